What follows belongs to an exercise in optimizing a design on an open flow for small area and a short achievable clock period; a production flow would make more cautious choices.
RTL that was checked went through simulation tests only; none was proved equivalent to the original.
The runs stand in the order in which they began. Some may have run side by side, so a run need not build on the results above it, and the first need not be the original design.
Not every run is shown, and edits may drop behaviour that the tests do not exercise.
No functional check of the RTL was part of runs 1 to 3, 6 to 10, 20 and 21.

$ cat flow/design.v
package riscv_dbg_pkg;
  typedef enum logic [1:0] {
    ST_IDLE  = 2'd0,
    ST_ARMED = 2'd1,
    ST_POST  = 2'd2,
    ST_DONE  = 2'd3
  } trace_state_t;
  localparam logic MODE_STOP_FULL = 1'b0;
  localparam logic MODE_RING_TRIG = 1'b1;
  function automatic integer entry_w(input integer xlen, input integer num_regs);
    entry_w = xlen * (2 + num_regs);
  endfunction
endpackage
module trace_ram #(
  parameter int ROWS  = 15,
  parameter int WIDTH = 192,
  parameter int TAP0  = 6,
  parameter int SW    = 4
) (
  input  logic             clk,
  input  logic [WIDTH-1:0] wdata,
  input  logic             shift,
  input  logic             ld,
  input  logic [SW-1:0]    sel,
  output logic [WIDTH-1:0] rdata
);
  logic [WIDTH-1:0] stage;
  logic [WIDTH-1:0] mem [ROWS];
  always_ff @(posedge clk) begin
    stage <= wdata;
  end
  always_ff @(posedge clk) begin
    if (shift) begin
      mem[0] <= stage;
      for (int i = 1; i < ROWS; i++) begin
        mem[i] <= mem[i-1];
      end
    end
  end
  always_ff @(posedge clk) begin
    if (ld) begin
      rdata <= mem[TAP0 + int'(sel)];
    end
  end
endmodule
module riscv_trace_buffer #(
  parameter int XLEN       = 32,
  parameter int NUM_REGS   = 4,
  parameter int DEPTH      = 16,
  parameter int POST_DEPTH = 8
) (
  input  logic                     clk,
  input  logic                     reset,
  input  logic [XLEN-1:0]          pc_dbg,
  input  logic [XLEN-1:0]          instr_dbg,
  input  logic [NUM_REGS*XLEN-1:0] regs_dbg,
  input  logic                     arm,
  input  logic                     clear,
  input  logic                     mode,
  input  logic                     trig_en,
  input  logic [XLEN-1:0]          trig_pc,
  output logic                     busy,
  output logic                     triggered,
  output logic                     wrapped,
  output logic                     rd_valid,
  input  logic                     rd_ready,
  output logic [XLEN-1:0]          rd_pc,
  output logic [XLEN-1:0]          rd_instr,
  output logic [NUM_REGS*XLEN-1:0] rd_regs,
  output logic                     rd_last
);
  localparam int AW = $clog2(DEPTH);
  localparam int CW = AW + 1;
  localparam int EW = riscv_dbg_pkg::entry_w(XLEN, NUM_REGS);
  localparam logic [CW-1:0] DEPTH_C = CW'(DEPTH);
  localparam logic [CW-1:0] POST_C  = CW'(POST_DEPTH);
  localparam logic [CW-1:0] ONE_C   = CW'(1);
  localparam int TAP0 = POST_DEPTH - 1;
  localparam int NSEL = DEPTH - 1 - TAP0;
  localparam int SW   = (NSEL > 1) ? $clog2(NSEL) : 1;
  localparam logic [SW-1:0] SEL_MAX = SW'(NSEL - 1);
  localparam int RSW  = $clog2(NSEL + 1);
  riscv_dbg_pkg::trace_state_t  state, state_n;
  logic          mode_q, mode_n;
  logic [CW-1:0] count, count_n, post_cnt, post_cnt_n, rd_left, rd_left_n;
  logic          triggered_n, wrapped_n, first_q, first_n;
  logic [SW-1:0] sel_q, sel_n;
  logic [XLEN-1:0] pc_q;
  logic          busy_n, rd_valid_n, rd_last_n;
  logic          cap, trig_hit, pop, go_done, shift, ld;
  logic          cap_q, merged_q, merged_n;
  logic [RSW-1:0] rsel;
  logic [EW-1:0] wdata, rdata;
  assign cap      = busy && (first_q || (pc_dbg != pc_q));
  assign trig_hit = (state == riscv_dbg_pkg::ST_ARMED) && (mode_q == riscv_dbg_pkg::MODE_RING_TRIG) && trig_en && (pc_dbg == trig_pc);
  assign pop      = rd_valid && rd_ready;
  always_comb begin
    state_n     = state;
    mode_n      = mode_q;
    count_n     = count;
    post_cnt_n  = post_cnt;
    rd_left_n   = rd_left;
    triggered_n = triggered;
    wrapped_n   = wrapped;
    first_n     = first_q;
    sel_n       = sel_q;
    go_done     = 1'b0;
    case (state)
      riscv_dbg_pkg::ST_IDLE: begin
        if (arm) begin
          state_n     = riscv_dbg_pkg::ST_ARMED;
          mode_n      = mode;
          count_n     = '0;
          triggered_n = 1'b0;
          wrapped_n   = 1'b0;
          first_n     = 1'b1;
          sel_n       = SEL_MAX;
        end
      end
      riscv_dbg_pkg::ST_ARMED, riscv_dbg_pkg::ST_POST: begin
        if (cap) begin
          count_n  = (count == DEPTH_C) ? count : count + ONE_C;
          first_n  = 1'b0;
          if (count == DEPTH_C) begin
            wrapped_n = 1'b1;
          end
          if (mode_q == riscv_dbg_pkg::MODE_STOP_FULL) begin
            go_done = (count_n == DEPTH_C);
          end else if (state == riscv_dbg_pkg::ST_POST) begin
            post_cnt_n = post_cnt - ONE_C;
            go_done    = (post_cnt == ONE_C);
          end else if (trig_hit) begin
            triggered_n = 1'b1;
            sel_n       = (count >= CW'(NSEL - 1)) ? SEL_MAX : count[SW-1:0];
            if (POST_DEPTH == 0) begin
              go_done = 1'b1;
            end else begin
              state_n    = riscv_dbg_pkg::ST_POST;
              post_cnt_n = POST_C;
            end
          end
        end
      end
      riscv_dbg_pkg::ST_DONE: begin
        if (pop) begin
          rd_left_n = rd_left - ONE_C;
          if (rd_left == ONE_C) begin
            state_n = riscv_dbg_pkg::ST_IDLE;
          end
        end
      end
      default: state_n = riscv_dbg_pkg::ST_IDLE;
    endcase
    if (go_done) begin
      state_n   = riscv_dbg_pkg::ST_DONE;
      rd_left_n = count_n;
    end
    if (clear) begin
      state_n   = riscv_dbg_pkg::ST_IDLE;
      rd_left_n = '0;
    end
    busy_n     = (state_n == riscv_dbg_pkg::ST_ARMED) || (state_n == riscv_dbg_pkg::ST_POST);
    merged_n   = (state == riscv_dbg_pkg::ST_DONE) && (merged_q || (cap_q && pop));
    rd_valid_n = (state_n == riscv_dbg_pkg::ST_DONE) && (rd_left_n != '0);
    rd_last_n  = (state_n == riscv_dbg_pkg::ST_DONE) && (rd_left_n == ONE_C);
  end
  always_ff @(posedge clk or posedge reset) begin
    if (reset) begin
      state     <= riscv_dbg_pkg::ST_IDLE;
      mode_q    <= riscv_dbg_pkg::MODE_STOP_FULL;
      count     <= '0;
      post_cnt  <= '0;
      rd_left   <= '0;
      triggered <= 1'b0;
      wrapped   <= 1'b0;
      first_q   <= 1'b0;
      sel_q     <= '0;
      busy      <= 1'b0;
      rd_valid  <= 1'b0;
      rd_last   <= 1'b0;
      cap_q     <= 1'b0;
      merged_q  <= 1'b0;
    end else begin
      state     <= state_n;
      mode_q    <= mode_n;
      count     <= count_n;
      post_cnt  <= post_cnt_n;
      rd_left   <= rd_left_n;
      triggered <= triggered_n;
      wrapped   <= wrapped_n;
      first_q   <= first_n;
      sel_q     <= sel_n;
      busy      <= busy_n;
      rd_valid  <= rd_valid_n;
      rd_last   <= rd_last_n;
      cap_q     <= cap;
      merged_q  <= merged_n;
    end
  end
  always_ff @(posedge clk) begin
    pc_q <= pc_dbg;
  end
  assign shift = cap_q || pop;
  assign ld    = !rd_valid || rd_ready;
  assign rsel  = RSW'(sel_q) + RSW'(!(cap_q || merged_q));
  assign wdata = {regs_dbg, instr_dbg, pc_dbg};
  trace_ram #(
    .ROWS  (DEPTH - 1),
    .WIDTH (EW),
    .TAP0  (TAP0 - 1),
    .SW    (RSW)
  ) u_ram (
    .clk   (clk),
    .wdata (wdata),
    .shift (shift),
    .ld    (ld),
    .sel   (rsel),
    .rdata (rdata)
  );
  assign rd_pc    = rdata[XLEN-1:0];
  assign rd_instr = rdata[2*XLEN-1:XLEN];
  assign rd_regs  = rdata[EW-1:2*XLEN];
endmodule
$ cat flow/constraint.sdc
create_clock -name core_clock -period 5.5 [get_ports {clk}]
set_input_delay 1.1000 -clock core_clock [delete_from_list [all_inputs] [get_ports {clk}]]
set_output_delay 1.1000 -clock core_clock [all_outputs]
set_load 0.01 [all_outputs]
$ cat flow/config.mk
export PLATFORM = sky130hd
export DESIGN_NAME = riscv_trace_buffer
export DESIGN_NICKNAME = riscv_trace_buffer
export VERILOG_FILES = /design/flow/design.v
export SDC_FILE = /design/flow/constraint.sdc
export NUM_CORES = 4
export LEC_CHECK = 0
export CAP_MARGIN = 20
export CORE_MARGIN = 2
export CORE_UTILIZATION = 40
export SETUP_SLACK_MARGIN = 2.8
export SLEW_MARGIN = 20
$ cat flow/run.sh
#!/bin/bash
# synth_recipe.tcl (not shown) runs the flow's synth.tcl, then flattens the netlist and writes it again
# the make line also repeats each setting of config.mk as NAME=value (left out here)
make -C /OpenROAD-flow-scripts/flow DESIGN_CONFIG=/design/flow/config.mk WORK_HOME=/design/flow/orfs CLKGATE_MAP_FILE= SYNTH_SCRIPT=/design/flow/synth_recipe.tcl finish
==> key figures, run 1 <==
GRT
  – All-Layer GR Usage: 22.7%
  – Largest net degree at the start of global routing: 142
  – Antenna violations before repair: 38
  – First-pass GRT wire length: 491,000 um
  – Met3 Track Usage GR: 4.28%
  – Vias in the first global route: 65,100
  – GRT overflow: 0
  – Most Crowded Layer GR: met2
  – Met2 usage in global routing: 35.0%
  – Grt met1 use: 32.6%

Critical path
  – Critical-path top delay cell: dfrtp_1
  – CP required: 6.14 ns
  – Max Fanout on Critical Path: 6
  – Critical Path Source Type: flip-flop
  – CP Capture Type: flip-flop
  – Crit path largest cell delay: 0.40 ns
  – Crit path kind: reg -> reg
  – WP data arrival: 3.92 ns
  – Worst-path cell chain: nor2_4, ha_4, inv_4, ha_4, buf_8, buf_12, nor2b_4, buf_12, buf_16, buf_16, buf_6, a222oi_1, o22ai_2, a2111oi_4, nand2_1

Synth
  – Largest area contributor in the netlist: edfxtp_1
  – Yosys warnings: 3
  – Asr flop ratio synth: 0.881%
  – Main synth FF type: edfxtp_1
  – Syn_area_per_cell: 19.4 um2
  – Sequential area share after synthesis: 82.6%
  – Synthesized area: 117,000 um2
  – Area fraction of the dominant cell type after synthesis: 78.7%
  – Synth Register Bits: 3,293
  – Synth area leaders: edfxtp_1, dfxtp_1, mux2_2
  – EDFF count, synth: 3,072
  – Synth cell types: 76
  – Synthesized Nets: 6,299
  – Synth Instances: 6,054

Detailed routing
  – Routed Antenna Nets: 0
  – Total Wirelength: 356,000 um
  – Vias/cell: 5.99
  – Drt drc: 0
  – Initial DRC count: 10,500
  – 1st-pass router iterations: 9
  – Via Count: 67,300
  – Drt wl/cell: 31.7 um

Clock tree
  – Clock root buffer: clkbuf_16
  – CTS tree: done
  – Clk Latency, worst-skew pair: 0.93 ns
  – Clock slew at reported path FFs: 0.06 ns
  – Sink Count: 3,293
  – CTS Buffer Depth: 4
  – H-tree depth: 5
  – # hold bufs at CTS: 0
  – Cts bufs inserted: 343

Layout
  – Seq. cell area: 96,900 um2
  – Synthesis-to-layout area growth: 26.7%
  – Layout filler cell count: 23,100
  – Multi-input logic area: 21,800 um2
  – Design area: 149,000 um2
  – Share of cells above drive strength 1: 27.3%
  – Fin cells: 11,200
  – Final net count: 7,271

Run
  – Max-cap viol count: 0

Placement
  – IO buf count: 427
  – Post-placement cell count: 10,200
  – Dpl cell area: 127,000 um2
  – HPWL after DPL: 156,000 um
  – DP Worst Slack: 1.19 ns
  – RePlAce Congestion: 0.820

Run status
  – Outcome: finished clean

Timing
  – Final worst slack: 2.22 ns
  – # setup viols final: 0
  – Slew margin rel.: 37.7%
  – Skew final: 0.0663 ns
  – RSZ-0062 raised after global routing: true
  – Minimum clock period after layout: 3.28 ns
  – Peak Freq: 304 MHz
  – Total Neg Setup Slack: 0 ns
  – Worst Tran Pin Value: 0.935 ns
  – Final Hold Fails: 0
  – Period utilisation layout: 59.7%
  – Final Max Tran Viols: 0

Die
  – Core area: 291,000 um2
  – I/O pins: 428
  – Initial Util: 40.3%
  – Die ar.: 298,000 um2
  – Die W: 545 um
  – Die H: 545 um
  – Row cnt: 198

Min path
  – Hold WC Path Type: in -> reg
[cells in the final DEF, fill, tap and decap left out, types with 44 or more instances in the layout]
master           count
o22ai_1             69
o21ai_0             54
clkinv_1            55
clkdlybuf4s50_1    195
mux2_2             296
clkinv_2            57
mux2i_1             44
buf_2              138
buf_12             126
a21oi_1             78
a22oi_1            241
a222oi_1           241
edfxtp_1          3072
nand3_1            103
buf_4              177
a221oi_2            62
dfxtp_1            170
nand2_1            257
a22o_1             285
buf_16             157
a2111oi_2           72
buf_6               52
clkbuf_16          358
clkbuf_1            67
[worst paths after layout]
path / startpoint / to / slack [ns] / depth (start not counted)
max in group asynchronous: reset / busy / 4.63 / 3
setup reg to reg: merged_q / u_ram.rdata[102] / 2.22 / 15
min in group asynchronous: reset / state[1] / 0.55 / 3
setup / recovery: merged_q / u_ram.rdata[102] / 2.22 / 15
hold / removal: pc_dbg[18] / u_ram.stage[18] / 0.33 / 1
hold reg to reg: u_ram.stage[53] / u_ram.mem[0][53] / 0.38 / 0
[per-layer routing]
metal / up-vias / routed length, um
met1: 35400 / 148000
li1: 27400 / -
met3: 539 / 33400
met4: 18 / 11300
met2: 3881 / 162000
met5: - / 118
[cell usage after synthesis, drive strengths merged, types with 53 or more instances]
cell     number
nand2       273
a221oi       86
dfxtp       192
a222oi      241
clkbuf      222
a22o        295
a22oi       284
o22ai       111
nor2         53
a21oi        91
edfxtp     3072
a2111oi     111
buf         134
mux2        297
o21ai        98
nand3       105
[cell families (layout without fill, tap and decap cells)]
logic type,count (synthesis),count (layout),synth area share [%]
flip-flops,3293,3293,82.6
AO/OA/AOI/OAI,1385,1387,9.45
AND/OR/NAND/NOR,543,546,2.15
buffers and inverters,376,1632,1.33
multiplexers,373,373,3.85
XOR/XNOR,70,70,0.523
adder cells (fa/ha/maj),14,14,0.149
other,0,15,0
[worst max-delay path: cells and delay by family, from the launching register on]
| kind | cells | cell delay (ns) |
|---|---|---|
| buf+inv | 7 | 0.88 |
| compound gates | 3 | 0.86 |
| simple gates | 3 | 0.31 |
| flops | 1 | 0.40 |
| fa+ha+maj | 2 | 0.52 |
[flip-flops by register name, summed over array words and instances, names as in the netlist, 2 cells and up]
| signal | count |
|---|---|
| rd_left | 5 |
| post_cnt | 5 |
| sel_q | 3 |
| u_ram.stage | 192 |
| count | 5 |
| u_ram.mem | 2880 |
| u_ram.rdata | 192 |
| state | 2 |
[final cells by class]
class	instances	area share, %
clock inverter	184	1.43
antenna	15	0.0253
sequential	3293	65.2
multi-input combinational	2390	14.7
timing repair buffer	978	9.01
clock buffer	450	6.34
tap	3900	3.28
inverter	20	0.0522
[what timing repair did]
item | 4_1_cts | 5_1_grt
resized for setup | 1467 | 269
setup buffers | 196 | 77
gates cloned | 133 | 12
endpoints found under the setup margin | 639 | 823
pin swaps | 515 | 304
[metrics by stage]
stage | hold slack (ns) | util [%]
after global placement | 0.389 | 43.6
after detailed placement | 0.389 | 43.6
after floorplan | 0.386 | -
final | 0.334 | 51.0
after global routing | 0.310 | 51.0
after CTS | 0.376 | 50.3
Power of run 1 is not shown: the default activity estimate is doubtful for this run.
==> run 2: changes to the inputs <==
--- a/flow/config.mk
+++ b/flow/config.mk
@@ -8,5 +8,5 @@
 export CAP_MARGIN = 20
 export CORE_MARGIN = 2
 export CORE_UTILIZATION = 40
-export SETUP_SLACK_MARGIN = 2.8
+export SETUP_SLACK_MARGIN = 3.2
 export SLEW_MARGIN = 20
==> run 2 against run 1 <==
Still clean on timing, DRC and antenna. Setup slack lost 0.060 ns. Cell count is 0.57% higher. Clock-buffer cell count unchanged. Hold slack hardly changed. Critical path type unchanged. Largest cell class unchanged.
==> key figures, run 2 <==
Run status
  – Outcome: finished clean

Die
  – Initial Util: 40.3% (unchanged)
  – Row cnt: 198 (unchanged)
  – I/O pins: 428 (unchanged)
  – Die H: 545 um (unchanged)
  – Die ar.: 298,000 um2 (unchanged)
  – Die W: 545 um (unchanged)
  – Core area: 291,000 um2 (unchanged)

Layout
  – Final net count: 7,335 (+0.88%)
  – Synthesis-to-layout area growth: 28.1%
  – Share of cells above drive strength 1: 29.5% (+2.2 points)
  – Design area: 150,000 um2 (+1.1%)
  – Seq. cell area: 96,900 um2 (about the same)
  – Max reg flops: 2,880 (unchanged)
  – Layout filler cell count: 22,900 (-0.89%)
  – Biggest regs: u_ram.mem: 2880 flops, u_ram.rdata: 192 flops, u_ram.stage: 192 flops
  – Most frequent cells in the layout: edfxtp_1, clkbuf_16, mux2_2, a22o_1, nand2_1
  – Multi-input logic area: 22,200 um2 (+1.9%)
  – Largest Register: u_ram.mem
  – Commonest non-fill, non-tap cell in the layout: edfxtp_1

Critical path
  – CP required: 6.14 ns (about the same)
  – Crit path kind: reg -> reg
  – CP Capture Type: flip-flop
  – Critical Path Source Type: flip-flop
  – Max Fanout on Critical Path: 7 (+1)
  – WP data arrival: 3.98 ns (+0.06 ns)

Run
  – Max-cap viol count: 0 (unchanged)

Synth
  – Synth Instances: 6,054 (unchanged)
  – Synth Register Bits: 3,293 (unchanged)
  – Main synth FF type: edfxtp_1
  – Synth area leaders: edfxtp_1, dfxtp_1, mux2_2
  – Synth cell types: 76 (unchanged)
  – Largest area contributor in the netlist: edfxtp_1
  – Top-count cell post-synth: edfxtp_1
  – Area fraction of the dominant cell type after synthesis: 78.7% (unchanged)
  – Syn_area_per_cell: 19.4 um2 (unchanged)
  – Synthesized area: 117,000 um2 (unchanged)
  – Synthesized Nets: 6,299 (unchanged)
  – Yosys warnings: 3 (unchanged)
  – List of most frequent post-synthesis cells: edfxtp_1, mux2_2, a22o_1
  – EDFF count, synth: 3,072 (unchanged)
  – Asr flop ratio synth: 0.881% (unchanged)
  – Sequential area share after synthesis: 82.6% (unchanged)

Timing
  – # setup viols final: 0 (unchanged)
  – Peak Freq: 299 MHz (-1.8%)
  – Minimum clock period after layout: 3.34 ns (+0.0600 ns)
  – Skew final: 0.0663 ns (-0.0000113 ns)
  – Final Hold Fails: 0 (unchanged)
  – Worst Tran Pin Value: 0.889 ns (-0.0458 ns)
  – RSZ-0062 raised after global routing: true
  – Slew margin rel.: 40.7% (+3.1 points)
  – Final Max Tran Viols: 0 (unchanged)
  – Total Neg Setup Slack: 0 ns (unchanged)
  – Period utilisation layout: 60.8% (+1.1 points)

Placement
  – Dpl cell area: 127,000 um2 (unchanged)
  – RePlAce Congestion: 0.820 (unchanged)
  – HPWL after DPL: 156,000 um (unchanged)
  – IO buf count: 427 (unchanged)

Clock tree
  – Clock slew at reported path FFs: 0.07 ns (about the same)
  – CTS tree: done
  – Clock root buffer: clkbuf_16
  – CTS Buffer Depth: 4 (unchanged)
  – Cts bufs inserted: 343 (unchanged)
  – H-tree depth: 5 (unchanged)
  – Clk Latency, worst-skew pair: 0.94 ns (about the same)
  – Sink Count: 3,293 (unchanged)

GRT
  – Largest net degree at the start of global routing: 90 (-37%)
  – All-Layer GR Usage: 22.9% (+0.27 points)
  – Vias in the first global route: 65,600 (+0.73%)
  – GRT overflow: 0 (unchanged)
  – Antenna violations before repair: 29 (-24%)
  – First-pass GRT wire length: 497,000 um (+1.2%)

Detailed routing
  – Initial DRC count: 10,400 (-1.6%)
  – 1st-pass router iterations: 11 (+2)
  – Routed Antenna Nets: 0 (unchanged)
  – Drt wl/cell: 31.8 um (+0.50%)
  – Drt drc: 0 (unchanged)
  – Via Count: 67,700 (+0.58%)
  – Total Wirelength: 359,000 um (+1.1%)
  – Vias/cell: 5.99 (about the same)

Min path
  – Hold WC Path Type: in -> reg
==> run 2: cell types whose count changed in the layout (fill, tap and decap cells not counted), moves of 18 or more <==
| cell | before | now |
|---|---|---|
| clkdlybuf4s50_1 | 195 | 166 |
| buf_2 | 138 | 171 |
| xnor2_1 | 31 | 13 |
| buf_6 | 52 | 103 |
| xnor2_2 | 8 | 26 |
| buf_16 | 157 | 190 |
| clkdlybuf4s15_1 | 36 | 3 |
| buf_12 | 126 | 103 |
==> run 2: logic make-up after synthesis <==
| family | synth area share [%] |
|---|---|
| xor gates and xnor gates | 0.523 |
| and+or+nand+nor | 2.15 |
| DFF | 82.6 |
| adders and majority gates | 0.149 |
| muxes | 3.85 |
| AOI/OAI and AO/OA | 9.45 |
| buffers and inverters | 1.33 |
==> run 2: final timing paths <==
kind	slack (ns)	cells after the start	endpoint	from
min in group asynchronous	0.54	3	state[1]	reset
min	0.33	1	u_ram.stage[9]	pc_dbg[9]
min reg2reg	0.38	0	u_ram.mem[0][53]	u_ram.stage[53]
max reg2reg	2.16	15	u_ram.rdata[12]	merged_q
max in group asynchronous	4.63	3	busy	reset
max	2.16	15	u_ram.rdata[12]	merged_q
==> run 2: metal layers <==
layer	up-vias	global-route usage, %	wire length, um
met5	-	0	49
met3	560	3.85	33500
met4	8	7.44	11900
met1	35400	33.3	150000
li1	27600	-	-
met2	4103	35.3	164000
==> run 2: critical path: stages, from the launching register on <==
cell	delay (ns)
dfrtp_1	0.40
nor2_4	0.15
ha_4	0.21
inv_4	0.05
ha_4	0.30
buf_8	0.12
buf_12	0.10
nor2b_4	0.04
buf_12	0.15
buf_16	0.16
buf_12	0.14
buf_16	0.15
a222oi_1	0.44
o22ai_2	0.20
a2111oi_4	0.24
nand3_1	0.16
==> run 2: what timing repair did <==
item,CTS,global route
gates resized for setup,1752,347
cloned,147,24
hold buffers,0,0
setup buffers,239,72
endpoints found under the setup margin,3074,1831
pin swaps,552,311
==> run 2: area by class of cell <==
class / instances / share of cell area (%)
sequential: 3293 / 64.5
multi-input combinational: 2391 / 14.8
timing repair buffer: 1041 / 9.69
clock buffer: 450 / 6.28
tap: 3900 / 3.25
clock inverter: 184 / 1.42
inverter: 20 / 0.0541
antenna: 15 / 0.0250
==> run 2: per-stage QoR <==
step / std cells / hold WS (ns) / utilization, % / setup slack (ns)
2_1_floorplan: 6054 / 0.386 / - / -14.86
3_3_place_gp: 10200 / 0.389 / 43.6 / 1.24
3_5_place_dp: 10200 / 0.389 / 43.6 / 1.19
4_1_cts: 11200 / 0.280 / 50.7 / 2.26
5_1_grt: 11300 / 0.320 / 51.6 / 2.11
6_report: 11300 / 0.334 / 51.6 / 2.16
Power of run 2 is not shown: the default activity estimate is doubtful for this run.
==> run 3: changes to the inputs <==
--- a/flow/design.v
+++ b/flow/design.v
@@ -15,16 +15,16 @@
   parameter int ROWS  = 15,
   parameter int WIDTH = 192,
   parameter int TAP0  = 6,
-  parameter int SW    = 4
+  parameter int NSEL  = 9
 ) (
   input  logic             clk,
   input  logic [WIDTH-1:0] wdata,
   input  logic             shift,
   input  logic             ld,
-  input  logic [SW-1:0]    sel,
+  input  logic [NSEL-1:0]  sel,
   output logic [WIDTH-1:0] rdata
 );
-  logic [WIDTH-1:0] stage;
+  logic [WIDTH-1:0] stage, pick;
   logic [WIDTH-1:0] mem [ROWS];
   always_ff @(posedge clk) begin
     stage <= wdata;
@@ -37,9 +37,15 @@
       end
     end
   end
+  always_comb begin
+    pick = '0;
+    for (int i = 0; i < NSEL; i++) begin
+      pick = pick | ({WIDTH{sel[i]}} & mem[TAP0 + i]);
+    end
+  end
   always_ff @(posedge clk) begin
     if (ld) begin
-      rdata <= mem[TAP0 + int'(sel)];
+      rdata <= pick;
     end
   end
 endmodule
@@ -79,7 +85,6 @@
   localparam int NSEL = DEPTH - 1 - TAP0;
   localparam int SW   = (NSEL > 1) ? $clog2(NSEL) : 1;
   localparam logic [SW-1:0] SEL_MAX = SW'(NSEL - 1);
-  localparam int RSW  = $clog2(NSEL + 1);
   riscv_dbg_pkg::trace_state_t  state, state_n;
   logic          mode_q, mode_n;
   logic [CW-1:0] count, count_n, post_cnt, post_cnt_n, rd_left, rd_left_n;
@@ -89,7 +94,7 @@
   logic          busy_n, rd_valid_n, rd_last_n;
   logic          cap, trig_hit, pop, go_done, shift, ld;
   logic          cap_q, merged_q, merged_n;
-  logic [RSW-1:0] rsel;
+  logic [NSEL:0] rsel_q, rsel_n;
   logic [EW-1:0] wdata, rdata;
   assign cap      = busy && (first_q || (pc_dbg != pc_q));
   assign trig_hit = (state == riscv_dbg_pkg::ST_ARMED) && (mode_q == riscv_dbg_pkg::MODE_RING_TRIG) && trig_en && (pc_dbg == trig_pc);
@@ -163,6 +168,8 @@
     merged_n   = (state == riscv_dbg_pkg::ST_DONE) && (merged_q || (cap_q && pop));
     rd_valid_n = (state_n == riscv_dbg_pkg::ST_DONE) && (rd_left_n != '0);
     rd_last_n  = (state_n == riscv_dbg_pkg::ST_DONE) && (rd_left_n == ONE_C);
+    rsel_n     = '0;
+    rsel_n[int'(sel_n) + ((cap || merged_n) ? 0 : 1)] = 1'b1;
   end
   always_ff @(posedge clk or posedge reset) begin
     if (reset) begin
@@ -180,6 +187,7 @@
       rd_last   <= 1'b0;
       cap_q     <= 1'b0;
       merged_q  <= 1'b0;
+      rsel_q    <= '0;
     end else begin
       state     <= state_n;
       mode_q    <= mode_n;
@@ -195,6 +203,7 @@
       rd_last   <= rd_last_n;
       cap_q     <= cap;
       merged_q  <= merged_n;
+      rsel_q    <= rsel_n;
     end
   end
   always_ff @(posedge clk) begin
@@ -202,19 +211,18 @@
   end
   assign shift = cap_q || pop;
   assign ld    = !rd_valid || rd_ready;
-  assign rsel  = RSW'(sel_q) + RSW'(!(cap_q || merged_q));
   assign wdata = {regs_dbg, instr_dbg, pc_dbg};
   trace_ram #(
     .ROWS  (DEPTH - 1),
     .WIDTH (EW),
     .TAP0  (TAP0 - 1),
-    .SW    (RSW)
+    .NSEL  (NSEL + 1)
   ) u_ram (
     .clk   (clk),
     .wdata (wdata),
     .shift (shift),
     .ld    (ld),
-    .sel   (rsel),
+    .sel   (rsel_q),
     .rdata (rdata)
   );
   assign rd_pc    = rdata[XLEN-1:0];
--- a/flow/config.mk
+++ b/flow/config.mk
@@ -8,5 +8,5 @@
 export CAP_MARGIN = 20
 export CORE_MARGIN = 2
 export CORE_UTILIZATION = 40
-export SETUP_SLACK_MARGIN = 3.2
+export SETUP_SLACK_MARGIN = 3.0
 export SLEW_MARGIN = 20
==> run 3 against run 2 <==
Register-to-register slack improved by 0.04 ns. Clock-buffer cell count decreased by 25. Fmax decreased by 1.2%. Critical path depth decreased by 2. First-iteration DRC count decreased by 39%. Setup slack got worse by 0.040 ns. Cell count decreased by 18%. Clock skew decreased by 0.0054 ns. Critical path type is now in -> reg. Hold slack improved by 0.012 ns. Non-clock buffer count decreased by 482. Routed wire length decreased by 40%.
==> key figures, run 3 <==
Placement
  – IO buf count: 427 (unchanged)
  – HPWL after DPL: 111,000 um (-29%)
  – RePlAce Congestion: 0.782 (-4.7%)
  – Dpl cell area: 117,000 um2 (-7.8%)
  – Post-placement cell count: 8,646 (-15%)

Detailed routing
  – Met2 routed WL: 99,900 um (-39%)
  – Wl on met1: 93,800 um (-38%)
  – Total Wirelength: 216,000 um (-40%)
  – Routed Antenna Nets: 0 (unchanged)
  – Initial DRC count: 6,277 (-39%)
  – 1st-pass router iterations: 9 (-2)
  – Wire length on met3: 16,000 um (-52%)
  – Drt wl/cell: 23.2 um (-27%)
  – Via Count: 49,700 (-27%)
  – DR top layer: met4
  – Vias/cell: 5.34 (-11%)
  – Drt drc: 0 (unchanged)

Clock tree
  – CTS Buffer Depth: 4 (unchanged)
  – Sink Count: 3,302 (+0.27%)
  – Cts bufs inserted: 339 (-1.2%)
  – Clk Latency, worst-skew pair: 0.89 ns (-0.05 ns)
  – Clock slew at reported path FFs: 0.06 ns (about the same)
  – CTS tree: done
  – H-tree depth: 5 (unchanged)
  – Clock root buffer: clkbuf_16
  – # hold bufs at CTS: 0 (unchanged)

Critical path
  – WP data arrival: 4.19 ns (+0.21 ns)
  – CP Capture Type: flip-flop
  – Max Fanout on Critical Path: 3 (-4)
  – Crit path kind: in -> reg
  – CP required: 6.31 ns (+0.17 ns)
  – Critical Path Source Type: input port

Timing
  – Worst Tran Pin Value: 0.956 ns (+0.0668 ns)
  – Slew margin rel.: 36.3% (-4.5 points)
  – Minimum clock period after layout: 3.38 ns (+0.0405 ns)
  – Hold WS: 0.347 ns (+0.0123 ns)
  – Final Max Tran Viols: 0 (unchanged)
  – Total Neg Setup Slack: 0 ns (unchanged)
  – Final Hold Fails: 0 (unchanged)
  – Period utilisation layout: 61.5% (+0.74 points)
  – Skew final: 0.0609 ns (-0.00544 ns)
  – # setup viols final: 0 (unchanged)
  – RSZ-0062 raised after global routing: true
  – Peak Freq: 295 MHz (-1.2%)

Layout
  – Layout filler cell count: 21,500 (-6.1%)
  – Fin cells: 9,309 (-18%)
  – Design area: 128,000 um2 (-15%)
  – Share of cells above drive strength 1: 17.2% (-12 points)
  – Max reg flops: 2,880 (unchanged)
  – Largest Register: u_ram.mem
  – Final net count: 5,714 (-22%)
  – Most frequent cells in the layout: edfxtp_1, clkbuf_16, nand3_1, a22o_1, a22oi_1
  – Commonest non-fill, non-tap cell in the layout: edfxtp_1
  – Synthesis-to-layout area growth: 19.2%
  – Biggest regs: u_ram.mem: 2880 flops, u_ram.rdata: 192 flops, u_ram.stage: 192 flops

Synth
  – List of most frequent post-synthesis cells: edfxtp_1, nand3_1, a22o_1, a22oi_1, a222oi_1
  – Synth area leaders: edfxtp_1, dfxtp_1, a222oi_1
  – Synth Register Bits: 3,302 (+0.27%)
  – Top-count cell post-synth: edfxtp_1
  – Asr flop ratio synth: 1.15% (+0.27 points)
  – Syn_area_per_cell: 22.6 um2 (+17%)
  – Synth Instances: 4,765 (-21%)
  – Synth cell types: 76 (unchanged)
  – Yosys warnings: 3 (unchanged)
  – Main synth FF type: edfxtp_1
  – Largest area contributor in the netlist: edfxtp_1
  – Sequential area share after synthesis: 90.1% (+7.6 points)
  – Synthesized area: 108,000 um2 (-8.2%)
  – Area fraction of the dominant cell type after synthesis: 85.7% (+7.0 points)
  – EDFF count, synth: 3,072 (unchanged)
  – Synthesized Nets: 5,013 (-20%)

GRT
  – Largest net degree at the start of global routing: 171 (+90%)
  – Antenna violations before repair: 11 (-62%)
  – All-Layer GR Usage: 15.2% (-7.8 points)
  – Vias in the first global route: 49,400 (-25%)
  – GRT overflow: 0 (unchanged)
  – First-pass GRT wire length: 317,000 um (-36%)

Die
  – Die W: 523 um (-4.1%)
  – Row cnt: 190 (-4.0%)
  – I/O pins: 428 (unchanged)
  – Die ar.: 273,000 um2 (-8.1%)
  – Core area: 268,000 um2 (-8.0%)
  – Initial Util: 40.2% (-0.059 points)
  – Die H: 523 um (-4.1%)

Min path
  – Hold WC Path Type: in -> reg

Run
  – Max-cap viol count: 0 (unchanged)

Run status
  – Outcome: finished clean
-- run 3: cells by family (layout without fill, tap and decap cells) --
family	count (synthesis)	count (layout)	synth area share, %
AOI/OAI and AO/OA	841	842	6.79
xor gates and xnor gates	67	67	0.545
DFF	3302	3302	90.1
muxes	4	4	0.0441
other	0	5	0
and+or+nand+nor	311	311	1.51
adders and majority gates	17	17	0.198
buffers and inverters	223	1209	0.795
-- run 3: area by class of cell --
type / instances / area (um2) / area share (%)
antenna: 5 / 12.5 / 0.00975
inverter: 23 / 86.3 / 0.0673
clock buffer: 425 / 9260 / 7.21
tap: 3552 / 4440 / 3.46
sequential: 3302 / 97100 / 75.6
timing repair buffer: 559 / 5030 / 3.92
clock inverter: 202 / 2340 / 1.82
multi-input combinational: 1241 / 10100 / 7.88
-- run 3: critical path, cell delays in order --
cell	delay (ns)
buf_8	0.10
xor2_2	0.16
nor4_2	0.31
nand4_1	0.25
or3_4	0.40
and4bb_4	0.39
o41ai_4	0.09
a31o_1	0.25
ha_2	0.20
ha_4	0.17
ha_4	0.22
or3b_4	0.41
nor3_2	0.15
-- run 3: final timing paths --
path                                  start  cells after the start                 to  slack [ns]
min in group asynchronous             reset                      3          rsel_q[3]        0.86
hold reg to reg            u_ram.stage[164]                      0  u_ram.mem[0][164]        0.36
hold / removal                   pc_dbg[25]                      1    u_ram.stage[25]        0.35
max in group asynchronous             reset                      3           state[1]        4.24
setup / recovery                trig_pc[25]                     13          rsel_q[7]        2.12
setup reg to reg            u_ram.stage[21]                     12          rsel_q[7]        2.20
-- run 3: routing by layer --
metal,global-route usage (%),vias up
li1,-,21500
met1,21.8,25800
met2,23.2,1998
met3,3.05,399
met4,5.13,0
met5,0,-
-- run 3: repair_timing --
item | CTS | global route
resized for setup | 1052 | 80
setup buffers | 19 | 11
hold endpoints to repair | 0 | 0
pin swaps | 45 | 34
gates cloned | 1 | 0
setup endpoints to repair | 2425 | 247
-- run 3: through the flow --
stage	setup slack (ns)	utilization, %
floorplan	-14.86	-
detailed placement	0.410	43.7
global route	2.07	47.9
finish	2.12	47.9
CTS	2.18	47.8
global placement	0.394	43.7
Power of run 3 is not shown: the default activity estimate is doubtful for this run.
==> run 4: changes to the inputs <==
==> flow/design.v (replaced) <==
package riscv_dbg_pkg;
  typedef enum logic [1:0] {
    ST_IDLE  = 2'd0,
    ST_ARMED = 2'd1,
    ST_POST  = 2'd2,
    ST_DONE  = 2'd3
  } trace_state_t;
  localparam logic MODE_STOP_FULL = 1'b0;
  localparam logic MODE_RING_TRIG = 1'b1;
  function automatic integer entry_w(input integer xlen, input integer num_regs);
    entry_w = xlen * (2 + num_regs);
  endfunction
endpackage
module trace_ram #(
  parameter int ROWS  = 15,
  parameter int WIDTH = 192,
  parameter int TAP0  = 6,
  parameter int NSEL  = 9
) (
  input  logic             clk,
  input  logic [WIDTH-1:0] wdata,
  input  logic             shift,
  input  logic             ld,
  input  logic [NSEL-1:0]  sel,
  output logic [WIDTH-1:0] rdata
);
  logic [WIDTH-1:0] stage, pick;
  logic [WIDTH-1:0] mem [ROWS];
  always_ff @(posedge clk) begin
    stage <= wdata;
  end
  always_ff @(posedge clk) begin
    if (shift) begin
      mem[0] <= stage;
      for (int i = 1; i < ROWS; i++) begin
        mem[i] <= mem[i-1];
      end
    end
  end
  always_comb begin
    pick = '0;
    for (int i = 0; i < NSEL; i++) begin
      pick = pick | ({WIDTH{sel[i]}} & mem[TAP0 + i]);
    end
  end
  always_ff @(posedge clk) begin
    if (ld) begin
      rdata <= pick;
    end
  end
endmodule
module riscv_trace_buffer #(
  parameter int XLEN       = 32,
  parameter int NUM_REGS   = 4,
  parameter int DEPTH      = 16,
  parameter int POST_DEPTH = 8
) (
  input  logic                     clk,
  input  logic                     reset,
  input  logic [XLEN-1:0]          pc_dbg,
  input  logic [XLEN-1:0]          instr_dbg,
  input  logic [NUM_REGS*XLEN-1:0] regs_dbg,
  input  logic                     arm,
  input  logic                     clear,
  input  logic                     mode,
  input  logic                     trig_en,
  input  logic [XLEN-1:0]          trig_pc,
  output logic                     busy,
  output logic                     triggered,
  output logic                     wrapped,
  output logic                     rd_valid,
  input  logic                     rd_ready,
  output logic [XLEN-1:0]          rd_pc,
  output logic [XLEN-1:0]          rd_instr,
  output logic [NUM_REGS*XLEN-1:0] rd_regs,
  output logic                     rd_last
);
  localparam int AW = $clog2(DEPTH);
  localparam int CW = AW + 1;
  localparam int EW = riscv_dbg_pkg::entry_w(XLEN, NUM_REGS);
  localparam logic [CW-1:0] DEPTH_C = CW'(DEPTH);
  localparam logic [CW-1:0] POST_C  = CW'(POST_DEPTH);
  localparam logic [CW-1:0] ONE_C   = CW'(1);
  localparam logic [CW-1:0] TWO_C   = CW'(2);
  localparam int TAP0 = POST_DEPTH - 1;
  localparam int NSEL = DEPTH - 1 - TAP0;
  logic          armed_q, post_q, mode_q, first_q, cap_q, merged_q;
  logic [CW-1:0] count, post_cnt, rd_left;
  logic [NSEL-1:0] osel_q;
  logic [NSEL:0]   rsel_q;
  logic [XLEN-1:0] pc_q;
  logic          idle, cnt_full, gd, last_pop;
  logic [CW-1:0] cnt_inc;
  logic [NSEL-1:0] osel_trig;
  logic          chg, teq, cap, fire, gdone, pop, start;
  logic          shift, ld;
  logic [EW-1:0] wdata, rdata;
  assign idle     = !busy && !rd_valid;
  assign cnt_full = (count == DEPTH_C);
  assign cnt_inc  = cnt_full ? count : count + ONE_C;
  assign gd       = mode_q ? (post_q && (post_cnt == ONE_C)) : (cnt_inc == DEPTH_C);
  assign last_pop = (rd_left == ONE_C);
  always_comb begin
    osel_trig = '0;
    if (count >= CW'(NSEL - 1)) osel_trig[NSEL-1] = 1'b1;
    else                        osel_trig[count[$clog2(NSEL)-1:0]] = 1'b1;
  end
  assign chg   = (pc_dbg != pc_q);
  assign teq   = trig_en && (pc_dbg == trig_pc);
  assign cap   = busy && (first_q || chg);
  assign fire  = cap && armed_q && mode_q && teq;
  assign gdone = cap && gd;
  assign pop   = rd_valid && rd_ready;
  assign start = idle && arm;
  always_ff @(posedge clk or posedge reset) begin
    if (reset) begin
      armed_q   <= 1'b0;
      post_q    <= 1'b0;
      busy      <= 1'b0;
      rd_valid  <= 1'b0;
      rd_last   <= 1'b0;
      mode_q    <= 1'b0;
      first_q   <= 1'b0;
      count     <= '0;
      post_cnt  <= '0;
      rd_left   <= '0;
      triggered <= 1'b0;
      wrapped   <= 1'b0;
      osel_q    <= '0;
      cap_q     <= 1'b0;
      merged_q  <= 1'b0;
      rsel_q    <= '0;
    end else begin
      armed_q   <= !clear && (start || (armed_q && !fire && !gdone));
      post_q    <= !clear && (fire || (post_q && !gdone));
      busy      <= !clear && (start || (busy && !gdone));
      rd_valid  <= !clear && (gdone || (rd_valid && !(pop && last_pop)));
      rd_last   <= !clear && (gdone ? (cnt_inc == ONE_C)
                                    : (rd_valid && (pop ? (rd_left == TWO_C) : last_pop)));
      rd_left   <= clear ? '0 : gdone ? cnt_inc : pop ? rd_left - ONE_C : rd_left;
      mode_q    <= start ? mode : mode_q;
      first_q   <= start || (first_q && !cap);
      count     <= start ? '0 : cap ? cnt_inc : count;
      post_cnt  <= fire ? POST_C : (cap && post_q) ? post_cnt - ONE_C : post_cnt;
      triggered <= !start && (triggered || fire);
      wrapped   <= !start && (wrapped || (cap && cnt_full));
      osel_q    <= start ? NSEL'(1) << (NSEL - 1) : fire ? osel_trig : osel_q;
      cap_q     <= cap;
      merged_q  <= rd_valid && (merged_q || (cap_q && rd_ready));
      rsel_q    <= (cap || (rd_valid && (merged_q || (cap_q && rd_ready)))) ? {1'b0, osel_q}
                                                                           : {osel_q, 1'b0};
    end
  end
  always_ff @(posedge clk) begin
    pc_q <= pc_dbg;
  end
  assign shift = cap_q || pop;
  assign ld    = !rd_valid || rd_ready;
  assign wdata = {regs_dbg, instr_dbg, pc_dbg};
  trace_ram #(
    .ROWS  (DEPTH - 1),
    .WIDTH (EW),
    .TAP0  (TAP0 - 1),
    .NSEL  (NSEL + 1)
  ) u_ram (
    .clk   (clk),
    .wdata (wdata),
    .shift (shift),
    .ld    (ld),
    .sel   (rsel_q),
    .rdata (rdata)
  );
  assign rd_pc    = rdata[XLEN-1:0];
  assign rd_instr = rdata[2*XLEN-1:XLEN];
  assign rd_regs  = rdata[EW-1:2*XLEN];
endmodule
==> run 4 against run 3 <==
Flip-flop and latch count up 5. Critical path depth down 12. Via count down 1.1%. Global-route usage up 0.083 points. Non-clock buffer count up 7. Die area down 0.20%. Register-to-register slack better by 0.81 ns. Largest cell class unchanged. Critical path type is now reg -> out. Design area down 0.46%. First-iteration DRC count down 4.0%.
==> key figures, run 4 <==
Critical path
  – Max Fanout on Critical Path: 1 (-2)
  – Origin of the critical flop-to-flop path: rsel_q[8]
  – Worst-path cell chain: buf_2
  – CP Buf/Inv Count: 1 (unchanged)
  – Crit path largest cell delay: 0.49 ns (+0.08 ns)
  – Reg-to-reg endpoint: u_ram.rdata[112]
  – Crit path kind: reg -> out
  – Delay-heaviest family, CP: flip-flops
  – CP required: 4.40 ns (-1.91 ns)
  – Critical-path top delay cell: edfxtp_1
  – Worst reg2reg setup slack: 3.01 ns (+0.81 ns)
  – Reg2Reg Depth: 3 (-9)
  – WP data arrival: 1.57 ns (-2.62 ns)
  – Critical Path Source Type: flip-flop
  – CP Capture Type: primary output

Die
  – Die ar.: 273,000 um2 (-0.20%)
  – Core area: 268,000 um2 (about the same)
  – Row cnt: 190 (unchanged)
  – Die H: 522 um (-0.10%)
  – Initial Util: 40.1% (-0.046 points)
  – Die W: 522 um (-0.10%)
  – I/O pins: 428 (unchanged)

Detailed routing
  – Drt drc: 0 (unchanged)
  – Initial DRC count: 6,027 (-4.0%)
  – Via Count: 49,100 (-1.1%)
  – Vias/cell: 5.31 (-0.58%)
  – Routed Antenna Nets: 0 (unchanged)
  – Total Wirelength: 216,000 um (about the same)
  – Drt wl/cell: 23.3 um (+0.54%)
  – 1st-pass router iterations: 6 (-3)

Clock tree
  – Clock root buffer: clkbuf_16
  – Clk Latency, worst-skew pair: 0.88 ns (about the same)
  – CTS tree: done
  – Cts bufs inserted: 331 (-2.4%)
  – # hold bufs at CTS: 0 (unchanged)
  – H-tree depth: 5 (unchanged)
  – Clock slew at reported path FFs: 0.06 ns (about the same)
  – CTS Buffer Depth: 4 (unchanged)
  – Sink Count: 3,307 (+0.15%)

Synth
  – Mux contribution to synthesized area: 0.148% (+0.10 points)
  – Synth Instances: 4,722 (-0.90%)
  – Adder and majority cell fraction of the synthesized area: 0.116% (-0.081 points)
  – Synth area leaders: edfxtp_1, dfxtp_1, a222oi_1
  – Synthesized Nets: 4,963 (-1.0%)
  – Synthesized area: 107,000 um2 (-0.20%)
  – Syn_area_per_cell: 22.8 um2 (+0.71%)
  – Yosys warnings: 3 (unchanged)
  – Main synth FF type: edfxtp_1
  – Synth cell types: 55 (-28%)
  – Largest area contributor in the netlist: edfxtp_1
  – Simple-Gate Fraction of Synth Area: 1.42% (-0.092 points)
  – List of most frequent post-synthesis cells: edfxtp_1, nand3_1, a22o_1
  – Compound-Gate Fraction of Synth Area: 6.55% (-0.24 points)
  – Sequential area share after synthesis: 90.4% (+0.30 points)
  – Synth Register Bits: 3,307 (+0.15%)
  – Top-count cell post-synth: edfxtp_1
  – Largest family of logic cells by synthesized area: compound AO/OA/AOI/OAI gates
  – Asr flop ratio synth: 1.30% (+0.15 points)
  – EDFF count, synth: 3,072 (unchanged)
  – Area fraction of the dominant cell type after synthesis: 85.8% (+0.17 points)
  – Xor and xnor area share after synthesis: 0.595% (+0.050 points)

Layout
  – Layout filler cell count: 21,800 (+1.0%)
  – Share of cells above drive strength 1: 15.0% (-2.2 points)
  – Fin cells: 9,258 (-0.55%)
  – Largest Register: u_ram.mem
  – Max reg flops: 2,880 (unchanged)
  – Final net count: 5,664 (-0.88%)
  – Biggest regs: u_ram.mem: 2880 flops, u_ram.rdata: 192 flops, u_ram.stage: 192 flops
  – Commonest non-fill, non-tap cell in the layout: edfxtp_1
  – Synthesis-to-layout area growth: 18.9%
  – Most frequent cells in the layout: edfxtp_1, clkbuf_16, clkdlybuf4s50_1, nand3_1, a22o_1

GRT
  – GRT overflow: 0 (unchanged)
  – Vias in the first global route: 48,900 (-1.0%)
  – Antenna violations before repair: 13 (+2)
  – All-Layer GR Usage: 15.3% (+0.083 points)
  – First-pass GRT wire length: 318,000 um (+0.17%)
  – Largest net degree at the start of global routing: 116 (-32%)

Timing
  – Worst Tran Pin Value: 1.11 ns (+0.150 ns)
  – # setup viols final: 0 (unchanged)
  – Skew final: 0.0666 ns (+0.00573 ns)
  – Final Hold Fails: 0 (unchanged)
  – Minimum clock period after layout: 2.67 ns (-0.714 ns)
  – Total Neg Setup Slack: 0 ns (unchanged)
  – Peak Freq: 374 MHz (+27%)
  – Final Max Tran Viols: 0 (unchanged)
  – Slew margin rel.: 26.2% (-10 points)
  – RSZ-0062 raised after global routing: true
  – Period utilisation layout: 48.6% (-13 points)

Min path
  – Critical hold path startpoint: u_ram.mem[0][156]
  – Hold EP: u_ram.mem[1][156]
  – Hold WC Path Type: reg -> reg
  – Hold Crit Depth: 0 (-1)

Run status
  – Outcome: finished clean

Placement
  – HPWL after DPL: 112,000 um (+1.4%)
  – Post-placement cell count: 8,623 (-0.27%)
  – RePlAce Congestion: 0.751 (-3.9%)
  – IO buf count: 427 (unchanged)

Run
  – Max-cap viol count: 0 (unchanged)
run 4: changes by cell type in the layout (fill, tap and decap cells not counted), moves of 11 or more:
| cell | before | now |
|---|---|---|
| buf_2 | 185 | 152 |
| clkbuf_1 | 51 | 73 |
| clkdlybuf4s50_1 | 164 | 214 |
| clkinv_4 | 13 | 0 |
| dlygate4sd2_1 | 12 | 1 |
| dlymetal6s2s_1 | 2 | 15 |
| xnor2_1 | 7 | 40 |
| xor2_1 | 51 | 33 |
run 4: area by class of cell:
class	count	area [um2]	area share [%]
Sequential cell	3307	97200	76.1
Multi-Input combinational cell	1204	9570	7.49
Clock buffer	430	9000	7.05
Timing Repair Buffer	566	5530	4.33
Tap cell	3552	4440	3.48
Clock inverter	184	1970	1.55
Inverter	13	48.8	0.0382
Antenna cell	2	5.00	0.00392
run 4: kinds of logic after synthesis:
family                   Yosys count
flip-flops                      3307
AO/OA/AOI/OAI                    812
AND/OR/NAND/NOR                  293
buffers and inverters            212
XOR/XNOR                          73
multiplexers                      15
adder cells (fa/ha/maj)           10
run 4: worst max path at each step:
stage / start / to / depth (start not counted)
after floorplan: rd_ready / u_ram.mem[0][0] / 2
after global placement: pc_dbg[2] / triggered / 9
after detailed placement: rd_ready / u_ram.mem[0][163] / 5
after CTS: u_ram.rdata[3] / rd_pc[3] / 1
after global routing: u_ram.rdata[140] / rd_regs[76] / 1
final: u_ram.rdata[3] / rd_pc[3] / 1
run 4: routing by layer:
| metal | global-route usage, % | routed length (um) | share of wire (%) | vias to the layer above |
|---|---|---|---|---|
| met5 | 0 | 54 | 0.025 | - |
| met4 | 4.32 | 4840 | 2.2 | 10 |
| met3 | 2.83 | 15400 | 7.1 | 322 |
| met2 | 24.0 | 102000 | 47 | 1958 |
| met1 | 21.8 | 93400 | 43 | 25500 |
| li1 | - | - | - | 21400 |
run 4: per-stage QoR:
stage | setup WS [ns] | hold slack (ns) | utilization (%) | instance area (um2)
4_1_cts | 2.73 | 0.353 | 47.6 | 128000
3_5_place_dp | 1.55 | 0.389 | 43.7 | 117000
2_1_floorplan | -16.26 | 0.386 | - | 107000
3_3_place_gp | 1.55 | 0.386 | 43.7 | 117000
5_1_grt | 2.77 | 0.364 | 47.7 | 128000
6_report | 2.83 | 0.363 | 47.7 | 128000
run 4: timing repair:
action                      CTS  global route
pin swaps                     1            12
setup buffers                 9             6
cloned                        2             2
setup endpoints to repair  2869          1000
resized for setup           867            43
Power of run 4 is not shown: the default activity estimate is doubtful for this run.
==> run 5: changes to the inputs <==
--- a/flow/config.mk
+++ b/flow/config.mk
@@ -7,6 +7,8 @@
 export LEC_CHECK = 0
 export CAP_MARGIN = 20
 export CORE_MARGIN = 2
-export CORE_UTILIZATION = 40
+export CORE_UTILIZATION = 60
+export CTS_CLUSTER_DIAMETER = 80
+export CTS_CLUSTER_SIZE = 30
 export SETUP_SLACK_MARGIN = 3.0
 export SLEW_MARGIN = 20
==> run 5 against run 4 <==
Synthesized cell count unchanged. Die area down 33%. Sequential share of layout area up 5.2 points. First-iteration DRC count up 0.55%. Clock-buffer cell count down 244. Critical path depth unchanged. Critical endpoint is now rd_regs[90].
==> key figures, run 5 <==
Synth
  – Largest area contributor in the netlist: edfxtp_1
  – Area fraction of the dominant cell type after synthesis: 85.8% (unchanged)
  – Synth Register Bits: 3,307 (unchanged)
  – Synth area leaders: edfxtp_1, dfxtp_1, a222oi_1
  – Yosys warnings: 3 (unchanged)
  – Synthesized Nets: 4,963 (unchanged)
  – List of most frequent post-synthesis cells: edfxtp_1, nand3_1, a22o_1
  – Synth cell types: 55 (unchanged)
  – Main synth FF type: edfxtp_1
  – Synthesized area: 107,000 um2 (unchanged)
  – Top-count cell post-synth: edfxtp_1
  – Asr flop ratio synth: 1.30% (unchanged)
  – Synth Instances: 4,722 (unchanged)
  – EDFF count, synth: 3,072 (unchanged)
  – Sequential area share after synthesis: 90.4% (unchanged)
  – Syn_area_per_cell: 22.8 um2 (unchanged)

Layout
  – Share of cells above drive strength 1: 10.6% (-4.4 points)
  – Max reg flops: 2,880 (unchanged)
  – Synthesis-to-layout area growth: 11.2%
  – Most frequent cells in the layout: edfxtp_1, clkdlybuf4s50_1, nand3_1, a22o_1
  – Biggest regs: u_ram.mem: 2880 flops, u_ram.rdata: 192 flops, u_ram.stage: 192 flops
  – Largest Register: u_ram.mem
  – Commonest non-fill, non-tap cell in the layout: edfxtp_1
  – Final net count: 5,456 (-3.7%)

Die
  – Core area: 178,000 um2 (-33%)
  – Die ar.: 183,000 um2 (-33%)
  – Row cnt: 155 (-18%)
  – Die H: 427 um (-18%)
  – Die W: 427 um (-18%)
  – I/O pins: 428 (unchanged)
  – Initial Util: 60.3% (+20 points)

Critical path
  – Worst-path cell chain: buf_2
  – Crit path largest cell delay: 0.54 ns (+0.05 ns)
  – CP required: 4.40 ns (about the same)
  – CP Buf/Inv Count: 1 (unchanged)
  – Reg2Reg Depth: 7 (+4)
  – Max Fanout on Critical Path: 1 (unchanged)
  – CP Capture Type: primary output
  – WP data arrival: 1.56 ns (about the same)
  – Worst reg2reg setup slack: 3.06 ns (+0.05 ns)
  – Origin of the critical flop-to-flop path: count[1]
  – Critical Path Source Type: flip-flop
  – Reg-to-reg endpoint: rd_left[2]
  – Crit path kind: reg -> out
  – Critical Path Start: u_ram.rdata[154]
  – Delay-heaviest family, CP: flip-flops
  – Critical-path top delay cell: edfxtp_1

GRT
  – Vias in the first global route: 45,700 (-6.5%)
  – Largest net degree at the start of global routing: 133 (+15%)
  – First-pass GRT wire length: 289,000 um (-8.9%)
  – All-Layer GR Usage: 21.2% (+6.0 points)
  – GRT overflow: 0 (unchanged)
  – Antenna violations before repair: 5 (-8)

Timing
  – Peak Freq: 377 MHz (+0.59%)
  – Minimum clock period after layout: 2.66 ns (-0.0157 ns)
  – Worst Tran Pin Value: 0.961 ns (-0.146 ns)
  – Final worst slack: 2.84 ns (+0.0157 ns)
  – Slew margin rel.: 36.0% (+9.7 points)
  – Final Max Tran Viols: 0 (unchanged)
  – Total Neg Setup Slack: 0 ns (unchanged)
  – Period utilisation layout: 48.3% (-0.29 points)
  – Skew final: 0.0225 ns (-0.0441 ns)
  – # setup viols final: 0 (unchanged)
  – RSZ-0062 raised after global routing: true
  – Final Hold Fails: 0 (unchanged)

Detailed routing
  – 1st-pass router iterations: 8 (+2)
  – Wire length on met3: 12,000 um (-22%)
  – Drt drc: 0 (unchanged)
  – Wl on met1: 84,300 um (-9.8%)
  – Initial DRC count: 6,060 (+0.55%)
  – Drt wl/cell: 25.8 um (+11%)
  – Met2 routed WL: 96,400 um (-5.8%)
  – Via Count: 47,200 (-3.9%)
  – Total Wirelength: 198,000 um (-8.2%)
  – Vias/cell: 6.15 (+16%)
  – DR top layer: met4
  – Routed Antenna Nets: 0 (unchanged)

Clock tree
  – CTS Buffer Depth: 3 (-1)
  – Clk Latency, worst-skew pair: 0.81 ns (-0.07 ns)
  – Clock slew at reported path FFs: 0.10 ns (+0.04 ns)
  – Sink Count: 3,307 (unchanged)
  – Cts bufs inserted: 140 (-58%)
  – # hold bufs at CTS: 0 (unchanged)
  – H-tree depth: 4 (-1)
  – Clock root buffer: clkbuf_16
  – CTS tree: done

Run
  – Max-cap viol count: 0 (unchanged)

Placement
  – IO buf count: 427 (unchanged)
  – RePlAce Congestion: 0.784 (+4.4%)
  – DP Worst Slack: 1.63 ns (+0.0736 ns)
  – HPWL after DPL: 104,000 um (-7.4%)

Min path
  – Hold WC Path Type: reg -> reg
  – Hold Crit Depth: 0 (unchanged)
  – Critical hold path startpoint: u_ram.stage[80]
  – Hold EP: u_ram.mem[0][80]

Run status
  – Outcome: finished clean
-- run 5: per-stage QoR --
stage	cell area, um2	cells	hold slack, ns	util (%)
after detailed placement	115000	7410	0.389	64.7
after floorplan	107000	4722	0.386	-
after CTS	119000	7668	0.412	66.9
after global routing	120000	7673	0.413	67.1
final	120000	7676	0.410	67.1
after global placement	115000	7410	0.386	64.7
-- run 5: kinds of logic (layout without fill, tap and decap cells) --
group	count (synthesis)	count (layout)	synth area share [%]
AOI/OAI and AO/OA	812	812	6.55
muxes	15	15	0.148
other	0	3	0
adders and majority gates	10	10	0.116
xor gates and xnor gates	73	73	0.595
buffers and inverters	212	807	0.758
DFF	3307	3307	90.4
and+or+nand+nor	293	294	1.42
-- run 5: metal layers --
metal  track usage, %  vias up
li1                 -    20800
met1             31.1    24500
met2             34.0     1669
met3             2.90      261
met4             6.35        0
met5                0        -
-- run 5: final cells by class --
class,count,area (um2)
flip-flops and latches,3307,97200
fillers,11500,58700
multi-input cells,1204,9580
repair buffers,549,5270
clock buffers,186,3890
well taps,2355,2950
clock inverters,59,587
inverters,13,48.8
diodes,3,7.51
-- run 5: how the worst max path moves through the flow --
stage | endpoint | slack [ns] | cells past startpoint
global placement | triggered | 1.62 | 9
detailed placement | u_ram.mem[0][181] | 1.63 | 5
finish | rd_regs[90] | 2.84 | 1
floorplan | u_ram.mem[0][0] | -16.26 | 2
global route | rd_regs[38] | 2.79 | 1
CTS | rd_regs[38] | 2.76 | 1
-- run 5: repair_timing --
item / CTS / global route
gates resized for setup: 850 / 54
cloned: 2 / 2
setup endpoints to repair: 2986 / 646
pin swaps: 8 / 12
setup buffers: 11 / 3
Power of run 5 is not shown: the default activity estimate is doubtful for this run.
==> run 6: changes to the inputs <==
--- a/flow/design.v
+++ b/flow/design.v
@@ -14,8 +14,8 @@
 module trace_ram #(
   parameter int ROWS  = 15,
   parameter int WIDTH = 192,
-  parameter int TAP0  = 6,
-  parameter int NSEL  = 9
+  parameter int TAP0  = 7,
+  parameter int NSEL  = 8
 ) (
   input  logic             clk,
   input  logic [WIDTH-1:0] wdata,
@@ -24,14 +24,11 @@
   input  logic [NSEL-1:0]  sel,
   output logic [WIDTH-1:0] rdata
 );
-  logic [WIDTH-1:0] stage, pick;
+  logic [WIDTH-1:0] pick;
   logic [WIDTH-1:0] mem [ROWS];
   always_ff @(posedge clk) begin
-    stage <= wdata;
-  end
-  always_ff @(posedge clk) begin
     if (shift) begin
-      mem[0] <= stage;
+      mem[0] <= wdata;
       for (int i = 1; i < ROWS; i++) begin
         mem[i] <= mem[i-1];
       end
@@ -84,10 +81,9 @@
   localparam logic [CW-1:0] TWO_C   = CW'(2);
   localparam int TAP0 = POST_DEPTH - 1;
   localparam int NSEL = DEPTH - 1 - TAP0;
-  logic          armed_q, post_q, mode_q, first_q, cap_q, merged_q;
+  logic          armed_q, post_q, mode_q, first_q;
   logic [CW-1:0] count, post_cnt, rd_left;
   logic [NSEL-1:0] osel_q;
-  logic [NSEL:0]   rsel_q;
   logic [XLEN-1:0] pc_q;
   logic          idle, cnt_full, gd, last_pop;
   logic [CW-1:0] cnt_inc;
@@ -127,9 +123,6 @@
       triggered <= 1'b0;
       wrapped   <= 1'b0;
       osel_q    <= '0;
-      cap_q     <= 1'b0;
-      merged_q  <= 1'b0;
-      rsel_q    <= '0;
     end else begin
       armed_q   <= !clear && (start || (armed_q && !fire && !gdone));
       post_q    <= !clear && (fire || (post_q && !gdone));
@@ -145,29 +138,25 @@
       triggered <= !start && (triggered || fire);
       wrapped   <= !start && (wrapped || (cap && cnt_full));
       osel_q    <= start ? NSEL'(1) << (NSEL - 1) : fire ? osel_trig : osel_q;
-      cap_q     <= cap;
-      merged_q  <= rd_valid && (merged_q || (cap_q && rd_ready));
-      rsel_q    <= (cap || (rd_valid && (merged_q || (cap_q && rd_ready)))) ? {1'b0, osel_q}
-                                                                           : {osel_q, 1'b0};
     end
   end
   always_ff @(posedge clk) begin
     pc_q <= pc_dbg;
   end
-  assign shift = cap_q || pop;
+  assign shift = cap || pop;
   assign ld    = !rd_valid || rd_ready;
   assign wdata = {regs_dbg, instr_dbg, pc_dbg};
   trace_ram #(
     .ROWS  (DEPTH - 1),
     .WIDTH (EW),
-    .TAP0  (TAP0 - 1),
-    .NSEL  (NSEL + 1)
+    .TAP0  (TAP0),
+    .NSEL  (NSEL)
   ) u_ram (
     .clk   (clk),
     .wdata (wdata),
     .shift (shift),
     .ld    (ld),
-    .sel   (rsel_q),
+    .sel   (osel_q),
     .rdata (rdata)
   );
   assign rd_pc    = rdata[XLEN-1:0];
==> run 6 against run 5 <==
Via count is 4.3% higher. Global-route usage is 3.6 points higher. Clock skew is 0.0030 ns higher. Flip-flop and latch count is 171 lower.
==> key figures, run 6 <==
Run status
  – Outcome: finished clean

Layout
  – Share of cells above drive strength 1: 21.1% (+11 points)
  – Layout filler cell count: 9,329 (-19%)
  – Commonest non-fill, non-tap cell in the layout: edfxtp_1
  – Largest Register: u_ram.mem
  – Synthesis-to-layout area growth: 25.6%
  – Most frequent cells in the layout: edfxtp_1, a22oi_1, buf_16, clkbuf_16, nand4_1
  – Max reg flops: 2,880 (unchanged)
  – Final net count: 5,873 (+7.6%)
  – Biggest regs: u_ram.mem: 2880 flops, u_ram.rdata: 192 flops, pc_q: 32 flops
  – Design area: 130,000 um2 (+8.4%)

Synth
  – List of most frequent post-synthesis cells: edfxtp_1, a22oi_1, nand4_1
  – Synth Register Bits: 3,136 (-5.2%)
  – EDFF count, synth: 3,072 (unchanged)
  – Asr flop ratio synth: 1.02% (-0.28 points)
  – Main synth FF type: edfxtp_1
  – Largest area contributor in the netlist: edfxtp_1
  – Synth cell types: 52 (-5.5%)
  – Syn_area_per_cell: 22.8 um2 (+0.22%)
  – Area fraction of the dominant cell type after synthesis: 89.4% (+3.6 points)
  – Synth Instances: 4,522 (-4.2%)
  – Yosys warnings: 3 (unchanged)
  – Synthesized Nets: 4,762 (-4.0%)
  – Synth area leaders: edfxtp_1, a22oi_1, nand4_1
  – Synthesized area: 103,000 um2 (-4.0%)
  – Sequential area share after synthesis: 90.8% (+0.42 points)
  – Top-count cell post-synth: edfxtp_1

Detailed routing
  – Drt wl/cell: 28.4 um (+9.8%)
  – Vias/cell: 6.19 (+0.57%)
  – Initial DRC count: 5,649 (-6.8%)
  – Routed Antenna Nets: 0 (unchanged)
  – Via Count: 49,300 (+4.3%)
  – Total Wirelength: 226,000 um (+14%)
  – Drt drc: 0 (unchanged)
  – 1st-pass router iterations: 6 (-2)

Timing
  – Period utilisation layout: 52.4% (+4.1 points)
  – Worst Tran Pin Value: 1.03 ns (+0.0705 ns)
  – Slew margin rel.: 31.3% (-4.7 points)
  – # setup viols final: 0 (unchanged)
  – RSZ-0062 raised after global routing: true
  – Final Max Tran Viols: 0 (unchanged)
  – Peak Freq: 347 MHz (-7.9%)
  – Final Hold Fails: 0 (unchanged)
  – Hold WS: 0.411 ns (+0.000953 ns)
  – Skew final: 0.0255 ns (+0.00300 ns)
  – Minimum clock period after layout: 2.88 ns (+0.228 ns)
  – Total Neg Setup Slack: 0 ns (unchanged)
  – Final worst slack: 2.62 ns (-0.228 ns)

Die
  – Die W: 419 um (-2.0%)
  – Die ar.: 175,000 um2 (-4.0%)
  – Core area: 171,000 um2 (-4.0%)
  – Die H: 419 um (-2.0%)
  – Initial Util: 60.3% (about the same)
  – Row cnt: 152 (-1.9%)
  – I/O pins: 428 (unchanged)

Run
  – Max-cap viol count: 0 (unchanged)

Clock tree
  – Sink Count: 3,136 (-5.2%)
  – H-tree depth: 4 (unchanged)
  – CTS Buffer Depth: 3 (unchanged)
  – Cts bufs inserted: 138 (-1.4%)
  – CTS tree: done
  – Clock slew at reported path FFs: 0.11 ns (about the same)
  – Clock root buffer: clkbuf_16
  – Clk Latency, worst-skew pair: 0.79 ns (-0.02 ns)
  – # hold bufs at CTS: 0 (unchanged)

Critical path
  – Worst-path cell chain: buf_2, xor2_1, nor4_4, nand4_1, o31ai_4, buf_6, nand2_8, buf_16, buf_16, buf_12, buf_16, buf_12, buf_12, buf_16
  – CP most frequent cell: buf_16
  – WP data arrival: 3.44 ns (+1.88 ns)
  – Origin of the critical flop-to-flop path: pc_q[21]
  – Crit path kind: in -> reg
  – CP Buf/Inv Count: 9 (+8)
  – CP Capture Type: flip-flop
  – CP required: 6.05 ns (+1.65 ns)
  – Crit path largest cell delay: 0.27 ns (-0.27 ns)
  – Worst reg2reg setup slack: 2.69 ns (-0.37 ns)
  – Critical Path Source Type: input port
  – Critical-path top delay cell: o31ai_4
  – Reg-to-reg endpoint: u_ram.mem[14][65]
  – Reg2Reg Depth: 13 (+6)
  – Delay-heaviest family, CP: buffers and inverters
  – Max Fanout on Critical Path: 8 (+7)

Placement
  – DP Worst Slack: 0.941 ns (-0.685 ns)
  – HPWL after DPL: 101,000 um (-2.9%)
  – Dpl cell area: 111,000 um2 (-4.2%)
  – RePlAce Congestion: 0.759 (-3.2%)
  – IO buf count: 427 (unchanged)

Min path
  – Hold EP: u_ram.mem[6][46]
  – Hold WC Path Type: reg -> reg
  – Hold Crit Depth: 0 (unchanged)
  – Critical hold path startpoint: u_ram.mem[5][46]

GRT
  – All-Layer GR Usage: 24.8% (+3.6 points)
  – First-pass GRT wire length: 317,000 um (+9.6%)
  – Vias in the first global route: 47,500 (+3.9%)
  – Largest net degree at the start of global routing: 118 (-11%)
  – Antenna violations before repair: 19 (+14)
  – GRT overflow: 0 (unchanged)
[run 6: worst max path at each step]
stage,slack (ns),start,endpoint,depth (start not counted)
after floorplan,-8.67,pc_dbg[18],u_ram.mem[0][0],6
after global placement,0.96,pc_dbg[1],u_ram.mem[0][21],8
after detailed placement,0.94,pc_dbg[1],u_ram.mem[0][21],8
after CTS,2.64,pc_q[21],u_ram.mem[14][68],13
after global routing,2.62,pc_dbg[25],u_ram.mem[12][68],14
final,2.62,pc_dbg[12],u_ram.mem[14][65],14
[run 6: area by class of cell]
type	instances	area, um2	share of cell area (%)
antenna	9	22.5	0.0174
clock buffer	153	3660	2.82
clock inverter	73	852	0.658
inverter	15	56.3	0.0435
multi-input combinational	1198	8950	6.91
sequential	3136	93700	72.4
tap	2233	2790	2.16
timing repair buffer	1144	19500	15.0
[run 6: repair_timing]
action,4_1_cts,5_1_grt
resized for setup,1494,145
gates cloned,298,102
pin swaps,12,10
setup endpoints to repair,3115,3060
setup buffers,183,55
[run 6: per-stage QoR]
stage | utilization, % | cells
CTS | 73.7 | 7795
floorplan | - | 4522
global placement | 64.6 | 7088
global route | 75.7 | 7960
detailed placement | 64.6 | 7088
finish | 75.7 | 7961
[run 6: metal layers]
metal	track usage, %	vias to the layer above	part of all wire, %
li1	-	21100	-
met5	0	-	0.012
met1	36.5	25800	42
met3	4.00	258	6.5
met4	6.79	4	2.4
met2	39.5	2051	49
[run 6: cells by family (layout without fill, tap and decap cells)]
group,count (synthesis),count (layout),synth area share [%]
AOI/OAI and AO/OA,803,803,5.82
xor gates and xnor gates,72,72,0.611
buffers and inverters,190,1385,0.716
and+or+nand+nor,297,299,1.73
other,0,9,0
muxes,15,15,0.178
adders and majority gates,9,9,0.109
DFF,3136,3136,90.8
Power of run 6 is not shown: the default activity estimate is doubtful for this run.
==> run 7: changes to the inputs <==
--- a/flow/design.v
+++ b/flow/design.v
@@ -14,8 +14,8 @@
 module trace_ram #(
   parameter int ROWS  = 15,
   parameter int WIDTH = 192,
-  parameter int TAP0  = 7,
-  parameter int NSEL  = 8
+  parameter int TAP0  = 6,
+  parameter int NSEL  = 9
 ) (
   input  logic             clk,
   input  logic [WIDTH-1:0] wdata,
@@ -24,26 +24,27 @@
   input  logic [NSEL-1:0]  sel,
   output logic [WIDTH-1:0] rdata
 );
-  logic [WIDTH-1:0] pick;
+  logic [WIDTH-1:0] stage, pick;
   logic [WIDTH-1:0] mem [ROWS];
   always_ff @(posedge clk) begin
+    stage <= wdata;
+  end
+  always_ff @(posedge clk) begin
     if (shift) begin
-      mem[0] <= wdata;
+      mem[0] <= stage;
       for (int i = 1; i < ROWS; i++) begin
         mem[i] <= mem[i-1];
       end
     end
   end
   always_comb begin
-    pick = '0;
+    pick = {WIDTH{!ld}} & rdata;
     for (int i = 0; i < NSEL; i++) begin
-      pick = pick | ({WIDTH{sel[i]}} & mem[TAP0 + i]);
+      pick = pick | ({WIDTH{ld && sel[i]}} & mem[TAP0 + i]);
     end
   end
   always_ff @(posedge clk) begin
-    if (ld) begin
-      rdata <= pick;
-    end
+    rdata <= pick;
   end
 endmodule
 module riscv_trace_buffer #(
@@ -81,11 +82,12 @@
   localparam logic [CW-1:0] TWO_C   = CW'(2);
   localparam int TAP0 = POST_DEPTH - 1;
   localparam int NSEL = DEPTH - 1 - TAP0;
-  logic          armed_q, post_q, mode_q, first_q;
+  logic          armed_q, post_q, mode_q, first_q, cap_q, merged_q, gd;
   logic [CW-1:0] count, post_cnt, rd_left;
   logic [NSEL-1:0] osel_q;
+  logic [NSEL:0]   rsel_q;
   logic [XLEN-1:0] pc_q;
-  logic          idle, cnt_full, gd, last_pop;
+  logic          idle, cnt_full, gd_cap, last_pop;
   logic [CW-1:0] cnt_inc;
   logic [NSEL-1:0] osel_trig;
   logic          chg, teq, cap, fire, gdone, pop, start;
@@ -94,7 +96,7 @@
   assign idle     = !busy && !rd_valid;
   assign cnt_full = (count == DEPTH_C);
   assign cnt_inc  = cnt_full ? count : count + ONE_C;
-  assign gd       = mode_q ? (post_q && (post_cnt == ONE_C)) : (cnt_inc == DEPTH_C);
+  assign gd_cap   = mode_q ? (post_q && (post_cnt == TWO_C)) : (cnt_inc == DEPTH_C - ONE_C);
   assign last_pop = (rd_left == ONE_C);
   always_comb begin
     osel_trig = '0;
@@ -123,6 +125,10 @@
       triggered <= 1'b0;
       wrapped   <= 1'b0;
       osel_q    <= '0;
+      gd        <= 1'b0;
+      cap_q     <= 1'b0;
+      merged_q  <= 1'b0;
+      rsel_q    <= '0;
     end else begin
       armed_q   <= !clear && (start || (armed_q && !fire && !gdone));
       post_q    <= !clear && (fire || (post_q && !gdone));
@@ -138,25 +144,30 @@
       triggered <= !start && (triggered || fire);
       wrapped   <= !start && (wrapped || (cap && cnt_full));
       osel_q    <= start ? NSEL'(1) << (NSEL - 1) : fire ? osel_trig : osel_q;
+      gd        <= !start && !fire && (cap ? gd_cap : gd);
+      cap_q     <= cap;
+      merged_q  <= rd_valid && (merged_q || (cap_q && rd_ready));
+      rsel_q    <= (cap || (rd_valid && (merged_q || (cap_q && rd_ready)))) ? {1'b0, osel_q}
+                                                                           : {osel_q, 1'b0};
     end
   end
   always_ff @(posedge clk) begin
     pc_q <= pc_dbg;
   end
-  assign shift = cap || pop;
+  assign shift = cap_q || pop;
   assign ld    = !rd_valid || rd_ready;
   assign wdata = {regs_dbg, instr_dbg, pc_dbg};
   trace_ram #(
     .ROWS  (DEPTH - 1),
     .WIDTH (EW),
-    .TAP0  (TAP0),
-    .NSEL  (NSEL)
+    .TAP0  (TAP0 - 1),
+    .NSEL  (NSEL + 1)
   ) u_ram (
     .clk   (clk),
     .wdata (wdata),
     .shift (shift),
     .ld    (ld),
-    .sel   (osel_q),
+    .sel   (rsel_q),
     .rdata (rdata)
   );
   assign rd_pc    = rdata[XLEN-1:0];
==> run 7 against run 6 <==
Sequential share of layout area increased by 6.9 points. Flip-flop and latch count increased by 172. Design area decreased by 6.8%. Synthesized cell count increased by 14%. Via count increased by 3.1%. Clock-buffer cell count increased by 31. Non-clock buffer count decreased by 526. Critical endpoint is now rd_valid. Highest routed layer is now met4.
==> key figures, run 7 <==
Timing
  – Minimum clock period after layout: 2.55 ns (-0.337 ns)
  – RSZ-0062 raised after global routing: true
  – Peak Freq: 393 MHz (+13%)
  – Slew margin rel.: 37.4% (+6.2 points)
  – Total Neg Setup Slack: 0 ns (unchanged)
  – Skew final: 0.0244 ns (-0.00107 ns)
  – Worst Tran Pin Value: 0.937 ns (-0.0940 ns)
  – # setup viols final: 0 (unchanged)
  – Period utilisation layout: 46.3% (-6.1 points)
  – Final Max Tran Viols: 0 (unchanged)
  – Final Hold Fails: 0 (unchanged)

Critical path
  – CP required: 4.40 ns (-1.65 ns)
  – Delay-heaviest family, CP: flip-flops
  – Origin of the critical flop-to-flop path: rd_valid
  – Max Fanout on Critical Path: 2 (-6)
  – WP data arrival: 1.45 ns (-1.99 ns)
  – Crit path kind: reg -> out
  – CP Capture Type: primary output
  – CP Buf/Inv Count: 1 (-8)
  – Critical-path top delay cell: dfrtp_4
  – Worst-path cell chain: buf_6
  – Worst reg2reg setup slack: 3.07 ns (+0.38 ns)
  – Reg2Reg Depth: 8 (-5)
  – Crit path largest cell delay: 0.51 ns (+0.24 ns)
  – Reg-to-reg endpoint: u_ram.rdata[116]
  – Critical Path Source Type: flip-flop

Synth
  – Synth area leaders: edfxtp_1, dfxtp_1, a221oi_1
  – Synth Register Bits: 3,308 (+5.5%)
  – Top-count cell post-synth: edfxtp_1
  – Main synth FF type: edfxtp_1
  – Yosys warnings: 3 (unchanged)
  – Largest area contributor in the netlist: edfxtp_1
  – List of most frequent post-synthesis cells: edfxtp_1, dfxtp_1, a221oi_1
  – EDFF count, synth: 2,880 (-6.3%)
  – Asr flop ratio synth: 1.33% (+0.31 points)
  – Synth cell types: 56 (+7.7%)
  – Synthesized Nets: 5,385 (+13%)
  – Area fraction of the dominant cell type after synthesis: 80.6% (-8.8 points)
  – Syn_area_per_cell: 20.9 um2 (-8.6%)
  – Synthesized area: 107,000 um2 (+4.0%)
  – Sequential area share after synthesis: 88.8% (-2.0 points)
  – Synth Instances: 5,144 (+14%)

Layout
  – Seq. cell area: 95,600 um2 (+2.0%)
  – Max reg flops: 2,880 (unchanged)
  – Synthesis-to-layout area growth: 12.5%
  – Biggest regs: u_ram.mem: 2880 flops, u_ram.rdata: 192 flops, u_ram.stage: 192 flops
  – Layout filler cell count: 11,600 (+24%)
  – Commonest non-fill, non-tap cell in the layout: edfxtp_1
  – Most frequent cells in the layout: edfxtp_1, a221oi_1, nor2_1, clkdlybuf4s50_1, a22oi_1
  – Largest Register: u_ram.mem
  – Multi-input logic area: 11,200 um2 (+25%)
  – Share of cells above drive strength 1: 14.7% (-6.5 points)
  – Final net count: 5,912 (+0.66%)

Clock tree
  – Clock slew at reported path FFs: 0.11 ns (about the same)
  – Clk Latency, worst-skew pair: 0.83 ns (+0.04 ns)
  – CTS tree: done
  – Cts bufs inserted: 143 (+3.6%)
  – # hold bufs at CTS: 0 (unchanged)
  – Clock root buffer: clkbuf_16
  – CTS Buffer Depth: 3 (unchanged)
  – Sink Count: 3,308 (+5.5%)
  – H-tree depth: 4 (unchanged)

Detailed routing
  – Drt wl/cell: 26.6 um (-6.1%)
  – 1st-pass router iterations: 8 (+2)
  – Met2 routed WL: 102,000 um (-8.4%)
  – Total Wirelength: 217,000 um (-4.0%)
  – Routed Antenna Nets: 0 (unchanged)
  – DR top layer: met4
  – Via Count: 50,800 (+3.1%)
  – Initial DRC count: 7,030 (+24%)
  – Vias/cell: 6.24 (+0.90%)
  – Wire length on met3: 16,500 um (+13%)
  – Drt drc: 0 (unchanged)
  – Wl on met1: 91,500 um (-3.6%)

Die
  – Die ar.: 182,000 um2 (+4.0%)
  – Initial Util: 60.3% (about the same)
  – Core area: 178,000 um2 (+4.0%)
  – Die W: 427 um (+2.0%)
  – Die H: 427 um (+2.0%)
  – Row cnt: 155 (+2.0%)
  – I/O pins: 428 (unchanged)

GRT
  – Antenna violations before repair: 7 (-12)
  – All-Layer GR Usage: 23.4% (-1.4 points)
  – GRT overflow: 0 (unchanged)
  – Largest net degree at the start of global routing: 155 (+31%)
  – Vias in the first global route: 48,800 (+2.8%)
  – First-pass GRT wire length: 315,000 um (-0.50%)

Run
  – Max-cap viol count: 0 (unchanged)

Run status
  – Outcome: finished clean

Placement
  – HPWL after DPL: 117,000 um (+16%)
  – IO buf count: 427 (unchanged)
  – RePlAce Congestion: 0.781 (+2.9%)

Min path
  – Critical hold path startpoint: u_ram.mem[2][52]
  – Hold EP: u_ram.mem[3][52]
  – Hold Crit Depth: 0 (unchanged)
  – Hold WC Path Type: reg -> reg
==> run 7: cell count changes after synthesis, sizes merged, moves of 23 or more <==
cell / change
nand2: +102
buf: +71
dfxtp: +352
o21ai: +137
a22oi: -553
nand3: +59
a221o: +23
a222oi: +191
nand4: -165
edfxtp: -192
nor2: +223
a221oi: +338
==> run 7: kinds of logic (layout without fill, tap and decap cells) <==
kind of cell    Yosys count  count (layout)  share of synthesized area, %
flops                  3308            3308                          88.8
other cells               0               2                             0
mux                      10              10                         0.127
fa+ha+maj                10              10                         0.117
xor+xnor                 73              73                         0.596
simple gates            530             540                          2.17
buf+inv                 260             887                         0.983
compound gates          953             953                          7.20
==> run 7: area by class of cell <==
type,instances,share of cell area [%]
antenna,2,0.00415
clock buffer,184,3.20
clock inverter,71,0.630
inverter,14,0.0456
multi-input combinational,1586,9.29
sequential,3308,79.3
tap,2355,2.44
timing repair buffer,618,5.13
==> run 7: how the worst max path moves through the flow <==
stage	start	endpoint	slack, ns	cells after the start
after global routing	rd_valid	rd_valid	2.89	1
after detailed placement	rd_ready	u_ram.rdata[29]	1.21	7
after global placement	rd_ready	u_ram.rdata[88]	1.27	7
final	rd_valid	rd_valid	2.95	1
after CTS	rd_valid	rd_valid	2.90	1
after floorplan	rd_ready	u_ram.mem[0][0]	-16.26	2
==> run 7: per-layer routing <==
layer	up-vias	GRT usage, %
met4	0	7.79
met3	300	3.58
met5	-	0
met2	2256	36.0
met1	26100	35.0
li1	22100	-
==> run 7: per-stage QoR <==
| step | utilization [%] | hold WS, ns | cells | setup WS, ns | cell area [um2] |
|---|---|---|---|---|---|
| 3_3_place_gp | 64.8 | 0.386 | 7825 | 1.27 | 115000 |
| 4_1_cts | 67.7 | 0.404 | 8128 | 2.90 | 120000 |
| 5_1_grt | 67.8 | 0.408 | 8136 | 2.89 | 121000 |
| 6_report | 67.8 | 0.409 | 8138 | 2.95 | 121000 |
| 2_1_floorplan | - | 0.386 | 5144 | -16.26 | 107000 |
| 3_5_place_dp | 64.8 | 0.389 | 7825 | 1.21 | 115000 |
==> run 7: repair_timing <==
action                                   CTS  global route
endpoints found under the setup margin  3250           212
cloned                                     9             1
resized for setup                       1217            35
pin swaps                                 10             5
setup buffers                             39             7
Power of run 7 is not shown: the default activity estimate is doubtful for this run.
==> run 8: changes to the inputs <==
==> flow/flow/run.sh (new file) <==
#!/bin/bash
# Own layout flow: the standard ORFS flow (standard.sh, unchanged synthesis), with the port
# buffers made from a plain buffer cell instead of the one buffer_ports picks on its own, and
# the resizer allowed to swap cells across footprints. Every port still gets its buffer.
set -euo pipefail
cd "$(dirname "$0")/.."
bash standard.sh \
  "BUFFER_PORTS_ARGS=-buffer_cell sky130_fd_sc_hd__buf_2" \
  MATCH_CELL_FOOTPRINT=0 \
  finish > flow_standard.log 2>&1
==> flow/standard.sh (new file) <==
#!/bin/bash
# synth_recipe.tcl (not shown) runs the flow's synth.tcl, then flattens the netlist and writes it again
# the make line also repeats each setting of config.mk as NAME=value (left out here)
make -C /OpenROAD-flow-scripts/flow DESIGN_CONFIG=/design/flow/config.mk WORK_HOME=/design/flow/orfs CLKGATE_MAP_FILE= SYNTH_SCRIPT=/design/flow/synth_recipe.tcl "${@:-finish}"
removed: flow/run.sh
==> run 8 against run 7 <==
Global-route usage is essentially flat. First-iteration DRC count grew 5.3%. Flip-flop and latch count is the same. Highest routed layer unchanged. Clock-buffer cell count grew 6. Cell count shrank 0.47%. Setup slack lost 0.12 ns. Utilization shrank 0.90 points.
==> key figures, run 8 <==
Run status
  – Outcome: finished clean

Run
  – Max-cap viol count: 0 (unchanged)

Timing
  – Worst Tran Pin Value: 1.01 ns (+0.0683 ns)
  – RSZ-0062 raised after global routing: true
  – # setup viols final: 0 (unchanged)
  – Final Hold Fails: 0 (unchanged)
  – Period utilisation layout: 48.5% (+2.3 points)
  – Slew margin rel.: 33.0% (-4.5 points)
  – Peak Freq: 375 MHz (-4.6%)
  – Total Neg Setup Slack: 0 ns (unchanged)
  – Hold WS: 0.366 ns (-0.0422 ns)
  – Minimum clock period after layout: 2.67 ns (+0.124 ns)
  – Final Max Tran Viols: 0 (unchanged)
  – Skew final: 0.0279 ns (+0.00349 ns)

Critical path
  – WP data arrival: 3.36 ns (+1.91 ns)
  – CP required: 6.19 ns (+1.79 ns)
  – Crit path kind: reg -> reg
  – Critical Path Source Type: flip-flop
  – Max Fanout on Critical Path: 68 (+66)
  – CP Capture Type: flip-flop

Clock tree
  – Clk Latency, worst-skew pair: 0.83 ns (about the same)
  – Sink Count: 3,308 (unchanged)
  – CTS Buffer Depth: 3 (unchanged)
  – Clock slew at reported path FFs: 0.11 ns (about the same)
  – Cts bufs inserted: 144 (+0.70%)
  – Clock root buffer: clkbuf_16
  – H-tree depth: 4 (unchanged)
  – # hold bufs at CTS: 0 (unchanged)
  – CTS tree: done

Synth
  – Synthesized area: 107,000 um2 (unchanged)
  – Synth Register Bits: 3,308 (unchanged)
  – Syn_area_per_cell: 20.9 um2 (unchanged)
  – EDFF count, synth: 2,880 (unchanged)
  – Synth cell types: 56 (unchanged)
  – Asr flop ratio synth: 1.33% (unchanged)
  – Yosys warnings: 3 (unchanged)
  – Top-count cell post-synth: edfxtp_1
  – Sequential area share after synthesis: 88.8% (unchanged)
  – Main synth FF type: edfxtp_1
  – Synth area leaders: edfxtp_1, dfxtp_1, a221oi_1
  – Area fraction of the dominant cell type after synthesis: 80.6% (unchanged)
  – Synth Instances: 5,144 (unchanged)
  – Synthesized Nets: 5,385 (unchanged)
  – Largest area contributor in the netlist: edfxtp_1
  – List of most frequent post-synthesis cells: edfxtp_1, dfxtp_1, a221oi_1

GRT
  – Largest net degree at the start of global routing: 178 (+15%)
  – GRT overflow: 0 (unchanged)
  – First-pass GRT wire length: 314,000 um (-0.41%)
  – Vias in the first global route: 48,400 (-0.85%)
  – Antenna violations before repair: 4 (-3)
  – All-Layer GR Usage: 23.5% (+0.031 points)

Die
  – Core area: 178,000 um2 (unchanged)
  – Die W: 427 um (unchanged)
  – Die H: 427 um (unchanged)
  – I/O pins: 428 (unchanged)
  – Row cnt: 155 (unchanged)
  – Initial Util: 60.3% (unchanged)
  – Die ar.: 182,000 um2 (unchanged)

Placement
  – RePlAce Congestion: 0.778 (-0.37%)
  – IO buf count: 427 (unchanged)
  – HPWL after DPL: 114,000 um (-3.0%)

Detailed routing
  – Wl on met1: 92,600 um (+1.3%)
  – Via Count: 50,500 (-0.57%)
  – Total Wirelength: 218,000 um (+0.74%)
  – Wire length on met3: 16,300 um (-1.2%)
  – Met2 routed WL: 103,000 um (+1.4%)
  – Routed Antenna Nets: 0 (unchanged)
  – Vias/cell: 6.24 (-0.10%)
  – Drt drc: 0 (unchanged)
  – Initial DRC count: 7,401 (+5.3%)
  – DR top layer: met4
  – 1st-pass router iterations: 9 (+1)
  – Drt wl/cell: 27.0 um (+1.2%)

Layout
  – Post-layout util: 66.9% (-0.90 points)
  – Synthesis-to-layout area growth: 11.0%
  – Largest Register: u_ram.mem
  – Share of cells above drive strength 1: 17.7% (+3.0 points)
  – Biggest regs: u_ram.mem: 2880 flops, u_ram.rdata: 192 flops, u_ram.stage: 192 flops
  – Layout filler cell count: 11,800 (+1.9%)
  – Max reg flops: 2,880 (unchanged)
  – Final net count: 5,874 (-0.64%)
  – Most frequent cells in the layout: edfxtp_1, buf_2, a221oi_1, dfxtp_1, nor2_1
  – Commonest non-fill, non-tap cell in the layout: edfxtp_1

Min path
  – Hold WC Path Type: in -> reg
## run 8: worst paths after layout
check / end / startpoint / slack (ns) / cells after the start
min in group asynchronous: mode_q / reset / 0.48 / 2
hold reg to reg: u_ram.mem[0][70] / u_ram.stage[70] / 0.41 / 0
hold / removal: u_ram.stage[44] / instr_dbg[12] / 0.37 / 1
max in group asynchronous: rd_valid / reset / 4.32 / 2
setup reg to reg: u_ram.rdata[100] / rd_valid / 2.83 / 9
setup / recovery: u_ram.rdata[100] / rd_valid / 2.83 / 9
## run 8: critical path, cell delays in order (launching register included)
cell      delay [ns]
dfrtp_4         0.53
buf_4           0.17
buf_4           0.19
nor2b_4         0.16
buf_12          0.15
buf_16          0.17
a221oi_1        0.46
nor2_1          0.08
a221oi_1        0.23
nand3_1         0.13
## run 8: cells by family after synthesis
family | share of synthesized area (%)
buffers and inverters | 0.983
adder cells (fa/ha/maj) | 0.117
flip-flops | 88.8
AO/OA/AOI/OAI | 7.20
XOR/XNOR | 0.596
multiplexers | 0.127
AND/OR/NAND/NOR | 2.17
## run 8: cell type report
class | count | area, um2 | area share [%]
clock buffers | 190 | 3990 | 3.35
multi-input cells | 1591 | 11300 | 9.52
flip-flops and latches | 3308 | 95600 | 80.3
repair buffers | 574 | 4550 | 3.82
well taps | 2355 | 2950 | 2.47
inverters | 14 | 52.6 | 0.0441
diodes | 3 | 7.51 | 0.00630
clock inverters | 65 | 639 | 0.537
## run 8: what timing repair did
action / CTS / global route
setup endpoints to repair: 1853 / 182
setup buffers: 23 / 17
pin swaps: 6 / 2
gates resized for setup: 397 / 40
gates cloned: 14 / 3
## run 8: per-layer routing
metal | GRT usage (%) | vias to the layer above
li1 | - | 22000
met5 | 0 | -
met1 | 34.9 | 26200
met3 | 4.11 | 258
met4 | 7.24 | 0
met2 | 36.2 | 2035
## run 8: stage by stage
stage | std cells | area (um2) | worst slack [ns]
2_1_floorplan | 5144 | 107000 | -16.26
3_5_place_dp | 7785 | 113000 | 1.65
4_1_cts | 8077 | 119000 | 2.78
3_3_place_gp | 7785 | 113000 | 1.68
6_report | 8100 | 119000 | 2.83
5_1_grt | 8098 | 119000 | 2.87
Power of run 8 is not shown: the default activity estimate is doubtful for this run.
==> run 9: changes to the inputs <==
--- a/flow/design.v
+++ b/flow/design.v
@@ -12,22 +12,25 @@
   endfunction
 endpackage
 module trace_ram #(
-  parameter int ROWS  = 15,
+  parameter int ROWS  = 14,
   parameter int WIDTH = 192,
   parameter int TAP0  = 6,
-  parameter int NSEL  = 9
+  parameter int NSEL  = 8
 ) (
   input  logic             clk,
   input  logic [WIDTH-1:0] wdata,
+  input  logic             hold_stage,
   input  logic             shift,
-  input  logic             ld,
   input  logic [NSEL-1:0]  sel,
+  output logic [WIDTH-1:0] stage,
   output logic [WIDTH-1:0] rdata
 );
-  logic [WIDTH-1:0] stage, pick;
+  logic [WIDTH-1:0] pick;
   logic [WIDTH-1:0] mem [ROWS];
   always_ff @(posedge clk) begin
-    stage <= wdata;
+    if (!hold_stage) begin
+      stage <= wdata;
+    end
   end
   always_ff @(posedge clk) begin
     if (shift) begin
@@ -38,9 +41,9 @@
     end
   end
   always_comb begin
-    pick = {WIDTH{!ld}} & rdata;
+    pick = {WIDTH{sel == '0}} & rdata;
     for (int i = 0; i < NSEL; i++) begin
-      pick = pick | ({WIDTH{ld && sel[i]}} & mem[TAP0 + i]);
+      pick = pick | ({WIDTH{sel[i]}} & mem[TAP0 + i]);
     end
   end
   always_ff @(posedge clk) begin
@@ -80,19 +83,19 @@
   localparam logic [CW-1:0] POST_C  = CW'(POST_DEPTH);
   localparam logic [CW-1:0] ONE_C   = CW'(1);
   localparam logic [CW-1:0] TWO_C   = CW'(2);
-  localparam int TAP0 = POST_DEPTH - 1;
-  localparam int NSEL = DEPTH - 1 - TAP0;
-  logic          armed_q, post_q, mode_q, first_q, cap_q, merged_q, gd;
+  localparam int TAP0 = POST_DEPTH - 2;
+  localparam int NSEL = DEPTH - 2 - TAP0;
+  logic          armed_q, post_q, mode_q, first_q, cap_q, gd;
   logic [CW-1:0] count, post_cnt, rd_left;
   logic [NSEL-1:0] osel_q;
-  logic [NSEL:0]   rsel_q;
-  logic [XLEN-1:0] pc_q;
+  logic [NSEL-1:0] rsel;
   logic          idle, cnt_full, gd_cap, last_pop;
   logic [CW-1:0] cnt_inc;
   logic [NSEL-1:0] osel_trig;
   logic          chg, teq, cap, fire, gdone, pop, start;
-  logic          shift, ld;
-  logic [EW-1:0] wdata, rdata;
+  logic          shift;
+  logic [EW-1:0] wdata, stage, rdata;
+  logic [XLEN-1:0] pc_q;
   assign idle     = !busy && !rd_valid;
   assign cnt_full = (count == DEPTH_C);
   assign cnt_inc  = cnt_full ? count : count + ONE_C;
@@ -103,6 +106,7 @@
     if (count >= CW'(NSEL - 1)) osel_trig[NSEL-1] = 1'b1;
     else                        osel_trig[count[$clog2(NSEL)-1:0]] = 1'b1;
   end
+  assign pc_q  = stage[XLEN-1:0];
   assign chg   = (pc_dbg != pc_q);
   assign teq   = trig_en && (pc_dbg == trig_pc);
   assign cap   = busy && (first_q || chg);
@@ -127,8 +131,6 @@
       osel_q    <= '0;
       gd        <= 1'b0;
       cap_q     <= 1'b0;
-      merged_q  <= 1'b0;
-      rsel_q    <= '0;
     end else begin
       armed_q   <= !clear && (start || (armed_q && !fire && !gdone));
       post_q    <= !clear && (fire || (post_q && !gdone));
@@ -146,29 +148,28 @@
       osel_q    <= start ? NSEL'(1) << (NSEL - 1) : fire ? osel_trig : osel_q;
       gd        <= !start && !fire && (cap ? gd_cap : gd);
       cap_q     <= cap;
-      merged_q  <= rd_valid && (merged_q || (cap_q && rd_ready));
-      rsel_q    <= (cap || (rd_valid && (merged_q || (cap_q && rd_ready)))) ? {1'b0, osel_q}
-                                                                           : {osel_q, 1'b0};
     end
   end
-  always_ff @(posedge clk) begin
-    pc_q <= pc_dbg;
+  always_comb begin
+    if (rd_valid)   rsel = rd_ready ? osel_q : '0;
+    else if (cap_q) rsel = osel_q;
+    else            rsel = {osel_q[NSEL-2:0], 1'b0};
   end
-  assign shift = cap_q || pop;
-  assign ld    = !rd_valid || rd_ready;
+  assign shift = rd_valid ? rd_ready : cap_q;
   assign wdata = {regs_dbg, instr_dbg, pc_dbg};
   trace_ram #(
-    .ROWS  (DEPTH - 1),
+    .ROWS  (DEPTH - 2),
     .WIDTH (EW),
-    .TAP0  (TAP0 - 1),
-    .NSEL  (NSEL + 1)
+    .TAP0  (TAP0),
+    .NSEL  (NSEL)
   ) u_ram (
-    .clk   (clk),
-    .wdata (wdata),
-    .shift (shift),
-    .ld    (ld),
-    .sel   (rsel_q),
-    .rdata (rdata)
+    .clk        (clk),
+    .wdata      (wdata),
+    .hold_stage (rd_valid),
+    .shift      (shift),
+    .sel        (rsel),
+    .stage      (stage),
+    .rdata      (rdata)
   );
   assign rd_pc    = rdata[XLEN-1:0];
   assign rd_instr = rdata[2*XLEN-1:XLEN];
==> flow/run.sh (new file) <==
#!/bin/bash
# synth_recipe.tcl (not shown) runs the flow's synth.tcl, then flattens the netlist and writes it again
# the make line also repeats each setting of config.mk as NAME=value (left out here)
make -C /OpenROAD-flow-scripts/flow DESIGN_CONFIG=/design/flow/config.mk WORK_HOME=/design/flow/orfs CLKGATE_MAP_FILE= SYNTH_SCRIPT=/design/flow/synth_recipe.tcl finish
removed: flow/flow/run.sh
removed: flow/standard.sh
==> run 9 against run 8 <==
Clock skew is 0.0099 ns higher. Die area is 4.5% lower. Clock-buffer cell count is 21 lower. Global-route usage is 0.85 points higher. Synthesized area is 4.5% lower. Synthesized cell count is 8.3% lower. Largest cell class unchanged. Highest routed layer unchanged.
==> key figures, run 9 <==
Layout
  – Final net count: 5,560 (-5.3%)
  – Largest Register: u_ram.mem
  – Max reg flops: 2,688 (-6.7%)
  – Share of cells above drive strength 1: 19.3% (+1.5 points)
  – Commonest non-fill, non-tap cell in the layout: edfxtp_1
  – Synthesis-to-layout area growth: 15.9%
  – Layout filler cell count: 10,400 (-12%)
  – Seq. cell area: 91,400 um2 (-4.3%)
  – Design area: 119,000 um2 (-0.26%)
  – Multi-input logic area: 11,400 um2 (+0.29%)
  – Biggest regs: u_ram.mem: 2688 flops, u_ram.rdata: 192 flops, u_ram.stage: 192 flops
  – Most frequent cells in the layout: edfxtp_1, a22oi_1, inv_1, a22o_1, clkdlybuf4s50_1
  – Post-layout util: 70.1% (+3.2 points)

Placement
  – RePlAce Congestion: 0.776 (-0.27%)
  – IO buf count: 427 (unchanged)
  – Dpl cell area: 110,000 um2 (-2.7%)
  – HPWL after DPL: 100,000 um (-12%)

Die
  – Row cnt: 151 (-2.6%)
  – Initial Util: 60.5% (+0.20 points)
  – I/O pins: 428 (unchanged)
  – Die H: 417 um (-2.3%)
  – Die W: 417 um (-2.3%)
  – Core area: 169,000 um2 (-4.8%)
  – Die ar.: 174,000 um2 (-4.5%)

Detailed routing
  – Total Wirelength: 218,000 um (-0.24%)
  – Vias/cell: 6.20 (-0.51%)
  – Initial DRC count: 5,671 (-23%)
  – Drt drc: 0 (unchanged)
  – Drt wl/cell: 28.5 um (+5.7%)
  – 1st-pass router iterations: 5 (-4)
  – Via Count: 47,400 (-6.1%)
  – Routed Antenna Nets: 0 (unchanged)

Synth
  – Syn_area_per_cell: 21.7 um2 (+4.1%)
  – Sequential area share after synthesis: 89.0% (+0.18 points)
  – Adder and majority cell fraction of the synthesized area: 0.122% (+0.0055 points)
  – Largest area contributor in the netlist: edfxtp_1
  – Synthesized area: 102,000 um2 (-4.5%)
  – Top-count cell post-synth: edfxtp_1
  – Synthesized Nets: 4,959 (-7.9%)
  – Xor and xnor area share after synthesis: 0.633% (+0.037 points)
  – Simple-Gate Fraction of Synth Area: 0.524% (-1.7 points)
  – Main synth FF type: edfxtp_1
  – Yosys warnings: 3 (unchanged)
  – Asr flop ratio synth: 1.09% (-0.24 points)
  – Mux contribution to synthesized area: 0.162% (+0.035 points)
  – Compound-Gate Fraction of Synth Area: 8.03% (+0.84 points)
  – Synth Instances: 4,718 (-8.3%)
  – Largest family of logic cells by synthesized area: compound AO/OA/AOI/OAI gates
  – EDFF count, synth: 2,880 (unchanged)
  – Synth cell types: 49 (-13%)
  – Synth Register Bits: 3,106 (-6.1%)
  – List of most frequent post-synthesis cells: edfxtp_1, a22oi_1, inv_1
  – Area fraction of the dominant cell type after synthesis: 84.4% (+3.8 points)
  – Synth area leaders: edfxtp_1, dfxtp_1, a22oi_1

GRT
  – GRT overflow: 0 (unchanged)
  – All-Layer GR Usage: 24.3% (+0.85 points)
  – Largest net degree at the start of global routing: 100 (-44%)
  – Antenna violations before repair: 9 (+5)
  – First-pass GRT wire length: 307,000 um (-2.4%)
  – Vias in the first global route: 45,500 (-5.9%)

Critical path
  – CP Capture Type: flip-flop
  – Critical Path Source Type: flip-flop
  – Crit path kind: reg -> reg
  – WP data arrival: 3.44 ns (+0.08 ns)
  – Max Fanout on Critical Path: 8 (-88%)
  – CP required: 6.21 ns (+0.02 ns)
  – Worst reg2reg setup slack: 2.77 ns (-0.06 ns)

Run status
  – Outcome: finished clean

Clock tree
  – Clock slew at reported path FFs: 0.10 ns (about the same)
  – Sink Count: 3,106 (-6.1%)
  – Clock root buffer: clkbuf_16
  – CTS Buffer Depth: 3 (unchanged)
  – CTS tree: done
  – H-tree depth: 4 (unchanged)
  – Clk Latency, worst-skew pair: 0.80 ns (-0.03 ns)
  – Cts bufs inserted: 139 (-3.5%)

Timing
  – # setup viols final: 0 (unchanged)
  – Total Neg Setup Slack: 0 ns (unchanged)
  – Minimum clock period after layout: 2.73 ns (+0.0629 ns)
  – Final Max Tran Viols: 0 (unchanged)
  – Slew margin rel.: 39.0% (+6.1 points)
  – Period utilisation layout: 49.7% (+1.1 points)
  – Worst Tran Pin Value: 0.915 ns (-0.0908 ns)
  – Final Hold Fails: 0 (unchanged)
  – Skew final: 0.0379 ns (+0.00994 ns)
  – RSZ-0062 raised after global routing: true
  – Peak Freq: 366 MHz (-2.3%)

Min path
  – Hold WC Path Type: reg -> reg

Run
  – Max-cap viol count: 0 (unchanged)
-- run 9: cells by family after synthesis --
logic type	after synthesis
flip-flops	3106
AO/OA/AOI/OAI	1004
buffers and inverters	405
AND/OR/NAND/NOR	103
XOR/XNOR	74
multiplexers	16
adder cells (fa/ha/maj)	10
-- run 9: worst paths after layout --
check                                 from              end  cells past startpoint
setup / recovery                  rd_valid  u_ram.rdata[76]                     14
hold / removal             u_ram.mem[3][2]  u_ram.mem[4][2]                      0
setup reg to reg                  rd_valid  u_ram.rdata[76]                     14
hold reg to reg            u_ram.mem[3][2]  u_ram.mem[4][2]                      0
max in group asynchronous            reset         rd_valid                      3
min in group asynchronous            reset      post_cnt[2]                      3
-- run 9: per-stage QoR --
step	setup WS, ns	std cells	hold WS [ns]
5_1_grt	2.70	7644	0.401
2_1_floorplan	-41.05	4718	0.400
3_5_place_dp	0.992	7231	0.405
3_3_place_gp	1.05	7231	0.400
4_1_cts	2.86	7617	0.394
6_report	2.77	7647	0.400
-- run 9: repair_timing --
item	4_1_cts	5_1_grt
setup endpoints to repair	2925	2226
pin swaps	35	30
resized for setup	1253	233
cloned	61	14
setup buffers	77	13
hold buffers	0	0
-- run 9: worst max-delay path: stages, from the launching register on --
cell       delay [ns]
dfrtp_4          0.51
buf_8            0.14
nand2_4          0.07
o21ai_4          0.08
buf_6            0.13
buf_6            0.11
a22o_4           0.23
buf_12           0.13
nor4_4           0.29
nand2_4          0.10
buf_16           0.17
buf_16           0.17
buf_6            0.14
buf_16           0.15
o2111ai_4        0.19
-- run 9: layer usage --
metal	wire [um]	up-vias	global-route usage (%)
li1	-	20600	-
met1	90800	24700	35.4
met2	104000	1777	38.1
met3	15200	319	4.02
met4	7780	0	8.52
met5	0	-	0
-- run 9: area by class of cell --
type | count | share of cell area, %
repair buffers | 655 | 6.49
diodes | 3 | 0.00632
well taps | 2218 | 2.34
flip-flops and latches | 3106 | 77.0
multi-input cells | 1210 | 9.57
clock buffers | 169 | 3.13
inverters | 207 | 0.660
clock inverters | 79 | 0.833
Power of run 9 is not shown: the default activity estimate is doubtful for this run.
==> run 10: changes to the inputs <==
--- a/flow/config.mk
+++ b/flow/config.mk
@@ -7,7 +7,7 @@
 export LEC_CHECK = 0
 export CAP_MARGIN = 20
 export CORE_MARGIN = 2
-export CORE_UTILIZATION = 60
+export CORE_UTILIZATION = 75
 export CTS_CLUSTER_DIAMETER = 80
 export CTS_CLUSTER_SIZE = 30
 export SETUP_SLACK_MARGIN = 3.0
==> run 10 against run 9 <==
First-iteration DRC count grew 27%. Register-to-register slack is essentially flat. Synthesized cell count unchanged. Fmax increased by 0.25%. Largest cell class unchanged.
==> key figures, run 10 <==
Clock tree
  – Cts bufs inserted: 116 (-17%)
  – Clk Latency, worst-skew pair: 0.79 ns (about the same)
  – CTS tree: done
  – Clock slew at reported path FFs: 0.11 ns (about the same)
  – Sink Count: 3,106 (unchanged)
  – H-tree depth: 3 (-1)
  – CTS Buffer Depth: 3 (unchanged)
  – Clock root buffer: clkbuf_16

Critical path
  – Max Fanout on Critical Path: 36 (+28)
  – Origin of the critical flop-to-flop path: rd_valid
  – CP required: 6.13 ns (-0.08 ns)
  – Reg-to-reg endpoint: u_ram.rdata[70]
  – Critical Path Source Type: flip-flop
  – Worst reg2reg setup slack: 2.77 ns (about the same)
  – Reg2Reg Depth: 9 (-5)
  – CP Capture Type: flip-flop
  – WP data arrival: 3.36 ns (-0.08 ns)
  – Crit path kind: reg -> reg

Synth
  – Synth Instances: 4,718 (unchanged)
  – Main synth FF type: edfxtp_1
  – Yosys warnings: 3 (unchanged)
  – Synth area leaders: edfxtp_1, dfxtp_1, a22oi_1
  – Sequential area share after synthesis: 89.0% (unchanged)
  – List of most frequent post-synthesis cells: edfxtp_1, a22oi_1, inv_1
  – Synthesized Nets: 4,959 (unchanged)
  – Top-count cell post-synth: edfxtp_1
  – Asr flop ratio synth: 1.09% (unchanged)
  – Synth cell types: 49 (unchanged)
  – Area fraction of the dominant cell type after synthesis: 84.4% (unchanged)
  – Synthesized area: 102,000 um2 (unchanged)
  – Syn_area_per_cell: 21.7 um2 (unchanged)
  – Largest area contributor in the netlist: edfxtp_1
  – EDFF count, synth: 2,880 (unchanged)
  – Synth Register Bits: 3,106 (unchanged)

Die
  – Initial Util: 75.6% (+15 points)
  – Die W: 374 um (-10%)
  – I/O pins: 428 (unchanged)
  – Core area: 135,000 um2 (-20%)
  – Die H: 374 um (-10%)
  – Row cnt: 135 (-11%)
  – Die ar.: 140,000 um2 (-20%)

GRT
  – Antenna violations before repair: 7 (-2)
  – Vias in the first global route: 47,400 (+4.1%)
  – All-Layer GR Usage: 29.9% (+5.6 points)
  – First-pass GRT wire length: 305,000 um (-0.38%)
  – Largest net degree at the start of global routing: 118 (+18%)
  – GRT overflow: 0 (unchanged)

Timing
  – Peak Freq: 367 MHz (+0.25%)
  – Skew final: 0.0310 ns (-0.00690 ns)
  – # setup viols final: 0 (unchanged)
  – Slew margin rel.: 45.6% (+6.6 points)
  – Minimum clock period after layout: 2.73 ns (-0.00680 ns)
  – Total Neg Setup Slack: 0 ns (unchanged)
  – Final Hold Fails: 0 (unchanged)
  – Worst Tran Pin Value: 0.816 ns (-0.0984 ns)
  – Period utilisation layout: 49.6% (-0.12 points)
  – Final Max Tran Viols: 0 (unchanged)
  – Final worst slack: 2.77 ns (+0.00680 ns)
  – RSZ-0062 raised after global routing: true

Run status
  – Outcome: finished clean

Detailed routing
  – Initial DRC count: 7,195 (+27%)
  – Total Wirelength: 236,000 um (+8.2%)
  – Vias/cell: 6.98 (+12%)
  – Drt drc: 0 (unchanged)
  – Drt wl/cell: 32.8 um (+15%)
  – 1st-pass router iterations: 8 (+3)
  – Via Count: 50,100 (+5.7%)
  – Routed Antenna Nets: 0 (unchanged)

Placement
  – HPWL after DPL: 105,000 um (+4.6%)
  – DP Worst Slack: 0.996 ns (+0.00391 ns)
  – IO buf count: 427 (unchanged)
  – RePlAce Congestion: 0.779 (+0.34%)

Layout
  – Most frequent cells in the layout: edfxtp_1, a22oi_1, inv_1, a22o_1, clkdlybuf4s50_1
  – Biggest regs: u_ram.mem: 2688 flops, u_ram.rdata: 192 flops, u_ram.stage: 192 flops
  – Share of cells above drive strength 1: 17.2% (-2.1 points)
  – Largest Register: u_ram.mem
  – Max reg flops: 2,688 (unchanged)
  – Synthesis-to-layout area growth: 13.8%
  – Final net count: 5,539 (-0.38%)
  – Post-layout util: 86.1% (+16 points)
  – Commonest non-fill, non-tap cell in the layout: edfxtp_1

Min path
  – Hold WC Path Type: reg -> reg
  – Hold Crit Depth: 0 (unchanged)
  – Critical hold path startpoint: u_ram.mem[5][104]
  – Hold EP: u_ram.mem[6][104]

Run
  – Max-cap viol count: 0 (unchanged)
[run 10: how the worst max path moves through the flow]
| stage | endpoint | cells after the start | slack, ns | start |
|---|---|---|---|---|
| 5_1_grt | osel_q[4] | 8 | 2.76 | trig_pc[20] |
| 4_1_cts | rd_valid | 1 | 2.91 | rd_valid |
| 2_1_floorplan | u_ram.rdata[129] | 8 | -41.05 | rd_valid |
| 6_report | u_ram.rdata[70] | 9 | 2.77 | rd_valid |
| 3_5_place_dp | u_ram.rdata[44] | 8 | 1.0 | rd_ready |
| 3_3_place_gp | u_ram.rdata[63] | 8 | 1.03 | rd_ready |
[run 10: stage by stage]
| stage | instance area (um2) | hold WS (ns) | std cells |
|---|---|---|---|
| after floorplan | 103000 | 0.400 | 4718 |
| after global placement | 109000 | 0.400 | 6785 |
| after detailed placement | 109000 | 0.405 | 6785 |
| after CTS | 114000 | 0.405 | 7114 |
| after global routing | 117000 | 0.413 | 7182 |
| final | 117000 | 0.409 | 7185 |
[run 10: critical path, stage by stage (launching register included)]
cell and delay [ns]:
dfrtp_4 0.53, buf_12 0.16, nand2_8 0.10, o21ai_4 0.14, a22o_4 0.32, buf_12 0.15, buf_16 0.17, a22o_1 0.30
a221oi_1 0.41, o2111ai_2 0.22
[run 10: what timing repair did]
item / in CTS / in global routing
pin swaps: 25 / 26
hold buffers: 0 / 0
endpoints found under the setup margin: 3099 / 2081
setup buffers: 78 / 21
cloned: 32 / 45
gates resized for setup: 1140 / 232
[run 10: per-layer routing]
metal	up-vias	part of all wire, %	global-route usage [%]
li1	20600	-	-
met5	-	0	0
met1	25600	36	43.0
met3	505	11	5.10
met4	0	4.1	9.44
met2	3504	49	48.4
[run 10: layout make-up]
| type | count | area (um2) |
|---|---|---|
| repair buffers | 652 | 7300 |
| multi-input cells | 1215 | 11300 |
| fillers | 5294 | 18900 |
| diodes | 5 | 12.5 |
| clock inverters | 21 | 249 |
| clock buffers | 198 | 3300 |
| inverters | 207 | 785 |
| well taps | 1781 | 2230 |
| flip-flops and latches | 3106 | 91400 |
[run 10: kinds of logic after synthesis]
| kind of cell | share of synthesized area [%] |
|---|---|
| compound gates | 8.03 |
| fa+ha+maj | 0.122 |
| mux | 0.162 |
| buf+inv | 1.54 |
| simple gates | 0.524 |
| flops | 89.0 |
| xor+xnor | 0.633 |
Power of run 10 is not shown: the default activity estimate is doubtful for this run.
==> run 11: changes to the inputs <==
--- a/flow/design.v
+++ b/flow/design.v
@@ -22,6 +22,7 @@
   input  logic             hold_stage,
   input  logic             shift,
   input  logic [NSEL-1:0]  sel,
+  input  logic             hold,
   output logic [WIDTH-1:0] stage,
   output logic [WIDTH-1:0] rdata
 );
@@ -41,7 +42,7 @@
     end
   end
   always_comb begin
-    pick = {WIDTH{sel == '0}} & rdata;
+    pick = {WIDTH{hold}} & rdata;
     for (int i = 0; i < NSEL; i++) begin
       pick = pick | ({WIDTH{sel[i]}} & mem[TAP0 + i]);
     end
@@ -88,7 +89,8 @@
   logic          armed_q, post_q, mode_q, first_q, cap_q, gd;
   logic [CW-1:0] count, post_cnt, rd_left;
   logic [NSEL-1:0] osel_q;
-  logic [NSEL-1:0] rsel;
+  logic [NSEL-1:0] rs_q, rsel;
+  logic          hb_q, ld, rhold;
   logic          idle, cnt_full, gd_cap, last_pop;
   logic [CW-1:0] cnt_inc;
   logic [NSEL-1:0] osel_trig;
@@ -131,6 +133,8 @@
       osel_q    <= '0;
       gd        <= 1'b0;
       cap_q     <= 1'b0;
+      rs_q      <= '0;
+      hb_q      <= 1'b0;
     end else begin
       armed_q   <= !clear && (start || (armed_q && !fire && !gdone));
       post_q    <= !clear && (fire || (post_q && !gdone));
@@ -148,13 +152,13 @@
       osel_q    <= start ? NSEL'(1) << (NSEL - 1) : fire ? osel_trig : osel_q;
       gd        <= !start && !fire && (cap ? gd_cap : gd);
       cap_q     <= cap;
+      rs_q      <= (cap || rd_valid) ? osel_q : {osel_q[NSEL-2:0], 1'b0};
+      hb_q      <= !(cap || rd_valid) && osel_q[NSEL-1];
     end
   end
-  always_comb begin
-    if (rd_valid)   rsel = rd_ready ? osel_q : '0;
-    else if (cap_q) rsel = osel_q;
-    else            rsel = {osel_q[NSEL-2:0], 1'b0};
-  end
+  assign ld    = !rd_valid || rd_ready;
+  assign rsel  = ld ? rs_q : '0;
+  assign rhold = !ld || hb_q;
   assign shift = rd_valid ? rd_ready : cap_q;
   assign wdata = {regs_dbg, instr_dbg, pc_dbg};
   trace_ram #(
@@ -168,6 +172,7 @@
     .hold_stage (rd_valid),
     .shift      (shift),
     .sel        (rsel),
+    .hold       (rhold),
     .stage      (stage),
     .rdata      (rdata)
   );
--- a/flow/config.mk
+++ b/flow/config.mk
@@ -7,8 +7,9 @@
 export LEC_CHECK = 0
 export CAP_MARGIN = 20
 export CORE_MARGIN = 2
-export CORE_UTILIZATION = 75
+export CORE_UTILIZATION = 60
 export CTS_CLUSTER_DIAMETER = 80
 export CTS_CLUSTER_SIZE = 30
 export SETUP_SLACK_MARGIN = 3.0
 export SLEW_MARGIN = 20
+export TNS_END_PERCENT = 10
==> run 11 against run 10 <==
Clock skew up 0.00051 ns. Cell count up 5.0%. Global-route usage down 8.1 points. Synthesized cell count down 0.55%. Clock-buffer cell count down 20. Setup slack better by 0.059 ns. Synthesized area about the same. Flip-flop and latch count up 9. Critical path type is now in -> reg.
==> key figures, run 11 <==
Clock tree
  – Sink Count: 3,115 (+0.29%)
  – Clk Latency, worst-skew pair: 0.84 ns (+0.05 ns)
  – Cts bufs inserted: 139 (+20%)
  – # hold bufs at CTS: 0 (unchanged)
  – CTS Buffer Depth: 3 (unchanged)
  – Clock root buffer: clkbuf_16
  – H-tree depth: 4 (+1)
  – Clock slew at reported path FFs: 0.10 ns (about the same)
  – CTS tree: done

Detailed routing
  – Routed Antenna Nets: 0 (unchanged)
  – Drt drc: 0 (unchanged)
  – Vias/cell: 6.10 (-13%)
  – Initial DRC count: 5,232 (-27%)
  – Via Count: 46,000 (-8.3%)
  – Drt wl/cell: 25.8 um (-21%)
  – Total Wirelength: 195,000 um (-17%)
  – 1st-pass router iterations: 6 (-2)

Critical path
  – Critical Path Source Type: input port
  – Reg2Reg Depth: 7 (-2)
  – CP required: 6.26 ns (+0.13 ns)
  – Worst reg2reg setup slack: 2.95 ns (+0.18 ns)
  – Max Fanout on Critical Path: 25 (-31%)
  – WP data arrival: 3.43 ns (+0.07 ns)
  – Origin of the critical flop-to-flop path: rd_valid
  – CP Capture Type: flip-flop
  – Reg-to-reg endpoint: u_ram.mem[4][86]
  – Crit path kind: in -> reg

Timing
  – Worst Tran Pin Value: 0.920 ns (+0.104 ns)
  – Final Max Tran Viols: 0 (unchanged)
  – Final worst slack: 2.83 ns (+0.0586 ns)
  – Total Neg Setup Slack: 0 ns (unchanged)
  – Minimum clock period after layout: 2.67 ns (-0.0586 ns)
  – Skew final: 0.0315 ns (+0.000508 ns)
  – Slew margin rel.: 38.6% (-6.9 points)
  – Peak Freq: 375 MHz (+2.2%)
  – RSZ-0062 raised after global routing: true
  – Period utilisation layout: 48.5% (-1.1 points)
  – Final Hold Fails: 0 (unchanged)
  – # setup viols final: 0 (unchanged)

Die
  – Die W: 417 um (+12%)
  – Core area: 169,000 um2 (+25%)
  – Row cnt: 151 (+12%)
  – Die H: 417 um (+12%)
  – I/O pins: 428 (unchanged)
  – Initial Util: 60.4% (-15 points)
  – Die ar.: 174,000 um2 (+25%)

Min path
  – Hold Crit Depth: 0 (unchanged)
  – Hold EP: u_ram.mem[1][115]
  – Hold WC Path Type: reg -> reg
  – Critical hold path startpoint: u_ram.mem[0][115]

Synth
  – Main synth FF type: edfxtp_1
  – Asr flop ratio synth: 1.38% (+0.29 points)
  – List of most frequent post-synthesis cells: edfxtp_1, a22o_1, a221oi_1, dfxtp_1, nand3_1
  – Synthesized Nets: 4,933 (-0.52%)
  – Top-count cell post-synth: edfxtp_1
  – Largest area contributor in the netlist: edfxtp_1
  – Synth area leaders: edfxtp_1, dfxtp_1, a22o_1
  – EDFF count, synth: 2,880 (unchanged)
  – Synthesized area: 102,000 um2 (about the same)
  – Syn_area_per_cell: 21.8 um2 (+0.49%)
  – Sequential area share after synthesis: 89.3% (+0.27 points)
  – Synth Register Bits: 3,115 (+0.29%)
  – Synth Instances: 4,692 (-0.55%)
  – Synth cell types: 60 (+22%)
  – Area fraction of the dominant cell type after synthesis: 84.5% (about the same)
  – Yosys warnings: 3 (unchanged)

GRT
  – First-pass GRT wire length: 284,000 um (-7.1%)
  – Vias in the first global route: 44,800 (-5.4%)
  – Antenna violations before repair: 8 (+1)
  – GRT overflow: 0 (unchanged)
  – Largest net degree at the start of global routing: 144 (+22%)
  – All-Layer GR Usage: 21.8% (-8.1 points)

Placement
  – DP Worst Slack: 1.51 ns (+0.509 ns)
  – IO buf count: 427 (unchanged)
  – Dpl cell area: 110,000 um2 (+0.82%)
  – RePlAce Congestion: 0.783 (+0.60%)
  – HPWL after DPL: 103,000 um (-1.2%)
  – Post-placement cell count: 7,230 (+6.6%)

Layout
  – Design area: 116,000 um2 (-0.75%)
  – Layout filler cell count: 10,800 (+100%)
  – Biggest regs: u_ram.mem: 2688 flops, u_ram.rdata: 192 flops, u_ram.stage: 192 flops
  – Synthesis-to-layout area growth: 13.0%
  – Max reg flops: 2,688 (unchanged)
  – Largest Register: u_ram.mem
  – Commonest non-fill, non-tap cell in the layout: edfxtp_1
  – Final net count: 5,446 (-1.7%)
  – Fin cells: 7,542 (+5.0%)
  – Most frequent cells in the layout: edfxtp_1, a22o_1, clkdlybuf4s50_1, a221oi_1, nand3_1
  – Share of cells above drive strength 1: 9.42% (-7.7 points)

Run
  – Max-cap viol count: 0 (unchanged)

Run status
  – Outcome: finished clean
run 11: changes by cell type in the layout (fill, tap and decap cells not counted), sizes merged, moves of 150 or more:
cell / delta
nand3: +161
a22oi: -222
o2111ai: -191
buf: -239
a21oi: +150
inv: -180
run 11: timing repair:
action                                  in CTS  in global routing
endpoints found under the setup margin    3010               2497
gates resized for setup                    409                 47
pin swaps                                   14                 11
setup buffers                               23                  1
endpoints found under the hold margin        0                  0
cloned                                      15                 13
run 11: per-layer routing:
metal / GRT usage (%) / share of wire, % / vias to the layer above
li1: - / - / 20400
met1: 31.8 / 43 / 23900
met2: 34.8 / 49 / 1443
met3: 2.99 / 5.2 / 251
met4: 7.24 / 3.2 / 0
met5: 0 / 0 / -
run 11: logic make-up (layout without fill, tap and decap cells):
kind of cell	after synthesis	in the layout	share of synthesized area, %
flip-flops	3115	3115	89.3
AO/OA/AOI/OAI	961	961	7.48
AND/OR/NAND/NOR	308	318	1.54
buffers and inverters	212	831	0.830
XOR/XNOR	72	72	0.616
multiplexers	14	14	0.148
adder cells (fa/ha/maj)	10	10	0.122
other	0	3	0
run 11: worst max-delay path: stages:
cell and delay (ns):
clkdlybuf4s50_1 0.62, nand2b_4 0.26, and2_4 0.52, buf_4 0.49, a22o_1 0.21, a221oi_1 0.05, nand3_1 0.12
run 11: layout make-up:
class / count / area (um2) / share of cell area, %
Sequential cell: 3115 / 91500 / 79.1
Multi-Input combinational cell: 1375 / 10300 / 8.90
Timing Repair Buffer: 560 / 6160 / 5.32
Clock buffer: 178 / 3870 / 3.34
Tap cell: 2218 / 2780 / 2.40
Clock inverter: 79 / 1020 / 0.885
Inverter: 14 / 65.1 / 0.0562
Antenna cell: 3 / 7.51 / 0.00649
run 11: how the worst max path moves through the flow:
stage                                from           endpoint  slack, ns  depth (start not counted)
after floorplan                  rd_valid    u_ram.mem[0][0]     -38.89                          2
after global placement           rd_ready   u_ram.rdata[120]       1.56                          6
after detailed placement         rd_ready   u_ram.rdata[156]       1.51                          6
after CTS                 u_ram.rdata[35]        rd_instr[3]       2.81                          1
after global routing             rd_ready  u_ram.mem[1][128]       2.78                          6
final                            rd_ready    u_ram.rdata[30]       2.83                          7
run 11: through the flow:
step / utilization (%) / hold slack (ns)
after global routing: 68.3 / 0.393
after detailed placement: 64.9 / 0.405
after CTS: 68.0 / 0.395
after floorplan: - / 0.400
after global placement: 64.9 / 0.400
final: 68.3 / 0.397
Power of run 11 is not shown: the default activity estimate is doubtful for this run.
==> run 12: changes to the inputs <==
--- a/flow/config.mk
+++ b/flow/config.mk
@@ -12,4 +12,3 @@
 export CTS_CLUSTER_SIZE = 30
 export SETUP_SLACK_MARGIN = 3.0
 export SLEW_MARGIN = 20
-export TNS_END_PERCENT = 10
==> run 12 against run 11 <==
Flip-flop and latch count stayed put. Die area stayed put. Design area is 0.42% higher. Cell count is 0.42% higher. Hold slack worse by 0.0017 ns. Non-clock buffer count is 32 higher. Utilization is 0.28 points higher. Clock skew is 0.00091 ns higher. Critical path depth is 6 lower. Global-route usage is 0.29 points higher. Critical endpoint is now rd_valid. Synthesized cell count stayed put.
==> key figures, run 12 <==
Timing
  – Skew final: 0.0324 ns (+0.000914 ns)
  – Slew margin rel.: 43.9% (+5.3 points)
  – Period utilisation layout: 46.4% (-2.1 points)
  – # setup viols final: 0 (unchanged)
  – Minimum clock period after layout: 2.55 ns (-0.117 ns)
  – Final Max Tran Viols: 0 (unchanged)
  – Final Hold Fails: 0 (unchanged)
  – Peak Freq: 392 MHz (+4.6%)
  – Total Neg Setup Slack: 0 ns (unchanged)
  – Final worst slack: 2.95 ns (+0.117 ns)
  – RSZ-0062 raised after global routing: true
  – Worst Tran Pin Value: 0.839 ns (-0.0813 ns)

Min path
  – Hold Crit Depth: 0 (unchanged)
  – Hold EP: u_ram.mem[1][115]
  – Critical hold path startpoint: u_ram.mem[0][115]
  – Hold WC Path Type: reg -> reg

Placement
  – DP Worst Slack: 1.51 ns (unchanged)
  – HPWL after DPL: 103,000 um (unchanged)
  – IO buf count: 427 (unchanged)
  – RePlAce Congestion: 0.783 (unchanged)
  – Dpl cell area: 110,000 um2 (unchanged)
  – Post-placement cell count: 7,230 (unchanged)

Critical path
  – Max Fanout on Critical Path: 2 (-92%)
  – WP data arrival: 1.45 ns (-1.98 ns)
  – CP Buf/Inv Count: 1 (-1)
  – Reg-to-reg endpoint: u_ram.mem[1][133]
  – Crit path largest cell delay: 0.50 ns (-0.12 ns)
  – Worst reg2reg setup slack: 2.99 ns (+0.04 ns)
  – Critical Path Source Type: flip-flop
  – CP Capture Type: primary output
  – Critical-path top delay cell: dfrtp_4
  – Crit path kind: reg -> out
  – CP required: 4.40 ns (-1.86 ns)
  – Reg2Reg Depth: 7 (unchanged)
  – Delay-heaviest family, CP: flip-flops
  – Origin of the critical flop-to-flop path: rd_valid
  – Worst-path cell chain: buf_6

Layout
  – Fin cells: 7,574 (+0.42%)
  – Largest Register: u_ram.mem
  – Most frequent cells in the layout: edfxtp_1, a22o_1, clkdlybuf4s50_1, a221oi_1, nand3_1
  – Commonest non-fill, non-tap cell in the layout: edfxtp_1
  – Layout filler cell count: 10,700 (-0.66%)
  – Biggest regs: u_ram.mem: 2688 flops, u_ram.rdata: 192 flops, u_ram.stage: 192 flops
  – Max reg flops: 2,688 (unchanged)
  – Synthesis-to-layout area growth: 13.5%
  – Design area: 116,000 um2 (+0.42%)
  – Share of cells above drive strength 1: 14.8% (+5.4 points)
  – Final net count: 5,480 (+0.62%)

Clock tree
  – Cts bufs inserted: 139 (unchanged)
  – CTS Buffer Depth: 3 (unchanged)
  – Sink Count: 3,115 (unchanged)
  – Clock root buffer: clkbuf_16
  – # hold bufs at CTS: 0 (unchanged)
  – CTS tree: done
  – H-tree depth: 4 (unchanged)
  – Clock slew at reported path FFs: 0.10 ns (about the same)
  – Clk Latency, worst-skew pair: 0.84 ns (about the same)

Synth
  – List of most frequent post-synthesis cells: edfxtp_1, a22o_1, a221oi_1, dfxtp_1, nand3_1
  – Syn_area_per_cell: 21.8 um2 (unchanged)
  – Yosys warnings: 3 (unchanged)
  – Synth Instances: 4,692 (unchanged)
  – Sequential area share after synthesis: 89.3% (unchanged)
  – Main synth FF type: edfxtp_1
  – EDFF count, synth: 2,880 (unchanged)
  – Area fraction of the dominant cell type after synthesis: 84.5% (unchanged)
  – Synthesized Nets: 4,933 (unchanged)
  – Synth area leaders: edfxtp_1, dfxtp_1, a22o_1
  – Top-count cell post-synth: edfxtp_1
  – Synth cell types: 60 (unchanged)
  – Asr flop ratio synth: 1.38% (unchanged)
  – Synthesized area: 102,000 um2 (unchanged)
  – Synth Register Bits: 3,115 (unchanged)
  – Largest area contributor in the netlist: edfxtp_1

Die
  – Die ar.: 174,000 um2 (unchanged)
  – Initial Util: 60.4% (unchanged)
  – Die H: 417 um (unchanged)
  – Core area: 169,000 um2 (unchanged)
  – I/O pins: 428 (unchanged)
  – Row cnt: 151 (unchanged)
  – Die W: 417 um (unchanged)

Detailed routing
  – Drt drc: 0 (unchanged)
  – Initial DRC count: 5,229 (-0.057%)
  – Routed Antenna Nets: 0 (unchanged)
  – Via Count: 46,100 (+0.28%)
  – Drt wl/cell: 25.9 um (+0.41%)
  – Vias/cell: 6.09 (-0.14%)
  – Total Wirelength: 196,000 um (+0.83%)
  – 1st-pass router iterations: 6 (unchanged)

GRT
  – First-pass GRT wire length: 287,000 um (+1.1%)
  – Antenna violations before repair: 6 (-2)
  – Largest net degree at the start of global routing: 134 (-6.9%)
  – GRT overflow: 0 (unchanged)
  – All-Layer GR Usage: 22.1% (+0.29 points)
  – Vias in the first global route: 45,200 (+0.84%)

Run status
  – Outcome: finished clean

Run
  – Max-cap viol count: 0 (unchanged)
run 12: cell count changes in the layout (fill, tap and decap cells not counted), moves of 4 or more:
cell / delta
buf_6: +93
buf_12: -10
clkdlybuf4s18_2: -4
clkdlybuf4s15_2: -29
clkdlybuf4s15_1: -15
dfxtp_4: +24
dfxtp_1: -103
buf_2: +73
dfxtp_2: +79
buf_16: +24
dlymetal6s2s_1: -21
buf_4: +42
dlygate4sd2_1: -123
run 12: logic make-up (layout without fill, tap and decap cells):
kind of cell | Yosys count | in the layout | share of synthesized area, %
muxes | 14 | 14 | 0.148
other | 0 | 1 | 0
AOI/OAI and AO/OA | 961 | 961 | 7.48
buffers and inverters | 212 | 863 | 0.830
xor gates and xnor gates | 72 | 72 | 0.616
and+or+nand+nor | 308 | 320 | 1.54
DFF | 3115 | 3115 | 89.3
adders and majority gates | 10 | 10 | 0.122
run 12: area by class of cell:
cell class,instances,area (um2),area share [%]
inverters,14,67.6,0.0581
multi-input cells,1377,10300,8.87
well taps,2218,2780,2.39
repair buffers,592,6440,5.54
clock inverters,79,1020,0.881
diodes,1,2.50,0.00215
flip-flops and latches,3115,91700,78.9
clock buffers,178,3870,3.33
run 12: worst max path at each step:
stage | from | to | slack [ns] | cells after the start
2_1_floorplan | rd_valid | u_ram.mem[0][0] | -38.89 | 2
3_3_place_gp | rd_ready | u_ram.rdata[120] | 1.56 | 6
3_5_place_dp | rd_ready | u_ram.rdata[156] | 1.51 | 6
4_1_cts | rd_valid | rd_valid | 2.87 | 1
5_1_grt | rd_valid | u_ram.mem[12][135] | 2.89 | 7
6_report | rd_valid | rd_valid | 2.95 | 1
run 12: stage by stage:
stage	hold slack, ns	util [%]
2_1_floorplan	0.400	-
3_3_place_gp	0.400	64.9
3_5_place_dp	0.405	64.9
4_1_cts	0.395	68.4
5_1_grt	0.393	68.6
6_report	0.395	68.6
run 12: routing by layer:
layer,track usage [%],wire (um),part of all wire (%),vias up
met4,7.11,5830,3.0,0
met5,0,0,0,-
met3,3.00,10300,5.2,248
met1,32.1,84100,43,24000
li1,-,-,-,20500
met2,35.5,96000,49,1362
run 12: what timing repair did:
action	in CTS	in global routing
endpoints found under the setup margin	3010	1116
pin swaps	17	7
resized for setup	1232	48
gates cloned	27	9
endpoints found under the hold margin	0	0
setup buffers	48	2
Power of run 12 is not shown: the default activity estimate is doubtful for this run.
==> run 13: changes to the inputs <==
--- a/flow/config.mk
+++ b/flow/config.mk
@@ -7,8 +7,8 @@
 export LEC_CHECK = 0
 export CAP_MARGIN = 20
 export CORE_MARGIN = 2
-export CORE_UTILIZATION = 60
-export CTS_CLUSTER_DIAMETER = 80
-export CTS_CLUSTER_SIZE = 30
+export CORE_UTILIZATION = 70
+export CTS_CLUSTER_DIAMETER = 70
+export CTS_CLUSTER_SIZE = 28
 export SETUP_SLACK_MARGIN = 3.0
 export SLEW_MARGIN = 20
==> run 13 against run 12 <==
Hold slack better by 0.021 ns. Cell count decreased by 4.2%. Die area is 14% lower. Utilization is 10 points higher. Non-clock buffer count shrank 32. Register-to-register slack hardly changed.
==> key figures, run 13 <==
Clock tree
  – Clk Latency, worst-skew pair: 0.80 ns (-0.04 ns)
  – Clock root buffer: clkbuf_16
  – CTS Buffer Depth: 3 (unchanged)
  – Clock slew at reported path FFs: 0.09 ns (about the same)
  – Sink Count: 3,115 (unchanged)
  – Cts bufs inserted: 143 (+2.9%)
  – CTS tree: done
  – H-tree depth: 4 (unchanged)

Layout
  – Largest Register: u_ram.mem
  – Share of cells above drive strength 1: 14.4% (-0.43 points)
  – Commonest non-fill, non-tap cell in the layout: edfxtp_1
  – Max reg flops: 2,688 (unchanged)
  – Final net count: 5,458 (-0.40%)
  – Synthesis-to-layout area growth: 11.9%
  – Most frequent cells in the layout: edfxtp_1, a22o_1, clkdlybuf4s50_1, a221oi_1, nand3_1
  – Layout filler cell count: 7,425 (-30%)
  – Biggest regs: u_ram.mem: 2688 flops, u_ram.rdata: 192 flops, u_ram.stage: 192 flops

Die
  – Core area: 145,000 um2 (-14%)
  – Die ar.: 149,000 um2 (-14%)
  – Initial Util: 70.4% (+10 points)
  – Row cnt: 140 (-7.3%)
  – Die W: 386 um (-7.3%)
  – Die H: 386 um (-7.3%)
  – I/O pins: 428 (unchanged)

Timing
  – Skew final: 0.0305 ns (-0.00194 ns)
  – Peak Freq: 396 MHz (+0.88%)
  – Final Max Tran Viols: 0 (unchanged)
  – Period utilisation layout: 46.0% (-0.40 points)
  – Slew margin rel.: 29.1% (-15 points)
  – # setup viols final: 0 (unchanged)
  – Final Hold Fails: 0 (unchanged)
  – Minimum clock period after layout: 2.53 ns (-0.0222 ns)
  – Worst Tran Pin Value: 1.06 ns (+0.224 ns)
  – RSZ-0062 raised after global routing: true
  – Total Neg Setup Slack: 0 ns (unchanged)

Critical path
  – CP Buf/Inv Count: 1 (unchanged)
  – Worst-path cell chain: clkbuf_2
  – CP required: 4.40 ns (about the same)
  – Critical Path Source Type: flip-flop
  – Crit path kind: reg -> out
  – Critical-path top delay cell: dfrtp_4
  – Max Fanout on Critical Path: 3 (+1)
  – CP Capture Type: primary output
  – Crit path largest cell delay: 0.51 ns (about the same)
  – Delay-heaviest family, CP: flip-flops
  – WP data arrival: 1.43 ns (-0.02 ns)
  – Worst reg2reg setup slack: 3.00 ns (about the same)

Synth
  – Simple-Gate Fraction of Synth Area: 1.54% (unchanged)
  – Adder and majority cell fraction of the synthesized area: 0.122% (unchanged)
  – Top-count cell post-synth: edfxtp_1
  – Synth area leaders: edfxtp_1, dfxtp_1, a22o_1
  – Xor and xnor area share after synthesis: 0.616% (unchanged)
  – Largest family of logic cells by synthesized area: compound AO/OA/AOI/OAI gates
  – Synth Instances: 4,692 (unchanged)
  – Area fraction of the dominant cell type after synthesis: 84.5% (unchanged)
  – Synth cell types: 60 (unchanged)
  – Asr flop ratio synth: 1.38% (unchanged)
  – Mux contribution to synthesized area: 0.148% (unchanged)
  – Syn_area_per_cell: 21.8 um2 (unchanged)
  – Synthesized Nets: 4,933 (unchanged)
  – EDFF count, synth: 2,880 (unchanged)
  – Compound-Gate Fraction of Synth Area: 7.48% (unchanged)
  – Sequential area share after synthesis: 89.3% (unchanged)
  – Synth Register Bits: 3,115 (unchanged)
  – Main synth FF type: edfxtp_1
  – Synthesized area: 102,000 um2 (unchanged)
  – List of most frequent post-synthesis cells: edfxtp_1, a22o_1, a221oi_1, dfxtp_1, nand3_1
  – Yosys warnings: 3 (unchanged)
  – Largest area contributor in the netlist: edfxtp_1

GRT
  – All-Layer GR Usage: 25.7% (+3.5 points)
  – Largest net degree at the start of global routing: 206 (+54%)
  – GRT overflow: 0 (unchanged)
  – Vias in the first global route: 45,400 (+0.47%)
  – First-pass GRT wire length: 285,000 um (-0.80%)
  – Antenna violations before repair: 8 (+2)

Detailed routing
  – Total Wirelength: 194,000 um (-0.94%)
  – Routed Antenna Nets: 0 (unchanged)
  – Drt wl/cell: 26.8 um (+3.4%)
  – Vias/cell: 6.43 (+5.7%)
  – Via Count: 46,700 (+1.3%)
  – 1st-pass router iterations: 8 (+2)
  – Initial DRC count: 5,530 (+5.8%)
  – Drt drc: 0 (unchanged)

Placement
  – RePlAce Congestion: 0.804 (+2.7%)
  – IO buf count: 427 (unchanged)
  – HPWL after DPL: 102,000 um (-1.3%)

Run
  – Max-cap viol count: 0 (unchanged)

Min path
  – Hold WC Path Type: reg -> reg

Run status
  – Outcome: finished clean
[run 13: cell count changes in the layout (fill, tap and decap cells not counted), sizes merged, moves of 3 or more]
cell	previous run	this run
clkdlybuf4s15	1	7
bufinv	16	10
buf	352	314
clkinv	35	32
dlygate4sd2	17	24
clkdlybuf4s50	204	199
and2	21	26
clkbuf	188	204
[run 13: path summary, 6_finish.rpt]
kind / end / cells past startpoint / startpoint
max reg2reg: u_ram.mem[7][87] / 6 / rd_valid
min: u_ram.mem[1][183] / 0 / u_ram.mem[0][183]
min in group asynchronous: rd_last / 3 / reset
max: rd_valid / 1 / rd_valid
max in group asynchronous: rd_valid / 3 / reset
min reg2reg: u_ram.mem[1][183] / 0 / u_ram.mem[0][183]
[run 13: final cells by class]
class / count / area (um2) / share of cell area [%]
Multi-Input combinational cell: 1383 / 10400 / 9.06
Clock buffer: 197 / 4100 / 3.57
Tap cell: 1917 / 2400 / 2.09
Timing Repair Buffer: 560 / 5130 / 4.48
Clock inverter: 71 / 762 / 0.665
Inverter: 14 / 62.6 / 0.0546
Sequential cell: 3115 / 91800 / 80.1
Antenna cell: 2 / 5.00 / 0.00437
[run 13: kinds of logic (layout without fill, tap and decap cells)]
| family | count (synthesis) | in the layout |
|---|---|---|
| buf+inv | 212 | 842 |
| simple gates | 308 | 326 |
| fa+ha+maj | 10 | 10 |
| xor+xnor | 72 | 72 |
| mux | 14 | 14 |
| compound gates | 961 | 961 |
| other cells | 0 | 2 |
| flops | 3115 | 3115 |
[run 13: timing repair]
action,CTS,global route
setup endpoints to repair,3047,996
cloned,22,3
setup buffers,32,11
pin swaps,18,7
hold buffers,0,0
resized for setup,1074,49
[run 13: per-stage QoR]
step | setup WS [ns] | hold slack, ns | cell area (um2) | instances | utilization [%]
2_1_floorplan | -38.89 | 0.400 | 102000 | 4692 | -
3_3_place_gp | 1.59 | 0.400 | 109000 | 6921 | 75.2
3_5_place_dp | 1.56 | 0.405 | 109000 | 6921 | 75.2
4_1_cts | 2.82 | 0.411 | 114000 | 7243 | 78.7
5_1_grt | 2.90 | 0.422 | 115000 | 7258 | 78.8
6_report | 2.97 | 0.417 | 115000 | 7259 | 78.8
[run 13: layer usage]
metal	GRT usage [%]	wire [um]	vias to the layer above
met2	38.7	90700	2067
met3	5.87	17400	271
met1	38.3	80300	23900
met4	8.09	5780	4
met5	0.552	126	-
li1	-	-	20400
Power of run 13 is not shown: the default activity estimate is doubtful for this run.
==> run 14: changes to the inputs <==
--- a/flow/design.v
+++ b/flow/design.v
@@ -123,18 +123,8 @@
       busy      <= 1'b0;
       rd_valid  <= 1'b0;
       rd_last   <= 1'b0;
-      mode_q    <= 1'b0;
-      first_q   <= 1'b0;
-      count     <= '0;
-      post_cnt  <= '0;
-      rd_left   <= '0;
       triggered <= 1'b0;
       wrapped   <= 1'b0;
-      osel_q    <= '0;
-      gd        <= 1'b0;
-      cap_q     <= 1'b0;
-      rs_q      <= '0;
-      hb_q      <= 1'b0;
     end else begin
       armed_q   <= !clear && (start || (armed_q && !fire && !gdone));
       post_q    <= !clear && (fire || (post_q && !gdone));
@@ -142,19 +132,21 @@
       rd_valid  <= !clear && (gdone || (rd_valid && !(pop && last_pop)));
       rd_last   <= !clear && (gdone ? (cnt_inc == ONE_C)
                                     : (rd_valid && (pop ? (rd_left == TWO_C) : last_pop)));
-      rd_left   <= clear ? '0 : gdone ? cnt_inc : pop ? rd_left - ONE_C : rd_left;
-      mode_q    <= start ? mode : mode_q;
-      first_q   <= start || (first_q && !cap);
-      count     <= start ? '0 : cap ? cnt_inc : count;
-      post_cnt  <= fire ? POST_C : (cap && post_q) ? post_cnt - ONE_C : post_cnt;
       triggered <= !start && (triggered || fire);
       wrapped   <= !start && (wrapped || (cap && cnt_full));
-      osel_q    <= start ? NSEL'(1) << (NSEL - 1) : fire ? osel_trig : osel_q;
-      gd        <= !start && !fire && (cap ? gd_cap : gd);
-      cap_q     <= cap;
-      rs_q      <= (cap || rd_valid) ? osel_q : {osel_q[NSEL-2:0], 1'b0};
-      hb_q      <= !(cap || rd_valid) && osel_q[NSEL-1];
     end
+  end
+  always_ff @(posedge clk) begin
+    rd_left   <= clear ? '0 : gdone ? cnt_inc : pop ? rd_left - ONE_C : rd_left;
+    mode_q    <= start ? mode : mode_q;
+    first_q   <= start || (first_q && !cap);
+    count     <= start ? '0 : cap ? cnt_inc : count;
+    post_cnt  <= fire ? POST_C : (cap && post_q) ? post_cnt - ONE_C : post_cnt;
+    osel_q    <= start ? NSEL'(1) << (NSEL - 1) : fire ? osel_trig : osel_q;
+    gd        <= !start && !fire && (cap ? gd_cap : gd);
+    cap_q     <= cap;
+    rs_q      <= (cap || rd_valid) ? osel_q : {osel_q[NSEL-2:0], 1'b0};
+    hb_q      <= !(cap || rd_valid) && osel_q[NSEL-1];
   end
   assign ld    = !rd_valid || rd_ready;
   assign rsel  = ld ? rs_q : '0;
==> flow/flow/run.sh (new file) <==
#!/bin/bash
# Own layout flow: the standard ORFS flow (standard.sh, unchanged synthesis), with the port
# buffers made from a plain buffer cell instead of the one buffer_ports picks on its own, and
# the resizer allowed to swap cells across footprints. Every port still gets its buffer.
set -euo pipefail
cd "$(dirname "$0")/.."
bash standard.sh \
  "BUFFER_PORTS_ARGS=-buffer_cell sky130_fd_sc_hd__buf_2" \
  MATCH_CELL_FOOTPRINT=0 \
  finish > flow_standard.log 2>&1
==> flow/standard.sh (new file) <==
#!/bin/bash
# synth_recipe.tcl (not shown) runs the flow's synth.tcl, then flattens the netlist and writes it again
# the make line also repeats each setting of config.mk as NAME=value (left out here)
make -C /OpenROAD-flow-scripts/flow DESIGN_CONFIG=/design/flow/config.mk WORK_HOME=/design/flow/orfs CLKGATE_MAP_FILE= SYNTH_SCRIPT=/design/flow/synth_recipe.tcl "${@:-finish}"
--- a/flow/config.mk
+++ b/flow/config.mk
@@ -7,8 +7,8 @@
 export LEC_CHECK = 0
 export CAP_MARGIN = 20
 export CORE_MARGIN = 2
-export CORE_UTILIZATION = 70
-export CTS_CLUSTER_DIAMETER = 70
-export CTS_CLUSTER_SIZE = 28
+export CORE_UTILIZATION = 60
+export CTS_CLUSTER_DIAMETER = 80
+export CTS_CLUSTER_SIZE = 30
 export SETUP_SLACK_MARGIN = 3.0
 export SLEW_MARGIN = 20
removed: flow/run.sh
==> run 14 against run 13 <==
Fmax decreased by 2.0%. Synthesized cell count decreased by 3.4%. Via count decreased by 2.8%. Clock-buffer cell count decreased by 14. Global-route usage decreased by 3.7 points. Sequential share of layout area increased by 0.62 points. Register-to-register slack got worse by 0.08 ns. Design area decreased by 1.1%. First-iteration DRC count increased by 11%. Flip-flop and latch count unchanged. Utilization decreased by 12 points. Routed wire length increased by 0.68%. Critical path type is now reg -> reg. Critical endpoint is now u_ram.mem[4][142]. Largest cell class unchanged.
==> key figures, run 14 <==
Clock tree
  – Clock slew at reported path FFs: 0.11 ns (+0.02 ns)
  – Clock root buffer: clkbuf_16
  – Cts bufs inserted: 137 (-4.2%)
  – CTS Buffer Depth: 3 (unchanged)
  – Sink Count: 3,115 (unchanged)
  – H-tree depth: 4 (unchanged)
  – Clk Latency, worst-skew pair: 0.80 ns (about the same)
  – CTS tree: done
  – # hold bufs at CTS: 0 (unchanged)

GRT
  – Antenna violations before repair: 6 (-2)
  – First-pass GRT wire length: 282,000 um (-0.83%)
  – Largest net degree at the start of global routing: 178 (-14%)
  – All-Layer GR Usage: 21.9% (-3.7 points)
  – GRT overflow: 0 (unchanged)
  – Vias in the first global route: 43,500 (-4.2%)

Critical path
  – CP Capture Type: flip-flop
  – Reg2Reg Depth: 6 (unchanged)
  – WP data arrival: 3.00 ns (+1.57 ns)
  – Critical Path Start: rd_valid
  – Worst setup path endpoint: u_ram.mem[4][142]
  – Max Fanout on Critical Path: 177 (+174)
  – Reg-to-reg endpoint: u_ram.mem[4][142]
  – Origin of the critical flop-to-flop path: rd_valid
  – CP required: 5.92 ns (+1.52 ns)
  – Crit path kind: reg -> reg
  – Critical Path Source Type: flip-flop
  – Worst reg2reg setup slack: 2.92 ns (-0.08 ns)

Layout
  – Final net count: 5,293 (-3.0%)
  – Commonest non-fill, non-tap cell in the layout: edfxtp_1
  – Max reg flops: 2,688 (unchanged)
  – Most frequent cells in the layout: edfxtp_1, buf_2, a222oi_1, a22o_1, a221oi_1
  – Largest Register: u_ram.mem
  – Share of cells above drive strength 1: 17.8% (+3.4 points)
  – Biggest regs: u_ram.mem: 2688 flops, u_ram.rdata: 192 flops, u_ram.stage: 192 flops
  – Layout filler cell count: 11,000 (+48%)
  – Synthesis-to-layout area growth: 11.4%

Run status
  – Outcome: finished clean

Synth
  – Simple-Gate Fraction of Synth Area: 1.25% (-0.29 points)
  – Synth cell types: 46 (-23%)
  – List of most frequent post-synthesis cells: edfxtp_1, dfxtp_1, a221oi_1, a222oi_1, a22o_1
  – Compound-Gate Fraction of Synth Area: 7.33% (-0.15 points)
  – Xor and xnor area share after synthesis: 0.629% (+0.013 points)
  – Synth Instances: 4,534 (-3.4%)
  – Synth area leaders: edfxtp_1, dfxtp_1, a222oi_1
  – Sequential area share after synthesis: 89.7% (+0.42 points)
  – Mux contribution to synthesized area: 0.167% (+0.019 points)
  – EDFF count, synth: 2,881 (+0.035%)
  – Asr flop ratio synth: 0.225% (-1.2 points)
  – Syn_area_per_cell: 22.4 um2 (+2.8%)
  – Adder and majority cell fraction of the synthesized area: 0.123% (+0.00081 points)
  – Synthesized Nets: 4,775 (-3.2%)
  – Top-count cell post-synth: edfxtp_1
  – Synth Register Bits: 3,115 (unchanged)
  – Area fraction of the dominant cell type after synthesis: 85.0% (+0.59 points)
  – Main synth FF type: edfxtp_1
  – Yosys warnings: 3 (unchanged)
  – Synthesized area: 102,000 um2 (-0.66%)
  – Largest family of logic cells by synthesized area: compound AO/OA/AOI/OAI gates
  – Largest area contributor in the netlist: edfxtp_1

Min path
  – Hold WC Path Type: in -> async

Run
  – Max-cap viol count: 0 (unchanged)

Timing
  – RSZ-0062 raised after global routing: true
  – Minimum clock period after layout: 2.58 ns (+0.0510 ns)
  – Total Neg Setup Slack: 0 ns (unchanged)
  – Worst Tran Pin Value: 1.05 ns (-0.0111 ns)
  – Peak Freq: 388 MHz (-2.0%)
  – Period utilisation layout: 46.9% (+0.93 points)
  – Skew final: 0.0207 ns (-0.00977 ns)
  – Final Hold Fails: 0 (unchanged)
  – Slew margin rel.: 29.8% (+0.74 points)
  – # setup viols final: 0 (unchanged)
  – Final Max Tran Viols: 0 (unchanged)
  – Hold WS: 0.229 ns (-0.187 ns)

Die
  – Core area: 169,000 um2 (+16%)
  – Die ar.: 173,000 um2 (+16%)
  – Die W: 416 um (+7.6%)
  – Initial Util: 60.2% (-10 points)
  – Die H: 416 um (+7.6%)
  – I/O pins: 428 (unchanged)
  – Row cnt: 151 (+7.9%)

Detailed routing
  – Drt wl/cell: 26.5 um (-1.0%)
  – Initial DRC count: 6,154 (+11%)
  – Via Count: 45,400 (-2.8%)
  – Vias/cell: 6.15 (-4.4%)
  – Routed Antenna Nets: 0 (unchanged)
  – Total Wirelength: 196,000 um (+0.68%)
  – 1st-pass router iterations: 10 (+2)
  – Drt drc: 0 (unchanged)

Placement
  – RePlAce Congestion: 0.811 (+0.85%)
  – IO buf count: 427 (unchanged)
  – HPWL after DPL: 102,000 um (-0.49%)
run 14: cells by family (layout without fill, tap and decap cells):
logic type,Yosys count,count (layout)
adders and majority gates,10,10
muxes,16,16
AOI/OAI and AO/OA,814,815
other,0,5
DFF,3115,3115
and+or+nand+nor,293,303
buffers and inverters,213,827
xor gates and xnor gates,73,73
run 14: per-layer routing:
layer	wire length, um	vias to the layer above	global-route usage, %
met1	81800	23500	31.4
met4	5570	0	7.05
met5	0	-	0
met2	96600	1586	35.7
met3	11700	237	2.96
li1	-	20100	-
run 14: layout make-up:
type | count | area (um2) | share of cell area (%)
repair buffers | 567 | 4520 | 3.99
well taps | 2218 | 2780 | 2.45
clock buffers | 183 | 3840 | 3.39
multi-input cells | 1217 | 9860 | 8.70
flip-flops and latches | 3115 | 91400 | 80.7
inverters | 14 | 65.1 | 0.0574
diodes | 5 | 12.5 | 0.0110
clock inverters | 63 | 810 | 0.714
run 14: how the worst min path moves through the flow:
stage                     start           endpoint  slack, ns  cells after the start
3_3_place_gp   u_ram.mem[3][75]   u_ram.mem[4][75]       0.40                      0
2_1_floorplan  u_ram.stage[100]  u_ram.mem[0][100]       0.40                      0
5_1_grt                   reset           rd_valid       0.20                      2
3_5_place_dp   u_ram.stage[113]  u_ram.mem[0][113]       0.40                      0
6_report                  reset             post_q       0.23                      2
4_1_cts                   reset           rd_valid       0.17                      2
run 14: repair_timing:
action	4_1_cts	5_1_grt
resized for setup	265	44
gates cloned	16	12
endpoints found under the setup margin	2902	1946
pin swaps	10	7
setup buffers	22	14
run 14: critical path, stage by stage (launching register included):
cell     delay (ns)
dfrtp_4        0.51
buf_4          0.18
buf_4          0.18
o21ai_4        0.21
buf_12         0.18
buf_12         0.17
buf_16         0.51
run 14: metrics by stage:
| step | util, % | setup WS (ns) | instances | area (um2) |
|---|---|---|---|---|
| after detailed placement | 63.4 | 1.58 | 7066 | 107000 |
| after global routing | 67.1 | 2.84 | 7381 | 113000 |
| final | 67.1 | 2.92 | 7382 | 113000 |
| after floorplan | - | -38.87 | 4534 | 102000 |
| after global placement | 63.4 | 1.58 | 7066 | 107000 |
| after CTS | 66.8 | 2.89 | 7350 | 113000 |
Power of run 14 is not shown: the default activity estimate is doubtful for this run.
==> run 15: changes to the inputs <==
==> flow/run.sh (new file) <==
#!/bin/bash
# synth_recipe.tcl (not shown) runs the flow's synth.tcl, then flattens the netlist and writes it again
# the make line also repeats each setting of config.mk as NAME=value (left out here)
make -C /OpenROAD-flow-scripts/flow DESIGN_CONFIG=/design/flow/config.mk WORK_HOME=/design/flow/orfs CLKGATE_MAP_FILE= SYNTH_SCRIPT=/design/flow/synth_recipe.tcl finish
removed: flow/flow/run.sh
removed: flow/standard.sh
==> run 15 against run 14 <==
Die area did not move. Clock skew rose by 0.0018 ns. Setup slack improved by 0.098 ns. Flip-flop and latch count did not move. Critical endpoint is now rd_left[1]. Highest routed layer unchanged.
==> key figures, run 15 <==
Run status
  – Outcome: finished clean

Detailed routing
  – Routed Antenna Nets: 0 (unchanged)
  – Vias/cell: 6.15 (about the same)
  – 1st-pass router iterations: 8 (-2)
  – Total Wirelength: 195,000 um (-0.23%)
  – Via Count: 45,700 (+0.55%)
  – Drt drc: 0 (unchanged)
  – Drt wl/cell: 26.3 um (-0.78%)
  – Initial DRC count: 5,803 (-5.7%)

Critical path
  – Critical Path Source Type: input port
  – Worst reg2reg setup slack: 3.08 ns (+0.16 ns)
  – Worst-path cell chain: clkdlybuf4s50_1, xor2_1, nor2_1, nand4_1, buf_4, o311ai_4, buf_6, mux2_2, nor2_1
  – Critical-path top delay cell: clkdlybuf4s50_1
  – CP Capture Type: flip-flop
  – WP data arrival: 3.21 ns (+0.21 ns)
  – CP required: 6.23 ns (+0.31 ns)
  – Max Fanout on Critical Path: 8 (-95%)
  – CP most frequent cell: nor2_1
  – Delay-heaviest family, CP: buffers and inverters
  – Crit path largest cell delay: 0.51 ns (about the same)
  – CP Buf/Inv Count: 3 (-2)
  – Crit path kind: in -> reg

Die
  – Die ar.: 173,000 um2 (unchanged)
  – Die W: 416 um (unchanged)
  – Core area: 169,000 um2 (unchanged)
  – I/O pins: 428 (unchanged)
  – Die H: 416 um (unchanged)
  – Row cnt: 151 (unchanged)
  – Initial Util: 60.2% (unchanged)

Layout
  – Share of cells above drive strength 1: 15.2% (-2.6 points)
  – Largest Register: u_ram.mem
  – Max reg flops: 2,688 (unchanged)
  – Final net count: 5,338 (+0.85%)
  – Biggest regs: u_ram.mem: 2688 flops, u_ram.rdata: 192 flops, u_ram.stage: 192 flops
  – Most frequent cells in the layout: edfxtp_1, clkdlybuf4s50_1, a222oi_1, a22o_1
  – Seq. cell area: 91,500 um2 (+0.11%)
  – Commonest non-fill, non-tap cell in the layout: edfxtp_1
  – Post-layout util: 68.0% (+0.89 points)
  – Multi-input logic area: 9890 um2 (+0.30%)
  – Layout filler cell count: 10,900 (-0.89%)
  – Synthesis-to-layout area growth: 12.9%

Synth
  – Syn_area_per_cell: 22.4 um2 (unchanged)
  – Synth area leaders: edfxtp_1, dfxtp_1, a222oi_1
  – Synthesized area: 102,000 um2 (unchanged)
  – List of most frequent post-synthesis cells: edfxtp_1, dfxtp_1, a221oi_1, a222oi_1, a22o_1
  – Yosys warnings: 3 (unchanged)
  – Synth cell types: 46 (unchanged)
  – Synth Register Bits: 3,115 (unchanged)
  – EDFF count, synth: 2,881 (unchanged)
  – Main synth FF type: edfxtp_1
  – Area fraction of the dominant cell type after synthesis: 85.0% (unchanged)
  – Top-count cell post-synth: edfxtp_1
  – Synthesized Nets: 4,775 (unchanged)
  – Synth Instances: 4,534 (unchanged)
  – Sequential area share after synthesis: 89.7% (unchanged)
  – Largest area contributor in the netlist: edfxtp_1
  – Asr flop ratio synth: 0.225% (unchanged)

Placement
  – IO buf count: 427 (unchanged)
  – HPWL after DPL: 106,000 um (+4.5%)
  – DP Worst Slack: 1.49 ns (-0.0871 ns)
  – RePlAce Congestion: 0.800 (-1.4%)

Run
  – Max-cap viol count: 0 (unchanged)

Timing
  – # setup viols final: 0 (unchanged)
  – Peak Freq: 403 MHz (+3.9%)
  – Slew margin rel.: 34.8% (+5.0 points)
  – Period utilisation layout: 45.1% (-1.8 points)
  – Final Max Tran Viols: 0 (unchanged)
  – Final Hold Fails: 0 (unchanged)
  – Skew final: 0.0225 ns (+0.00177 ns)
  – Worst Tran Pin Value: 0.978 ns (-0.0746 ns)
  – RSZ-0062 raised after global routing: true
  – Total Neg Setup Slack: 0 ns (unchanged)
  – Minimum clock period after layout: 2.48 ns (-0.0975 ns)
  – Final worst slack: 3.02 ns (+0.0975 ns)
  – Hold WS: 0.415 ns (+0.186 ns)

GRT
  – Vias in the first global route: 43,900 (+1.1%)
  – Antenna violations before repair: 13 (+7)
  – GRT overflow: 0 (unchanged)
  – Largest net degree at the start of global routing: 157 (-12%)
  – First-pass GRT wire length: 284,000 um (+0.61%)
  – All-Layer GR Usage: 22.0% (+0.094 points)

Clock tree
  – Clock root buffer: clkbuf_16
  – Clock slew at reported path FFs: 0.10 ns (about the same)
  – CTS Buffer Depth: 3 (unchanged)
  – Clk Latency, worst-skew pair: 0.79 ns (about the same)
  – CTS tree: done
  – Sink Count: 3,115 (unchanged)
  – # hold bufs at CTS: 0 (unchanged)
  – H-tree depth: 4 (unchanged)
  – Cts bufs inserted: 139 (+1.5%)

Min path
  – Hold WC Path Type: reg -> reg
run 15: cell counts after synthesis:
No cell type changed its count.
run 15: repair_timing:
action | CTS | global route
endpoints found under the setup margin | 2734 | 875
setup buffers | 55 | 8
gates resized for setup | 1088 | 41
gates cloned | 19 | 4
pin swaps | 17 | 9
run 15: cell type report:
type	count	area share, %
tap	2218	2.42
clock inverter	76	0.778
multi-input combinational	1219	8.61
sequential	3115	79.7
clock buffer	170	3.25
timing repair buffer	608	5.16
antenna	3	0.00654
inverter	14	0.0577
run 15: through the flow:
stage	instance area (um2)	cells
final	115000	7423
after floorplan	102000	4534
after detailed placement	110000	7088
after global routing	115000	7422
after global placement	110000	7088
after CTS	115000	7408
run 15: cell families (layout without fill, tap and decap cells):
kind of cell | count (synthesis) | after routing | synth area share [%]
XOR/XNOR | 73 | 73 | 0.629
flip-flops | 3115 | 3115 | 89.7
multiplexers | 16 | 16 | 0.167
adder cells (fa/ha/maj) | 10 | 10 | 0.123
buffers and inverters | 213 | 868 | 0.815
AO/OA/AOI/OAI | 814 | 814 | 7.33
other | 0 | 3 | 0
AND/OR/NAND/NOR | 293 | 306 | 1.25
run 15: routing by layer:
layer | up-vias | part of all wire [%] | GRT usage, %
met5 | - | 0 | 0
met4 | 0 | 3.3 | 7.30
met3 | 249 | 6.2 | 3.37
met2 | 1640 | 49 | 35.9
met1 | 23600 | 41 | 31.1
li1 | 20200 | - | -
run 15: final timing paths:
kind,startpoint,end,cells past startpoint
worst min register to register,u_ram.mem[5][108],u_ram.mem[6][108],0
min in group asynchronous,reset,wrapped,2
worst min-delay path,u_ram.mem[5][108],u_ram.mem[6][108],0
worst max-delay path,pc_dbg[31],rd_left[1],9
max in group asynchronous,reset,busy,2
worst max register to register,rd_valid,u_ram.rdata[127],8
Power of run 15 is not shown: the default activity estimate is doubtful for this run.
==> run 16: changes to the inputs <==
--- a/flow/config.mk
+++ b/flow/config.mk
@@ -7,8 +7,9 @@
 export LEC_CHECK = 0
 export CAP_MARGIN = 20
 export CORE_MARGIN = 2
-export CORE_UTILIZATION = 60
+export CORE_UTILIZATION = 65
 export CTS_CLUSTER_DIAMETER = 80
 export CTS_CLUSTER_SIZE = 30
+export PLACE_DENSITY = 0.72
 export SETUP_SLACK_MARGIN = 3.0
 export SLEW_MARGIN = 20
==> run 16 against run 15 <==
Non-clock buffer count grew 2. Critical path depth rose by 2. Design area down 0.54%. Critical endpoint is now rs_q[2]. Clock skew up 0.0090 ns. Still clean.
==> key figures, run 16 <==
Run
  – Max-cap viol count: 0 (unchanged)

Synth
  – Yosys warnings: 3 (unchanged)
  – Largest area contributor in the netlist: edfxtp_1
  – Synth Instances: 4,534 (unchanged)
  – Mux contribution to synthesized area: 0.167% (unchanged)
  – Top-count cell post-synth: edfxtp_1
  – Synth Register Bits: 3,115 (unchanged)
  – Synthesized Nets: 4,775 (unchanged)
  – Sequential area share after synthesis: 89.7% (unchanged)
  – EDFF count, synth: 2,881 (unchanged)
  – Synth area leaders: edfxtp_1, dfxtp_1, a222oi_1
  – Simple-Gate Fraction of Synth Area: 1.25% (unchanged)
  – Main synth FF type: edfxtp_1
  – Adder and majority cell fraction of the synthesized area: 0.123% (unchanged)
  – Synthesized area: 102,000 um2 (unchanged)
  – Asr flop ratio synth: 0.225% (unchanged)
  – Synth cell types: 46 (unchanged)
  – Syn_area_per_cell: 22.4 um2 (unchanged)
  – Compound-Gate Fraction of Synth Area: 7.33% (unchanged)
  – List of most frequent post-synthesis cells: edfxtp_1, dfxtp_1, a221oi_1, a222oi_1, a22o_1
  – Area fraction of the dominant cell type after synthesis: 85.0% (unchanged)
  – Xor and xnor area share after synthesis: 0.629% (unchanged)
  – Largest family of logic cells by synthesized area: compound AO/OA/AOI/OAI gates

Clock tree
  – CTS Buffer Depth: 3 (unchanged)
  – Clock root buffer: clkbuf_16
  – Sink Count: 3,115 (unchanged)
  – CTS tree: done
  – Cts bufs inserted: 132 (-5.0%)
  – Clock slew at reported path FFs: 0.11 ns (about the same)
  – H-tree depth: 4 (unchanged)
  – Clk Latency, worst-skew pair: 0.78 ns (about the same)

GRT
  – All-Layer GR Usage: 23.5% (+1.4 points)
  – Grt met1 use: 35.2% (+4.1 points)
  – Most Crowded Layer GR: met2
  – Largest net degree at the start of global routing: 170 (+8.3%)
  – Vias in the first global route: 44,100 (+0.46%)
  – Met2 usage in global routing: 36.6% (+0.69 points)
  – GRT overflow: 0 (unchanged)
  – Met3 Track Usage GR: 3.77% (+0.40 points)
  – Antenna violations before repair: 11 (-2)
  – First-pass GRT wire length: 278,000 um (-2.1%)

Min path
  – Hold WC Path Type: reg -> reg

Detailed routing
  – Drt wl/cell: 26.4 um (+0.57%)
  – Drt drc: 0 (unchanged)
  – Total Wirelength: 192,000 um (-1.6%)
  – 1st-pass router iterations: 8 (unchanged)
  – Via Count: 46,200 (+1.1%)
  – Initial DRC count: 6,539 (+13%)
  – Routed Antenna Nets: 0 (unchanged)
  – Vias/cell: 6.36 (+3.4%)

Layout
  – Commonest non-fill, non-tap cell in the layout: edfxtp_1
  – Most frequent cells in the layout: edfxtp_1, clkdlybuf4s50_1, a222oi_1, a22o_1, nand2_1
  – Layout filler cell count: 8,743 (-20%)
  – Biggest regs: u_ram.mem: 2688 flops, u_ram.rdata: 192 flops, u_ram.stage: 192 flops
  – Post-layout util: 73.3% (+5.3 points)
  – Synthesis-to-layout area growth: 12.3%
  – Multi-input logic area: 10,100 um2 (+2.0%)
  – Seq. cell area: 91,500 um2 (about the same)
  – Largest Register: u_ram.mem
  – Final net count: 5,333 (-0.094%)
  – Share of cells above drive strength 1: 15.0% (-0.21 points)
  – Max reg flops: 2,688 (unchanged)

Placement
  – IO buf count: 427 (unchanged)
  – RePlAce Congestion: 0.796 (-0.56%)
  – HPWL after DPL: 102,000 um (-3.5%)

Die
  – Die ar.: 160,000 um2 (-7.6%)
  – Die W: 400 um (-3.9%)
  – Row cnt: 145 (-4.0%)
  – I/O pins: 428 (unchanged)
  – Initial Util: 65.3% (+5.0 points)
  – Core area: 156,000 um2 (-7.7%)
  – Die H: 400 um (-3.9%)

Critical path
  – WP data arrival: 3.29 ns (+0.08 ns)
  – Critical-path top delay cell: nor4_4
  – Delay-heaviest family, CP: buffers and inverters
  – Critical Path Source Type: input port
  – CP required: 6.18 ns (-0.05 ns)
  – Crit path kind: in -> reg
  – Worst-path cell chain: dlygate4sd2_1, xor2_1, nor4_4, buf_4, nand4_1, buf_6, o31ai_4, inv_4, nor2_4, buf_12, mux2_4
  – CP Buf/Inv Count: 5 (+2)
  – Crit path largest cell delay: 0.31 ns (-0.20 ns)
  – CP Capture Type: flip-flop
  – Max Fanout on Critical Path: 8 (unchanged)

Timing
  – Final Max Tran Viols: 0 (unchanged)
  – Slew margin rel.: 32.8% (-2.0 points)
  – Total Neg Setup Slack: 0 ns (unchanged)
  – # setup viols final: 0 (unchanged)
  – Worst Tran Pin Value: 1.01 ns (+0.0307 ns)
  – Peak Freq: 383 MHz (-5.0%)
  – Skew final: 0.0315 ns (+0.00900 ns)
  – Final Hold Fails: 0 (unchanged)
  – Period utilisation layout: 47.5% (+2.4 points)
  – RSZ-0062 raised after global routing: true
  – Minimum clock period after layout: 2.61 ns (+0.130 ns)

Run status
  – Outcome: finished clean
## run 16: cell type report
class | instances | share of cell area (%)
Sequential cell | 3115 | 80.1
Inverter | 14 | 0.0581
Antenna cell | 5 | 0.0110
Clock inverter | 36 | 0.412
Multi-Input combinational cell | 1219 | 8.83
Timing Repair Buffer | 610 | 5.02
Tap cell | 2058 | 2.25
Clock buffer | 202 | 3.31
## run 16: per-layer routing
layer	part of all wire, %	routed length [um]
met1	41	79000
met2	48	91300
met3	8.7	16600
met4	2.7	5090
met5	0.0042	8
## run 16: final timing paths
path	depth (start not counted)	slack (ns)	startpoint	endpoint
max in group asynchronous	2	4.65	reset	rd_valid
min in group asynchronous	2	0.56	reset	armed_q
worst max-delay path	11	2.89	pc_dbg[5]	rs_q[2]
worst max register to register	10	2.92	u_ram.stage[2]	rs_q[2]
worst min-delay path	0	0.41	u_ram.mem[1][130]	u_ram.mem[2][130]
worst min register to register	0	0.41	u_ram.mem[1][130]	u_ram.mem[2][130]
## run 16: cell families (layout without fill, tap and decap cells)
group,Yosys count,after routing
compound gates,814,814
xor+xnor,73,73
fa+ha+maj,10,10
buf+inv,213,862
flops,3115,3115
mux,16,16
other cells,0,5
simple gates,293,306
## run 16: stage by stage
| step | hold WS (ns) | setup WS, ns | area [um2] | instances |
|---|---|---|---|---|
| floorplan | 0.400 | -38.87 | 102000 | 4534 |
| global placement | 0.400 | 1.21 | 109000 | 6917 |
| CTS | 0.410 | 2.97 | 114000 | 7230 |
| detailed placement | 0.405 | 1.17 | 109000 | 6917 |
| global route | 0.413 | 2.83 | 114000 | 7257 |
| finish | 0.408 | 2.89 | 114000 | 7259 |
## run 16: timing repair
item / in CTS / in global routing
hold buffers: 0 / 0
setup buffers: 59 / 17
setup endpoints to repair: 2880 / 1676
pin swaps: 26 / 19
gates resized for setup: 1097 / 74
cloned: 16 / 7
Power of run 16 is not shown: the default activity estimate is doubtful for this run.
==> run 17: changes to the inputs <==
--- a/flow/design.v
+++ b/flow/design.v
@@ -86,7 +86,7 @@
   localparam logic [CW-1:0] TWO_C   = CW'(2);
   localparam int TAP0 = POST_DEPTH - 2;
   localparam int NSEL = DEPTH - 2 - TAP0;
-  logic          armed_q, post_q, mode_q, first_q, cap_q, gd;
+  logic          armed_q, post_q, busy_i, done_i, mode_q, first_q, cap_q, gd;
   logic [CW-1:0] count, post_cnt, rd_left;
   logic [NSEL-1:0] osel_q;
   logic [NSEL-1:0] rs_q, rsel;
@@ -98,7 +98,7 @@
   logic          shift;
   logic [EW-1:0] wdata, stage, rdata;
   logic [XLEN-1:0] pc_q;
-  assign idle     = !busy && !rd_valid;
+  assign idle     = !busy_i && !done_i;
   assign cnt_full = (count == DEPTH_C);
   assign cnt_inc  = cnt_full ? count : count + ONE_C;
   assign gd_cap   = mode_q ? (post_q && (post_cnt == TWO_C)) : (cnt_inc == DEPTH_C - ONE_C);
@@ -111,15 +111,17 @@
   assign pc_q  = stage[XLEN-1:0];
   assign chg   = (pc_dbg != pc_q);
   assign teq   = trig_en && (pc_dbg == trig_pc);
-  assign cap   = busy && (first_q || chg);
+  assign cap   = busy_i && (first_q || chg);
   assign fire  = cap && armed_q && mode_q && teq;
   assign gdone = cap && gd;
-  assign pop   = rd_valid && rd_ready;
+  assign pop   = done_i && rd_ready;
   assign start = idle && arm;
   always_ff @(posedge clk or posedge reset) begin
     if (reset) begin
       armed_q   <= 1'b0;
       post_q    <= 1'b0;
+      busy_i    <= 1'b0;
+      done_i    <= 1'b0;
       busy      <= 1'b0;
       rd_valid  <= 1'b0;
       rd_last   <= 1'b0;
@@ -128,10 +130,12 @@
     end else begin
       armed_q   <= !clear && (start || (armed_q && !fire && !gdone));
       post_q    <= !clear && (fire || (post_q && !gdone));
+      busy_i    <= !clear && (start || (busy_i && !gdone));
+      done_i    <= !clear && (gdone || (done_i && !(pop && last_pop)));
       busy      <= !clear && (start || (busy && !gdone));
       rd_valid  <= !clear && (gdone || (rd_valid && !(pop && last_pop)));
       rd_last   <= !clear && (gdone ? (cnt_inc == ONE_C)
-                                    : (rd_valid && (pop ? (rd_left == TWO_C) : last_pop)));
+                                    : (done_i && (pop ? (rd_left == TWO_C) : last_pop)));
       triggered <= !start && (triggered || fire);
       wrapped   <= !start && (wrapped || (cap && cnt_full));
     end
@@ -145,13 +149,13 @@
     osel_q    <= start ? NSEL'(1) << (NSEL - 1) : fire ? osel_trig : osel_q;
     gd        <= !start && !fire && (cap ? gd_cap : gd);
     cap_q     <= cap;
-    rs_q      <= (cap || rd_valid) ? osel_q : {osel_q[NSEL-2:0], 1'b0};
-    hb_q      <= !(cap || rd_valid) && osel_q[NSEL-1];
+    rs_q      <= (cap || done_i) ? osel_q : {osel_q[NSEL-2:0], 1'b0};
+    hb_q      <= !(cap || done_i) && osel_q[NSEL-1];
   end
-  assign ld    = !rd_valid || rd_ready;
+  assign ld    = !done_i || rd_ready;
   assign rsel  = ld ? rs_q : '0;
   assign rhold = !ld || hb_q;
-  assign shift = rd_valid ? rd_ready : cap_q;
+  assign shift = done_i ? rd_ready : cap_q;
   assign wdata = {regs_dbg, instr_dbg, pc_dbg};
   trace_ram #(
     .ROWS  (DEPTH - 2),
@@ -161,7 +165,7 @@
   ) u_ram (
     .clk        (clk),
     .wdata      (wdata),
-    .hold_stage (rd_valid),
+    .hold_stage (done_i),
     .shift      (shift),
     .sel        (rsel),
     .hold       (rhold),
--- a/flow/config.mk
+++ b/flow/config.mk
@@ -7,9 +7,8 @@
 export LEC_CHECK = 0
 export CAP_MARGIN = 20
 export CORE_MARGIN = 2
-export CORE_UTILIZATION = 65
+export CORE_UTILIZATION = 60
 export CTS_CLUSTER_DIAMETER = 80
 export CTS_CLUSTER_SIZE = 30
-export PLACE_DENSITY = 0.72
 export SETUP_SLACK_MARGIN = 3.0
 export SLEW_MARGIN = 20
==> run 17 against run 16 <==
Clock-buffer cell count is 31 lower. Hold slack about the same. Via count decreased by 1.3%.
==> key figures, run 17 <==
Run status
  – Outcome: finished clean

Detailed routing
  – Via Count: 45,600 (-1.3%)
  – Total Wirelength: 195,000 um (+1.6%)
  – Drt drc: 0 (unchanged)
  – Routed Antenna Nets: 0 (unchanged)
  – 1st-pass router iterations: 6 (-2)
  – Drt wl/cell: 26.3 um (-0.73%)
  – Vias/cell: 6.14 (-3.5%)
  – Initial DRC count: 5,851 (-11%)

Placement
  – HPWL after DPL: 104,000 um (+1.3%)
  – DP Worst Slack: 1.41 ns (+0.237 ns)
  – IO buf count: 427 (unchanged)
  – RePlAce Congestion: 0.767 (-3.6%)

Layout
  – Multi-input logic area: 10,000 um2 (-0.68%)
  – Largest Register: u_ram.mem
  – Final net count: 5,339 (+0.11%)
  – Share of cells above drive strength 1: 15.6% (+0.62 points)
  – Most frequent cells in the layout: edfxtp_1, clkdlybuf4s50_1, a222oi_1, a22o_1, a221oi_1
  – Biggest regs: u_ram.mem: 2688 flops, u_ram.rdata: 192 flops, u_ram.stage: 192 flops
  – Synthesis-to-layout area growth: 12.7%
  – Layout filler cell count: 10,900 (+24%)
  – Max reg flops: 2,688 (unchanged)
  – Seq. cell area: 91,600 um2 (about the same)
  – Commonest non-fill, non-tap cell in the layout: edfxtp_1
  – Post-layout util: 68.0% (-5.3 points)

Synth
  – Area fraction of the dominant cell type after synthesis: 84.8% (-0.20 points)
  – Synth Register Bits: 3,117 (+0.064%)
  – Synth area leaders: edfxtp_1, dfxtp_1, a222oi_1
  – Top-count cell post-synth: edfxtp_1
  – List of most frequent post-synthesis cells: edfxtp_1, dfxtp_1, a222oi_1, a22o_1, a221oi_1
  – Asr flop ratio synth: 0.289% (+0.064 points)
  – Yosys warnings: 3 (unchanged)
  – Synth cell types: 58 (+26%)
  – EDFF count, synth: 2,881 (unchanged)
  – Synthesized Nets: 4,789 (+0.29%)
  – Largest area contributor in the netlist: edfxtp_1
  – Syn_area_per_cell: 22.4 um2 (about the same)
  – Synth Instances: 4,549 (+0.33%)
  – Sequential area share after synthesis: 89.5% (-0.16 points)
  – Main synth FF type: edfxtp_1
  – Synthesized area: 102,000 um2 (+0.23%)

GRT
  – Largest net degree at the start of global routing: 209 (+23%)
  – Antenna violations before repair: 9 (-2)
  – All-Layer GR Usage: 22.0% (-1.5 points)
  – GRT overflow: 0 (unchanged)
  – Vias in the first global route: 44,100 (-0.10%)
  – First-pass GRT wire length: 282,000 um (+1.5%)

Clock tree
  – CTS Buffer Depth: 3 (unchanged)
  – Clock slew at reported path FFs: 0.11 ns (about the same)
  – Clock root buffer: clkbuf_16
  – Sink Count: 3,117 (+0.064%)
  – CTS tree: done
  – Clk Latency, worst-skew pair: 0.83 ns (+0.05 ns)
  – H-tree depth: 4 (unchanged)
  – Cts bufs inserted: 138 (+4.5%)

Timing
  – # setup viols final: 0 (unchanged)
  – Total Neg Setup Slack: 0 ns (unchanged)
  – Minimum clock period after layout: 2.46 ns (-0.152 ns)
  – Period utilisation layout: 44.7% (-2.8 points)
  – Slew margin rel.: 26.9% (-5.9 points)
  – Worst Tran Pin Value: 1.10 ns (+0.0882 ns)
  – Peak Freq: 407 MHz (+6.2%)
  – Final worst slack: 3.04 ns (+0.152 ns)
  – Final Max Tran Viols: 0 (unchanged)
  – Final Hold Fails: 0 (unchanged)
  – Skew final: 0.0317 ns (+0.000258 ns)
  – RSZ-0062 raised after global routing: false

Critical path
  – CP required: 6.19 ns (about the same)
  – Worst-path cell chain: clkdlybuf4s50_1, xor2_1, nor3_2, nand3_1, buf_4, o31ai_4, and2_4, mux2_1
  – Critical Path Source Type: input port
  – Reg2Reg Depth: 6 (-4)
  – Critical-path top delay cell: clkdlybuf4s50_1
  – Origin of the critical flop-to-flop path: done_i
  – Reg-to-reg endpoint: u_ram.mem[3][60]
  – WP data arrival: 3.15 ns (-0.14 ns)
  – Worst reg2reg setup slack: 3.07 ns (+0.15 ns)
  – Max Fanout on Critical Path: 8 (unchanged)
  – Crit path largest cell delay: 0.48 ns (+0.17 ns)
  – Critical Path Start: pc_dbg[20]
  – Crit path kind: in -> reg
  – CP Capture Type: flip-flop

Die
  – I/O pins: 428 (unchanged)
  – Row cnt: 151 (+4.1%)
  – Initial Util: 60.3% (-5.0 points)
  – Die W: 416 um (+4.2%)
  – Core area: 169,000 um2 (+8.5%)
  – Die H: 416 um (+4.2%)
  – Die ar.: 173,000 um2 (+8.5%)

Run
  – Max-cap viol count: 0 (unchanged)

Min path
  – Critical hold path startpoint: u_ram.mem[4][158]
  – Hold EP: u_ram.mem[5][158]
  – Hold Crit Depth: 0 (unchanged)
  – Hold WC Path Type: reg -> reg
[run 17: cell types whose count changed after synthesis, sizes merged, moves of 4 or more]
cell,before,now
buf,54,68
nor4,9,13
xor2,34,64
xnor2,39,8
nand2b,2,6
a221o,173,96
nand4,14,10
nor2,21,13
a22oi,20,96
nand2,190,125
a21oi,14,9
clkbuf,145,131
nand3,31,109
[run 17: layout make-up]
| type | count | area share [%] |
|---|---|---|
| inverter | 15 | 0.0555 |
| multi-input combinational | 1233 | 8.71 |
| clock inverter | 76 | 0.828 |
| sequential | 3117 | 79.7 |
| tap | 2218 | 2.41 |
| clock buffer | 171 | 3.32 |
| timing repair buffer | 594 | 4.99 |
| antenna | 2 | 0.00435 |
[run 17: worst max path at each step]
| stage | endpoint | slack [ns] | cells past startpoint |
|---|---|---|---|
| finish | rs_q[7] | 3.04 | 8 |
| global route | rs_q[4] | 2.99 | 8 |
| CTS | rd_regs[13] | 2.97 | 1 |
| detailed placement | u_ram.rdata[95] | 1.41 | 8 |
| global placement | u_ram.rdata[117] | 1.45 | 8 |
| floorplan | u_ram.mem[0][0] | -38.79 | 1 |
[run 17: cell families after synthesis]
group / count (synthesis) / share of synthesized area [%]
multiplexers: 20 / 0.210
XOR/XNOR: 72 / 0.618
AO/OA/AOI/OAI: 808 / 7.18
AND/OR/NAND/NOR: 309 / 1.46
flip-flops: 3117 / 89.5
buffers and inverters: 214 / 0.901
adder cells (fa/ha/maj): 9 / 0.110
[run 17: critical path, delay by kind of cell]
kind / cells / cell delay (ns)
buffers and inverters: 2 / 0.65
and+or+nand+nor: 3 / 0.56
muxes: 1 / 0.34
AOI/OAI and AO/OA: 1 / 0.28
xor gates and xnor gates: 1 / 0.21
[run 17: through the flow]
stage          cells  hold slack, ns  instance area, um2
2_1_floorplan   4549           0.400              102000
3_3_place_gp    7100           0.400              110000
3_5_place_dp    7100           0.405              110000
4_1_cts         7407           0.408              115000
5_1_grt         7425           0.411              115000
6_report        7426           0.408              115000
[run 17: layer usage]
metal	vias up	GRT usage (%)	routed length, um
met5	-	0	0
li1	20200	-	-
met4	0	6.92	5880
met3	225	3.79	12900
met2	1636	35.1	94900
met1	23500	31.5	81300
[run 17: timing repair]
item / CTS / global route
gates resized for setup: 1172 / 51
cloned: 14 / 4
pin swaps: 17 / 14
setup buffers: 46 / 13
setup endpoints to repair: 2714 / 1105
hold buffers: 0 / 0
Power of run 17 is not shown: the default activity estimate is doubtful for this run.
==> run 18: changes to the inputs <==
--- a/flow/config.mk
+++ b/flow/config.mk
@@ -10,5 +10,5 @@
 export CORE_UTILIZATION = 60
 export CTS_CLUSTER_DIAMETER = 80
 export CTS_CLUSTER_SIZE = 30
-export SETUP_SLACK_MARGIN = 3.0
+export SETUP_SLACK_MARGIN = 3.4
 export SLEW_MARGIN = 20
==> run 18 against run 17 <==
Global-route usage is 4.1 points higher. Sequential share of layout area decreased by 7.4 points. First-iteration DRC count increased by 27%. Synthesized cell count stayed put. Utilization is 7.0 points higher. Largest cell class unchanged. Flip-flop and latch count unchanged. Highest routed layer unchanged.
==> key figures, run 18 <==
Timing
  – Total Neg Setup Slack: 0 ns (unchanged)
  – # setup viols final: 0 (unchanged)
  – Minimum clock period after layout: 2.46 ns (-0.00355 ns)
  – Slew margin rel.: 45.1% (+18 points)
  – Period utilisation layout: 44.7% (-0.065 points)
  – Final Hold Fails: 0 (unchanged)
  – Peak Freq: 407 MHz (+0.14%)
  – RSZ-0062 raised after global routing: true
  – Final Max Tran Viols: 0 (unchanged)
  – Worst Tran Pin Value: 0.823 ns (-0.274 ns)
  – Skew final: 0.0311 ns (-0.000660 ns)
  – Final worst slack: 3.04 ns (+0.00355 ns)

Critical path
  – Critical Path Source Type: flip-flop
  – WP data arrival: 1.36 ns (-1.79 ns)
  – Critical Path Start: u_ram.rdata[75]
  – Worst reg2reg setup slack: 3.12 ns (+0.05 ns)
  – Origin of the critical flop-to-flop path: u_ram.stage[30]
  – Reg-to-reg endpoint: rs_q[7]
  – Crit path kind: reg -> out
  – CP Buf/Inv Count: 1 (-1)
  – Critical-path top delay cell: dfxtp_4
  – CP Capture Type: primary output
  – Cell count along the critical path: 1 (-7)
  – Delay-heaviest family, CP: flip-flops
  – Worst-path cell chain: buf_6
  – Reg2Reg Depth: 6 (unchanged)
  – Max Fanout on Critical Path: 2 (-6)
  – Worst setup path endpoint: rd_regs[11]
  – CP required: 4.40 ns (-1.79 ns)
  – Crit path largest cell delay: 0.41 ns (-0.07 ns)

Layout
  – Largest Register: u_ram.mem
  – Seq. cell area: 91,700 um2 (+0.11%)
  – Commonest non-fill, non-tap cell in the layout: edfxtp_1
  – Most frequent cells in the layout: edfxtp_1, buf_6, clkbuf_16, a222oi_1, clkdlybuf4s50_1
  – Fin cells: 7,894 (+6.3%)
  – Synthesis-to-layout area growth: 24.4%
  – Layout filler cell count: 9,418 (-13%)
  – Share of cells above drive strength 1: 26.8% (+11 points)
  – Max reg flops: 2,688 (unchanged)
  – Final net count: 5,804 (+8.7%)
  – Post-layout util: 75.0% (+7.0 points)
  – Multi-input logic area: 11,500 um2 (+15%)
  – Biggest regs: u_ram.mem: 2688 flops, u_ram.rdata: 192 flops, u_ram.stage: 192 flops

Die
  – Row cnt: 151 (unchanged)
  – Die ar.: 173,000 um2 (unchanged)
  – Die H: 416 um (unchanged)
  – Die W: 416 um (unchanged)
  – Initial Util: 60.3% (unchanged)
  – Core area: 169,000 um2 (unchanged)
  – I/O pins: 428 (unchanged)

Clock tree
  – # hold bufs at CTS: 0 (unchanged)
  – Clock root buffer: clkbuf_16
  – H-tree depth: 4 (unchanged)
  – Clk Latency, worst-skew pair: 0.84 ns (about the same)
  – Sink Count: 3,117 (unchanged)
  – CTS Buffer Depth: 3 (unchanged)
  – Clock slew at reported path FFs: 0.11 ns (about the same)
  – Cts bufs inserted: 138 (unchanged)
  – CTS tree: done

GRT
  – Largest net degree at the start of global routing: 111 (-47%)
  – Antenna violations before repair: 11 (+2)
  – GRT overflow: 0 (unchanged)
  – All-Layer GR Usage: 26.1% (+4.1 points)
  – Vias in the first global route: 46,500 (+5.5%)
  – First-pass GRT wire length: 324,000 um (+15%)

Synth
  – Synth area leaders: edfxtp_1, dfxtp_1, a222oi_1
  – Synthesized area: 102,000 um2 (unchanged)
  – Yosys warnings: 3 (unchanged)
  – Syn_area_per_cell: 22.4 um2 (unchanged)
  – List of most frequent post-synthesis cells: edfxtp_1, dfxtp_1, a222oi_1, a22o_1, a221oi_1
  – Asr flop ratio synth: 0.289% (unchanged)
  – Synth Register Bits: 3,117 (unchanged)
  – Top-count cell post-synth: edfxtp_1
  – EDFF count, synth: 2,881 (unchanged)
  – Synth cell types: 58 (unchanged)
  – Sequential area share after synthesis: 89.5% (unchanged)
  – Area fraction of the dominant cell type after synthesis: 84.8% (unchanged)
  – Main synth FF type: edfxtp_1
  – Synthesized Nets: 4,789 (unchanged)
  – Synth Instances: 4,549 (unchanged)
  – Largest area contributor in the netlist: edfxtp_1

Detailed routing
  – DR top layer: met4
  – Met2 routed WL: 118,000 um (+25%)
  – 1st-pass router iterations: 9 (+3)
  – Total Wirelength: 244,000 um (+25%)
  – Initial DRC count: 7,448 (+27%)
  – Vias/cell: 6.38 (+4.0%)
  – Via Count: 50,400 (+11%)
  – Drt wl/cell: 30.9 um (+18%)
  – Wl on met1: 98,200 um (+21%)
  – Wire length on met3: 21,100 um (+63%)
  – Routed Antenna Nets: 0 (unchanged)
  – Drt drc: 0 (unchanged)

Placement
  – DP Worst Slack: 1.41 ns (unchanged)
  – HPWL after DPL: 104,000 um (unchanged)
  – IO buf count: 427 (unchanged)
  – Post-placement cell count: 7,100 (unchanged)
  – RePlAce Congestion: 0.767 (unchanged)

Run status
  – Outcome: finished clean

Min path
  – Hold Crit Depth: 0 (unchanged)
  – Hold WC Path Type: reg -> reg
  – Critical hold path startpoint: u_ram.mem[4][158]

Run
  – Max-cap viol count: 0 (unchanged)
run 18: cell families after synthesis:
group / after synthesis / synth area share, %
adder cells (fa/ha/maj): 9 / 0.110
AND/OR/NAND/NOR: 309 / 1.46
AO/OA/AOI/OAI: 808 / 7.18
flip-flops: 3117 / 89.5
multiplexers: 20 / 0.210
buffers and inverters: 214 / 0.901
XOR/XNOR: 72 / 0.618
run 18: per-layer routing:
layer | vias up | global-route usage, %
met5 | - | 0
met3 | 294 | 3.56
met2 | 2617 | 41.6
met1 | 26200 | 38.7
met4 | 0 | 7.19
li1 | 21300 | -
run 18: stage by stage:
stage                     area [um2]  hold WS, ns
final                         127000        0.413
after global placement        110000        0.400
after CTS                     122000        0.408
after detailed placement      110000        0.405
after global routing          127000        0.418
after floorplan               102000        0.400
run 18: final cells by class:
cell class              count  area share [%]
diodes                      5         0.00987
clock buffers             171            3.01
flip-flops and latches   3117            72.3
inverters                  15          0.0572
multi-input cells        1247            9.11
repair buffers           1045            12.6
clock inverters            76           0.751
well taps                2218            2.19
run 18: timing repair:
| item | CTS | global route |
|---|---|---|
| gates cloned | 143 | 123 |
| endpoints found under the setup margin | 3165 | 1721 |
| resized for setup | 1817 | 301 |
| setup buffers | 209 | 67 |
| pin swaps | 142 | 227 |
run 18: worst min path at each step:
stage | endpoint | slack, ns
after floorplan | u_ram.mem[0][100] | 0.40
after global placement | u_ram.mem[2][166] | 0.40
after detailed placement | u_ram.mem[0][117] | 0.40
after CTS | u_ram.mem[5][158] | 0.41
after global routing | u_ram.mem[0][51] | 0.42
final | u_ram.mem[5][158] | 0.41
Power of run 18 is not shown: the default activity estimate is doubtful for this run.
==> run 19: changes to the inputs <==
--- a/flow/config.mk
+++ b/flow/config.mk
@@ -10,5 +10,5 @@
 export CORE_UTILIZATION = 60
 export CTS_CLUSTER_DIAMETER = 80
 export CTS_CLUSTER_SIZE = 30
-export SETUP_SLACK_MARGIN = 3.4
+export SETUP_SLACK_MARGIN = 3.2
 export SLEW_MARGIN = 20
==> run 19 against run 18 <==
Hold slack got worse by 0.0068 ns. Fmax grew 0.79%. Highest routed layer unchanged. Global-route usage fell by 3.8 points. Clock-buffer cell count is the same. Design area down 7.7%. Synthesized cell count unchanged. Sequential share of layout area increased by 6.0 points. Clock skew is 0.0038 ns higher. Critical path depth did not move. Via count down 8.7%. Setup slack improved by 0.019 ns. Cell count down 5.1%. Still clean.
==> key figures, run 19 <==
Run status
  – Outcome: finished clean

Layout
  – Share of cells above drive strength 1: 18.0% (-8.7 points)
  – Layout filler cell count: 10,600 (+13%)
  – Max reg flops: 2,688 (unchanged)
  – Final net count: 5,402 (-6.9%)
  – Multi-input logic area: 10,200 um2 (-12%)
  – Synthesis-to-layout area growth: 14.8%
  – Post-layout util: 69.2% (-5.8 points)
  – Commonest non-fill, non-tap cell in the layout: edfxtp_1
  – Largest Register: u_ram.mem
  – Biggest regs: u_ram.mem: 2688 flops, u_ram.rdata: 192 flops, u_ram.stage: 192 flops
  – Most frequent cells in the layout: edfxtp_1, buf_6, clkdlybuf4s50_1, a222oi_1, a22o_1
  – Design area: 117,000 um2 (-7.7%)
  – Seq. cell area: 91,700 um2 (unchanged)

Critical path
  – Crit path largest cell delay: 0.40 ns (about the same)
  – Crit path kind: reg -> out
  – Origin of the critical flop-to-flop path: u_ram.stage[28]
  – Worst-path cell chain: buf_2
  – Critical-path top delay cell: dfrtp_1
  – WP data arrival: 1.34 ns (-0.02 ns)
  – CP required: 4.40 ns (about the same)
  – Cell count along the critical path: 1 (unchanged)
  – Reg2Reg Depth: 9 (+3)
  – CP Capture Type: primary output
  – Reg-to-reg endpoint: osel_q[7]
  – CP Buf/Inv Count: 1 (unchanged)
  – Worst reg2reg setup slack: 3.22 ns (+0.10 ns)
  – Critical Path Source Type: flip-flop
  – Delay-heaviest family, CP: flip-flops
  – Max Fanout on Critical Path: 2 (unchanged)

Detailed routing
  – 1st-pass router iterations: 9 (unchanged)
  – Routed Antenna Nets: 0 (unchanged)
  – Vias/cell: 6.14 (-3.8%)
  – Drt wl/cell: 26.8 um (-13%)
  – Initial DRC count: 5,847 (-21%)
  – Via Count: 46,000 (-8.7%)
  – Drt drc: 0 (unchanged)
  – Total Wirelength: 201,000 um (-18%)

Synth
  – Mux contribution to synthesized area: 0.210% (unchanged)
  – Top-count cell post-synth: edfxtp_1
  – Adder and majority cell fraction of the synthesized area: 0.110% (unchanged)
  – Largest family of logic cells by synthesized area: compound AO/OA/AOI/OAI gates
  – List of most frequent post-synthesis cells: edfxtp_1, dfxtp_1, a222oi_1, a22o_1, a221oi_1
  – Synth Register Bits: 3,117 (unchanged)
  – Synth area leaders: edfxtp_1, dfxtp_1, a222oi_1
  – Synth cell types: 58 (unchanged)
  – Yosys warnings: 3 (unchanged)
  – Area fraction of the dominant cell type after synthesis: 84.8% (unchanged)
  – Synth Instances: 4,549 (unchanged)
  – Xor and xnor area share after synthesis: 0.618% (unchanged)
  – Compound-Gate Fraction of Synth Area: 7.18% (unchanged)
  – Largest area contributor in the netlist: edfxtp_1
  – Sequential area share after synthesis: 89.5% (unchanged)
  – Synthesized Nets: 4,789 (unchanged)
  – Syn_area_per_cell: 22.4 um2 (unchanged)
  – Simple-Gate Fraction of Synth Area: 1.46% (unchanged)
  – Asr flop ratio synth: 0.289% (unchanged)
  – EDFF count, synth: 2,881 (unchanged)
  – Main synth FF type: edfxtp_1
  – Synthesized area: 102,000 um2 (unchanged)

Clock tree
  – CTS Buffer Depth: 3 (unchanged)
  – Clock root buffer: clkbuf_16
  – Clock slew at reported path FFs: 0.11 ns (about the same)
  – Sink Count: 3,117 (unchanged)
  – # hold bufs at CTS: 0 (unchanged)
  – Clk Latency, worst-skew pair: 0.83 ns (about the same)
  – Cts bufs inserted: 138 (unchanged)
  – H-tree depth: 4 (unchanged)
  – CTS tree: done

GRT
  – Antenna violations before repair: 7 (-4)
  – Vias in the first global route: 44,300 (-4.8%)
  – First-pass GRT wire length: 285,000 um (-12%)
  – All-Layer GR Usage: 22.3% (-3.8 points)
  – GRT overflow: 0 (unchanged)
  – Largest net degree at the start of global routing: 209 (+88%)

Timing
  – Skew final: 0.0348 ns (+0.00378 ns)
  – Worst Tran Pin Value: 0.846 ns (+0.0231 ns)
  – Slew margin rel.: 43.6% (-1.5 points)
  – Total Neg Setup Slack: 0 ns (unchanged)
  – Peak Freq: 410 MHz (+0.79%)
  – RSZ-0062 raised after global routing: true
  – Final Max Tran Viols: 0 (unchanged)
  – Minimum clock period after layout: 2.44 ns (-0.0192 ns)
  – # setup viols final: 0 (unchanged)
  – Final Hold Fails: 0 (unchanged)
  – Period utilisation layout: 44.3% (-0.35 points)

Min path
  – Hold EP: u_ram.mem[5][158]
  – Hold WC Path Type: reg -> reg
  – Hold Crit Depth: 0 (unchanged)
  – Critical hold path startpoint: u_ram.mem[4][158]

Die
  – Die W: 416 um (unchanged)
  – Die H: 416 um (unchanged)
  – I/O pins: 428 (unchanged)
  – Initial Util: 60.3% (unchanged)
  – Core area: 169,000 um2 (unchanged)
  – Row cnt: 151 (unchanged)
  – Die ar.: 173,000 um2 (unchanged)

Placement
  – HPWL after DPL: 104,000 um (unchanged)
  – IO buf count: 427 (unchanged)
  – Dpl cell area: 110,000 um2 (unchanged)
  – RePlAce Congestion: 0.767 (unchanged)

Run
  – Max-cap viol count: 0 (unchanged)
## run 19: cell types whose count changed in the layout (fill, tap and decap cells not counted), moves of 66 or more
cell and change:
buf_6 -74, buf_16 -138, a221oi_2 -130, a221oi_1 +148, clkbuf_16 -68, buf_12 -66
## run 19: cell families after synthesis
logic type               count (synthesis)
flip-flops                            3117
buffers and inverters                  214
XOR/XNOR                                72
multiplexers                            20
adder cells (fa/ha/maj)                  9
AO/OA/AOI/OAI                          808
AND/OR/NAND/NOR                        309
## run 19: worst max path at each step
stage	startpoint	to	slack [ns]
final	triggered	triggered	3.06
after global routing	u_ram.rdata[173]	rd_regs[109]	2.99
after CTS	u_ram.rdata[77]	rd_regs[13]	2.97
after detailed placement	rd_ready	u_ram.rdata[95]	1.41
after global placement	rd_ready	u_ram.rdata[117]	1.45
after floorplan	done_i	u_ram.mem[0][0]	-38.79
## run 19: cell type report
type / count / share of cell area (%)
sequential: 3117 / 78.3
multi-input combinational: 1235 / 8.73
timing repair buffer: 655 / 6.42
clock buffer: 171 / 3.26
tap: 2218 / 2.37
clock inverter: 76 / 0.814
inverter: 15 / 0.0588
antenna: 1 / 0.00214
## run 19: what timing repair did
| item | 4_1_cts | 5_1_grt |
|---|---|---|
| setup buffers | 82 | 18 |
| setup endpoints to repair | 3038 | 1533 |
| pin swaps | 23 | 31 |
| gates cloned | 22 | 18 |
| resized for setup | 1436 | 91 |
| hold endpoints to repair | 0 | 0 |
## run 19: stage by stage
step	hold slack, ns	worst slack (ns)	cells
final	0.406	3.06	7488
after global routing	0.411	2.99	7488
after CTS	0.408	2.97	7451
after detailed placement	0.405	1.41	7100
after global placement	0.400	1.45	7100
after floorplan	0.400	-38.79	4549
## run 19: layer usage
metal,vias to the layer above,track usage [%],wire length [um]
li1,20300,-,-
met1,23800,31.9,83300
met4,0,7.30,6200
met2,1602,35.6,97700
met3,239,3.94,13600
met5,-,0,0
Power of run 19 is not shown: the default activity estimate is doubtful for this run.
==> run 20: changes to the inputs <==
--- a/flow/design.v
+++ b/flow/design.v
@@ -88,7 +88,8 @@
   localparam int NSEL = DEPTH - 2 - TAP0;
   logic          armed_q, post_q, busy_i, done_i, mode_q, first_q, cap_q, gd;
   logic [CW-1:0] count, post_cnt, rd_left;
-  logic [NSEL-1:0] osel_q;
+  logic [NSEL-1:0] osel_q, tsel_q;
+  logic          fire_q;
   logic [NSEL-1:0] rs_q, rsel;
   logic          hb_q, ld, rhold;
   logic          idle, cnt_full, gd_cap, last_pop;
@@ -145,9 +146,11 @@
     mode_q    <= start ? mode : mode_q;
     first_q   <= start || (first_q && !cap);
     count     <= start ? '0 : cap ? cnt_inc : count;
-    post_cnt  <= fire ? POST_C : (cap && post_q) ? post_cnt - ONE_C : post_cnt;
-    osel_q    <= start ? NSEL'(1) << (NSEL - 1) : fire ? osel_trig : osel_q;
-    gd        <= !start && !fire && (cap ? gd_cap : gd);
+    post_cnt  <= !post_q ? POST_C : cap ? post_cnt - ONE_C : post_cnt;
+    fire_q    <= fire;
+    tsel_q    <= osel_trig;
+    osel_q    <= start ? NSEL'(1) << (NSEL - 1) : fire_q ? tsel_q : osel_q;
+    gd        <= !start && (cap ? gd_cap : gd);
     cap_q     <= cap;
     rs_q      <= (cap || done_i) ? osel_q : {osel_q[NSEL-2:0], 1'b0};
     hb_q      <= !(cap || done_i) && osel_q[NSEL-1];
==> run 20 against run 19 <==
Non-clock buffer count fell by 20. Fmax shrank 2.2%. Cell count down 0.20%. Clock skew decreased by 0.011 ns. Via count is 0.24% higher. Still clean. Critical endpoint is now wrapped. Synthesized area is essentially flat. Synthesized cell count about the same. Clock-buffer cell count grew 4. Register-to-register slack worse by 0.10 ns.
==> key figures, run 20 <==
Detailed routing
  – Initial DRC count: 6,296 (+7.7%)
  – Routed Antenna Nets: 0 (unchanged)
  – Vias/cell: 6.17 (+0.44%)
  – 1st-pass router iterations: 9 (unchanged)
  – Drt wl/cell: 26.5 um (-1.3%)
  – Via Count: 46,100 (+0.24%)
  – Drt drc: 0 (unchanged)
  – Total Wirelength: 198,000 um (-1.5%)

Critical path
  – Crit path largest cell delay: 0.48 ns (+0.08 ns)
  – Worst-path cell chain: buf_6
  – Critical-path top delay cell: dfrtp_2
  – CP Capture Type: primary output
  – Delay-heaviest family, CP: flip-flops
  – CP Buf/Inv Count: 1 (unchanged)
  – Max Fanout on Critical Path: 2 (unchanged)
  – Critical Path Start: wrapped
  – CP required: 4.40 ns (about the same)
  – Origin of the critical flop-to-flop path: u_ram.stage[9]
  – Crit path kind: reg -> out
  – Critical Path Source Type: flip-flop
  – WP data arrival: 1.39 ns (+0.05 ns)

Clock tree
  – CTS Buffer Depth: 3 (unchanged)
  – Sink Count: 3,126 (+0.29%)
  – H-tree depth: 4 (unchanged)
  – # hold bufs at CTS: 0 (unchanged)
  – Cts bufs inserted: 138 (unchanged)
  – CTS tree: done
  – Clk Latency, worst-skew pair: 0.79 ns (-0.04 ns)
  – Clock slew at reported path FFs: 0.10 ns (about the same)
  – Clock root buffer: clkbuf_16

Layout
  – Max reg flops: 2,688 (unchanged)
  – Final net count: 5,384 (-0.33%)
  – Commonest non-fill, non-tap cell in the layout: edfxtp_1
  – Biggest regs: u_ram.mem: 2688 flops, u_ram.rdata: 192 flops, u_ram.stage: 192 flops
  – Synthesis-to-layout area growth: 14.6%
  – Largest Register: u_ram.mem
  – Share of cells above drive strength 1: 18.1% (+0.058 points)
  – Layout filler cell count: 10,500 (-1.2%)
  – Most frequent cells in the layout: edfxtp_1, buf_6, a22o_1, a222oi_1, a221oi_1

Timing
  – Period utilisation layout: 45.3% (+1.0 points)
  – # setup viols final: 0 (unchanged)
  – Worst Tran Pin Value: 0.871 ns (+0.0249 ns)
  – Minimum clock period after layout: 2.49 ns (+0.0557 ns)
  – Skew final: 0.0243 ns (-0.0106 ns)
  – Final Max Tran Viols: 0 (unchanged)
  – Peak Freq: 401 MHz (-2.2%)
  – Final Hold Fails: 0 (unchanged)
  – Total Neg Setup Slack: 0 ns (unchanged)
  – Slew margin rel.: 42.0% (-1.7 points)
  – RSZ-0062 raised after global routing: true

Die
  – Die W: 416 um (about the same)
  – Die ar.: 173,000 um2 (about the same)
  – Initial Util: 60.2% (about the same)
  – Die H: 416 um (about the same)
  – Core area: 169,000 um2 (unchanged)
  – I/O pins: 428 (unchanged)
  – Row cnt: 151 (unchanged)

Run
  – Max-cap viol count: 0 (unchanged)

Synth
  – List of most frequent post-synthesis cells: edfxtp_1, dfxtp_1, a22o_1
  – Main synth FF type: edfxtp_1
  – Syn_area_per_cell: 22.4 um2 (-0.18%)
  – Largest area contributor in the netlist: edfxtp_1
  – Top-count cell post-synth: edfxtp_1
  – Synth cell types: 46 (-21%)
  – Area fraction of the dominant cell type after synthesis: 84.9% (about the same)
  – Synth area leaders: edfxtp_1, dfxtp_1, a222oi_1
  – Asr flop ratio synth: 0.288% (-0.00083 points)
  – Synthesized area: 102,000 um2 (about the same)
  – Yosys warnings: 3 (unchanged)
  – EDFF count, synth: 2,881 (unchanged)
  – Synth Register Bits: 3,126 (+0.29%)
  – Synth Instances: 4,553 (+0.088%)
  – Sequential area share after synthesis: 89.8% (+0.26 points)
  – Synthesized Nets: 4,793 (+0.084%)

GRT
  – Antenna violations before repair: 7 (unchanged)
  – GRT overflow: 0 (unchanged)
  – All-Layer GR Usage: 22.2% (-0.11 points)
  – Largest net degree at the start of global routing: 171 (-18%)
  – Vias in the first global route: 44,300 (+0.12%)
  – First-pass GRT wire length: 285,000 um (-0.16%)

Run status
  – Outcome: finished clean

Placement
  – RePlAce Congestion: 0.768 (+0.13%)
  – IO buf count: 427 (unchanged)
  – HPWL after DPL: 102,000 um (-1.4%)

Min path
  – Critical hold path startpoint: u_ram.mem[5][26]
  – Hold WC Path Type: reg -> reg
-- run 20: final cells by class --
| type | instances | area (um2) | area share, % |
|---|---|---|---|
| flip-flops and latches | 3126 | 91800 | 78.7 |
| multi-input cells | 1226 | 10300 | 8.79 |
| repair buffers | 635 | 7100 | 6.08 |
| clock buffers | 175 | 3770 | 3.23 |
| well taps | 2218 | 2780 | 2.38 |
| clock inverters | 73 | 912 | 0.782 |
| inverters | 17 | 78.8 | 0.0675 |
| diodes | 3 | 7.51 | 0.00643 |
-- run 20: metrics by stage --
stage / util [%] / hold WS [ns] / setup slack (ns) / cells / cell area (um2)
3_3_place_gp: 64.7 / 0.400 / 1.30 / 7087 / 109000
2_1_floorplan: - / 0.400 / -38.81 / 4553 / 102000
6_report: 69.0 / 0.413 / 3.01 / 7473 / 117000
3_5_place_dp: 64.7 / 0.405 / 1.28 / 7087 / 109000
5_1_grt: 69.0 / 0.420 / 2.96 / 7471 / 117000
4_1_cts: 68.5 / 0.416 / 2.94 / 7429 / 116000
-- run 20: metal layers --
| layer | share of wire (%) | vias up | GRT usage (%) | wire, um |
|---|---|---|---|---|
| li1 | - | 20200 | - | - |
| met1 | 42 | 23800 | 31.9 | 82400 |
| met2 | 48 | 1756 | 34.8 | 94500 |
| met3 | 7.0 | 266 | 4.13 | 13900 |
| met4 | 3.5 | 6 | 7.77 | 6890 |
| met5 | 0.021 | - | 0 | 41 |
-- run 20: what timing repair did --
item | CTS | global route
pin swaps | 35 | 36
gates cloned | 20 | 9
setup buffers | 74 | 32
gates resized for setup | 1538 | 93
endpoints found under the setup margin | 3145 | 1976
-- run 20: final timing paths --
kind                                    endpoint  slack (ns)  cells after the start
max in group asynchronous                 done_i        4.47                      2
min in group asynchronous                rd_last        0.65                      2
worst max register to register           rs_q[2]        3.12                      8
worst max-delay path                     wrapped        3.01                      1
worst min-delay path            u_ram.mem[6][26]        0.41                      0
worst min register to register  u_ram.mem[6][26]        0.41                      0
-- run 20: kinds of logic after synthesis --
family          share of synthesized area [%]
flops                                    89.8
fa+ha+maj                               0.111
xor+xnor                                0.628
mux                                     0.189
buf+inv                                 0.818
simple gates                             1.42
compound gates                           7.04
Power of run 20 is not shown: the default activity estimate is doubtful for this run.
==> run 21: changes to the inputs <==
==> flow/flow/run.sh (new file) <==
#!/bin/bash
# Own layout flow: the standard ORFS flow (standard.sh, unchanged synthesis), with the port
# buffers made from a plain buffer cell instead of the one buffer_ports picks on its own, and
# the resizer allowed to swap cells across footprints. Every port still gets its buffer.
set -euo pipefail
cd "$(dirname "$0")/.."
bash standard.sh \
  "BUFFER_PORTS_ARGS=-buffer_cell sky130_fd_sc_hd__buf_2" \
  MATCH_CELL_FOOTPRINT=0 \
  finish > flow_standard.log 2>&1
==> flow/standard.sh (new file) <==
#!/bin/bash
# synth_recipe.tcl (not shown) runs the flow's synth.tcl, then flattens the netlist and writes it again
# the make line also repeats each setting of config.mk as NAME=value (left out here)
make -C /OpenROAD-flow-scripts/flow DESIGN_CONFIG=/design/flow/config.mk WORK_HOME=/design/flow/orfs CLKGATE_MAP_FILE= SYNTH_SCRIPT=/design/flow/synth_recipe.tcl "${@:-finish}"
removed: flow/run.sh
==> run 21 against run 20 <==
Still clean. Design area fell by 0.86%. First-iteration DRC count fell by 1.5%. Die area stayed put. Flip-flop and latch count did not move. Hold slack got worse by 0.12 ns. Register-to-register slack better by 0.06 ns. Global-route usage grew 0.48 points. Routed wire length grew 2.5%. Non-clock buffer count decreased by 10.
==> key figures, run 21 <==
Run status
  – Outcome: finished clean

Placement
  – Post-placement cell count: 7,078 (-0.13%)
  – IO buf count: 427 (unchanged)
  – RePlAce Congestion: 0.772 (+0.51%)
  – DP Worst Slack: 1.69 ns (+0.409 ns)
  – HPWL after DPL: 103,000 um (+0.96%)

Timing
  – Worst Tran Pin Value: 0.893 ns (+0.0221 ns)
  – # setup viols final: 0 (unchanged)
  – Hold WS: 0.296 ns (-0.116 ns)
  – Final worst slack: 2.98 ns (-0.0254 ns)
  – Skew final: 0.0272 ns (+0.00295 ns)
  – RSZ-0062 raised after global routing: true
  – Total Neg Setup Slack: 0 ns (unchanged)
  – Peak Freq: 397 MHz (-1.0%)
  – Final Hold Fails: 0 (unchanged)
  – Final Max Tran Viols: 0 (unchanged)
  – Slew margin rel.: 40.0% (-1.9 points)
  – Minimum clock period after layout: 2.52 ns (+0.0254 ns)
  – Period utilisation layout: 45.8% (+0.46 points)

Layout
  – Biggest regs: u_ram.mem: 2688 flops, u_ram.rdata: 192 flops, u_ram.stage: 192 flops
  – Synthesis-to-layout area growth: 13.6%
  – Max reg flops: 2,688 (unchanged)
  – Fin cells: 7,461 (-0.16%)
  – Final net count: 5,374 (-0.19%)
  – Share of cells above drive strength 1: 21.3% (+3.2 points)
  – Most frequent cells in the layout: edfxtp_1, buf_2, buf_6, a22o_1, a222oi_1
  – Largest Register: u_ram.mem
  – Layout filler cell count: 10,600 (+1.0%)
  – Commonest non-fill, non-tap cell in the layout: edfxtp_1

Detailed routing
  – Total Wirelength: 203,000 um (+2.5%)
  – Drt wl/cell: 27.2 um (+2.7%)
  – Drt drc: 0 (unchanged)
  – Routed Antenna Nets: 0 (unchanged)
  – Initial DRC count: 6,200 (-1.5%)
  – Via Count: 46,200 (+0.29%)
  – 1st-pass router iterations: 6 (-3)
  – Vias/cell: 6.20 (+0.45%)

Die
  – Die ar.: 173,000 um2 (unchanged)
  – Die H: 416 um (unchanged)
  – Row cnt: 151 (unchanged)
  – Die W: 416 um (unchanged)
  – Initial Util: 60.2% (unchanged)
  – Core area: 169,000 um2 (unchanged)
  – I/O pins: 428 (unchanged)

Synth
  – Main synth FF type: edfxtp_1
  – Largest area contributor in the netlist: edfxtp_1
  – Synthesized area: 102,000 um2 (unchanged)
  – Asr flop ratio synth: 0.288% (unchanged)
  – List of most frequent post-synthesis cells: edfxtp_1, dfxtp_1, a22o_1
  – Area fraction of the dominant cell type after synthesis: 84.9% (unchanged)
  – Synth Register Bits: 3,126 (unchanged)
  – Syn_area_per_cell: 22.4 um2 (unchanged)
  – Sequential area share after synthesis: 89.8% (unchanged)
  – Top-count cell post-synth: edfxtp_1
  – Yosys warnings: 3 (unchanged)
  – Synthesized Nets: 4,793 (unchanged)
  – Synth cell types: 46 (unchanged)
  – Synth area leaders: edfxtp_1, dfxtp_1, a222oi_1
  – Synth Instances: 4,553 (unchanged)
  – EDFF count, synth: 2,881 (unchanged)

Clock tree
  – Cts bufs inserted: 140 (+1.4%)
  – Clock slew at reported path FFs: 0.11 ns (about the same)
  – Clk Latency, worst-skew pair: 0.82 ns (+0.03 ns)
  – CTS Buffer Depth: 3 (unchanged)
  – H-tree depth: 4 (unchanged)
  – # hold bufs at CTS: 0 (unchanged)
  – Sink Count: 3,126 (unchanged)
  – Clock root buffer: clkbuf_16
  – CTS tree: done

Critical path
  – Critical-path top delay cell: dfrtp_1
  – CP required: 4.40 ns (about the same)
  – CP Capture Type: primary output
  – WP data arrival: 1.42 ns (+0.03 ns)
  – Delay-heaviest family, CP: flip-flops
  – Crit path largest cell delay: 0.44 ns (-0.04 ns)
  – Origin of the critical flop-to-flop path: u_ram.stage[17]
  – Reg2Reg Depth: 8 (unchanged)
  – Max Fanout on Critical Path: 2 (unchanged)
  – Worst-path cell chain: buf_6
  – Critical Path Source Type: flip-flop
  – Crit path kind: reg -> out
  – CP Buf/Inv Count: 1 (unchanged)
  – Reg-to-reg endpoint: rs_q[5]
  – Worst reg2reg setup slack: 3.18 ns (+0.06 ns)

GRT
  – First-pass GRT wire length: 290,000 um (+1.8%)
  – Vias in the first global route: 44,400 (+0.065%)
  – Largest net degree at the start of global routing: 163 (-4.7%)
  – Antenna violations before repair: 8 (+1)
  – All-Layer GR Usage: 22.7% (+0.48 points)
  – GRT overflow: 0 (unchanged)

Run
  – Max-cap viol count: 0 (unchanged)

Min path
  – Hold WC Path Type: in -> async
## run 21: cell type report
type                       instances  area [um2]  share of cell area (%)
inverter                          17        71.3                  0.0616
antenna                            2        5.00                 0.00433
timing repair buffer             625        6260                    5.41
sequential                      3126       91800                    79.3
clock inverter                    82        1020                   0.882
tap                             2218        2780                    2.40
multi-input combinational       1224       10000                    8.66
clock buffer                     167        3760                    3.25
## run 21: routing by layer
metal | up-vias | GRT usage, % | wire [um]
met5 | - | 0 | 22
met4 | 4 | 6.69 | 5440
met3 | 225 | 3.39 | 13400
met2 | 1719 | 36.3 | 98400
met1 | 24100 | 33.1 | 85500
li1 | 20200 | - | -
## run 21: worst max path at each step
stage / startpoint / endpoint / slack (ns) / cells past startpoint
3_3_place_gp: pc_dbg[28] / armed_q / 1.53 / 8
5_1_grt: triggered / triggered / 2.92 / 1
2_1_floorplan: done_i / u_ram.mem[0][0] / -38.81 / 2
6_report: triggered / triggered / 2.98 / 1
3_5_place_dp: pc_dbg[28] / armed_q / 1.69 / 8
4_1_cts: triggered / triggered / 2.90 / 1
## run 21: logic make-up (layout without fill, tap and decap cells)
| family | count (synthesis) | in the layout | share of synthesized area, % |
|---|---|---|---|
| AO/OA/AOI/OAI | 809 | 809 | 7.04 |
| XOR/XNOR | 73 | 73 | 0.628 |
| adder cells (fa/ha/maj) | 9 | 9 | 0.111 |
| buffers and inverters | 217 | 891 | 0.818 |
| flip-flops | 3126 | 3126 | 89.8 |
| multiplexers | 18 | 18 | 0.189 |
| other | 0 | 2 | 0 |
| AND/OR/NAND/NOR | 301 | 315 | 1.42 |
## run 21: per-stage QoR
stage	util, %	cell area [um2]
after floorplan	-	102000
after CTS	67.9	115000
final	68.4	116000
after detailed placement	63.4	107000
after global placement	63.4	107000
after global routing	68.4	116000
## run 21: what timing repair did
action / CTS / global route
setup buffers: 62 / 28
gates resized for setup: 612 / 58
endpoints found under the setup margin: 2925 / 1637
cloned: 25 / 17
pin swaps: 31 / 14
Power of run 21 is not shown: the default activity estimate is doubtful for this run.
==> run 22: changes to the inputs <==
--- a/flow/design.v
+++ b/flow/design.v
@@ -88,8 +88,7 @@
   localparam int NSEL = DEPTH - 2 - TAP0;
   logic          armed_q, post_q, busy_i, done_i, mode_q, first_q, cap_q, gd;
   logic [CW-1:0] count, post_cnt, rd_left;
-  logic [NSEL-1:0] osel_q, tsel_q;
-  logic          fire_q;
+  logic [NSEL-1:0] osel_q;
   logic [NSEL-1:0] rs_q, rsel;
   logic          hb_q, ld, rhold;
   logic          idle, cnt_full, gd_cap, last_pop;
@@ -146,11 +145,9 @@
     mode_q    <= start ? mode : mode_q;
     first_q   <= start || (first_q && !cap);
     count     <= start ? '0 : cap ? cnt_inc : count;
-    post_cnt  <= !post_q ? POST_C : cap ? post_cnt - ONE_C : post_cnt;
-    fire_q    <= fire;
-    tsel_q    <= osel_trig;
-    osel_q    <= start ? NSEL'(1) << (NSEL - 1) : fire_q ? tsel_q : osel_q;
-    gd        <= !start && (cap ? gd_cap : gd);
+    post_cnt  <= fire ? POST_C : (cap && post_q) ? post_cnt - ONE_C : post_cnt;
+    osel_q    <= start ? NSEL'(1) << (NSEL - 1) : fire ? osel_trig : osel_q;
+    gd        <= !start && !fire && (cap ? gd_cap : gd);
     cap_q     <= cap;
     rs_q      <= (cap || done_i) ? osel_q : {osel_q[NSEL-2:0], 1'b0};
     hb_q      <= !(cap || done_i) && osel_q[NSEL-1];
--- a/flow/flow/run.sh
+++ b/flow/flow/run.sh
@@ -5,6 +5,6 @@
 set -euo pipefail
 cd "$(dirname "$0")/.."
 bash standard.sh \
-  "BUFFER_PORTS_ARGS=-buffer_cell sky130_fd_sc_hd__buf_2" \
+  "BUFFER_PORTS_ARGS=-buffer_cell sky130_fd_sc_hd__buf_1" \
   MATCH_CELL_FOOTPRINT=0 \
   finish > flow_standard.log 2>&1
==> run 22 against run 21 <==
Via count decreased by 0.44%. Sequential share of layout area rose by 0.23 points. Utilization decreased by 0.34 points. Critical path depth rose by 7. Die area hardly changed. Flip-flop and latch count down 9. Global-route usage down 0.82 points. Still clean on timing, DRC and antenna. Clock-buffer cell count increased by 6.
==> key figures, run 22 <==
Synth
  – Synth cell types: 58 (+26%)
  – Synth area leaders: edfxtp_1, dfxtp_1, a222oi_1
  – Largest family of logic cells by synthesized area: compound AO/OA/AOI/OAI gates
  – Syn_area_per_cell: 22.4 um2 (+0.19%)
  – Compound-Gate Fraction of Synth Area: 7.18% (+0.13 points)
  – Asr flop ratio synth: 0.289% (+0.00083 points)
  – Mux contribution to synthesized area: 0.210% (+0.021 points)
  – Simple-Gate Fraction of Synth Area: 1.46% (+0.037 points)
  – Sequential area share after synthesis: 89.5% (-0.26 points)
  – Synth Register Bits: 3,117 (-0.29%)
  – Area fraction of the dominant cell type after synthesis: 84.8% (about the same)
  – Synthesized Nets: 4,789 (-0.083%)
  – List of most frequent post-synthesis cells: edfxtp_1, dfxtp_1, a222oi_1, a22o_1, a221oi_1
  – Xor and xnor area share after synthesis: 0.618% (-0.0092 points)
  – Main synth FF type: edfxtp_1
  – EDFF count, synth: 2,881 (unchanged)
  – Top-count cell post-synth: edfxtp_1
  – Largest area contributor in the netlist: edfxtp_1
  – Adder and majority cell fraction of the synthesized area: 0.110% (about the same)
  – Yosys warnings: 3 (unchanged)
  – Synth Instances: 4,549 (-0.088%)
  – Synthesized area: 102,000 um2 (about the same)

Detailed routing
  – Routed Antenna Nets: 0 (unchanged)
  – Drt wl/cell: 26.3 um (-3.2%)
  – Total Wirelength: 197,000 um (-2.9%)
  – Vias/cell: 6.15 (-0.79%)
  – Via Count: 46,000 (-0.44%)
  – Drt drc: 0 (unchanged)
  – 1st-pass router iterations: 8 (+2)
  – Initial DRC count: 6,220 (+0.32%)

Critical path
  – Worst-path cell chain: buf_1, xnor2_1, nand4_1, or3_4, o31ai_4, buf_12, and2_4, mux2_1
  – Max Fanout on Critical Path: 8 (+6)
  – Crit path largest cell delay: 0.42 ns (-0.02 ns)
  – CP required: 6.18 ns (+1.78 ns)
  – Delay-heaviest family, CP: simple AND/OR/NAND/NOR gates
  – Origin of the critical flop-to-flop path: u_ram.stage[23]
  – CP Capture Type: flip-flop
  – Critical-path top delay cell: or3_4
  – CP Buf/Inv Count: 2 (+1)
  – Worst reg2reg setup slack: 3.12 ns (-0.06 ns)
  – Critical Path Start: pc_dbg[6]
  – Reg2Reg Depth: 8 (unchanged)
  – Reg-to-reg endpoint: rs_q[7]
  – Crit path kind: in -> reg
  – Critical Path Source Type: input port
  – WP data arrival: 3.10 ns (+1.68 ns)

Timing
  – Total Neg Setup Slack: 0 ns (unchanged)
  – Period utilisation layout: 44.0% (-1.8 points)
  – Minimum clock period after layout: 2.42 ns (-0.0991 ns)
  – Peak Freq: 413 MHz (+4.1%)
  – Skew final: 0.0223 ns (-0.00495 ns)
  – Worst Tran Pin Value: 1.00 ns (+0.112 ns)
  – Final Max Tran Viols: 0 (unchanged)
  – Final worst slack: 3.08 ns (+0.0991 ns)
  – RSZ-0062 raised after global routing: true
  – Slew margin rel.: 33.0% (-7.0 points)
  – # setup viols final: 0 (unchanged)
  – Hold WS: 0.230 ns (-0.0661 ns)
  – Final Hold Fails: 0 (unchanged)

Clock tree
  – CTS tree: done
  – H-tree depth: 4 (unchanged)
  – Cts bufs inserted: 138 (-1.4%)
  – Clock slew at reported path FFs: 0.10 ns (about the same)
  – CTS Buffer Depth: 3 (unchanged)
  – Clock root buffer: clkbuf_16
  – Sink Count: 3,117 (-0.29%)
  – Clk Latency, worst-skew pair: 0.79 ns (-0.03 ns)

Die
  – Die H: 416 um (about the same)
  – Core area: 169,000 um2 (unchanged)
  – Row cnt: 151 (unchanged)
  – Die W: 416 um (about the same)
  – I/O pins: 428 (unchanged)
  – Die ar.: 173,000 um2 (about the same)
  – Initial Util: 60.3% (about the same)

Layout
  – Commonest non-fill, non-tap cell in the layout: edfxtp_1
  – Biggest regs: u_ram.mem: 2688 flops, u_ram.rdata: 192 flops, u_ram.stage: 192 flops
  – Max reg flops: 2,688 (unchanged)
  – Final net count: 5,397 (+0.43%)
  – Share of cells above drive strength 1: 17.3% (-3.9 points)
  – Largest Register: u_ram.mem
  – Fin cells: 7,487 (+0.35%)
  – Most frequent cells in the layout: edfxtp_1, buf_1, buf_6, a222oi_1, a22o_1
  – Synthesis-to-layout area growth: 12.9%

GRT
  – Vias in the first global route: 43,900 (-1.1%)
  – Antenna violations before repair: 6 (-2)
  – First-pass GRT wire length: 282,000 um (-2.8%)
  – GRT overflow: 0 (unchanged)
  – All-Layer GR Usage: 21.9% (-0.82 points)
  – Largest net degree at the start of global routing: 186 (+14%)

Placement
  – HPWL after DPL: 101,000 um (-2.3%)
  – RePlAce Congestion: 0.758 (-1.8%)
  – Post-placement cell count: 7,083 (+0.071%)
  – IO buf count: 427 (unchanged)
  – DP Worst Slack: 1.90 ns (+0.205 ns)

Run
  – Max-cap viol count: 0 (unchanged)

Run status
  – Outcome: finished clean

Min path
  – Hold WC Path Type: in -> async
## run 22: cell count changes after synthesis, sizes merged, moves of 3 or more
cell / delta
xor2: +3
a221o: +25
nor2: -7
buf: +34
or3: -4
nand2: +35
nand4: +3
a21oi: -3
dfxtp: -9
a22oi: -25
xnor2: -4
clkbuf: -35
nand3: -23
a211oi: -5
## run 22: per-stage QoR
stage                     instance area [um2]  utilization [%]
after floorplan                        102000                -
after global placement                 107000             63.1
after detailed placement               107000             63.1
after CTS                              114000             67.7
after global routing                   115000             68.1
final                                  115000             68.1
## run 22: area by class of cell
type	count	area (um2)
Multi-Input combinational cell	1231	10100
Inverter	15	63.8
Antenna cell	4	10.0
Timing Repair Buffer	654	5920
Sequential cell	3117	91600
Clock buffer	173	3750
Fill cell	10800	54000
Clock inverter	75	930
Tap cell	2218	2780
## run 22: layer usage
layer  part of all wire [%]  vias to the layer above  GRT usage, %
li1                       -                    20300             -
met1                     42                    23900          31.8
met2                     48                     1669          35.0
met3                    6.7                      219          3.65
met4                    2.7                        2          6.08
met5                 0.0061                        -             0
## run 22: timing repair
item                                    in CTS  in global routing
pin swaps                                   15                 14
hold buffers                                 0                  0
endpoints found under the setup margin    2790               2189
resized for setup                          988                 44
gates cloned                                22                 10
setup buffers                               81                 39
## run 22: kinds of logic after synthesis
family | Yosys count
flops | 3117
simple gates | 309
buf+inv | 214
fa+ha+maj | 9
mux | 20
xor+xnor | 72
compound gates | 808
## run 22: how the worst max path moves through the flow
stage / endpoint / slack (ns) / cells after the start
floorplan: u_ram.mem[0][0] / -38.79 / 1
finish: rs_q[7] / 3.08 / 8
global placement: osel_q[5] / 2.01 / 7
CTS: rd_valid / 3.02 / 1
detailed placement: osel_q[0] / 1.90 / 7
global route: rd_valid / 3.00 / 1
Power of run 22 is not shown: the default activity estimate is doubtful for this run.
==> run 23: changes to the inputs <==
--- a/flow/flow/run.sh
+++ b/flow/flow/run.sh
@@ -5,6 +5,6 @@
 set -euo pipefail
 cd "$(dirname "$0")/.."
 bash standard.sh \
-  "BUFFER_PORTS_ARGS=-buffer_cell sky130_fd_sc_hd__buf_1" \
+  "BUFFER_PORTS_ARGS=-buffer_cell sky130_fd_sc_hd__buf_2" \
   MATCH_CELL_FOOTPRINT=0 \
   finish > flow_standard.log 2>&1
--- a/flow/config.mk
+++ b/flow/config.mk
@@ -7,8 +7,8 @@
 export LEC_CHECK = 0
 export CAP_MARGIN = 20
 export CORE_MARGIN = 2
-export CORE_UTILIZATION = 60
-export CTS_CLUSTER_DIAMETER = 80
-export CTS_CLUSTER_SIZE = 30
+export CORE_UTILIZATION = 70
+export CTS_CLUSTER_DIAMETER = 70
+export CTS_CLUSTER_SIZE = 28
 export SETUP_SLACK_MARGIN = 3.2
 export SLEW_MARGIN = 20
==> run 23 against run 22 <==
Hold slack gained 0.030 ns. Via count is 0.89% higher. Non-clock buffer count rose by 10. Flip-flop and latch count unchanged. Utilization increased by 11 points. Sequential share of layout area barely moved. Clock skew grew 0.00053 ns. Global-route usage grew 3.1 points. First-iteration DRC count shrank 1.6%. Register-to-register slack is essentially flat. Design area about the same. Synthesized area did not move.
==> key figures, run 23 <==
Critical path
  – CP Buf/Inv Count: 1 (-1)
  – CP required: 4.40 ns (-1.78 ns)
  – Worst-path cell chain: buf_2
  – WP data arrival: 1.32 ns (-1.78 ns)
  – Delay-heaviest family, CP: flip-flops
  – Worst reg2reg setup slack: 3.12 ns (about the same)
  – Origin of the critical flop-to-flop path: done_i
  – Crit path largest cell delay: 0.40 ns (-0.02 ns)
  – Critical Path Source Type: flip-flop
  – Worst setup path endpoint: triggered
  – CP Capture Type: primary output
  – Critical Path Start: triggered
  – Reg2Reg Depth: 5 (-3)
  – Max Fanout on Critical Path: 2 (-6)
  – Reg-to-reg endpoint: u_ram.mem[9][49]
  – Crit path kind: reg -> out
  – Cell count along the critical path: 1 (-7)
  – Critical-path top delay cell: dfrtp_1

Layout
  – Largest Register: u_ram.mem
  – Layout filler cell count: 7,269 (-33%)
  – Most frequent cells in the layout: edfxtp_1, buf_2, buf_6, a222oi_1, a22o_1
  – Synthesis-to-layout area growth: 13.0% (about the same)
  – Commonest non-fill, non-tap cell in the layout: edfxtp_1
  – Max reg flops: 2,688 (unchanged)
  – Share of cells above drive strength 1: 22.0% (+4.7 points)
  – Final net count: 5,418 (+0.39%)
  – Biggest regs: u_ram.mem: 2688 flops, u_ram.rdata: 192 flops, u_ram.stage: 192 flops

Clock tree
  – # hold bufs at CTS: 0 (unchanged)
  – Clock root buffer: clkbuf_16
  – CTS tree: done
  – CTS Buffer Depth: 3 (unchanged)
  – Sink Count: 3,117 (unchanged)
  – Clk Latency, worst-skew pair: 0.79 ns (about the same)
  – Clock slew at reported path FFs: 0.09 ns (about the same)
  – Cts bufs inserted: 145 (+5.1%)
  – H-tree depth: 4 (unchanged)

Timing
  – Total Neg Setup Slack: 0 ns (unchanged)
  – Hold WS: 0.261 ns (+0.0304 ns)
  – Final Max Tran Viols: 0 (unchanged)
  – Worst Tran Pin Value: 1.07 ns (+0.0636 ns)
  – Period utilisation layout: 44.0% (+0.068 points)
  – Skew final: 0.0228 ns (+0.000527 ns)
  – Minimum clock period after layout: 2.42 ns (+0.00376 ns)
  – RSZ-0062 raised after global routing: true
  – # setup viols final: 0 (unchanged)
  – Final Hold Fails: 0 (unchanged)
  – Peak Freq: 413 MHz (-0.16%)
  – Slew margin rel.: 28.8% (-4.2 points)

Synth
  – List of most frequent post-synthesis cells: edfxtp_1, dfxtp_1, a222oi_1, a22o_1, a221oi_1
  – Largest area contributor in the netlist: edfxtp_1
  – Syn_area_per_cell: 22.4 um2 (unchanged)
  – Synth cell types: 58 (unchanged)
  – Asr flop ratio synth: 0.289% (unchanged)
  – Area fraction of the dominant cell type after synthesis: 84.8% (unchanged)
  – EDFF count, synth: 2,881 (unchanged)
  – Synthesized Nets: 4,789 (unchanged)
  – Yosys warnings: 3 (unchanged)
  – Synth Register Bits: 3,117 (unchanged)
  – Main synth FF type: edfxtp_1
  – Synthesized area: 102,000 um2 (unchanged)
  – Synth area leaders: edfxtp_1, dfxtp_1, a222oi_1
  – Synth Instances: 4,549 (unchanged)
  – Top-count cell post-synth: edfxtp_1
  – Sequential area share after synthesis: 89.5% (unchanged)

GRT
  – Vias in the first global route: 44,000 (+0.21%)
  – GRT overflow: 0 (unchanged)
  – Largest net degree at the start of global routing: 196 (+5.4%)
  – Antenna violations before repair: 7 (+1)
  – All-Layer GR Usage: 25.0% (+3.1 points)
  – First-pass GRT wire length: 273,000 um (-3.1%)

Placement
  – HPWL after DPL: 98,300 um (-2.6%)
  – IO buf count: 427 (unchanged)
  – RePlAce Congestion: 0.795 (+4.9%)

Detailed routing
  – Routed Antenna Nets: 0 (unchanged)
  – Met2 routed WL: 91,200 um (-4.0%)
  – Total Wirelength: 194,000 um (-1.6%)
  – Wl on met1: 79,000 um (-5.4%)
  – Wire length on met3: 18,500 um (+40%)
  – Via Count: 46,400 (+0.89%)
  – DR top layer: met4
  – 1st-pass router iterations: 8 (unchanged)
  – Vias/cell: 6.45 (+4.8%)
  – Drt wl/cell: 26.9 um (+2.2%)
  – Drt drc: 0 (unchanged)
  – Initial DRC count: 6,123 (-1.6%)

Die
  – Row cnt: 140 (-7.3%)
  – Core area: 145,000 um2 (-14%)
  – Die W: 386 um (-7.3%)
  – Die H: 386 um (-7.3%)
  – I/O pins: 428 (unchanged)
  – Initial Util: 70.2% (+9.9 points)
  – Die ar.: 149,000 um2 (-14%)

Run status
  – Outcome: finished clean

Min path
  – Hold WC Path Type: in -> async

Run
  – Max-cap viol count: 0 (unchanged)
-- run 23: worst min path at each step --
stage | startpoint | cells past startpoint | slack [ns] | endpoint
floorplan | u_ram.stage[100] | 0 | 0.40 | u_ram.mem[0][100]
finish | reset | 2 | 0.26 | busy
CTS | reset | 2 | 0.22 | busy
detailed placement | u_ram.stage[121] | 0 | 0.40 | u_ram.mem[0][121]
global placement | u_ram.mem[1][122] | 0 | 0.40 | u_ram.mem[2][122]
global route | reset | 2 | 0.26 | busy
-- run 23: area by class of cell --
cell class	instances	area (um2)	share of cell area, %
clock buffers	174	3830	3.32
flip-flops and latches	3117	91600	79.5
multi-input cells	1235	10100	8.76
diodes	3	7.51	0.00651
inverters	15	68.8	0.0597
clock inverters	81	1060	0.916
well taps	1917	2400	2.08
repair buffers	664	6150	5.34
-- run 23: metrics by stage --
step	instances	util, %	instance area [um2]	worst slack, ns
floorplan	4549	-	102000	-38.79
global placement	6770	73.5	107000	1.76
detailed placement	6771	73.5	107000	1.66
CTS	7143	78.8	114000	3.02
global route	7205	79.4	115000	3.03
finish	7206	79.4	115000	3.08
-- run 23: cells by family after synthesis --
kind of cell | share of synthesized area, %
buffers and inverters | 0.901
AO/OA/AOI/OAI | 7.18
multiplexers | 0.210
adder cells (fa/ha/maj) | 0.110
XOR/XNOR | 0.618
flip-flops | 89.5
AND/OR/NAND/NOR | 1.46
-- run 23: layer usage --
metal | vias up | GRT usage, %
li1 | 20300 | -
met1 | 23700 | 37.4
met2 | 2157 | 37.9
met3 | 243 | 5.47
met4 | 0 | 7.65
met5 | - | 0
-- run 23: what timing repair did --
item                                    4_1_cts  5_1_grt
setup buffers                                99       46
gates cloned                                 18       14
endpoints found under the setup margin     2348     1169
pin swaps                                    14       23
resized for setup                           554       56
Power of run 23 is not shown: the default activity estimate is doubtful for this run.
==> run 24: changes to the inputs <==
--- a/flow/config.mk
+++ b/flow/config.mk
@@ -7,8 +7,8 @@
 export LEC_CHECK = 0
 export CAP_MARGIN = 20
 export CORE_MARGIN = 2
-export CORE_UTILIZATION = 70
-export CTS_CLUSTER_DIAMETER = 70
-export CTS_CLUSTER_SIZE = 28
+export CORE_UTILIZATION = 60
+export CTS_CLUSTER_DIAMETER = 80
+export CTS_CLUSTER_SIZE = 30
 export SETUP_SLACK_MARGIN = 3.2
 export SLEW_MARGIN = 20
==> run 24 against run 23 <==
Largest cell class unchanged. Still clean on timing, DRC and antenna. Non-clock buffer count down 18. Clock-buffer cell count down 5. Flip-flop and latch count unchanged.
==> key figures, run 24 <==
Run status
  – Outcome: finished clean

Layout
  – Final net count: 5,396 (-0.41%)
  – Max reg flops: 2,688 (unchanged)
  – Commonest non-fill, non-tap cell in the layout: edfxtp_1
  – Design area: 115,000 um2 (+0.22%)
  – Seq. cell area: 91,600 um2 (about the same)
  – Most frequent cells in the layout: edfxtp_1, buf_2, buf_6, a222oi_1, a22o_1
  – Largest Register: u_ram.mem
  – Multi-input logic area: 10,100 um2 (-0.21%)
  – Biggest regs: u_ram.mem: 2688 flops, u_ram.rdata: 192 flops, u_ram.stage: 192 flops
  – Layout filler cell count: 10,700 (+48%)
  – Share of cells above drive strength 1: 21.6% (-0.43 points)
  – Synthesis-to-layout area growth: 13.3%

Synth
  – Largest area contributor in the netlist: edfxtp_1
  – Syn_area_per_cell: 22.4 um2 (unchanged)
  – Largest family of logic cells by synthesized area: compound AO/OA/AOI/OAI gates
  – Synthesized Nets: 4,789 (unchanged)
  – Yosys warnings: 3 (unchanged)
  – Synth Register Bits: 3,117 (unchanged)
  – Synth Instances: 4,549 (unchanged)
  – Xor and xnor area share after synthesis: 0.618% (unchanged)
  – Synth cell types: 58 (unchanged)
  – Mux contribution to synthesized area: 0.210% (unchanged)
  – Asr flop ratio synth: 0.289% (unchanged)
  – Sequential area share after synthesis: 89.5% (unchanged)
  – List of most frequent post-synthesis cells: edfxtp_1, dfxtp_1, a222oi_1, a22o_1, a221oi_1
  – Compound-Gate Fraction of Synth Area: 7.18% (unchanged)
  – Adder and majority cell fraction of the synthesized area: 0.110% (unchanged)
  – Simple-Gate Fraction of Synth Area: 1.46% (unchanged)
  – EDFF count, synth: 2,881 (unchanged)
  – Synth area leaders: edfxtp_1, dfxtp_1, a222oi_1
  – Main synth FF type: edfxtp_1
  – Top-count cell post-synth: edfxtp_1
  – Area fraction of the dominant cell type after synthesis: 84.8% (unchanged)
  – Synthesized area: 102,000 um2 (unchanged)

Detailed routing
  – Via Count: 46,300 (-0.31%)
  – Routed Antenna Nets: 0 (unchanged)
  – 1st-pass router iterations: 8 (unchanged)
  – Total Wirelength: 204,000 um (+5.3%)
  – Initial DRC count: 6,178 (+0.90%)
  – Drt wl/cell: 27.3 um (+1.4%)
  – Vias/cell: 6.19 (-4.0%)
  – Drt drc: 0 (unchanged)

Die
  – Die ar.: 173,000 um2 (+16%)
  – Die W: 416 um (+7.9%)
  – Die H: 416 um (+7.9%)
  – Initial Util: 60.3% (-9.9 points)
  – I/O pins: 428 (unchanged)
  – Row cnt: 151 (+7.9%)
  – Core area: 169,000 um2 (+16%)

Timing
  – Minimum clock period after layout: 2.42 ns (+0.00232 ns)
  – # setup viols final: 0 (unchanged)
  – Skew final: 0.0227 ns (-0.0000868 ns)
  – Slew margin rel.: 36.4% (+7.6 points)
  – Final worst slack: 3.08 ns (-0.00232 ns)
  – Peak Freq: 412 MHz (about the same)
  – Total Neg Setup Slack: 0 ns (unchanged)
  – Period utilisation layout: 44.1% (about the same)
  – Final Max Tran Viols: 0 (unchanged)
  – Worst Tran Pin Value: 0.954 ns (-0.114 ns)
  – RSZ-0062 raised after global routing: true
  – Final Hold Fails: 0 (unchanged)

Critical path
  – Critical-path top delay cell: dfrtp_1
  – Worst setup path endpoint: wrapped
  – CP Capture Type: primary output
  – Worst reg2reg setup slack: 3.15 ns (+0.03 ns)
  – Critical Path Start: wrapped
  – CP Buf/Inv Count: 1 (unchanged)
  – Crit path largest cell delay: 0.41 ns (about the same)
  – WP data arrival: 1.32 ns (about the same)
  – Worst-path cell chain: buf_6
  – Delay-heaviest family, CP: flip-flops
  – Crit path kind: reg -> out
  – CP required: 4.40 ns (about the same)
  – Reg-to-reg endpoint: rs_q[4]
  – Reg2Reg Depth: 6 (+1)
  – Max Fanout on Critical Path: 2 (unchanged)
  – Critical Path Source Type: flip-flop
  – Origin of the critical flop-to-flop path: u_ram.stage[11]
  – Cell count along the critical path: 1 (unchanged)

Clock tree
  – CTS tree: done
  – Cts bufs inserted: 141 (-2.8%)
  – H-tree depth: 4 (unchanged)
  – Clock slew at reported path FFs: 0.11 ns (+0.02 ns)
  – Clock root buffer: clkbuf_16
  – Sink Count: 3,117 (unchanged)
  – CTS Buffer Depth: 3 (unchanged)
  – Clk Latency, worst-skew pair: 0.80 ns (about the same)

Placement
  – DP Worst Slack: 1.62 ns (-0.0403 ns)
  – RePlAce Congestion: 0.759 (-4.6%)
  – IO buf count: 427 (unchanged)
  – HPWL after DPL: 101,000 um (+2.3%)
  – Dpl cell area: 107,000 um2 (+0.38%)

GRT
  – Largest net degree at the start of global routing: 204 (+4.1%)
  – All-Layer GR Usage: 22.0% (-3.0 points)
  – Met3 Track Usage GR: 3.47% (-2.0 points)
  – Vias in the first global route: 43,600 (-0.85%)
  – First-pass GRT wire length: 282,000 um (+3.5%)
  – Most Crowded Layer GR: met2
  – Grt met1 use: 32.7% (-4.7 points)
  – Met2 usage in global routing: 35.3% (-2.6 points)
  – GRT overflow: 0 (unchanged)
  – Antenna violations before repair: 16 (+9)

Run
  – Max-cap viol count: 0 (unchanged)

Min path
  – Hold WC Path Type: in -> async
run 24: cell types whose count changed in the layout (fill, tap and decap cells not counted), moves of 4 or more:
cell	change
buf_12	-8
dfxtp_4	-10
clkbuf_8	-4
bufinv_16	-8
buf_4	-47
buf_6	+16
dfxtp_2	+11
clkbuf_16	+9
buf_16	+9
run 24: per-stage QoR:
stage               hold slack [ns]  instances  util, %
floorplan                     0.400       4549        -
global placement              0.400       7077     63.3
detailed placement            0.405       7078     63.4
CTS                           0.200       7416     67.7
global route                  0.237       7479     68.3
finish                        0.245       7481     68.3
run 24: logic make-up (layout without fill, tap and decap cells):
| kind of cell | after synthesis | count (layout) |
|---|---|---|
| mux | 20 | 20 |
| buf+inv | 214 | 909 |
| other cells | 0 | 2 |
| xor+xnor | 72 | 72 |
| flops | 3117 | 3117 |
| fa+ha+maj | 9 | 9 |
| compound gates | 808 | 809 |
| simple gates | 309 | 325 |
run 24: worst min-delay path by stage:
stage                          start                end  slack [ns]  cells past startpoint
floorplan           u_ram.stage[100]  u_ram.mem[0][100]        0.40                      0
global placement    u_ram.mem[0][62]   u_ram.mem[1][62]        0.40                      0
detailed placement  u_ram.stage[112]  u_ram.mem[0][112]        0.40                      0
CTS                            reset            rd_last        0.20                      2
global route                   reset            rd_last        0.24                      2
finish                         reset            rd_last        0.24                      2
run 24: layer usage:
metal  wire, um  vias up
met5          0        -
li1           -    20300
met2      98700     1751
met3      14600      190
met1      86800    24100
met4       3840        0
run 24: area by class of cell:
| class | instances | share of cell area, % |
|---|---|---|
| Sequential cell | 3117 | 79.3 |
| Multi-Input combinational cell | 1235 | 8.72 |
| Timing Repair Buffer | 646 | 5.51 |
| Clock buffer | 169 | 3.24 |
| Tap cell | 2218 | 2.40 |
| Clock inverter | 79 | 0.740 |
| Inverter | 15 | 0.0596 |
| Antenna cell | 2 | 0.00433 |
run 24: timing repair:
action / CTS / global route
setup endpoints to repair: 2573 / 1181
hold buffers: 0 / 0
resized for setup: 603 / 42
setup buffers: 68 / 35
pin swaps: 15 / 16
gates cloned: 22 / 28
Power of run 24 is not shown: the default activity estimate is doubtful for this run.
==> run 25: changes to the inputs <==
--- a/flow/config.mk
+++ b/flow/config.mk
@@ -5,6 +5,7 @@
 export SDC_FILE = /design/flow/constraint.sdc
 export NUM_CORES = 4
 export LEC_CHECK = 0
+export ABC_AREA = 1
 export CAP_MARGIN = 20
 export CORE_MARGIN = 2
 export CORE_UTILIZATION = 60
==> run 25 against run 24 <==
Still clean on timing, DRC and antenna. Non-clock buffer count grew 130. Critical path depth is the same. First-iteration DRC count is essentially flat. Routed wire length grew 19%. Clock skew grew 0.0015 ns. Hold slack lost 0.036 ns. Register-to-register slack is essentially flat. Cell count grew 15%. Synthesized cell count grew 20%. Design area grew 5.8%. Critical path type unchanged. Largest cell class unchanged.
==> key figures, run 25 <==
Run status
  – Outcome: finished clean

Clock tree
  – Sink Count: 3,117 (unchanged)
  – H-tree depth: 4 (unchanged)
  – # hold bufs at CTS: 0 (unchanged)
  – Clk Latency, worst-skew pair: 0.83 ns (+0.03 ns)
  – CTS tree: done
  – Clock root buffer: clkbuf_16
  – Clock slew at reported path FFs: 0.11 ns (about the same)
  – Cts bufs inserted: 141 (unchanged)
  – CTS Buffer Depth: 3 (unchanged)

Min path
  – Hold WC Path Type: in -> async

Critical path
  – Crit path largest cell delay: 0.40 ns (about the same)
  – CP required: 4.40 ns (about the same)
  – Worst-path cell chain: buf_2
  – Delay-heaviest family, CP: flip-flops
  – Max Fanout on Critical Path: 2 (unchanged)
  – Crit path kind: reg -> out
  – Critical Path Source Type: flip-flop
  – Critical-path top delay cell: dfrtp_1
  – CP Buf/Inv Count: 1 (unchanged)
  – WP data arrival: 1.37 ns (+0.05 ns)
  – CP Capture Type: primary output

Layout
  – Synthesis-to-layout area growth: 16.9%
  – Fin cells: 8,633 (+15%)
  – Ant. Diodes: 0 (-2)
  – Final net count: 6,441 (+19%)
  – Share of cells above drive strength 1: 23.7% (+2.2 points)
  – Largest Register: u_ram.mem
  – Max reg flops: 2,688 (unchanged)
  – Biggest regs: u_ram.mem: 2688 flops, u_ram.rdata: 192 flops, u_ram.stage: 192 flops
  – Commonest non-fill, non-tap cell in the layout: edfxtp_1
  – Layout filler cell count: 11,000 (+2.7%)
  – Most frequent cells in the layout: edfxtp_1, nand2_1, inv_1, a21oi_1, buf_2

Timing
  – Final Max Tran Viols: 0 (unchanged)
  – Worst Tran Pin Value: 0.925 ns (-0.0290 ns)
  – Minimum clock period after layout: 2.47 ns (+0.0421 ns)
  – Peak Freq: 405 MHz (-1.7%)
  – Period utilisation layout: 44.9% (+0.77 points)
  – Final Hold Fails: 0 (unchanged)
  – Skew final: 0.0242 ns (+0.00150 ns)
  – Final worst slack: 3.03 ns (-0.0421 ns)
  – Total Neg Setup Slack: 0 ns (unchanged)
  – # setup viols final: 0 (unchanged)
  – Slew margin rel.: 38.4% (+1.9 points)
  – RSZ-0062 raised after global routing: true

Synth
  – Synth Register Bits: 3,117 (unchanged)
  – Synth cell types: 48 (-17%)
  – Area fraction of the dominant cell type after synthesis: 82.8% (-2.1 points)
  – Synthesized area: 105,000 um2 (+2.5%)
  – Yosys warnings: 3 (unchanged)
  – List of most frequent post-synthesis cells: edfxtp_1, nand2_1, a21oi_1
  – Main synth FF type: edfxtp_1
  – Synth area leaders: edfxtp_1, dfxtp_1, a221oi_1
  – Syn_area_per_cell: 19.2 um2 (-14%)
  – Asr flop ratio synth: 0.289% (unchanged)
  – Synth Instances: 5,455 (+20%)
  – EDFF count, synth: 2,881 (unchanged)
  – Synthesized Nets: 5,695 (+19%)
  – Sequential area share after synthesis: 87.3% (-2.2 points)
  – Largest area contributor in the netlist: edfxtp_1
  – Top-count cell post-synth: edfxtp_1

Placement
  – IO buf count: 427 (unchanged)
  – Post-placement cell count: 8,084 (+14%)
  – RePlAce Congestion: 0.825 (+8.7%)
  – HPWL after DPL: 110,000 um (+9.4%)
  – DP Worst Slack: 1.72 ns (+0.104 ns)

Die
  – Die ar.: 178,000 um2 (+2.5%)
  – Row cnt: 153 (+1.3%)
  – Core area: 173,000 um2 (+2.6%)
  – I/O pins: 428 (unchanged)
  – Initial Util: 60.3% (about the same)
  – Die H: 421 um (+1.2%)
  – Die W: 421 um (+1.2%)

GRT
  – Largest net degree at the start of global routing: 127 (-38%)
  – GRT overflow: 0 (unchanged)
  – Antenna violations before repair: 3 (-13)
  – First-pass GRT wire length: 331,000 um (+17%)
  – Vias in the first global route: 49,000 (+12%)
  – All-Layer GR Usage: 25.5% (+3.5 points)

Detailed routing
  – Routed Antenna Nets: 0 (unchanged)
  – Vias/cell: 6.05 (-2.3%)
  – Via Count: 52,200 (+13%)
  – Drt wl/cell: 28.2 um (+3.4%)
  – Initial DRC count: 6,177 (-0.016%)
  – Total Wirelength: 243,000 um (+19%)
  – Drt drc: 0 (unchanged)
  – 1st-pass router iterations: 6 (-2)

Run
  – Max-cap viol count: 0 (unchanged)
-- run 25: cell types whose count changed in the layout (fill, tap and decap cells not counted), sizes merged, moves of 96 or more --
cell    before  now
a21oi        9  310
a22oi       96    0
a32o         0  145
nand2      125  358
nand3      109  219
inv         34  334
nor2        13  238
a221o       96    0
a222oi     192    0
-- run 25: cells by family (layout without fill, tap and decap cells) --
logic type / Yosys count / count (layout) / synth area share [%]
adders and majority gates: 9 / 9 / 0.108
DFF: 3117 / 3117 / 87.3
and+or+nand+nor: 921 / 930 / 3.95
xor gates and xnor gates: 43 / 43 / 0.360
buffers and inverters: 501 / 1345 / 1.99
AOI/OAI and AO/OA: 864 / 864 / 6.28
-- run 25: layout make-up --
type                            instances  area, um2  area share (%)
Clock buffer                          174       3790            3.10
Multi-Input combinational cell       1846      12600            10.3
Tap cell                             2325       2910            2.38
Timing Repair Buffer                  776       8750            7.16
Inverter                              286       1310            1.07
Sequential cell                      3117      91600            75.0
Clock inverter                         76        802           0.656
Timing Repair inverter                 33        454           0.372
-- run 25: worst paths after layout --
path,from,to,slack (ns),depth (start not counted)
setup reg to reg,done_i,u_ram.mem[6][8],3.16,7
setup / recovery,rd_valid,rd_valid,3.03,1
min in group core_clock,u_ram.mem[3][92],u_ram.mem[4][92],0.42,0
hold / removal,reset,wrapped,0.21,2
hold reg to reg,u_ram.mem[3][92],u_ram.mem[4][92],0.42,0
max in group asynchronous,reset,done_i,4.99,2
-- run 25: stage by stage --
step / utilization [%] / hold WS (ns) / cell area [um2]
2_1_floorplan: - / 0.400 / 105000
3_3_place_gp: 63.3 / 0.400 / 110000
3_5_place_dp: 63.3 / 0.405 / 110000
4_1_cts: 68.6 / 0.161 / 119000
5_1_grt: 70.4 / 0.200 / 122000
6_report: 70.4 / 0.209 / 122000
-- run 25: per-layer routing --
metal | vias to the layer above | track usage [%] | part of all wire, %
met5 | - | 0 | 0
met4 | 0 | 6.61 | 2.7
met3 | 286 | 4.20 | 7.7
met2 | 2140 | 41.0 | 48
met1 | 27000 | 37.2 | 42
li1 | 22800 | - | -
-- run 25: timing repair --
item                                    in CTS  in global routing
endpoints found under the setup margin    3050               1562
setup buffers                              112                 59
endpoints found under the hold margin        0                  0
pin swaps                                    9                 41
gates resized for setup                    721                337
gates cloned                                75                 53
Power of run 25 is not shown: the default activity estimate is doubtful for this run.
==> run 26: changes to the inputs <==
--- a/flow/config.mk
+++ b/flow/config.mk
@@ -5,11 +5,10 @@
 export SDC_FILE = /design/flow/constraint.sdc
 export NUM_CORES = 4
 export LEC_CHECK = 0
-export ABC_AREA = 1
 export CAP_MARGIN = 20
 export CORE_MARGIN = 2
 export CORE_UTILIZATION = 60
 export CTS_CLUSTER_DIAMETER = 80
 export CTS_CLUSTER_SIZE = 30
-export SETUP_SLACK_MARGIN = 3.2
+export SETUP_SLACK_MARGIN = 3.3
 export SLEW_MARGIN = 20
==> run 26 against run 25 <==
Synthesized area fell by 2.5%. Utilization fell by 0.69 points. Critical path depth did not move. Global-route usage fell by 2.9 points. Synthesized cell count fell by 17%. Die area fell by 2.5%. Flip-flop and latch count did not move. Sequential share of layout area rose by 2.7 points. Hold slack improved by 0.032 ns. Non-clock buffer count fell by 29. First-iteration DRC count rose by 15%. Highest routed layer unchanged.
==> key figures, run 26 <==
Run status
  – Outcome: finished clean

Critical path
  – Crit path kind: reg -> out
  – Critical Path Source Type: flip-flop
  – Cell count along the critical path: 1 (unchanged)
  – Delay-heaviest family, CP: flip-flops
  – WP data arrival: 1.33 ns (-0.04 ns)
  – Worst-path cell chain: buf_2
  – Origin of the critical flop-to-flop path: u_ram.stage[11]
  – CP Capture Type: primary output
  – Reg2Reg Depth: 6 (-1)
  – Worst reg2reg setup slack: 3.15 ns (about the same)
  – Critical-path top delay cell: dfrtp_1
  – CP Buf/Inv Count: 1 (unchanged)
  – CP required: 4.40 ns (about the same)
  – Max Fanout on Critical Path: 2 (unchanged)
  – Crit path largest cell delay: 0.40 ns (about the same)
  – Reg-to-reg endpoint: rs_q[4]

Timing
  – Minimum clock period after layout: 2.43 ns (-0.0406 ns)
  – Period utilisation layout: 44.1% (-0.74 points)
  – Final Max Tran Viols: 0 (unchanged)
  – # setup viols final: 0 (unchanged)
  – Total Neg Setup Slack: 0 ns (unchanged)
  – Worst Tran Pin Value: 0.794 ns (-0.131 ns)
  – Peak Freq: 412 MHz (+1.7%)
  – Slew margin rel.: 47.1% (+8.7 points)
  – RSZ-0062 raised after global routing: true
  – Skew final: 0.0221 ns (-0.00208 ns)
  – Final Hold Fails: 0 (unchanged)

Layout
  – Most frequent cells in the layout: edfxtp_1, buf_6, buf_2, clkbuf_16
  – Max reg flops: 2,688 (unchanged)
  – Share of cells above drive strength 1: 24.9% (+1.1 points)
  – Biggest regs: u_ram.mem: 2688 flops, u_ram.rdata: 192 flops, u_ram.stage: 192 flops
  – Largest Register: u_ram.mem
  – Synthesis-to-layout area growth: 15.7%
  – Post-layout util: 69.8% (-0.69 points)
  – Final net count: 5,509 (-14%)
  – Commonest non-fill, non-tap cell in the layout: edfxtp_1

Detailed routing
  – 1st-pass router iterations: 8 (+2)
  – Via Count: 47,800 (-8.5%)
  – Drt drc: 0 (unchanged)
  – Routed Antenna Nets: 0 (unchanged)
  – Initial DRC count: 7,117 (+15%)
  – Drt wl/cell: 29.3 um (+4.1%)
  – Vias/cell: 6.29 (+4.0%)
  – Total Wirelength: 223,000 um (-8.4%)

Synth
  – Largest area contributor in the netlist: edfxtp_1
  – Synth cell types: 58 (+21%)
  – Syn_area_per_cell: 22.4 um2 (+17%)
  – Synthesized area: 102,000 um2 (-2.5%)
  – Yosys warnings: 3 (unchanged)
  – Synth Register Bits: 3,117 (unchanged)
  – Asr flop ratio synth: 0.289% (unchanged)
  – Main synth FF type: edfxtp_1
  – Top-count cell post-synth: edfxtp_1
  – Synthesized Nets: 4,789 (-16%)
  – List of most frequent post-synthesis cells: edfxtp_1, dfxtp_1, a222oi_1, a22o_1, a221oi_1
  – Sequential area share after synthesis: 89.5% (+2.2 points)
  – EDFF count, synth: 2,881 (unchanged)
  – Synth Instances: 4,549 (-17%)
  – Area fraction of the dominant cell type after synthesis: 84.8% (+2.1 points)
  – Synth area leaders: edfxtp_1, dfxtp_1, a222oi_1

Clock tree
  – # hold bufs at CTS: 0 (unchanged)
  – Clock slew at reported path FFs: 0.11 ns (about the same)
  – CTS tree: done
  – H-tree depth: 4 (unchanged)
  – Cts bufs inserted: 141 (unchanged)
  – Clk Latency, worst-skew pair: 0.80 ns (-0.03 ns)
  – Clock root buffer: clkbuf_16
  – Sink Count: 3,117 (unchanged)
  – CTS Buffer Depth: 3 (unchanged)

Die
  – Die W: 416 um (-1.2%)
  – Die ar.: 173,000 um2 (-2.5%)
  – Die H: 416 um (-1.2%)
  – Row cnt: 151 (-1.3%)
  – Initial Util: 60.3% (about the same)
  – Core area: 169,000 um2 (-2.5%)
  – I/O pins: 428 (unchanged)

Placement
  – RePlAce Congestion: 0.759 (-8.0%)
  – IO buf count: 427 (unchanged)
  – HPWL after DPL: 101,000 um (-8.6%)

Min path
  – Hold WC Path Type: in -> async

GRT
  – Antenna violations before repair: 21 (+18)
  – Vias in the first global route: 43,900 (-10%)
  – GRT overflow: 0 (unchanged)
  – First-pass GRT wire length: 287,000 um (-13%)
  – All-Layer GR Usage: 22.7% (-2.9 points)
  – Largest net degree at the start of global routing: 167 (+31%)

Run
  – Max-cap viol count: 0 (unchanged)
[run 26: changes by cell type after synthesis, sizes merged, moves of 145 or more]
cell    before  now
a32o       145    0
a222oi       0  192
a21oi      310    9
inv        286   15
nor2       238   13
nand2      349  125
[run 26: cells by family after synthesis]
logic type / after synthesis / share of synthesized area (%)
AND/OR/NAND/NOR: 309 / 1.46
AO/OA/AOI/OAI: 808 / 7.18
XOR/XNOR: 72 / 0.618
multiplexers: 20 / 0.210
adder cells (fa/ha/maj): 9 / 0.110
buffers and inverters: 214 / 0.901
flip-flops: 3117 / 89.5
[run 26: final cells by class]
| cell class | count | area, um2 |
|---|---|---|
| repair buffers | 747 | 8150 |
| diodes | 4 | 10.0 |
| clock inverters | 79 | 855 |
| inverters | 15 | 72.6 |
| flip-flops and latches | 3117 | 91600 |
| fillers | 10500 | 51100 |
| well taps | 2218 | 2780 |
| multi-input cells | 1247 | 10700 |
| clock buffers | 169 | 3740 |
[run 26: metal layers]
layer / global-route usage (%) / vias up / routed length (um)
li1: - / 20600 / -
met1: 33.2 / 24700 / 92600
met2: 35.4 / 2222 / 104000
met3: 4.15 / 247 / 19600
met4: 6.93 / 0 / 6600
met5: 0 / - / 0
[run 26: how the worst max path moves through the flow]
stage	start	endpoint	slack [ns]
final	busy	busy	3.07
after global routing	wrapped	wrapped	3.00
after CTS	triggered	triggered	3.02
after detailed placement	pc_dbg[22]	rs_q[5]	1.62
after global placement	pc_dbg[22]	rs_q[3]	1.69
after floorplan	done_i	u_ram.mem[0][0]	-38.79
[run 26: what timing repair did]
item / in CTS / in global routing
cloned: 37 / 77
pin swaps: 16 / 78
setup buffers: 79 / 73
resized for setup: 635 / 190
endpoints found under the setup margin: 2785 / 1571
[run 26: metrics by stage]
| step | setup slack [ns] | hold WS [ns] | std cells | cell area, um2 |
|---|---|---|---|---|
| final | 3.07 | 0.240 | 7596 | 118000 |
| after global routing | 3.00 | 0.237 | 7593 | 118000 |
| after CTS | 3.02 | 0.200 | 7442 | 115000 |
| after detailed placement | 1.62 | 0.405 | 7078 | 107000 |
| after global placement | 1.69 | 0.400 | 7077 | 107000 |
| after floorplan | -38.79 | 0.400 | 4549 | 102000 |
Power of run 26 is not shown: the default activity estimate is doubtful for this run.
==> run 27: changes to the inputs <==
--- a/flow/config.mk
+++ b/flow/config.mk
@@ -10,5 +10,5 @@
 export CORE_UTILIZATION = 60
 export CTS_CLUSTER_DIAMETER = 80
 export CTS_CLUSTER_SIZE = 30
-export SETUP_SLACK_MARGIN = 3.3
+export SETUP_SLACK_MARGIN = 3.1
 export SLEW_MARGIN = 20
==> run 27 against run 26 <==
Flip-flop and latch count unchanged. Setup slack barely moved. Synthesized cell count unchanged. Hold slack improved by 0.0055 ns. Routed wire length fell by 13%. Register-to-register slack lost 0.02 ns. Design area shrank 3.0%. Critical path type unchanged. Largest cell class unchanged.
==> key figures, run 27 <==
Run status
  – Outcome: finished clean

Timing
  – Minimum clock period after layout: 2.43 ns (+0.000450 ns)
  – Final worst slack: 3.07 ns (-0.000450 ns)
  – Peak Freq: 412 MHz (about the same)
  – Final Max Tran Viols: 0 (unchanged)
  – Hold WS: 0.246 ns (+0.00553 ns)
  – Period utilisation layout: 44.1% (about the same)
  – Slew margin rel.: 32.4% (-15 points)
  – Worst Tran Pin Value: 1.01 ns (+0.221 ns)
  – Skew final: 0.0252 ns (+0.00309 ns)
  – Final Hold Fails: 0 (unchanged)
  – RSZ-0062 raised after global routing: true
  – # setup viols final: 0 (unchanged)
  – Total Neg Setup Slack: 0 ns (unchanged)

Synth
  – Synthesized area: 102,000 um2 (unchanged)
  – List of most frequent post-synthesis cells: edfxtp_1, dfxtp_1, a222oi_1, a22o_1, a221oi_1
  – Synthesized Nets: 4,789 (unchanged)
  – Largest area contributor in the netlist: edfxtp_1
  – Main synth FF type: edfxtp_1
  – Asr flop ratio synth: 0.289% (unchanged)
  – Synth cell types: 58 (unchanged)
  – Yosys warnings: 3 (unchanged)
  – Synth Instances: 4,549 (unchanged)
  – EDFF count, synth: 2,881 (unchanged)
  – Synth area leaders: edfxtp_1, dfxtp_1, a222oi_1
  – Synth Register Bits: 3,117 (unchanged)
  – Syn_area_per_cell: 22.4 um2 (unchanged)
  – Area fraction of the dominant cell type after synthesis: 84.8% (unchanged)
  – Top-count cell post-synth: edfxtp_1
  – Sequential area share after synthesis: 89.5% (unchanged)

Critical path
  – CP Buf/Inv Count: 1 (unchanged)
  – CP Capture Type: primary output
  – Delay-heaviest family, CP: flip-flops
  – Critical Path Source Type: flip-flop
  – Worst-path cell chain: buf_2
  – Crit path largest cell delay: 0.40 ns (about the same)
  – Max Fanout on Critical Path: 2 (unchanged)
  – WP data arrival: 1.33 ns (about the same)
  – Critical-path top delay cell: dfrtp_1
  – CP required: 4.40 ns (about the same)
  – Crit path kind: reg -> out

Placement
  – DP Worst Slack: 1.62 ns (unchanged)
  – HPWL after DPL: 101,000 um (unchanged)
  – IO buf count: 427 (unchanged)
  – RePlAce Congestion: 0.759 (unchanged)

GRT
  – Antenna violations before repair: 9 (-57%)
  – Largest net degree at the start of global routing: 204 (+22%)
  – All-Layer GR Usage: 21.5% (-1.2 points)
  – GRT overflow: 0 (unchanged)
  – First-pass GRT wire length: 277,000 um (-3.7%)
  – Vias in the first global route: 43,500 (-0.96%)

Die
  – Core area: 169,000 um2 (unchanged)
  – Row cnt: 151 (unchanged)
  – Initial Util: 60.3% (unchanged)
  – Die ar.: 173,000 um2 (unchanged)
  – Die W: 416 um (unchanged)
  – Die H: 416 um (unchanged)
  – I/O pins: 428 (unchanged)

Clock tree
  – CTS Buffer Depth: 3 (unchanged)
  – Clock root buffer: clkbuf_16
  – H-tree depth: 4 (unchanged)
  – Cts bufs inserted: 141 (unchanged)
  – # hold bufs at CTS: 0 (unchanged)
  – CTS tree: done
  – Clock slew at reported path FFs: 0.12 ns (about the same)
  – Sink Count: 3,117 (unchanged)
  – Clk Latency, worst-skew pair: 0.79 ns (about the same)

Layout
  – Commonest non-fill, non-tap cell in the layout: edfxtp_1
  – Max reg flops: 2,688 (unchanged)
  – Share of cells above drive strength 1: 20.5% (-4.3 points)
  – Biggest regs: u_ram.mem: 2688 flops, u_ram.rdata: 192 flops, u_ram.stage: 192 flops
  – Most frequent cells in the layout: edfxtp_1, buf_2, buf_6, a222oi_1, a22o_1
  – Synthesis-to-layout area growth: 12.2%
  – Final net count: 5,339 (-3.1%)
  – Layout filler cell count: 10,900 (+3.5%)
  – Largest Register: u_ram.mem

Detailed routing
  – Total Wirelength: 193,000 um (-13%)
  – Vias/cell: 6.13 (-2.5%)
  – Routed Antenna Nets: 0 (unchanged)
  – 1st-pass router iterations: 10 (+2)
  – Drt drc: 0 (unchanged)
  – Initial DRC count: 5,823 (-18%)
  – Via Count: 45,500 (-4.7%)
  – Drt wl/cell: 26.1 um (-11%)

Min path
  – Hold WC Path Type: in -> async

Run
  – Max-cap viol count: 0 (unchanged)
[run 27: cell count changes in the layout (fill, tap and decap cells not counted), sizes merged]
cell,change
and2,-16
buf,-101
clkbuf,-52
clkinv,+1
diode,-2
inv,-1
nand2b,-1
[run 27: cell families (layout without fill, tap and decap cells)]
group,after synthesis,in the layout,share of synthesized area [%]
XOR/XNOR,72,72,0.618
adder cells (fa/ha/maj),9,9,0.110
buffers and inverters,214,857,0.901
other,0,2,0
multiplexers,20,20,0.210
AND/OR/NAND/NOR,309,320,1.46
flip-flops,3117,3117,89.5
AO/OA/AOI/OAI,808,809,7.18
[run 27: area by class of cell]
| type | count | area [um2] | area share [%] |
|---|---|---|---|
| clock buffer | 169 | 3740 | 3.27 |
| tap | 2218 | 2780 | 2.43 |
| timing repair buffer | 594 | 5340 | 4.67 |
| inverter | 15 | 68.8 | 0.0602 |
| sequential | 3117 | 91600 | 80.1 |
| antenna | 2 | 5.00 | 0.00438 |
| multi-input combinational | 1230 | 9980 | 8.73 |
| clock inverter | 79 | 855 | 0.747 |
[run 27: timing repair]
| item | CTS | global route |
|---|---|---|
| resized for setup | 552 | 38 |
| pin swaps | 10 | 10 |
| setup endpoints to repair | 2187 | 952 |
| setup buffers | 51 | 25 |
| endpoints found under the hold margin | 0 | 0 |
| cloned | 11 | 9 |
[run 27: per-stage QoR]
step / cell area [um2] / std cells / utilization, %
after global routing: 114000 / 7423 / 67.6
after floorplan: 102000 / 4549 / -
final: 114000 / 7424 / 67.6
after CTS: 114000 / 7388 / 67.3
after detailed placement: 107000 / 7078 / 63.4
after global placement: 107000 / 7077 / 63.3
[run 27: layer usage]
| layer | GRT usage [%] | vias up | share of wire, % |
|---|---|---|---|
| met5 | 0 | - | 0 |
| met4 | 7.25 | 0 | 3.3 |
| met3 | 3.87 | 225 | 6.9 |
| met2 | 33.5 | 1640 | 47 |
| met1 | 31.3 | 23500 | 42 |
| li1 | - | 20200 | - |
[run 27: path summary, 6_finish.rpt]
check	start	end	slack (ns)	depth (start not counted)
worst max-delay path	triggered	triggered	3.07	1
worst min-delay path	reset	rd_last	0.25	2
worst max register to register	u_ram.stage[11]	rs_q[4]	3.13	6
worst min register to register	u_ram.mem[1][36]	u_ram.mem[2][36]	0.41	0
max in group asynchronous	reset	done_i	4.98	2
min in group core_clock	u_ram.mem[1][36]	u_ram.mem[2][36]	0.41	0
Power of run 27 is not shown: the default activity estimate is doubtful for this run.
==> run 28: changes to the inputs <==
--- a/flow/config.mk
+++ b/flow/config.mk
@@ -8,7 +8,7 @@
 export CAP_MARGIN = 20
 export CORE_MARGIN = 2
 export CORE_UTILIZATION = 60
-export CTS_CLUSTER_DIAMETER = 80
-export CTS_CLUSTER_SIZE = 30
-export SETUP_SLACK_MARGIN = 3.1
+export CTS_CLUSTER_DIAMETER = 70
+export CTS_CLUSTER_SIZE = 25
+export SETUP_SLACK_MARGIN = 3.2
 export SLEW_MARGIN = 20
==> run 28 against run 27 <==
Synthesized area stayed put. Cell count up 1.4%. Register-to-register slack improved by 0.03 ns. Routed wire length is 5.0% higher. Flip-flop and latch count is the same. Utilization up 1.0 points. Clock skew grew 0.0064 ns. Critical endpoint is now busy. Design area is 1.5% higher. Fmax fell by 0.26%. Global-route usage rose by 0.99 points.
==> key figures, run 28 <==
Layout
  – Synthesis-to-layout area growth: 13.9%
  – Most frequent cells in the layout: edfxtp_1, buf_2, buf_6, clkbuf_16
  – Layout filler cell count: 10,700 (-1.6%)
  – Biggest regs: u_ram.mem: 2688 flops, u_ram.rdata: 192 flops, u_ram.stage: 192 flops
  – Largest Register: u_ram.mem
  – Share of cells above drive strength 1: 21.5% (+0.96 points)
  – Commonest non-fill, non-tap cell in the layout: edfxtp_1
  – Max reg flops: 2,688 (unchanged)
  – Final net count: 5,428 (+1.7%)

Detailed routing
  – Drt drc: 0 (unchanged)
  – Via Count: 46,300 (+1.6%)
  – Routed Antenna Nets: 0 (unchanged)
  – 1st-pass router iterations: 9 (-1)
  – Vias/cell: 6.15 (+0.21%)
  – Initial DRC count: 5,726 (-1.7%)
  – Drt wl/cell: 27.0 um (+3.5%)
  – Total Wirelength: 203,000 um (+5.0%)

Critical path
  – Critical-path top delay cell: dfrtp_1
  – Origin of the critical flop-to-flop path: done_i
  – Worst-path cell chain: buf_2
  – Critical Path Start: busy
  – Crit path kind: reg -> out
  – Crit path largest cell delay: 0.39 ns (about the same)
  – CP Capture Type: primary output
  – Reg2Reg Depth: 6 (unchanged)
  – Cell count along the critical path: 1 (unchanged)
  – CP required: 4.40 ns (about the same)
  – Delay-heaviest family, CP: flip-flops
  – Critical Path Source Type: flip-flop
  – Max Fanout on Critical Path: 2 (unchanged)
  – WP data arrival: 1.33 ns (about the same)
  – CP Buf/Inv Count: 1 (unchanged)

Timing
  – Total Neg Setup Slack: 0 ns (unchanged)
  – RSZ-0062 raised after global routing: true
  – Skew final: 0.0316 ns (+0.00638 ns)
  – Minimum clock period after layout: 2.43 ns (+0.00636 ns)
  – Slew margin rel.: 44.2% (+12 points)
  – Period utilisation layout: 44.2% (+0.12 points)
  – Final Hold Fails: 0 (unchanged)
  – Peak Freq: 411 MHz (-0.26%)
  – Final Max Tran Viols: 0 (unchanged)
  – Worst Tran Pin Value: 0.836 ns (-0.178 ns)
  – # setup viols final: 0 (unchanged)

Die
  – Die H: 416 um (unchanged)
  – Core area: 169,000 um2 (unchanged)
  – Die W: 416 um (unchanged)
  – Die ar.: 173,000 um2 (unchanged)
  – I/O pins: 428 (unchanged)
  – Row cnt: 151 (unchanged)
  – Initial Util: 60.3% (unchanged)

Clock tree
  – Cts bufs inserted: 151 (+7.1%)
  – Sink Count: 3,117 (unchanged)
  – Clock root buffer: clkbuf_16
  – H-tree depth: 4 (unchanged)
  – Clk Latency, worst-skew pair: 0.82 ns (+0.03 ns)
  – CTS Buffer Depth: 3 (unchanged)
  – Clock slew at reported path FFs: 0.09 ns (-0.03 ns)
  – CTS tree: done
  – # hold bufs at CTS: 0 (unchanged)

Synth
  – Top-count cell post-synth: edfxtp_1
  – Syn_area_per_cell: 22.4 um2 (unchanged)
  – Yosys warnings: 3 (unchanged)
  – Largest family of logic cells by synthesized area: compound AO/OA/AOI/OAI gates
  – Sequential area share after synthesis: 89.5% (unchanged)
  – List of most frequent post-synthesis cells: edfxtp_1, dfxtp_1, a222oi_1, a22o_1, a221oi_1
  – Synthesized Nets: 4,789 (unchanged)
  – Asr flop ratio synth: 0.289% (unchanged)
  – Largest area contributor in the netlist: edfxtp_1
  – Synth Instances: 4,549 (unchanged)
  – Simple-Gate Fraction of Synth Area: 1.46% (unchanged)
  – Mux contribution to synthesized area: 0.210% (unchanged)
  – Synth Register Bits: 3,117 (unchanged)
  – Adder and majority cell fraction of the synthesized area: 0.110% (unchanged)
  – Main synth FF type: edfxtp_1
  – Synth area leaders: edfxtp_1, dfxtp_1, a222oi_1
  – EDFF count, synth: 2,881 (unchanged)
  – Xor and xnor area share after synthesis: 0.618% (unchanged)
  – Synth cell types: 58 (unchanged)
  – Compound-Gate Fraction of Synth Area: 7.18% (unchanged)
  – Area fraction of the dominant cell type after synthesis: 84.8% (unchanged)
  – Synthesized area: 102,000 um2 (unchanged)

GRT
  – Vias in the first global route: 44,100 (+1.5%)
  – Antenna violations before repair: 7 (-2)
  – GRT overflow: 0 (unchanged)
  – All-Layer GR Usage: 22.5% (+0.99 points)
  – First-pass GRT wire length: 287,000 um (+3.8%)
  – Largest net degree at the start of global routing: 167 (-18%)

Run status
  – Outcome: finished clean

Min path
  – Hold WC Path Type: in -> async

Placement
  – HPWL after DPL: 101,000 um (unchanged)
  – IO buf count: 427 (unchanged)
  – RePlAce Congestion: 0.759 (unchanged)

Run
  – Max-cap viol count: 0 (unchanged)
-- run 28: cell types whose count changed in the layout (fill, tap and decap cells not counted), sizes merged --
cell	before	now
clkinvlp	15	7
diode	2	5
clkinv	34	16
clkbuf	177	265
nand2b	6	9
bufinv	11	5
inv	34	24
buf	586	637
and2	21	23
-- run 28: layer usage --
layer	part of all wire, %	track usage, %
met3	6.9	3.36
met2	48	35.8
met5	0	0
met1	42	33.3
met4	2.2	5.65
-- run 28: metrics by stage --
stage	setup slack [ns]	area [um2]	std cells	hold WS (ns)	util [%]
3_3_place_gp	1.69	107000	7077	0.400	63.3
5_1_grt	3.00	116000	7525	0.221	68.6
2_1_floorplan	-38.79	102000	4549	0.400	-
6_report	3.07	116000	7529	0.233	68.7
4_1_cts	3.00	115000	7467	0.174	68.1
3_5_place_dp	1.62	107000	7078	0.405	63.4
-- run 28: what timing repair did --
action,4_1_cts,5_1_grt
pin swaps,15,12
gates cloned,30,25
setup endpoints to repair,2487,1728
setup buffers,88,32
gates resized for setup,625,52
-- run 28: final cells by class --
type                            instances  area (um2)  area share, %
Timing Repair Buffer                  668        6730           5.79
Tap cell                             2218        2780           2.39
Clock inverter                         37         407          0.350
Inverter                               15        68.8         0.0593
Antenna cell                            5        12.5         0.0108
Multi-Input combinational cell       1235       10100           8.69
Sequential cell                      3117       91600           78.9
Clock buffer                          234        4400           3.79
-- run 28: final timing paths --
check                                     end  slack (ns)
max                                      busy        3.07
min                                    done_i        0.23
max reg2reg                u_ram.mem[11][133]        3.16
min reg2reg                  u_ram.mem[2][19]        0.41
max in group asynchronous              done_i        4.99
min in group core_clock      u_ram.mem[2][19]        0.41
-- run 28: cell families after synthesis --
logic type      Yosys count
flops                  3117
simple gates            309
compound gates          808
fa+ha+maj                 9
buf+inv                 214
xor+xnor                 72
mux                      20
Power of run 28 is not shown: the default activity estimate is doubtful for this run.
==> run 29: changes to the inputs <==
--- a/flow/config.mk
+++ b/flow/config.mk
@@ -8,7 +8,8 @@
 export CAP_MARGIN = 20
 export CORE_MARGIN = 2
 export CORE_UTILIZATION = 60
-export CTS_CLUSTER_DIAMETER = 70
-export CTS_CLUSTER_SIZE = 25
+export CTS_CLUSTER_DIAMETER = 80
+export CTS_CLUSTER_SIZE = 30
+export GPL_ROUTABILITY_DRIVEN = 0
 export SETUP_SLACK_MARGIN = 3.2
 export SLEW_MARGIN = 20
==> run 29 against run 28 <==
First-iteration DRC count grew 7.9%. Clock-buffer cell count shrank 65. Critical path type unchanged. Global-route usage shrank 0.43 points.
==> key figures, run 29 <==
Critical path
  – Crit path largest cell delay: 0.41 ns (+0.02 ns)
  – CP Buf/Inv Count: 1 (unchanged)
  – CP Capture Type: primary output
  – Delay-heaviest family, CP: flip-flops
  – Critical-path top delay cell: dfrtp_1
  – Worst reg2reg setup slack: 3.15 ns (about the same)
  – WP data arrival: 1.32 ns (about the same)
  – Max Fanout on Critical Path: 2 (unchanged)
  – CP required: 4.40 ns (about the same)
  – Cell count along the critical path: 1 (unchanged)
  – Reg-to-reg endpoint: rs_q[4]
  – Crit path kind: reg -> out
  – Critical Path Start: wrapped
  – Worst setup path endpoint: wrapped
  – Worst-path cell chain: buf_6
  – Origin of the critical flop-to-flop path: u_ram.stage[11]
  – Reg2Reg Depth: 6 (unchanged)
  – Critical Path Source Type: flip-flop

Clock tree
  – CTS Buffer Depth: 3 (unchanged)
  – # hold bufs at CTS: 0 (unchanged)
  – CTS tree: done
  – Clk Latency, worst-skew pair: 0.80 ns (-0.02 ns)
  – H-tree depth: 4 (unchanged)
  – Sink Count: 3,117 (unchanged)
  – Cts bufs inserted: 141 (-6.6%)
  – Clock slew at reported path FFs: 0.11 ns (+0.02 ns)
  – Clock root buffer: clkbuf_16

Layout
  – Most frequent cells in the layout: edfxtp_1, buf_2, buf_6, a222oi_1, a22o_1
  – Commonest non-fill, non-tap cell in the layout: edfxtp_1
  – Biggest regs: u_ram.mem: 2688 flops, u_ram.rdata: 192 flops, u_ram.stage: 192 flops
  – Share of cells above drive strength 1: 21.6% (+0.051 points)
  – Largest Register: u_ram.mem
  – Max reg flops: 2,688 (unchanged)
  – Final net count: 5,396 (-0.59%)
  – Synthesis-to-layout area growth: 13.3%
  – Layout filler cell count: 10,700 (+0.39%)

Die
  – I/O pins: 428 (unchanged)
  – Initial Util: 60.3% (unchanged)
  – Die H: 416 um (unchanged)
  – Die W: 416 um (unchanged)
  – Core area: 169,000 um2 (unchanged)
  – Die ar.: 173,000 um2 (unchanged)
  – Row cnt: 151 (unchanged)

Timing
  – Skew final: 0.0227 ns (-0.00889 ns)
  – RSZ-0062 raised after global routing: true
  – Minimum clock period after layout: 2.42 ns (-0.00830 ns)
  – # setup viols final: 0 (unchanged)
  – Worst Tran Pin Value: 0.954 ns (+0.117 ns)
  – Final Max Tran Viols: 0 (unchanged)
  – Final Hold Fails: 0 (unchanged)
  – Total Neg Setup Slack: 0 ns (unchanged)
  – Slew margin rel.: 36.4% (-7.8 points)
  – Period utilisation layout: 44.1% (-0.15 points)
  – Peak Freq: 412 MHz (+0.34%)

Run status
  – Outcome: finished clean

Synth
  – Synth Register Bits: 3,117 (unchanged)
  – Syn_area_per_cell: 22.4 um2 (unchanged)
  – Yosys warnings: 3 (unchanged)
  – EDFF count, synth: 2,881 (unchanged)
  – List of most frequent post-synthesis cells: edfxtp_1, dfxtp_1, a222oi_1, a22o_1, a221oi_1
  – Area fraction of the dominant cell type after synthesis: 84.8% (unchanged)
  – Main synth FF type: edfxtp_1
  – Synth Instances: 4,549 (unchanged)
  – Sequential area share after synthesis: 89.5% (unchanged)
  – Asr flop ratio synth: 0.289% (unchanged)
  – Synth area leaders: edfxtp_1, dfxtp_1, a222oi_1
  – Synthesized Nets: 4,789 (unchanged)
  – Largest area contributor in the netlist: edfxtp_1
  – Synth cell types: 58 (unchanged)
  – Top-count cell post-synth: edfxtp_1
  – Synthesized area: 102,000 um2 (unchanged)

Placement
  – IO buf count: 427 (unchanged)
  – HPWL after DPL: 101,000 um (unchanged)

Detailed routing
  – Routed Antenna Nets: 0 (unchanged)
  – Vias/cell: 6.19 (+0.70%)
  – Initial DRC count: 6,178 (+7.9%)
  – Drt wl/cell: 27.3 um (+1.0%)
  – Total Wirelength: 204,000 um (+0.40%)
  – 1st-pass router iterations: 8 (-1)
  – Drt drc: 0 (unchanged)
  – Via Count: 46,300 (+0.058%)

Min path
  – Hold WC Path Type: in -> async

GRT
  – Vias in the first global route: 43,600 (-1.2%)
  – Antenna violations before repair: 16 (+9)
  – GRT overflow: 0 (unchanged)
  – All-Layer GR Usage: 22.0% (-0.43 points)
  – First-pass GRT wire length: 282,000 um (-1.7%)
  – Largest net degree at the start of global routing: 204 (+22%)

Run
  – Max-cap viol count: 0 (unchanged)
## run 29: cell counts after synthesis
No cell type changed its count.
## run 29: metal layers
metal / wire length, um / GRT usage, %
met5: 0 / 0
met4: 3840 / 4.87
met3: 14600 / 3.47
met2: 98700 / 35.3
met1: 86800 / 32.7
## run 29: how the worst min path moves through the flow
stage / end / start / slack (ns) / depth (start not counted)
6_report: rd_last / reset / 0.24 / 2
4_1_cts: rd_last / reset / 0.20 / 2
5_1_grt: rd_last / reset / 0.24 / 2
3_5_place_dp: u_ram.mem[0][112] / u_ram.stage[112] / 0.40 / 0
3_3_place_gp: u_ram.mem[1][62] / u_ram.mem[0][62] / 0.40 / 0
2_1_floorplan: u_ram.mem[0][100] / u_ram.stage[100] / 0.40 / 0
## run 29: final cells by class
| cell class | instances | area [um2] | share of cell area (%) |
|---|---|---|---|
| clock inverters | 79 | 855 | 0.740 |
| clock buffers | 169 | 3740 | 3.24 |
| well taps | 2218 | 2780 | 2.40 |
| multi-input cells | 1235 | 10100 | 8.72 |
| repair buffers | 646 | 6360 | 5.51 |
| flip-flops and latches | 3117 | 91600 | 79.3 |
| diodes | 2 | 5.00 | 0.00433 |
| inverters | 15 | 68.8 | 0.0596 |
## run 29: repair_timing
item,CTS,global route
cloned,22,28
endpoints found under the setup margin,2573,1181
setup buffers,68,35
pin swaps,15,16
endpoints found under the hold margin,0,0
resized for setup,603,42
## run 29: kinds of logic (layout without fill, tap and decap cells)
family	Yosys count	count (layout)	synth area share (%)
flip-flops	3117	3117	89.5
AO/OA/AOI/OAI	808	809	7.18
AND/OR/NAND/NOR	309	325	1.46
buffers and inverters	214	909	0.901
XOR/XNOR	72	72	0.618
multiplexers	20	20	0.210
adder cells (fa/ha/maj)	9	9	0.110
other	0	2	0
## run 29: metrics by stage
step           util (%)  cell area, um2  worst slack (ns)  hold slack, ns  std cells
2_1_floorplan         -          102000            -38.79           0.400       4549
3_3_place_gp       63.3          107000              1.69           0.400       7077
3_5_place_dp       63.4          107000              1.62           0.405       7078
4_1_cts            67.7          114000              3.02           0.200       7416
5_1_grt            68.3          115000              3.00           0.237       7479
6_report           68.3          115000              3.08           0.245       7481
## run 29: worst register-to-register path, cell delays in order, from the launching register on
cell and delay (ns):
edfxtp_1 0.43, xor2_1 0.19, nor4_2 0.37, nand4_2 0.23, o31ai_4 0.41, and2_4 0.30
mux2_4 0.32
Power of run 29 is not shown: the default activity estimate is doubtful for this run.

==> afterwards: timing with drivers on the ports <==
Ports are ideal in the flow. The routed layouts listed here were re-timed in OpenROAD. Step 1 sets driving cells, clkbuf_16 on the clock port and buf_2 on the other inputs (assumed; they add their load-dependent delay and slew). Step 2 times the ports against the registers' clock, not the clock port: input delays grow and output delays shrink by t, the midpoint of the rising clock arrivals with the driver on. Slacks: ideal / step 1 / step 2; pairs: ideal / step 1.
run	t, ns	setup WS [ns]	hold WS [ns]	worst slew at a driven data input, ns	cell pins on the clock port's net
run 1	1.008	2.215 / 2.215 / 1.924	0.334 / 0.253 / 0.376	0.16	1
run 2	1.012	2.155 / 2.155 / 1.966	0.334 / 0.250 / 0.377	0.15	1
run 3	0.960	2.115 / 2.158 / 1.198	0.347 / 0.301 / 0.364	0.16	1
run 4	0.948	2.829 / 2.741 / 2.113	0.363 / 0.362 / 0.363	0.16	1
run 5	0.887	2.844 / 2.763 / 2.199	0.410 / 0.410 / 0.410	0.16	1
run 6	0.863	2.617 / 2.679 / 1.817	0.411 / 0.389 / 0.411	0.21	1
run 7	0.903	2.954 / 2.864 / 2.181	0.409 / 0.409 / 0.409	0.05	1
run 8	0.909	2.830 / 2.830 / 2.159	0.366 / 0.292 / 0.411	0.05	1
run 9	0.870	2.767 / 2.767 / 2.089	0.400 / 0.400 / 0.400	0.15	1
run 10	0.859	2.774 / 2.774 / 2.010	0.409 / 0.409 / 0.409	0.14	1
run 11	0.899	2.832 / 2.780 / 1.972	0.397 / 0.397 / 0.397	0.20	1
run 12	0.897	2.950 / 2.867 / 2.171	0.395 / 0.395 / 0.395	0.19	1
run 13	0.871	2.972 / 2.889 / 2.169	0.417 / 0.417 / 0.417	0.17	1
run 14	0.877	2.921 / 2.881 / 2.321	0.229 / 0.175 / 0.412	0.19	1
run 15	0.864	3.018 / 2.975 / 2.218	0.415 / 0.415 / 0.415	0.17	1
run 16	0.847	2.889 / 2.917 / 2.098	0.408 / 0.408 / 0.408	0.13	1
run 17	0.900	3.040 / 2.972 / 2.203	0.408 / 0.408 / 0.408	0.16	1
run 18	0.913	3.044 / 2.953 / 2.259	0.413 / 0.413 / 0.413	0.19	1
run 19	0.900	3.063 / 2.972 / 2.322	0.406 / 0.406 / 0.406	0.16	1
run 20	0.857	3.008 / 2.924 / 2.223	0.413 / 0.413 / 0.413	0.18	1
run 21	0.895	2.982 / 2.896 / 2.319	0.296 / 0.237 / 0.403	0.17	1
run 22	0.868	3.081 / 3.001 / 2.273	0.230 / 0.166 / 0.410	0.13	1
run 23	0.861	3.077 / 2.997 / 2.321	0.261 / 0.198 / 0.413	0.12	1
run 24	0.869	3.075 / 2.989 / 2.348	0.245 / 0.177 / 0.412	0.16	1
run 25	0.911	3.033 / 2.940 / 2.529	0.209 / 0.133 / 0.416	0.10	1
run 26	0.869	3.074 / 2.989 / 2.348	0.240 / 0.174 / 0.414	0.20	1
run 27	0.863	3.073 / 2.988 / 2.318	0.246 / 0.179 / 0.406	0.19	1
run 28	0.893	3.067 / 2.983 / 2.314	0.233 / 0.168 / 0.405	0.18	1
run 29	0.869	3.075 / 2.989 / 2.348	0.245 / 0.177 / 0.412	0.16	1
After both steps every run listed still meets setup and hold. The setup slack of run 3, which loses most, moves by +0.043 ns with the drivers and by -0.917 ns with both steps.
